Background: an optimization exercise with open tools, aiming at small area, a short achievable clock period and few clock cycles. Do not read the settings as production practice. At most, simulation tests tie the RTL to the original design; equivalence was not proved. The runs stand in the order in which they began. Some may have run side by side, so a run need not build on the results above it, and the first need not be the original design. Some runs may be left out. An edit can pass the tests and still lose a function that they never use. For runs 2, 4, 5, 7 and 8, only the layout was checked, not whether the RTL still works.

==> flow/design.v <==
module axi4_burst_slave_mem #(
  parameter int unsigned C_S_AXI_ID_WIDTH   = 1,
  parameter int unsigned C_S_AXI_DATA_WIDTH = 32,
  parameter int unsigned C_S_AXI_ADDR_WIDTH = 32,
  parameter int unsigned C_MEM_ADDR_BITS    = 6
) (
  input  logic                            S_AXI_ACLK,
  input  logic                            S_AXI_ARESETN,
  input  logic [C_S_AXI_ID_WIDTH-1:0]     S_AXI_AWID,
  input  logic [C_S_AXI_ADDR_WIDTH-1:0]   S_AXI_AWADDR,
  input  logic [7:0]                      S_AXI_AWLEN,
  input  logic [2:0]                      S_AXI_AWSIZE,
  input  logic [1:0]                      S_AXI_AWBURST,
  input  logic                            S_AXI_AWVALID,
  output logic                            S_AXI_AWREADY,
  input  logic [C_S_AXI_DATA_WIDTH-1:0]   S_AXI_WDATA,
  input  logic [C_S_AXI_DATA_WIDTH/8-1:0] S_AXI_WSTRB,
  input  logic                            S_AXI_WLAST,
  input  logic                            S_AXI_WVALID,
  output logic                            S_AXI_WREADY,
  output logic [C_S_AXI_ID_WIDTH-1:0]     S_AXI_BID,
  output logic [1:0]                      S_AXI_BRESP,
  output logic                            S_AXI_BVALID,
  input  logic                            S_AXI_BREADY,
  input  logic [C_S_AXI_ID_WIDTH-1:0]     S_AXI_ARID,
  input  logic [C_S_AXI_ADDR_WIDTH-1:0]   S_AXI_ARADDR,
  input  logic [7:0]                      S_AXI_ARLEN,
  input  logic [2:0]                      S_AXI_ARSIZE,
  input  logic [1:0]                      S_AXI_ARBURST,
  input  logic                            S_AXI_ARVALID,
  output logic                            S_AXI_ARREADY,
  output logic [C_S_AXI_ID_WIDTH-1:0]     S_AXI_RID,
  output logic [C_S_AXI_DATA_WIDTH-1:0]   S_AXI_RDATA,
  output logic [1:0]                      S_AXI_RRESP,
  output logic                            S_AXI_RLAST,
  output logic                            S_AXI_RVALID,
  input  logic                            S_AXI_RREADY
  ,
  output logic [15:0]                     S_AXI_ERR_CNT
);
  localparam int unsigned ID_W   = C_S_AXI_ID_WIDTH;
  localparam int unsigned ADDR_W = C_S_AXI_ADDR_WIDTH;
  localparam int unsigned DATA_W = C_S_AXI_DATA_WIDTH;
  localparam int unsigned STRB_W = DATA_W / 8;
  localparam int unsigned IDX_W  = C_MEM_ADDR_BITS;
  localparam int unsigned DEPTH  = 1 << IDX_W;
  localparam logic [1:0] BURST_FIXED = 2'b00;
  localparam logic [1:0] BURST_INCR  = 2'b01;
  localparam logic [1:0] BURST_WRAP  = 2'b10;
  localparam logic [1:0] RESP_OKAY   = 2'b00;
  localparam logic [1:0] RESP_SLVERR = 2'b10;
  function automatic logic wrap_len_ok(input logic [7:0] len);
    wrap_len_ok = (len == 8'd1) || (len == 8'd3) || (len == 8'd7) || (len == 8'd15);
  endfunction
  function automatic logic req_err(input logic [1:0] addr_lo, input logic [7:0] len,
                                   input logic [2:0] size, input logic [1:0] burst);
    logic bad_wrap;
    bad_wrap = (burst == BURST_WRAP) && (!wrap_len_ok(len) || (addr_lo != 2'b00));
    req_err = (size != 3'b010) || (burst == 2'b11) || bad_wrap;
  endfunction
  function automatic logic [1:0] eff_burst(input logic [7:0] len, input logic [1:0] burst);
    logic [1:0] b;
    b = burst;
    if (burst == 2'b11) b = BURST_INCR;
    else if (burst == BURST_WRAP && !wrap_len_ok(len)) b = BURST_INCR;
    eff_burst = b;
  endfunction
  function automatic logic [ADDR_W-1:0] next_addr(input logic [ADDR_W-1:0] addr,
                                                  input logic [3:0] len_lo,
                                                  input logic [1:0] burst);
    logic [ADDR_W-1:0] mask;
    logic [ADDR_W-1:0] nxt;
    mask = ADDR_W'({len_lo, 2'b11});
    case (burst)
      BURST_FIXED: nxt = addr;
      BURST_WRAP:  nxt = (addr & ~mask) | ((addr + ADDR_W'(4)) & mask);
      default:     nxt = addr + ADDR_W'(4);
    endcase
    next_addr = nxt;
  endfunction
  logic [DATA_W-1:0] mem [DEPTH];
  typedef enum logic [1:0] {W_IDLE, W_DATA, W_RESP} w_state_t;
  typedef enum logic       {R_IDLE, R_DATA}         r_state_t;
  w_state_t          w_state;
  logic [ID_W-1:0]   w_id;
  logic [ADDR_W-1:0] w_addr;
  logic [7:0]        w_len;
  logic [1:0]        w_burst;
  logic [8:0]        w_beat;
  logic              w_err;
  r_state_t          r_state;
  logic [ADDR_W-1:0] r_addr;
  logic [7:0]        r_len;
  logic [1:0]        r_burst;
  logic [7:0]        r_beat;
  logic              w_in_range_c;
  logic              w_at_last_c;
  logic              w_beat_c;
  logic              w_err_nxt_c;
  logic              mem_we_c;
  logic [ADDR_W-1:0] w_addr_nxt_c;
  logic [ADDR_W-1:0] r_addr_nxt_c;
  always_comb begin
    w_in_range_c = (w_beat <= {1'b0, w_len});
    w_at_last_c  = (w_beat == {1'b0, w_len});
    w_beat_c     = S_AXI_WVALID & S_AXI_WREADY;
    mem_we_c     = w_beat_c & w_in_range_c;
    w_err_nxt_c  = w_err | (S_AXI_WLAST ? !w_at_last_c : w_at_last_c);
    w_addr_nxt_c = next_addr(w_addr, w_len[3:0], w_burst);
    r_addr_nxt_c = next_addr(r_addr, r_len[3:0], r_burst);
  end
  always_ff @(posedge S_AXI_ACLK) begin
    if (mem_we_c) begin
      for (int b = 0; b < int'(STRB_W); b++) begin
        if (S_AXI_WSTRB[b]) mem[w_addr[IDX_W+1:2]][8*b +: 8] <= S_AXI_WDATA[8*b +: 8];
      end
    end
  end
  always_ff @(posedge S_AXI_ACLK or negedge S_AXI_ARESETN) begin
    if (!S_AXI_ARESETN) begin
      w_state       <= W_IDLE;
      w_id          <= '0;
      w_addr        <= '0;
      w_len         <= '0;
      w_burst       <= BURST_INCR;
      w_beat        <= '0;
      w_err         <= 1'b0;
      S_AXI_AWREADY <= 1'b0;
      S_AXI_WREADY  <= 1'b0;
      S_AXI_BVALID  <= 1'b0;
      S_AXI_BID     <= '0;
      S_AXI_BRESP   <= RESP_OKAY;
    end else begin
      case (w_state)
        W_IDLE: begin
          S_AXI_AWREADY <= 1'b1;
          if (S_AXI_AWVALID && S_AXI_AWREADY) begin
            S_AXI_AWREADY <= 1'b0;
            S_AXI_WREADY  <= 1'b1;
            w_id          <= S_AXI_AWID;
            w_addr        <= S_AXI_AWADDR;
            w_len         <= S_AXI_AWLEN;
            w_burst       <= eff_burst(S_AXI_AWLEN, S_AXI_AWBURST);
            w_beat        <= '0;
            w_err         <= req_err(S_AXI_AWADDR[1:0], S_AXI_AWLEN, S_AXI_AWSIZE, S_AXI_AWBURST);
            w_state       <= W_DATA;
          end
        end
        W_DATA: begin
          if (w_beat_c) begin
            if (w_in_range_c) begin
              w_addr <= w_addr_nxt_c;
              w_beat <= w_beat + 9'd1;
            end
            w_err <= w_err_nxt_c;
            if (S_AXI_WLAST) begin
              S_AXI_WREADY <= 1'b0;
              S_AXI_BVALID <= 1'b1;
              S_AXI_BID    <= w_id;
              S_AXI_BRESP  <= w_err_nxt_c ? RESP_SLVERR : RESP_OKAY;
              w_state      <= W_RESP;
            end
          end
        end
        W_RESP: begin
          if (S_AXI_BVALID && S_AXI_BREADY) begin
            S_AXI_BVALID  <= 1'b0;
            S_AXI_AWREADY <= 1'b1;
            w_state       <= W_IDLE;
          end
        end
        default: w_state <= W_IDLE;
      endcase
    end
  end
  always_ff @(posedge S_AXI_ACLK or negedge S_AXI_ARESETN) begin
    if (!S_AXI_ARESETN) begin
      r_state       <= R_IDLE;
      r_addr        <= '0;
      r_len         <= '0;
      r_burst       <= BURST_INCR;
      r_beat        <= '0;
      S_AXI_ARREADY <= 1'b0;
      S_AXI_RVALID  <= 1'b0;
      S_AXI_RID     <= '0;
      S_AXI_RDATA   <= '0;
      S_AXI_RRESP   <= RESP_OKAY;
      S_AXI_RLAST   <= 1'b0;
    end else begin
      case (r_state)
        R_IDLE: begin
          S_AXI_ARREADY <= 1'b1;
          if (S_AXI_ARVALID && S_AXI_ARREADY) begin
            S_AXI_ARREADY <= 1'b0;
            S_AXI_RVALID  <= 1'b1;
            S_AXI_RID     <= S_AXI_ARID;
            r_addr        <= S_AXI_ARADDR;
            r_len         <= S_AXI_ARLEN;
            r_burst       <= eff_burst(S_AXI_ARLEN, S_AXI_ARBURST);
            r_beat        <= '0;
            S_AXI_RDATA   <= mem[S_AXI_ARADDR[IDX_W+1:2]];
            S_AXI_RRESP   <= req_err(S_AXI_ARADDR[1:0], S_AXI_ARLEN, S_AXI_ARSIZE, S_AXI_ARBURST)
                             ? RESP_SLVERR : RESP_OKAY;
            S_AXI_RLAST   <= (S_AXI_ARLEN == 8'd0);
            r_state       <= R_DATA;
          end
        end
        R_DATA: begin
          if (S_AXI_RVALID && S_AXI_RREADY) begin
            if (S_AXI_RLAST) begin
              S_AXI_RVALID  <= 1'b0;
              S_AXI_RLAST   <= 1'b0;
              S_AXI_ARREADY <= 1'b1;
              r_state       <= R_IDLE;
            end else begin
              r_addr      <= r_addr_nxt_c;
              r_beat      <= r_beat + 8'd1;
              S_AXI_RDATA <= mem[r_addr_nxt_c[IDX_W+1:2]];
              S_AXI_RLAST <= ((r_beat + 8'd1) == r_len);
            end
          end
        end
        default: r_state <= R_IDLE;
      endcase
    end
  end
  logic [1:0]  err_inc_c;
  logic [16:0] err_sum_c;
  always_comb begin
    err_inc_c = 2'(S_AXI_BVALID & S_AXI_BREADY & (S_AXI_BRESP == RESP_SLVERR))
              + 2'(S_AXI_RVALID & S_AXI_RREADY & S_AXI_RLAST & (S_AXI_RRESP == RESP_SLVERR));
    err_sum_c = 17'(S_AXI_ERR_CNT) + 17'(err_inc_c);
  end
  always_ff @(posedge S_AXI_ACLK or negedge S_AXI_ARESETN) begin
    if (!S_AXI_ARESETN) S_AXI_ERR_CNT <= '0;
    else                S_AXI_ERR_CNT <= err_sum_c[16] ? 16'hFFFF : err_sum_c[15:0];
  end
endmodule
==> flow/run.sh <==
#!/bin/bash
# synth_recipe.tcl (not shown) runs the flow's synth.tcl, then flattens the netlist and writes it again
# the make line also repeats each setting of config.mk as NAME=value (left out here)
make -C /OpenROAD-flow-scripts/flow DESIGN_CONFIG=/design/flow/config.mk WORK_HOME=/design/flow/orfs CLKGATE_MAP_FILE= SYNTH_SCRIPT=/design/flow/synth_recipe.tcl finish
==> flow/config.mk <==
export PLATFORM = sky130hd
export DESIGN_NAME = axi4_burst_slave_mem
export DESIGN_NICKNAME = axi4_burst_slave_mem
export VERILOG_FILES = /design/flow/design.v
export SDC_FILE = /design/flow/constraint.sdc
export NUM_CORES = 4
export LEC_CHECK = 0
export CAP_MARGIN = 20
export CORE_MARGIN = 2
export CORE_UTILIZATION = 40
export SLEW_MARGIN = 20
==> flow/constraint.sdc <==
create_clock -name core_clock -period 5.0 [get_ports {S_AXI_ACLK}]
set_input_delay 1.0000 -clock core_clock [delete_from_list [all_inputs] [get_ports {S_AXI_ACLK}]]
set_output_delay 1.0000 -clock core_clock [all_outputs]
set_load 0.01 [all_outputs]
==> flow_summary.ini, run 1 <==
[run_status]
status = no timing/DRC/antenna violations

[logic_synthesis]
yosys.area_share.simple = 0.0468
avgSynthCellArea_sq_um = 18.6
synth_cell_types = 89
ys_warn_count = 1
synthFlopType = edfxtp_1
synth_edf_count = 2048
yosysSeqAreaShare = 0.639
syn_inst = 5406
synth_compound_area_frac = 0.0363
syn_area_sq_um = 101000
synthAdderAreaFrac = 0.00182
synthArstFlopShare = 0.0519
synth-seq-cells = 2160
synth_comb_area_leader = multiplexers
synth_xor_area_frac = 0.00280
muxShareOfSynthArea = 0.253

[clock_network]
cts_hold_buf = 0
h-tree-depth = 4
cts_num_sinks = 2160
post-cts-setup-buffers = 0
clockRootBuffer = clkbuf_16
path_clk_slew_ns = 0.06
cts_resized = 0
cts_tree = done
numCtsBuffers = 226
clk_latency_ns = 0.90
clk_path_buf_depth = 3

[route]
vias_per_cell = 6.54
routed_wl_mm = 346
drtIter0Drc = 9549
drt-pass1-iter-count = 9
wl_per_cell_um = 37.1
ant_nets = 0
drc = 0
vias = 61000

[die]
core-area_sq_um = 251000
die-width_um = 506
die_height_um = 506
boundaryPins = 196
die_area_sq_um = 256000
initial_core_util = 0.401
rows = 184

[worst_setup_path]
worstPathRequired_ns = 5.49
worstPathArrival_ns = 4.66
cpPeakStageDelay_ns = 0.97
critPathBufInv = 1
rrSetupSlack_ns = 0.83
worst-setup-path-type = reg -> reg
crit-reg2reg-launch = w_addr[2]
reg2reg_depth = 4
cp-start-kind = flop
endpoint_kind = flop
cpLargestDelayFamily = simple AND/OR/NAND/NOR gates
cpMaxStageDelayCell = nor2_1
crit_path_cell_trace = inv_1 -> nor3_1 -> nand2_1 -> nor2_1
cp_max_fo = 8
r2r-end = mem[49][9]

[final_layout]
regArea_sq_um = 64300
final_cell_mix = edfxtp_1, mux4_2, buf_4
nets = 5913
multi_input_area_sq_um = 34500
syn_to_final_growth_pct = 14.9
drive_above_1_share = 0.320
fillerInstances = 21000
layout_commonest_cell = edfxtp_1

[timing]
setup_tns_ns = 0
finalCritPeriodShare = 0.833
fin_crit_ns = 4.17
finalHoldViolCount = 0
worst_pin_slew_ns = 1.20
fin_skew_ns = 0.0368
finalSetupViolCount = 0
timing.max_slew.rel_slack = 0.199
fmax_mhz = 240
slew_viol_final = 0
rsz0062_at_grt = no

[placed_design]
portBuffers = 145
dpl.hpwl_mm = 225
gp_congestion = 0.879

[global_route]
grt_pass1_wl_mm = 479
overflow = 0
antenna_found_initial = 41
track_usage = 0.268
grt_pass1_vias = 59900
grt_max_degree = 84

[run]
maxCapViolCount = 0

[min_path]
hp-class = in -> async
layout make-up:
cell class | instances | share of cell area
diodes | 26 | 0.000563
inverters | 18 | 0.000584
well taps | 3348 | 0.0362
flip-flops and latches | 2160 | 0.556
multi-input cells | 2805 | 0.298
clock buffers | 293 | 0.0528
clock inverters | 133 | 0.0117
repair buffers | 552 | 0.0438
registers in the layout, indices dropped and copies added, names as in the netlist, 2 cells and up, named ones only:
register,cells
r_len,8
w_state,2
r_burst,2
S_AXI_RDATA,32
mem,2048
r_beat,8
w_len,8
w_beat,9
w_burst,2
w_addr,3
S_AXI_ERR_CNT,16
r_addr,6
kinds of logic after synthesis:
kind of cell	after synthesis
other	1
xor gates and xnor gates	30
adders and majority gates	14
and+or+nand+nor	1034
muxes	1199
buffers and inverters	442
DFF	2160
AOI/OAI and AO/OA	526
metrics by stage:
| stage | hold WS (ns) | util | std cells | instance area (sq um) | setup slack (ns) |
|---|---|---|---|---|---|
| floorplan | 0.440 | - | 5407 | 101000 | 1.75 |
| global placement | 0.464 | 0.431 | 8883 | 108000 | 0.746 |
| detailed placement | 0.466 | 0.431 | 8883 | 108000 | 0.694 |
| CTS | 0.148 | 0.461 | 9309 | 116000 | 0.994 |
| global route | 0.176 | 0.461 | 9313 | 116000 | 0.752 |
| finish | 0.167 | 0.461 | 9335 | 116000 | 0.833 |
per-layer routing:
| metal | wire (um) | global-route usage | vias up |
|---|---|---|---|
| li1 | - | - | 23700 |
| met1 | 130000 | 0.366 | 32700 |
| met2 | 159000 | 0.408 | 4053 |
| met3 | 42800 | 0.0761 | 626 |
| met4 | 14200 | 0.104 | 18 |
| met5 | 116 | 0 | - |
how the worst max path moves through the flow:
stage / start / end / slack, ns / depth (start not counted)
after CTS: r_addr[2] / S_AXI_RDATA[28] / 0.99 / 10
after detailed placement: S_AXI_RREADY / S_AXI_ERR_CNT[3] / 0.69 / 11
after global routing: w_addr[2] / mem[51][9] / 0.75 / 4
after global placement: S_AXI_RREADY / S_AXI_ERR_CNT[6] / 0.75 / 11
final: w_addr[2] / mem[49][9] / 0.83 / 4
after floorplan: S_AXI_ARADDR[2] / S_AXI_RDATA[30] / 1.75 / 9
Yosys cell counts (34+ instances only):
master | count | area [sq um]
mux2i_1 | 111 | 1110
a22oi_1 | 63 | 473
a22o_1 | 55 | 482
a21oi_1 | 51 | 255
mux4_2 | 1073 | 24200
nand2_1 | 326 | 1220
clkbuf_1 | 207 | 777
nand4_1 | 51 | 319
a31oi_1 | 44 | 275
dfrtp_1 | 110 | 2750
nand3_1 | 200 | 1000
buf_2 | 142 | 711
edfxtp_1 | 2048 | 61500
nor2_1 | 325 | 1220
o22ai_1 | 95 | 594
buf_1 | 34 | 128
o21ai_0 | 99 | 495
Testbench counts, summed over its fixed seeds: cycles 12,792.
Power of run 1 is not shown: the default activity estimate is doubtful for this run.
==> inputs of run 2 (changes only) <==
==> flow/design.v (replaced) <==
module axi4_burst_slave_mem #(
  parameter int unsigned C_S_AXI_ID_WIDTH   = 1,
  parameter int unsigned C_S_AXI_DATA_WIDTH = 32,
  parameter int unsigned C_S_AXI_ADDR_WIDTH = 32,
  parameter int unsigned C_MEM_ADDR_BITS    = 6
) (
  input  logic                            S_AXI_ACLK,
  input  logic                            S_AXI_ARESETN,
  input  logic [C_S_AXI_ID_WIDTH-1:0]     S_AXI_AWID,
  input  logic [C_S_AXI_ADDR_WIDTH-1:0]   S_AXI_AWADDR,
  input  logic [7:0]                      S_AXI_AWLEN,
  input  logic [2:0]                      S_AXI_AWSIZE,
  input  logic [1:0]                      S_AXI_AWBURST,
  input  logic                            S_AXI_AWVALID,
  output logic                            S_AXI_AWREADY,
  input  logic [C_S_AXI_DATA_WIDTH-1:0]   S_AXI_WDATA,
  input  logic [C_S_AXI_DATA_WIDTH/8-1:0] S_AXI_WSTRB,
  input  logic                            S_AXI_WLAST,
  input  logic                            S_AXI_WVALID,
  output logic                            S_AXI_WREADY,
  output logic [C_S_AXI_ID_WIDTH-1:0]     S_AXI_BID,
  output logic [1:0]                      S_AXI_BRESP,
  output logic                            S_AXI_BVALID,
  input  logic                            S_AXI_BREADY,
  input  logic [C_S_AXI_ID_WIDTH-1:0]     S_AXI_ARID,
  input  logic [C_S_AXI_ADDR_WIDTH-1:0]   S_AXI_ARADDR,
  input  logic [7:0]                      S_AXI_ARLEN,
  input  logic [2:0]                      S_AXI_ARSIZE,
  input  logic [1:0]                      S_AXI_ARBURST,
  input  logic                            S_AXI_ARVALID,
  output logic                            S_AXI_ARREADY,
  output logic [C_S_AXI_ID_WIDTH-1:0]     S_AXI_RID,
  output logic [C_S_AXI_DATA_WIDTH-1:0]   S_AXI_RDATA,
  output logic [1:0]                      S_AXI_RRESP,
  output logic                            S_AXI_RLAST,
  output logic                            S_AXI_RVALID,
  input  logic                            S_AXI_RREADY
  ,
  output logic [15:0]                     S_AXI_ERR_CNT
);
  localparam int unsigned ID_W   = C_S_AXI_ID_WIDTH;
  localparam int unsigned DATA_W = C_S_AXI_DATA_WIDTH;
  localparam int unsigned STRB_W = DATA_W / 8;
  localparam int unsigned IDX_W  = C_MEM_ADDR_BITS;
  localparam int unsigned DEPTH  = 1 << IDX_W;
  localparam logic [1:0] BURST_FIXED = 2'b00;
  localparam logic [1:0] BURST_INCR  = 2'b01;
  localparam logic [1:0] BURST_WRAP  = 2'b10;
  localparam logic [1:0] RESP_OKAY   = 2'b00;
  localparam logic [1:0] RESP_SLVERR = 2'b10;
  function automatic logic wrap_len_ok(input logic [7:0] len);
    wrap_len_ok = (len == 8'd1) || (len == 8'd3) || (len == 8'd7) || (len == 8'd15);
  endfunction
  function automatic logic req_err(input logic [1:0] addr_lo, input logic [7:0] len,
                                   input logic [2:0] size, input logic [1:0] burst);
    logic bad_wrap;
    bad_wrap = (burst == BURST_WRAP) && (!wrap_len_ok(len) || (addr_lo != 2'b00));
    req_err = (size != 3'b010) || (burst == 2'b11) || bad_wrap;
  endfunction
  function automatic logic [1:0] eff_burst(input logic [7:0] len, input logic [1:0] burst);
    logic [1:0] b;
    b = burst;
    if (burst == 2'b11) b = BURST_INCR;
    else if (burst == BURST_WRAP && !wrap_len_ok(len)) b = BURST_INCR;
    eff_burst = b;
  endfunction
  function automatic logic [IDX_W-1:0] next_idx(input logic [IDX_W-1:0] idx,
                                                input logic [3:0] len_lo,
                                                input logic [1:0] burst);
    logic [IDX_W-1:0] mask;
    logic [IDX_W-1:0] nxt;
    mask = IDX_W'(len_lo);
    case (burst)
      BURST_FIXED: nxt = idx;
      BURST_WRAP:  nxt = (idx & ~mask) | ((idx + IDX_W'(1)) & mask);
      default:     nxt = idx + IDX_W'(1);
    endcase
    next_idx = nxt;
  endfunction
  logic [DATA_W-1:0] mem [DEPTH];
  logic              w_act;       
  logic [ID_W-1:0]   w_id;
  logic [IDX_W-1:0]  w_ptr;       
  logic [7:0]        w_left;      
  logic              w_over;      
  logic [3:0]        w_len_lo;
  logic [1:0]        w_burst;
  logic              w_err;
  logic              wp_v;
  logic [IDX_W-1:0]  wp_ptr;
  logic [DATA_W-1:0] wp_data;
  logic [STRB_W-1:0] wp_strb;
  logic              bq_v;
  logic [ID_W-1:0]   bq_id;
  logic              bq_err;
  logic              aw_hs, w_hs, b_hs;
  logic              c_first;
  logic [ID_W-1:0]   c_id;
  logic [IDX_W-1:0]  c_ptr;
  logic [7:0]        c_left;
  logic              c_over;
  logic [3:0]        c_len_lo;
  logic [1:0]        c_burst;
  logic              c_err;
  logic              c_at_last;
  logic              c_err_nxt;
  logic              b_push;
  logic              bo_v_n, bq_v_n, w_act_n;
  always_comb begin
    aw_hs    = S_AXI_AWVALID & S_AXI_AWREADY;
    w_hs     = S_AXI_WVALID & S_AXI_WREADY;
    b_hs     = S_AXI_BVALID & S_AXI_BREADY;
    c_first  = !w_act;
    c_id     = c_first ? S_AXI_AWID : w_id;
    c_ptr    = c_first ? S_AXI_AWADDR[IDX_W+1:2] : w_ptr;
    c_left   = c_first ? S_AXI_AWLEN : w_left;
    c_over   = c_first ? 1'b0 : w_over;
    c_len_lo = c_first ? S_AXI_AWLEN[3:0] : w_len_lo;
    c_burst  = c_first ? eff_burst(S_AXI_AWLEN, S_AXI_AWBURST) : w_burst;
    c_err    = c_first ? req_err(S_AXI_AWADDR[1:0], S_AXI_AWLEN, S_AXI_AWSIZE, S_AXI_AWBURST)
                       : w_err;
    c_at_last = !c_over && (c_left == 8'd0);
    c_err_nxt = c_err | (S_AXI_WLAST ? !c_at_last : c_at_last);
    b_push    = w_hs & S_AXI_WLAST;
    w_act_n   = (w_act | aw_hs) & !b_push;
    bo_v_n    = (S_AXI_BVALID & !b_hs) | bq_v | b_push;
    bq_v_n    = (S_AXI_BVALID & !b_hs) & (bq_v | b_push);
  end
  always_ff @(posedge S_AXI_ACLK) begin
    wp_ptr  <= c_ptr;
    wp_data <= S_AXI_WDATA;
    wp_strb <= S_AXI_WSTRB;
    if (aw_hs || w_hs) begin
      w_id     <= c_id;
      w_len_lo <= c_len_lo;
      w_burst  <= c_burst;
    end
    if (aw_hs && !w_hs) begin
      w_ptr  <= c_ptr;
      w_left <= c_left;
      w_over <= 1'b0;
      w_err  <= c_err;
    end else if (w_hs) begin
      if (!c_over) begin
        w_ptr  <= next_idx(c_ptr, c_len_lo, c_burst);
        w_left <= c_left - 8'd1;
      end
      w_over <= c_over | c_at_last;
      w_err  <= c_err_nxt;
    end
  end
  always_ff @(posedge S_AXI_ACLK) begin
    if (wp_v) begin
      for (int b = 0; b < int'(STRB_W); b++) begin
        if (wp_strb[b]) mem[wp_ptr][8*b +: 8] <= wp_data[8*b +: 8];
      end
    end
  end
  always_ff @(posedge S_AXI_ACLK or negedge S_AXI_ARESETN) begin
    if (!S_AXI_ARESETN) begin
      w_act         <= 1'b0;
      wp_v          <= 1'b0;
      bq_v          <= 1'b0;
      bq_id         <= '0;
      bq_err        <= 1'b0;
      S_AXI_AWREADY <= 1'b0;
      S_AXI_WREADY  <= 1'b0;
      S_AXI_BVALID  <= 1'b0;
      S_AXI_BID     <= '0;
      S_AXI_BRESP   <= RESP_OKAY;
    end else begin
      w_act <= w_act_n;
      wp_v  <= w_hs & !c_over;
      if (!S_AXI_BVALID || b_hs) begin
        if (bq_v) begin
          S_AXI_BID   <= bq_id;
          S_AXI_BRESP <= bq_err ? RESP_SLVERR : RESP_OKAY;
        end else begin
          S_AXI_BID   <= c_id;
          S_AXI_BRESP <= c_err_nxt ? RESP_SLVERR : RESP_OKAY;
        end
      end
      if (b_push && (bq_v || (S_AXI_BVALID && !b_hs))) begin
        bq_id  <= c_id;
        bq_err <= c_err_nxt;
      end
      S_AXI_BVALID  <= bo_v_n;
      bq_v          <= bq_v_n;
      S_AXI_AWREADY <= !w_act_n && !bq_v_n;
      S_AXI_WREADY  <= w_act_n || !bq_v_n;
    end
  end
  logic              ap_v;
  logic [ID_W-1:0]   ap_id;
  logic [IDX_W-1:0]  ap_ptr;
  logic [7:0]        ap_len;
  logic [1:0]        ap_burst;
  logic              ap_err;
  logic              g_act;
  logic [ID_W-1:0]   g_id;
  logic [IDX_W-1:0]  g_ptr;
  logic [7:0]        g_left;
  logic [3:0]        g_len_lo;
  logic [1:0]        g_burst;
  logic              g_err;
  logic              ar_hs, r_hs, r_adv, g_free;
  logic [ID_W-1:0]   a_id;
  logic [IDX_W-1:0]  a_ptr;
  logic [7:0]        a_len;
  logic [1:0]        a_burst;
  logic              a_err;
  logic              g_load, ap_v_n;
  logic [DEPTH-1:0]  g_sel;
  logic [DATA_W-1:0] g_rd;
  always_comb begin
    ar_hs  = S_AXI_ARVALID & S_AXI_ARREADY;
    r_hs   = S_AXI_RVALID & S_AXI_RREADY;
    r_adv  = g_act & (!S_AXI_RVALID | S_AXI_RREADY);
    g_free = !g_act | (r_adv & (g_left == 8'd0));
    a_id    = ap_v ? ap_id    : S_AXI_ARID;
    a_ptr   = ap_v ? ap_ptr   : S_AXI_ARADDR[IDX_W+1:2];
    a_len   = ap_v ? ap_len   : S_AXI_ARLEN;
    a_burst = ap_v ? ap_burst : eff_burst(S_AXI_ARLEN, S_AXI_ARBURST);
    a_err   = ap_v ? ap_err   : req_err(S_AXI_ARADDR[1:0], S_AXI_ARLEN, S_AXI_ARSIZE,
                                        S_AXI_ARBURST);
    g_load  = g_free & (ap_v | ar_hs);
    ap_v_n  = (ap_v & !g_free) | (ar_hs & !(g_free & !ap_v));
    g_sel = '0;
    g_sel[g_ptr] = 1'b1;
    g_rd  = '0;
    for (int i = 0; i < int'(DEPTH); i++) g_rd = g_rd | (mem[i] & {DATA_W{g_sel[i]}});
  end
  always_ff @(posedge S_AXI_ACLK) begin
    if (ar_hs) begin
      ap_id    <= S_AXI_ARID;
      ap_ptr   <= S_AXI_ARADDR[IDX_W+1:2];
      ap_len   <= S_AXI_ARLEN;
      ap_burst <= eff_burst(S_AXI_ARLEN, S_AXI_ARBURST);
      ap_err   <= req_err(S_AXI_ARADDR[1:0], S_AXI_ARLEN, S_AXI_ARSIZE, S_AXI_ARBURST);
    end
    if (g_load) begin
      g_id     <= a_id;
      g_ptr    <= a_ptr;
      g_left   <= a_len;
      g_len_lo <= a_len[3:0];
      g_burst  <= a_burst;
      g_err    <= a_err;
    end else if (r_adv) begin
      g_ptr  <= next_idx(g_ptr, g_len_lo, g_burst);
      g_left <= g_left - 8'd1;
    end
    if (r_adv) begin
      S_AXI_RDATA <= g_rd;
      S_AXI_RID   <= g_id;
      S_AXI_RRESP <= g_err ? RESP_SLVERR : RESP_OKAY;
      S_AXI_RLAST <= (g_left == 8'd0);
    end
  end
  always_ff @(posedge S_AXI_ACLK or negedge S_AXI_ARESETN) begin
    if (!S_AXI_ARESETN) begin
      ap_v          <= 1'b0;
      g_act         <= 1'b0;
      S_AXI_ARREADY <= 1'b0;
      S_AXI_RVALID  <= 1'b0;
    end else begin
      ap_v          <= ap_v_n;
      g_act         <= g_load | (g_act & !g_free);
      S_AXI_ARREADY <= !ap_v_n;
      if (r_adv)     S_AXI_RVALID <= 1'b1;
      else if (r_hs) S_AXI_RVALID <= 1'b0;
    end
  end
  logic [15:0] err_p1_c, err_p2_c;
  logic        err_b_c, err_r_c;
  always_comb begin
    err_b_c  = b_hs & S_AXI_BRESP[1];
    err_r_c  = r_hs & S_AXI_RLAST & S_AXI_RRESP[1];
    err_p1_c = (S_AXI_ERR_CNT == 16'hFFFF) ? 16'hFFFF : S_AXI_ERR_CNT + 16'd1;
    err_p2_c = (S_AXI_ERR_CNT[15:1] == 15'h7FFF) ? 16'hFFFF : S_AXI_ERR_CNT + 16'd2;
  end
  always_ff @(posedge S_AXI_ACLK or negedge S_AXI_ARESETN) begin
    if (!S_AXI_ARESETN)          S_AXI_ERR_CNT <= '0;
    else if (err_b_c && err_r_c) S_AXI_ERR_CNT <= err_p2_c;
    else if (err_b_c || err_r_c) S_AXI_ERR_CNT <= err_p1_c;
  end
endmodule
==> run 2 against run 1 <==
Cell count shrank 12%. Sequential share of layout area grew 12 points. Hold slack gained 0.24 ns. Critical path type unchanged. Critical endpoint is now S_AXI_RDATA[21]. Die area shrank 17%. Synthesized cell count shrank 8.4%. Global-route usage grew 0.64 points. Final area shrank 16%. Largest cell class unchanged. Count of clock-buffer cells in the layout shrank 46. Wire length shrank 15%.
==> flow_summary.ini, run 2 <==
[timing]
worst_pin_slew_ns = 1.25
finalHoldViolCount = 0
fin_crit_ns = 4.80
timing.max_slew.rel_slack = 0.162
setup_tns_ns = 0
hold_ws_ns = 0.403
finalCritPeriodShare = 0.960
fin_skew_ns = 0.0563
rsz0062_at_grt = no
finalSetupViolCount = 0
fmax_mhz = 208
slew_viol_final = 0

[placed_design]
portBuffers = 145
dpl_cell_area_sq_um = 90000
dpl.hpwl_mm = 200
gp_congestion = 1.02

[clock_network]
clk_path_buf_depth = 3
cts_resized = 0
cts_hold_buf = 0
cts_tree = done
cts_num_sinks = 2218
path_clk_slew_ns = 0.06
clk_latency_ns = 0.90
h-tree-depth = 4
post-cts-setup-buffers = 0
clockRootBuffer = clkbuf_16
numCtsBuffers = 215

[global_route]
overflow = 0
grt_pass1_vias = 48700
antenna_found_initial = 16
grt_max_degree = 65
track_usage = 0.274
grt_pass1_wl_mm = 401

[die]
die-width_um = 460
core-area_sq_um = 207000
rows = 167
boundaryPins = 196
initial_core_util = 0.402
die_area_sq_um = 211000
die_height_um = 460

[logic_synthesis]
yosysTopAreaCell = edfxtp_1
synthArstFlopShare = 0.0135
synth.area.top_cells = edfxtp_1, a22oi_1, nor2_1
ys_warn_count = 1
ys_top_cells_by_count = edfxtp_1, a22oi_1, nor2_1, nand2_1, clkbuf_1
yosysMostFrequentCell = edfxtp_1
avgSynthCellArea_sq_um = 16.8
synth_cell_types = 91
synth_top_area_share = 0.776
synth_edf_count = 2145
syn_inst = 4954
yosysSeqAreaShare = 0.795
synth-seq-cells = 2218
syn_area_sq_um = 83000
synthFlopType = edfxtp_1

[route]
drc = 0
ant_nets = 0
wl_per_cell_um = 35.7
drt-pass1-iter-count = 7
drtIter0Drc = 8788
vias = 52500
routed_wl_mm = 295
vias_per_cell = 6.36

[worst_setup_path]
cp-start-kind = flop
cpPeakStageDelay_ns = 0.95
worstPathArrival_ns = 5.30
endpoint_kind = flop
worst-setup-path-type = reg -> reg
worstPathRequired_ns = 5.51
cp_max_fo = 26
crit_top_cell = buf_4
crit_path_cell_trace = buf_4 -> o21a_1 -> nor3_1 -> o21ai_1 -> nor2_2 -> buf_4 -> a222oi_1 -> nand4_1 -> nor4_1 -> buf_4 -> nand4_1
critPathBufInv = 3
cpMaxStageDelayCell = o21ai_1
cpLargestDelayFamily = compound AO/OA/AOI/OAI gates

[final_layout]
largest_reg_flops = 2048
final_cell_mix = edfxtp_1, a22oi_1, buf_4
layout_commonest_cell = edfxtp_1
finalInstanceArea_sq_um = 97300
syn_to_final_growth_pct = 17.2
drive_above_1_share = 0.151
nets = 5515

[run]
maxCapViolCount = 0

[run_status]
status = no timing/DRC/antenna violations

[min_path]
hp-class = reg -> reg
## run 2: changes by cell type in the layout (fill, tap and decap cells not counted), sizes merged, moves of 46 or more
cell and delta:
nor3 +52, o22ai -77, mux4 -1073, a22oi +584, a221oi +91, mux2i -74
dfrtp -80, buf -114, clkbuf -47, nand3 -114, edfxtp +97, a222oi +46
nand4 +62
## run 2: stage by stage
stage                     cells  utilization  setup WS (ns)
after floorplan            4955            -          0.926
after global placement     7848        0.435          0.188
after detailed placement   7852        0.435          0.288
after CTS                  8250        0.470          0.270
after global routing       8255        0.471          0.154
final                      8259        0.471          0.201
## run 2: final cells by class
cell class                      count  area, sq um
Fill cell                       17400       109000
Sequential cell                  2218        66100
Multi-Input combinational cell   2436        16400
Clock buffer                      247         5560
Timing Repair Buffer              474         4110
Tap cell                         2704         3380
Clock inverter                    151         1660
Inverter                           24         90.1
Antenna cell                        5         12.5
## run 2: cells by family after synthesis
| kind of cell | Yosys count | synth area share |
|---|---|---|
| AO/OA/AOI/OAI | 1243 | 0.115 |
| buffers and inverters | 301 | 0.0148 |
| AND/OR/NAND/NOR | 1090 | 0.0624 |
| other | 1 | 0.0000452 |
| flip-flops | 2218 | 0.795 |
| multiplexers | 58 | 0.00731 |
| XOR/XNOR | 33 | 0.00357 |
| adder cells (fa/ha/maj) | 10 | 0.00151 |
## run 2: final timing paths
| path | start | end | slack, ns | cells past startpoint |
|---|---|---|---|---|
| max | flop | S_AXI_RDATA[21] | 0.20 | 11 |
| min | g_err | S_AXI_RRESP[1] | 0.40 | 0 |
| max reg2reg | flop | S_AXI_RDATA[21] | 0.20 | 11 |
| min reg2reg | g_err | S_AXI_RRESP[1] | 0.40 | 0 |
| max in group asynchronous | S_AXI_ARESETN | S_AXI_ERR_CNT[15] | 4.17 | 2 |
| min in group asynchronous | S_AXI_ARESETN | S_AXI_RVALID | 0.52 | 2 |
## run 2: per-layer routing
layer	GRT usage	up-vias	wire length, um
met2	0.406	3925	129000
met3	0.0739	656	39100
li1	-	21100	-
met4	0.119	8	15300
met5	0	-	68
met1	0.381	26800	112000
Power of run 2 is not shown: the default activity estimate is doubtful for this run.
==> inputs of run 3 (changes only) <==
--- a/flow/design.v
+++ b/flow/design.v
@@ -86,10 +86,6 @@
   logic [3:0]        w_len_lo;
   logic [1:0]        w_burst;
   logic              w_err;
-  logic              wp_v;
-  logic [IDX_W-1:0]  wp_ptr;
-  logic [DATA_W-1:0] wp_data;
-  logic [STRB_W-1:0] wp_strb;
   logic              bq_v;
   logic [ID_W-1:0]   bq_id;
   logic              bq_err;
@@ -127,9 +123,6 @@
     bq_v_n    = (S_AXI_BVALID & !b_hs) & (bq_v | b_push);
   end
   always_ff @(posedge S_AXI_ACLK) begin
-    wp_ptr  <= c_ptr;
-    wp_data <= S_AXI_WDATA;
-    wp_strb <= S_AXI_WSTRB;
     if (aw_hs || w_hs) begin
       w_id     <= c_id;
       w_len_lo <= c_len_lo;
@@ -150,16 +143,15 @@
     end
   end
   always_ff @(posedge S_AXI_ACLK) begin
-    if (wp_v) begin
+    if (w_hs && !c_over) begin
       for (int b = 0; b < int'(STRB_W); b++) begin
-        if (wp_strb[b]) mem[wp_ptr][8*b +: 8] <= wp_data[8*b +: 8];
+        if (S_AXI_WSTRB[b]) mem[c_ptr][8*b +: 8] <= S_AXI_WDATA[8*b +: 8];
       end
     end
   end
   always_ff @(posedge S_AXI_ACLK or negedge S_AXI_ARESETN) begin
     if (!S_AXI_ARESETN) begin
       w_act         <= 1'b0;
-      wp_v          <= 1'b0;
       bq_v          <= 1'b0;
       bq_id         <= '0;
       bq_err        <= 1'b0;
@@ -170,7 +162,6 @@
       S_AXI_BRESP   <= RESP_OKAY;
     end else begin
       w_act <= w_act_n;
-      wp_v  <= w_hs & !c_over;
       if (!S_AXI_BVALID || b_hs) begin
         if (bq_v) begin
           S_AXI_BID   <= bq_id;
@@ -198,36 +189,49 @@
   logic              ap_err;
   logic              g_act;
   logic [ID_W-1:0]   g_id;
-  logic [IDX_W-1:0]  g_ptr;
-  logic [7:0]        g_left;
-  logic [3:0]        g_len_lo;
-  logic [1:0]        g_burst;
+  logic [DEPTH-1:0]  g_sel;       
+  logic [7:0]        g_left;      
+  logic              g_last;      
   logic              g_err;
-  logic              ar_hs, r_hs, r_adv, g_free;
+  logic              g_fix, g_inc, g_w2, g_w4, g_w8, g_w16;
+  logic              ar_hs, r_hs, out_free, r_adv, g_free;
   logic [ID_W-1:0]   a_id;
   logic [IDX_W-1:0]  a_ptr;
   logic [7:0]        a_len;
   logic [1:0]        a_burst;
   logic              a_err;
+  logic              a_wrap;
   logic              g_load, ap_v_n;
-  logic [DEPTH-1:0]  g_sel;
+  logic [DEPTH-1:0]  a_sel, g_sel_adv;
   logic [DATA_W-1:0] g_rd;
   always_comb begin
-    ar_hs  = S_AXI_ARVALID & S_AXI_ARREADY;
-    r_hs   = S_AXI_RVALID & S_AXI_RREADY;
-    r_adv  = g_act & (!S_AXI_RVALID | S_AXI_RREADY);
-    g_free = !g_act | (r_adv & (g_left == 8'd0));
+    ar_hs    = S_AXI_ARVALID & S_AXI_ARREADY;
+    r_hs     = S_AXI_RVALID & S_AXI_RREADY;
+    out_free = !S_AXI_RVALID | S_AXI_RREADY;
+    r_adv    = g_act & out_free;
+    g_free   = !g_act | (out_free & g_last);
     a_id    = ap_v ? ap_id    : S_AXI_ARID;
     a_ptr   = ap_v ? ap_ptr   : S_AXI_ARADDR[IDX_W+1:2];
     a_len   = ap_v ? ap_len   : S_AXI_ARLEN;
     a_burst = ap_v ? ap_burst : eff_burst(S_AXI_ARLEN, S_AXI_ARBURST);
     a_err   = ap_v ? ap_err   : req_err(S_AXI_ARADDR[1:0], S_AXI_ARLEN, S_AXI_ARSIZE,
                                         S_AXI_ARBURST);
+    a_wrap  = (a_burst == BURST_WRAP);
     g_load  = g_free & (ap_v | ar_hs);
     ap_v_n  = (ap_v & !g_free) | (ar_hs & !(g_free & !ap_v));
-    g_sel = '0;
-    g_sel[g_ptr] = 1'b1;
-    g_rd  = '0;
+    a_sel   = '0;
+    a_sel[a_ptr] = 1'b1;
+    for (int i = 0; i < int'(DEPTH); i++) begin
+      g_sel_adv[i] = (g_fix & g_sel[i])
+                   | ((g_inc | (g_w2 & (i % 2 != 0)) | (g_w4 & (i % 4 != 0))
+                       | (g_w8 & (i % 8 != 0)) | (g_w16 & (i % 16 != 0)))
+                      & g_sel[(i + int'(DEPTH) - 1) % int'(DEPTH)]);
+      if (i % 2 == 0)  g_sel_adv[i] = g_sel_adv[i] | (g_w2 & g_sel[i + 1]);
+      if (i % 4 == 0)  g_sel_adv[i] = g_sel_adv[i] | (g_w4 & g_sel[i + 3]);
+      if (i % 8 == 0)  g_sel_adv[i] = g_sel_adv[i] | (g_w8 & g_sel[i + 7]);
+      if (i % 16 == 0) g_sel_adv[i] = g_sel_adv[i] | (g_w16 & g_sel[i + 15]);
+    end
+    g_rd = '0;
     for (int i = 0; i < int'(DEPTH); i++) g_rd = g_rd | (mem[i] & {DATA_W{g_sel[i]}});
   end
   always_ff @(posedge S_AXI_ACLK) begin
@@ -239,21 +243,27 @@
       ap_err   <= req_err(S_AXI_ARADDR[1:0], S_AXI_ARLEN, S_AXI_ARSIZE, S_AXI_ARBURST);
     end
     if (g_load) begin
-      g_id     <= a_id;
-      g_ptr    <= a_ptr;
-      g_left   <= a_len;
-      g_len_lo <= a_len[3:0];
-      g_burst  <= a_burst;
-      g_err    <= a_err;
+      g_id   <= a_id;
+      g_sel  <= a_sel;
+      g_left <= a_len;
+      g_last <= (a_len == 8'd0);
+      g_err  <= a_err;
+      g_fix  <= (a_burst == BURST_FIXED);
+      g_inc  <= (a_burst == BURST_INCR);
+      g_w2   <= a_wrap & (a_len[3:0] == 4'd1);
+      g_w4   <= a_wrap & (a_len[3:0] == 4'd3);
+      g_w8   <= a_wrap & (a_len[3:0] == 4'd7);
+      g_w16  <= a_wrap & (a_len[3:0] == 4'd15);
     end else if (r_adv) begin
-      g_ptr  <= next_idx(g_ptr, g_len_lo, g_burst);
+      g_sel  <= g_sel_adv;
       g_left <= g_left - 8'd1;
+      g_last <= (g_left == 8'd1);
     end
     if (r_adv) begin
       S_AXI_RDATA <= g_rd;
       S_AXI_RID   <= g_id;
       S_AXI_RRESP <= g_err ? RESP_SLVERR : RESP_OKAY;
-      S_AXI_RLAST <= (g_left == 8'd0);
+      S_AXI_RLAST <= g_last;
     end
   end
   always_ff @(posedge S_AXI_ACLK or negedge S_AXI_ARESETN) begin
--- a/flow/config.mk
+++ b/flow/config.mk
@@ -7,5 +7,9 @@
 export LEC_CHECK = 0
 export CAP_MARGIN = 20
 export CORE_MARGIN = 2
-export CORE_UTILIZATION = 40
+export CORE_UTILIZATION = 60
+export CTS_CLUSTER_DIAMETER = 60
+export CTS_CLUSTER_SIZE = 30
+export SETUP_SLACK_MARGIN = 2.6
 export SLEW_MARGIN = 20
+export TNS_END_PERCENT = 5
==> run 3 against run 2 <==
Still clean. Register-to-register slack improved by 2.1 ns. Die area shrank 33%. First-iteration DRC count rose by 24%. Critical path depth fell by 5. Flip-flop and latch count grew 16. Maximum frequency is 76% higher. Count of clock-buffer cells in the layout down 87. Sequential share of layout area fell by 0.60 points. Synthesized area grew 0.54%. Global-route usage up 18 points. Non-clock buffer count rose by 345. Clock skew is 0.014 ns lower. Critical endpoint is now S_AXI_RDATA[20]. Largest cell class unchanged. Highest routed layer unchanged.
==> flow_summary.ini, run 3 <==
[clock_network]
cts_tree = done
clk_latency_ns = 0.82
cts_num_sinks = 2234
clockRootBuffer = clkbuf_16
path_clk_slew_ns = 0.09
numCtsBuffers = 144
clk_path_buf_depth = 3
h-tree-depth = 4

[die]
die_area_sq_um = 142000
die_height_um = 377
core-area_sq_um = 138000
die-width_um = 377
boundaryPins = 196
initial_core_util = 0.606
rows = 136

[worst_setup_path]
cpPeakStageDelay_ns = 0.63
cpMaxStageDelayCell = or4_4
cp_max_fo = 20
endpoint_kind = flop
worst-setup-path-type = reg -> reg
crit_path_cell_trace = buf_6 -> buf_8 -> a22o_1 -> a221oi_1 -> nand4_1 -> or4_4
worstPathArrival_ns = 3.27
cp-start-kind = flop
worstPathRequired_ns = 5.54

[route]
drc = 0
routed_wl_mm = 327
wl_per_cell_um = 45.3
vias_per_cell = 7.75
vias = 55900
drtIter0Drc = 10900
drt-pass1-iter-count = 10
ant_nets = 0

[placed_design]
pre_cts_slack_ns = 0.470
gp_congestion = 0.930
portBuffers = 145
dpl_cell_area_sq_um = 89500
dpl.hpwl_mm = 196

[timing]
fin_skew_ns = 0.0425
finalHoldViolCount = 0
timing.max_slew.rel_slack = 0.369
fin_crit_ns = 2.73
setup_ws_ns = 2.27
fmax_mhz = 366
worst_pin_slew_ns = 0.947
setup_tns_ns = 0
rsz0062_at_grt = yes
finalCritPeriodShare = 0.546
finalSetupViolCount = 0
slew_viol_final = 0

[logic_synthesis]
synth.area.top_cells = edfxtp_1, a22o_1, a221oi_1
ys_top_cells_by_count = edfxtp_1, a22o_1, a221oi_1, nor2_1, clkbuf_1
synth_top_area_share = 0.793
synthArstFlopShare = 0.0130
yosysSeqAreaShare = 0.802
yosysMostFrequentCell = edfxtp_1
synth-seq-cells = 2234
avgSynthCellArea_sq_um = 17.9
synth_edf_count = 2204
synthFlopType = edfxtp_1
yosysTopAreaCell = edfxtp_1
ys_warn_count = 1
syn_area_sq_um = 83500
syn_inst = 4660
synth_cell_types = 81

[final_layout]
final_cell_mix = edfxtp_1, a22o_1, buf_4
syn_to_final_growth_pct = 19.1
drive_above_1_share = 0.246
largest_reg_flops = 2048
multi_input_area_sq_um = 17300
regArea_sq_um = 66900
fillerInstances = 8660
nets = 5432
layout_commonest_cell = edfxtp_1
finalInstanceArea_sq_um = 99400

[global_route]
grt_pass1_vias = 51000
grt_max_degree = 65
antenna_found_initial = 13
track_usage = 0.452
grt_pass1_wl_mm = 428
overflow = 0

[run]
maxCapViolCount = 0

[min_path]
hp-class = in -> async

[run_status]
status = no timing/DRC/antenna violations
## run 3: changes by cell type after synthesis, sizes merged, moves of 46 or more
cell	delta
edfxtp	+59
o21ai	-60
a221oi	+413
clkbuf	+90
a21oi	-46
a22o	+438
nor2	-52
nand3	-53
nand2	-204
a22oi	-594
## run 3: per-stage QoR
stage	cells	hold slack, ns	util
after detailed placement	6735	0.421	0.649
after CTS	7139	0.291	0.706
after global routing	7207	0.355	0.721
after floorplan	4661	0.400	-
final	7213	0.286	0.721
after global placement	6733	0.405	0.649
## run 3: kinds of logic after synthesis
family	count (synthesis)	share of synthesized area
AND/OR/NAND/NOR	728	0.0429
other	1	0.0000449
XOR/XNOR	28	0.00294
adder cells (fa/ha/maj)	8	0.00117
AO/OA/AOI/OAI	1277	0.131
buffers and inverters	350	0.0161
multiplexers	34	0.00426
flip-flops	2234	0.802
## run 3: final cells by class
class,count,share of cell area
Antenna cell,9,0.000227
Clock buffer,160,0.0392
Clock inverter,107,0.0130
Inverter,11,0.000516
Multi-Input combinational cell,2079,0.174
Sequential cell,2234,0.673
Tap cell,1794,0.0226
Timing Repair Buffer,819,0.0772
## run 3: path summary, 6_finish.rpt
check,startpoint,end,slack [ns],depth (start not counted)
setup reg to reg,g_sel[27],S_AXI_RDATA[20],2.27,6
setup / recovery,g_sel[27],S_AXI_RDATA[20],2.27,6
max in group asynchronous,S_AXI_ARESETN,S_AXI_ERR_CNT[2],4.12,1
hold / removal,S_AXI_ARESETN,S_AXI_AWREADY,0.29,1
min in group core_clock,g_err,S_AXI_RRESP[1],0.41,0
hold reg to reg,g_err,S_AXI_RRESP[1],0.41,0
## run 3: timing repair
action / in CTS / in global routing
pin swaps: 43 / 48
gates resized for setup: 410 / 326
endpoints found under the setup margin: 2304 / 2223
hold buffers: 0 / 0
setup buffers: 130 / 59
gates cloned: 7 / 6
## run 3: critical path: cells and delay by family, from the launching register on
family,cells,cell delay [ns]
simple gates,2,0.95
buf+inv,2,0.51
compound gates,2,0.59
flops,1,0.38
## run 3: per-layer routing
metal,vias up,share of wire,GRT usage
li1,21000,-,-
met1,28100,0.33,0.616
met2,5613,0.43,0.654
met3,1165,0.17,0.141
met4,18,0.076,0.251
met5,-,0.00035,0
Testbench counts for the RTL of run 3, summed over its fixed seeds: cycles 10,239.
Power of run 3 is not shown: the default activity estimate is doubtful for this run.
==> inputs of run 4 (changes only) <==
--- a/flow/design.v
+++ b/flow/design.v
@@ -189,49 +189,39 @@
   logic              ap_err;
   logic              g_act;
   logic [ID_W-1:0]   g_id;
-  logic [DEPTH-1:0]  g_sel;       
-  logic [7:0]        g_left;      
+  logic [IDX_W-1:0]  g_ptr;
+  logic [7:0]        g_left;
   logic              g_last;      
+  logic [3:0]        g_len_lo;
+  logic [1:0]        g_burst;
   logic              g_err;
-  logic              g_fix, g_inc, g_w2, g_w4, g_w8, g_w16;
-  logic              ar_hs, r_hs, out_free, r_adv, g_free;
+  logic              ar_hs, r_hs, r_adv, g_free;
   logic [ID_W-1:0]   a_id;
   logic [IDX_W-1:0]  a_ptr;
   logic [7:0]        a_len;
   logic [1:0]        a_burst;
   logic              a_err;
-  logic              a_wrap;
   logic              g_load, ap_v_n;
-  logic [DEPTH-1:0]  a_sel, g_sel_adv;
+  logic [IDX_W-1:0]  g_ptr_n;
+  logic [DEPTH-1:0]  g_sel;       
   logic [DATA_W-1:0] g_rd;
   always_comb begin
-    ar_hs    = S_AXI_ARVALID & S_AXI_ARREADY;
-    r_hs     = S_AXI_RVALID & S_AXI_RREADY;
-    out_free = !S_AXI_RVALID | S_AXI_RREADY;
-    r_adv    = g_act & out_free;
-    g_free   = !g_act | (out_free & g_last);
+    ar_hs  = S_AXI_ARVALID & S_AXI_ARREADY;
+    r_hs   = S_AXI_RVALID & S_AXI_RREADY;
+    r_adv  = g_act & (!S_AXI_RVALID | S_AXI_RREADY);
+    g_free = !g_act | (r_adv & g_last);
     a_id    = ap_v ? ap_id    : S_AXI_ARID;
     a_ptr   = ap_v ? ap_ptr   : S_AXI_ARADDR[IDX_W+1:2];
     a_len   = ap_v ? ap_len   : S_AXI_ARLEN;
     a_burst = ap_v ? ap_burst : eff_burst(S_AXI_ARLEN, S_AXI_ARBURST);
     a_err   = ap_v ? ap_err   : req_err(S_AXI_ARADDR[1:0], S_AXI_ARLEN, S_AXI_ARSIZE,
                                         S_AXI_ARBURST);
-    a_wrap  = (a_burst == BURST_WRAP);
     g_load  = g_free & (ap_v | ar_hs);
     ap_v_n  = (ap_v & !g_free) | (ar_hs & !(g_free & !ap_v));
-    a_sel   = '0;
-    a_sel[a_ptr] = 1'b1;
-    for (int i = 0; i < int'(DEPTH); i++) begin
-      g_sel_adv[i] = (g_fix & g_sel[i])
-                   | ((g_inc | (g_w2 & (i % 2 != 0)) | (g_w4 & (i % 4 != 0))
-                       | (g_w8 & (i % 8 != 0)) | (g_w16 & (i % 16 != 0)))
-                      & g_sel[(i + int'(DEPTH) - 1) % int'(DEPTH)]);
-      if (i % 2 == 0)  g_sel_adv[i] = g_sel_adv[i] | (g_w2 & g_sel[i + 1]);
-      if (i % 4 == 0)  g_sel_adv[i] = g_sel_adv[i] | (g_w4 & g_sel[i + 3]);
-      if (i % 8 == 0)  g_sel_adv[i] = g_sel_adv[i] | (g_w8 & g_sel[i + 7]);
-      if (i % 16 == 0) g_sel_adv[i] = g_sel_adv[i] | (g_w16 & g_sel[i + 15]);
-    end
-    g_rd = '0;
+    if (g_load)     g_ptr_n = a_ptr;
+    else if (r_adv) g_ptr_n = next_idx(g_ptr, g_len_lo, g_burst);
+    else            g_ptr_n = g_ptr;
+    g_rd  = '0;
     for (int i = 0; i < int'(DEPTH); i++) g_rd = g_rd | (mem[i] & {DATA_W{g_sel[i]}});
   end
   always_ff @(posedge S_AXI_ACLK) begin
@@ -242,20 +232,17 @@
       ap_burst <= eff_burst(S_AXI_ARLEN, S_AXI_ARBURST);
       ap_err   <= req_err(S_AXI_ARADDR[1:0], S_AXI_ARLEN, S_AXI_ARSIZE, S_AXI_ARBURST);
     end
+    g_ptr <= g_ptr_n;
+    g_sel <= '0;
+    g_sel[g_ptr_n] <= 1'b1;
     if (g_load) begin
-      g_id   <= a_id;
-      g_sel  <= a_sel;
-      g_left <= a_len;
-      g_last <= (a_len == 8'd0);
-      g_err  <= a_err;
-      g_fix  <= (a_burst == BURST_FIXED);
-      g_inc  <= (a_burst == BURST_INCR);
-      g_w2   <= a_wrap & (a_len[3:0] == 4'd1);
-      g_w4   <= a_wrap & (a_len[3:0] == 4'd3);
-      g_w8   <= a_wrap & (a_len[3:0] == 4'd7);
-      g_w16  <= a_wrap & (a_len[3:0] == 4'd15);
+      g_id     <= a_id;
+      g_left   <= a_len;
+      g_last   <= (a_len == 8'd0);
+      g_len_lo <= a_len[3:0];
+      g_burst  <= a_burst;
+      g_err    <= a_err;
     end else if (r_adv) begin
-      g_sel  <= g_sel_adv;
       g_left <= g_left - 8'd1;
       g_last <= (g_left == 8'd1);
     end
==> run 4 against run 3 <==
Still clean. Synthesized area shrank 2.0%. Count of clock-buffer cells in the layout grew 7. Register-to-register slack got worse by 0.097 ns. Flip-flop and latch count grew 6. Clock skew is 0.0030 ns higher. Utilization is 0.88 points lower. Final area decreased by 3.0%. Synthesized cell count shrank 3.3%. Critical path type unchanged. Critical endpoint is now S_AXI_RDATA[18]. Highest routed layer unchanged.
==> flow_summary.ini, run 4 <==
[logic_synthesis]
syn_area_sq_um = 81800
synth_top_area_share = 0.786
avgSynthCellArea_sq_um = 18.1
synth.area.top_cells = edfxtp_1, a221oi_1, a22o_1
ys_top_cells_by_count = edfxtp_1, a221oi_1, a22o_1, nor2_1, clkbuf_1
synth_cell_types = 71
yosysSeqAreaShare = 0.812
yosysMostFrequentCell = edfxtp_1
synthFlopType = edfxtp_1
synthArstFlopShare = 0.0129
ys_warn_count = 1
synth_edf_count = 2140
synth-seq-cells = 2240
yosysTopAreaCell = edfxtp_1
syn_inst = 4505

[global_route]
grt_pass1_vias = 48900
grt_pass1_wl_mm = 409
overflow = 0
antenna_found_initial = 16
track_usage = 0.438
grt_max_degree = 65

[worst_setup_path]
r2r-end = S_AXI_RDATA[18]
cp-start-kind = flop
rrSetupSlack_ns = 2.17
reg2reg_depth = 5
crit_start = g_sel[5]
worstPathRequired_ns = 5.55
worst-setup-path-type = reg -> reg
crit_path_end = S_AXI_RDATA[18]
crit-reg2reg-launch = g_sel[5]
cp_max_fo = 21
endpoint_kind = flop
worstPathArrival_ns = 3.38

[route]
vias = 53200
vias_per_cell = 7.59
routed_wl_mm = 312
drc = 0
ant_nets = 0
drtIter0Drc = 10400
drt-pass1-iter-count = 6
wl_per_cell_um = 44.5

[die]
die_height_um = 373
boundaryPins = 196
rows = 135
initial_core_util = 0.604
die-width_um = 373
core-area_sq_um = 135000
die_area_sq_um = 139000

[timing]
fin_skew_ns = 0.0455
fmax_mhz = 353
setup_tns_ns = 0
finalSetupViolCount = 0
timing.max_slew.rel_slack = 0.357
rsz0062_at_grt = yes
fin_crit_ns = 2.83
worst_pin_slew_ns = 0.965
finalCritPeriodShare = 0.566
slew_viol_final = 0
finalHoldViolCount = 0

[final_layout]
final_cell_mix = edfxtp_1, a22o_1, a221oi_1
largest_reg_flops = 2048
drive_above_1_share = 0.224
nets = 5245
syn_to_final_growth_pct = 17.9
layout_commonest_cell = edfxtp_1

[placed_design]
gp_congestion = 0.920
dpl.hpwl_mm = 183
portBuffers = 145

[clock_network]
numCtsBuffers = 144
clk_latency_ns = 0.84
cts_tree = done
cts_num_sinks = 2240
h-tree-depth = 4
clk_path_buf_depth = 3
path_clk_slew_ns = 0.09
clockRootBuffer = clkbuf_16

[run_status]
status = no timing/DRC/antenna violations

[run]
maxCapViolCount = 0

[min_path]
hp-class = in -> async
run 4: worst min path at each step:
stage                  start                to  slack (ns)
3_3_place_gp            g_id         S_AXI_RID        0.41
3_5_place_dp            g_id         S_AXI_RID        0.43
6_report       S_AXI_ARESETN  S_AXI_ERR_CNT[6]        0.27
5_1_grt        S_AXI_ARESETN      S_AXI_RVALID        0.33
4_1_cts        S_AXI_ARESETN      S_AXI_RVALID        0.27
2_1_floorplan           g_id         S_AXI_RID        0.40
run 4: metal layers:
layer	vias up	GRT usage	share of wire
li1	20200	-	-
met1	27100	0.603	0.34
met2	4976	0.647	0.44
met3	933	0.130	0.16
met4	12	0.209	0.059
met5	-	0	0.00059
run 4: cells by family (layout without fill, tap and decap cells):
family | count (synthesis) | count (layout) | synth area share
AOI/OAI and AO/OA | 1149 | 1151 | 0.121
and+or+nand+nor | 774 | 775 | 0.0457
muxes | 33 | 34 | 0.00421
DFF | 2240 | 2240 | 0.812
adders and majority gates | 8 | 8 | 0.00122
other | 1 | 14 | 0.0000459
buffers and inverters | 270 | 983 | 0.0128
xor gates and xnor gates | 30 | 30 | 0.00321
run 4: what timing repair did:
item                                    in CTS  in global routing
gates resized for setup                    334                223
hold buffers                                 0                  0
setup buffers                               88                 74
cloned                                       6                  3
pin swaps                                   59                 32
endpoints found under the setup margin    2243               2154
run 4: layout make-up:
type                            count  area (sq um)
Clock inverter                    101          1250
Sequential cell                  2240         66600
Timing Repair Buffer              680          6210
Timing Repair inverter              1          3.75
Tap cell                         1781          2230
Inverter                           34           143
Fill cell                        8558         38900
Antenna cell                       12          30.0
Multi-Input combinational cell   2000         16000
Clock buffer                      167          3970
run 4: critical path: stages (launching register included):
cell	delay [ns]
dfxtp_2	0.56
buf_6	0.37
a22o_1	0.27
a221oi_2	0.38
nand4_1	0.35
or4_1	0.61
run 4: stage by stage:
stage	worst slack, ns	area [sq um]	cells	util	hold slack, ns
after floorplan	1.70	82000	4506	-	0.400
after global placement	0.600	87500	6565	0.647	0.408
after detailed placement	0.520	87500	6565	0.647	0.426
after CTS	2.27	94600	6927	0.700	0.267
after global routing	2.13	96400	7005	0.712	0.326
final	2.17	96400	7016	0.712	0.272
Power of run 4 is not shown: the default activity estimate is doubtful for this run.
==> inputs of run 5 (changes only) <==
--- a/flow/design.v
+++ b/flow/design.v
@@ -189,40 +189,55 @@
   logic              ap_err;
   logic              g_act;
   logic [ID_W-1:0]   g_id;
-  logic [IDX_W-1:0]  g_ptr;
-  logic [7:0]        g_left;
+  logic [DEPTH-1:0]  g_sel;       
+  logic [7:0]        g_left;      
   logic              g_last;      
-  logic [3:0]        g_len_lo;
-  logic [1:0]        g_burst;
   logic              g_err;
-  logic              ar_hs, r_hs, r_adv, g_free;
+  logic              g_fix, g_inc, g_w2, g_w4, g_w8, g_w16;
+  logic              ar_hs, r_hs, out_free, r_adv, g_free;
   logic [ID_W-1:0]   a_id;
   logic [IDX_W-1:0]  a_ptr;
   logic [7:0]        a_len;
   logic [1:0]        a_burst;
   logic              a_err;
+  logic              a_wrap;
   logic              g_load, ap_v_n;
-  logic [IDX_W-1:0]  g_ptr_n;
-  logic [DEPTH-1:0]  g_sel;       
-  logic [DATA_W-1:0] g_rd;
+  logic [DEPTH-1:0]  a_sel, g_sel_adv;
+  logic [DATA_W-1:0] g_rd_lo, g_rd_hi;
+  logic [DATA_W-1:0] r_data_lo, r_data_hi;
   always_comb begin
-    ar_hs  = S_AXI_ARVALID & S_AXI_ARREADY;
-    r_hs   = S_AXI_RVALID & S_AXI_RREADY;
-    r_adv  = g_act & (!S_AXI_RVALID | S_AXI_RREADY);
-    g_free = !g_act | (r_adv & g_last);
+    ar_hs    = S_AXI_ARVALID & S_AXI_ARREADY;
+    r_hs     = S_AXI_RVALID & S_AXI_RREADY;
+    out_free = !S_AXI_RVALID | S_AXI_RREADY;
+    r_adv    = g_act & out_free;
+    g_free   = !g_act | (out_free & g_last);
     a_id    = ap_v ? ap_id    : S_AXI_ARID;
     a_ptr   = ap_v ? ap_ptr   : S_AXI_ARADDR[IDX_W+1:2];
     a_len   = ap_v ? ap_len   : S_AXI_ARLEN;
     a_burst = ap_v ? ap_burst : eff_burst(S_AXI_ARLEN, S_AXI_ARBURST);
     a_err   = ap_v ? ap_err   : req_err(S_AXI_ARADDR[1:0], S_AXI_ARLEN, S_AXI_ARSIZE,
                                         S_AXI_ARBURST);
+    a_wrap  = (a_burst == BURST_WRAP);
     g_load  = g_free & (ap_v | ar_hs);
     ap_v_n  = (ap_v & !g_free) | (ar_hs & !(g_free & !ap_v));
-    if (g_load)     g_ptr_n = a_ptr;
-    else if (r_adv) g_ptr_n = next_idx(g_ptr, g_len_lo, g_burst);
-    else            g_ptr_n = g_ptr;
-    g_rd  = '0;
-    for (int i = 0; i < int'(DEPTH); i++) g_rd = g_rd | (mem[i] & {DATA_W{g_sel[i]}});
+    a_sel   = '0;
+    a_sel[a_ptr] = 1'b1;
+    for (int i = 0; i < int'(DEPTH); i++) begin
+      g_sel_adv[i] = (g_fix & g_sel[i])
+                   | ((g_inc | (g_w2 & (i % 2 != 0)) | (g_w4 & (i % 4 != 0))
+                       | (g_w8 & (i % 8 != 0)) | (g_w16 & (i % 16 != 0)))
+                      & g_sel[(i + int'(DEPTH) - 1) % int'(DEPTH)]);
+      if (i % 2 == 0)  g_sel_adv[i] = g_sel_adv[i] | (g_w2 & g_sel[i + 1]);
+      if (i % 4 == 0)  g_sel_adv[i] = g_sel_adv[i] | (g_w4 & g_sel[i + 3]);
+      if (i % 8 == 0)  g_sel_adv[i] = g_sel_adv[i] | (g_w8 & g_sel[i + 7]);
+      if (i % 16 == 0) g_sel_adv[i] = g_sel_adv[i] | (g_w16 & g_sel[i + 15]);
+    end
+    g_rd_lo = '0;
+    g_rd_hi = '0;
+    for (int i = 0; i < int'(DEPTH) / 2; i++) begin
+      g_rd_lo = g_rd_lo | (mem[i] & {DATA_W{g_sel[i]}});
+      g_rd_hi = g_rd_hi | (mem[i + int'(DEPTH) / 2] & {DATA_W{g_sel[i + int'(DEPTH) / 2]}});
+    end
   end
   always_ff @(posedge S_AXI_ACLK) begin
     if (ar_hs) begin
@@ -232,22 +247,26 @@
       ap_burst <= eff_burst(S_AXI_ARLEN, S_AXI_ARBURST);
       ap_err   <= req_err(S_AXI_ARADDR[1:0], S_AXI_ARLEN, S_AXI_ARSIZE, S_AXI_ARBURST);
     end
-    g_ptr <= g_ptr_n;
-    g_sel <= '0;
-    g_sel[g_ptr_n] <= 1'b1;
     if (g_load) begin
-      g_id     <= a_id;
-      g_left   <= a_len;
-      g_last   <= (a_len == 8'd0);
-      g_len_lo <= a_len[3:0];
-      g_burst  <= a_burst;
-      g_err    <= a_err;
+      g_id   <= a_id;
+      g_sel  <= a_sel;
+      g_left <= a_len;
+      g_last <= (a_len == 8'd0);
+      g_err  <= a_err;
+      g_fix  <= (a_burst == BURST_FIXED);
+      g_inc  <= (a_burst == BURST_INCR);
+      g_w2   <= a_wrap & (a_len[3:0] == 4'd1);
+      g_w4   <= a_wrap & (a_len[3:0] == 4'd3);
+      g_w8   <= a_wrap & (a_len[3:0] == 4'd7);
+      g_w16  <= a_wrap & (a_len[3:0] == 4'd15);
     end else if (r_adv) begin
+      g_sel  <= g_sel_adv;
       g_left <= g_left - 8'd1;
       g_last <= (g_left == 8'd1);
     end
     if (r_adv) begin
-      S_AXI_RDATA <= g_rd;
+      r_data_lo   <= g_rd_lo;
+      r_data_hi   <= g_rd_hi;
       S_AXI_RID   <= g_id;
       S_AXI_RRESP <= g_err ? RESP_SLVERR : RESP_OKAY;
       S_AXI_RLAST <= g_last;
@@ -267,6 +286,7 @@
       else if (r_hs) S_AXI_RVALID <= 1'b0;
     end
   end
+  assign S_AXI_RDATA = r_data_lo | r_data_hi;
   logic [15:0] err_p1_c, err_p2_c;
   logic        err_b_c, err_r_c;
   always_comb begin
==> flow/flow/run.sh (new file) <==
#!/bin/bash
set -euo pipefail
cd "$(dirname "$0")/.."
bash standard.sh synth > flow_synth.log 2>&1
bash standard.sh \
  "BUFFER_PORTS_ARGS=-buffer_cell sky130_fd_sc_hd__buf_2" \
  "CTS_ARGS=-sink_clustering_enable -repair_clock_nets -sink_clustering_size 30 -sink_clustering_max_diameter 60 -dont_use_dummy_load" \
  finish > flow_layout.log 2>&1
==> flow/standard.sh (new file) <==
#!/bin/bash
# synth_recipe.tcl (not shown) runs the flow's synth.tcl, then flattens the netlist and writes it again
# the make line also repeats each setting of config.mk as NAME=value (left out here)
make -C /OpenROAD-flow-scripts/flow DESIGN_CONFIG=/design/flow/config.mk WORK_HOME=/design/flow/orfs CLKGATE_MAP_FILE= SYNTH_SCRIPT=/design/flow/synth_recipe.tcl "${@:-finish}"
removed: flow/run.sh
==> run 5 against run 4 <==
Synthesized area up 3.3%. First-iteration DRC count is 11% lower. Still clean on timing, DRC and antenna. Utilization decreased by 3.4 points. Global-route usage is 4.5 points lower.
==> flow_summary.ini, run 5 <==
[worst_setup_path]
crit_start = g_sel[20]
cp_max_fo = 18
crit-reg2reg-launch = g_sel[20]
cp-start-kind = flop
worst-setup-path-type = reg -> reg
worstPathRequired_ns = 5.52
endpoint_kind = flop
worstPathArrival_ns = 3.33

[global_route]
met3_usage = 0.0896
overflow = 0
grt_busiest_layer = met2
grt_pass1_wl_mm = 384
grt_use_met1 = 0.545
antenna_found_initial = 10
grt_util_met2 = 0.598
grt_pass1_vias = 48900
track_usage = 0.393
grt_max_degree = 83

[timing]
fmax_mhz = 355
fin_skew_ns = 0.0560
rsz0062_at_grt = yes
finalCritPeriodShare = 0.563
slew_viol_final = 0
finalHoldViolCount = 0
fin_crit_ns = 2.82
worst_pin_slew_ns = 1.24
finalSetupViolCount = 0
timing.max_slew.rel_slack = 0.173
setup_tns_ns = 0

[route]
drt-pass1-iter-count = 8
vias = 52800
ant_nets = 0
wl_per_cell_um = 39.4
vias_per_cell = 7.37
routed_wl_mm = 282
drtIter0Drc = 9292
drc = 0

[logic_synthesis]
synthArstFlopShare = 0.0128
synth_top_area_share = 0.795
synthFlopType = edfxtp_1
ys_top_cells_by_count = edfxtp_1, a22oi_1, clkbuf_1, nor2_1, nand4_1
synth_cell_types = 78
syn_inst = 4866
yosysTopAreaCell = edfxtp_1
syn_area_sq_um = 84500
ys_warn_count = 1
yosysSeqAreaShare = 0.804
synth_edf_count = 2236
yosysMostFrequentCell = edfxtp_1
synth.area.top_cells = edfxtp_1, a22oi_1, nand4_1
avgSynthCellArea_sq_um = 17.4
synth-seq-cells = 2266

[die]
boundaryPins = 196
rows = 137
die_height_um = 379
initial_core_util = 0.605
die_area_sq_um = 144000
core-area_sq_um = 140000
die-width_um = 379

[placed_design]
portBuffers = 145
gp_congestion = 0.926
dpl.hpwl_mm = 174

[clock_network]
cts_tree = done
numCtsBuffers = 145
path_clk_slew_ns = 0.08
cts_num_sinks = 2266
h-tree-depth = 4
clk_path_buf_depth = 3
cts_hold_buf = 0
clockRootBuffer = clkbuf_16
clk_latency_ns = 0.82

[final_layout]
largest_reg_flops = 2048
drive_above_1_share = 0.190
layout_commonest_cell = edfxtp_1
syn_to_final_growth_pct = 12.1
final_cell_mix = edfxtp_1, a22oi_1, buf_4
nets = 5430

[run]
maxCapViolCount = 0

[min_path]
hp-class = in -> async

[run_status]
status = no timing/DRC/antenna violations
-- run 5: cell types whose count changed after synthesis, sizes merged, moves of 58 or more --
cell    before   now
dfxtp       71     1
a221oi     516     3
edfxtp    2140  2236
a22oi        2  1076
clkbuf     208   293
nand4      138   269
a22o       514     1
o22ai        8    66
-- run 5: critical path: stages, from the launching register on --
cell and delay, ns:
edfxtp_1 0.87, buf_4 0.49, a22oi_1 0.21, nand4_1 0.30
or4_1 0.67
-- run 5: metrics by stage --
| stage | utilization | hold slack [ns] | instances | cell area (sq um) | setup slack, ns |
|---|---|---|---|---|---|
| global route | 0.679 | 0.344 | 7163 | 94700 | 2.22 |
| finish | 0.679 | 0.322 | 7168 | 94700 | 2.18 |
| global placement | 0.638 | 0.401 | 6926 | 89100 | 1.23 |
| floorplan | - | 0.400 | 4867 | 84500 | 2.20 |
| CTS | 0.671 | 0.294 | 7104 | 93600 | 2.23 |
| detailed placement | 0.639 | 0.431 | 6931 | 89200 | 1.25 |
-- run 5: cells by family (layout without fill, tap and decap cells) --
kind of cell | after synthesis | in the layout | synth area share
other | 1 | 9 | 0.0000444
DFF | 2266 | 2266 | 0.804
AOI/OAI and AO/OA | 1282 | 1282 | 0.115
muxes | 35 | 35 | 0.00430
buffers and inverters | 342 | 760 | 0.0158
adders and majority gates | 8 | 8 | 0.00116
xor gates and xnor gates | 28 | 28 | 0.00290
and+or+nand+nor | 904 | 904 | 0.0568
-- run 5: final timing paths --
check,to,slack [ns],depth (start not counted)
worst max-delay path,r_data_lo[30],2.18,4
worst min-delay path,w_act,0.32,1
worst max register to register,r_data_lo[30],2.18,4
worst min register to register,S_AXI_RRESP[1],0.45,0
max in group asynchronous,w_act,4.09,1
min in group core_clock,ap_len[7],0.42,1
-- run 5: layer usage --
layer,share of wire,wire (um)
met1,0.36,101000
met2,0.46,130000
met3,0.13,36700
met4,0.054,15200
met5,0.000096,27
-- run 5: final cells by class --
class                   instances  area (sq um)
multi-input cells            2259         16300
repair inverters                1          5.00
flip-flops and latches       2266         67900
diodes                          7          17.5
well taps                    1876          2350
fillers                      9507         44800
inverters                      17          67.6
repair buffers                597          4470
clock buffers                 145          3630
-- run 5: timing repair --
action,4_1_cts,5_1_grt
resized for setup,154,128
endpoints found under the setup margin,2258,2281
pin swaps,13,24
setup buffers,28,55
cloned,0,2
Power of run 5 is not shown: the default activity estimate is doubtful for this run.
==> inputs of run 6 (changes only) <==
--- a/flow/design.v
+++ b/flow/design.v
@@ -203,8 +203,7 @@
   logic              a_wrap;
   logic              g_load, ap_v_n;
   logic [DEPTH-1:0]  a_sel, g_sel_adv;
-  logic [DATA_W-1:0] g_rd_lo, g_rd_hi;
-  logic [DATA_W-1:0] r_data_lo, r_data_hi;
+  logic [DATA_W-1:0] g_rd;
   always_comb begin
     ar_hs    = S_AXI_ARVALID & S_AXI_ARREADY;
     r_hs     = S_AXI_RVALID & S_AXI_RREADY;
@@ -232,12 +231,8 @@
       if (i % 8 == 0)  g_sel_adv[i] = g_sel_adv[i] | (g_w8 & g_sel[i + 7]);
       if (i % 16 == 0) g_sel_adv[i] = g_sel_adv[i] | (g_w16 & g_sel[i + 15]);
     end
-    g_rd_lo = '0;
-    g_rd_hi = '0;
-    for (int i = 0; i < int'(DEPTH) / 2; i++) begin
-      g_rd_lo = g_rd_lo | (mem[i] & {DATA_W{g_sel[i]}});
-      g_rd_hi = g_rd_hi | (mem[i + int'(DEPTH) / 2] & {DATA_W{g_sel[i + int'(DEPTH) / 2]}});
-    end
+    g_rd = '0;
+    for (int i = 0; i < int'(DEPTH); i++) g_rd = g_rd | (mem[i] & {DATA_W{g_sel[i]}});
   end
   always_ff @(posedge S_AXI_ACLK) begin
     if (ar_hs) begin
@@ -265,8 +260,7 @@
       g_last <= (g_left == 8'd1);
     end
     if (r_adv) begin
-      r_data_lo   <= g_rd_lo;
-      r_data_hi   <= g_rd_hi;
+      S_AXI_RDATA <= g_rd;
       S_AXI_RID   <= g_id;
       S_AXI_RRESP <= g_err ? RESP_SLVERR : RESP_OKAY;
       S_AXI_RLAST <= g_last;
@@ -286,7 +280,6 @@
       else if (r_hs) S_AXI_RVALID <= 1'b0;
     end
   end
-  assign S_AXI_RDATA = r_data_lo | r_data_hi;
   logic [15:0] err_p1_c, err_p2_c;
   logic        err_b_c, err_r_c;
   always_comb begin
==> run 6 against run 5 <==
Die area fell by 1.2%. Count of clock-buffer cells in the layout fell by 1. Cell count decreased by 1.9%. Hold slack worse by 0.028 ns. Maximum frequency grew 2.9%. Synthesized area shrank 1.2%. Largest cell class unchanged.
==> flow_summary.ini, run 6 <==
[timing]
fin_crit_ns = 2.74
fmax_mhz = 365
setup_tns_ns = 0
timing.max_slew.rel_slack = 0.365
finalSetupViolCount = 0
slew_viol_final = 0
rsz0062_at_grt = yes
fin_skew_ns = 0.0592
worst_pin_slew_ns = 0.952
finalHoldViolCount = 0
finalCritPeriodShare = 0.547

[final_layout]
layout_commonest_cell = edfxtp_1
drive_above_1_share = 0.236
largest_reg_flops = 2048
final_cell_mix = edfxtp_1, buf_4, a22o_1
fillerInstances = 8851
nets = 5378
syn_to_final_growth_pct = 15.5

[route]
drt-pass1-iter-count = 7
wl_per_cell_um = 45.2
vias = 54800
drc = 0
vias_per_cell = 7.79
routed_wl_mm = 318
drtIter0Drc = 10900
ant_nets = 0

[worst_setup_path]
critPathBufInv = 2
cp-start-kind = flop
crit_path_cell_trace = buf_8 -> buf_4 -> a22o_1 -> a221oi_2 -> nand4_1 -> or4_1
cpMaxStageDelayCell = or4_1
rrSetupSlack_ns = 2.26
worst-setup-path-type = reg -> reg
worstPathRequired_ns = 5.49
cp_max_fo = 12
cpLargestDelayFamily = simple AND/OR/NAND/NOR gates
worstPathArrival_ns = 3.22
endpoint_kind = flop
cpPeakStageDelay_ns = 0.69

[clock_network]
path_clk_slew_ns = 0.07
clk_path_buf_depth = 3
numCtsBuffers = 144
cts_num_sinks = 2234
cts_tree = done
clockRootBuffer = clkbuf_16
clk_latency_ns = 0.81
h-tree-depth = 4

[die]
initial_core_util = 0.606
rows = 136
die_area_sq_um = 142000
die-width_um = 377
core-area_sq_um = 138000
boundaryPins = 196
die_height_um = 377

[logic_synthesis]
synthFlopType = edfxtp_1
avgSynthCellArea_sq_um = 17.9
synth-seq-cells = 2234
yosysTopAreaCell = edfxtp_1
synth_edf_count = 2204
synth_top_area_share = 0.793
ys_top_cells_by_count = edfxtp_1, a22o_1, a221oi_1, nor2_1, clkbuf_1
ys_warn_count = 1
syn_area_sq_um = 83500
yosysSeqAreaShare = 0.802
synth_cell_types = 81
syn_inst = 4660
synthArstFlopShare = 0.0130
synth.area.top_cells = edfxtp_1, a22o_1, a221oi_1
yosysMostFrequentCell = edfxtp_1

[global_route]
grt_max_degree = 74
overflow = 0
grt_pass1_wl_mm = 425
track_usage = 0.448
antenna_found_initial = 12
grt_pass1_vias = 50800

[placed_design]
dpl.hpwl_mm = 194
portBuffers = 145
gp_congestion = 0.942

[min_path]
hp-class = in -> async

[run]
maxCapViolCount = 0

[run_status]
status = no timing/DRC/antenna violations
## run 6: changes by cell type after synthesis, moves of 32 or more
cell	change
edfxtp_1	-32
o2bb2ai_1	+35
a22o_1	+517
nand4_1	-129
a22oi_1	-993
a221oi_1	+509
o22ai_1	-52
## run 6: area by class of cell
class | instances | area (sq um) | share of cell area
flip-flops and latches | 2234 | 66900 | 0.694
multi-input cells | 2078 | 17200 | 0.179
repair buffers | 766 | 6310 | 0.0655
clock buffers | 144 | 3600 | 0.0374
well taps | 1794 | 2240 | 0.0233
inverters | 11 | 52.6 | 0.000545
diodes | 7 | 17.5 | 0.000182
## run 6: repair_timing
action,4_1_cts,5_1_grt
setup endpoints to repair,2247,1791
setup buffers,129,41
pin swaps,48,20
gates cloned,2,0
hold buffers,0,0
resized for setup,364,151
## run 6: cell families after synthesis
| family | synth area share |
|---|---|
| adders and majority gates | 0.00117 |
| AOI/OAI and AO/OA | 0.131 |
| other | 0.0000449 |
| DFF | 0.802 |
| muxes | 0.00426 |
| xor gates and xnor gates | 0.00294 |
| buffers and inverters | 0.0161 |
| and+or+nand+nor | 0.0429 |
## run 6: through the flow
step	worst slack (ns)	hold WS (ns)	instances	util	instance area, sq um
final	2.26	0.294	7034	0.699	96400
after CTS	2.41	0.303	6986	0.692	95300
after global placement	0.846	0.403	6707	0.644	88800
after floorplan	2.02	0.400	4661	-	83600
after global routing	2.29	0.339	7027	0.699	96400
after detailed placement	1.16	0.412	6711	0.645	88900
## run 6: per-layer routing
layer	vias to the layer above	GRT usage	wire, um	share of wire
met5	-	0	52	0.00016
met4	8	0.256	23400	0.074
met3	1069	0.134	50500	0.16
met2	5205	0.653	138000	0.43
met1	27800	0.607	106000	0.33
li1	20700	-	-	-
## run 6: path summary, 6_finish.rpt
| check | from | endpoint | cells past startpoint |
|---|---|---|---|
| min in group core_clock | g_err | S_AXI_RRESP[1] | 0 |
| hold / removal | S_AXI_ARESETN | bq_err | 1 |
| setup reg to reg | g_sel[6] | S_AXI_RDATA[16] | 6 |
| max in group asynchronous | S_AXI_ARESETN | ap_v | 1 |
| setup / recovery | g_sel[6] | S_AXI_RDATA[16] | 6 |
| hold reg to reg | g_err | S_AXI_RRESP[1] | 0 |
Testbench counts for the RTL of run 6, summed over its fixed seeds: cycles 10,239.
Power of run 6 is not shown: the default activity estimate is doubtful for this run.
==> inputs of run 7 (changes only) <==
--- a/flow/design.v
+++ b/flow/design.v
@@ -202,7 +202,8 @@
   logic              a_err;
   logic              a_wrap;
   logic              g_load, ap_v_n;
-  logic [DEPTH-1:0]  a_sel, g_sel_adv;
+  logic [DEPTH-1:0]  a_sel, g_sel_adv, g_sel_n;
+  logic              s_hold, s_inc, s_w2, s_w4, s_w8, s_w16;
   logic [DATA_W-1:0] g_rd;
   always_comb begin
     ar_hs    = S_AXI_ARVALID & S_AXI_ARREADY;
@@ -221,16 +222,23 @@
     ap_v_n  = (ap_v & !g_free) | (ar_hs & !(g_free & !ap_v));
     a_sel   = '0;
     a_sel[a_ptr] = 1'b1;
+    s_hold = g_fix | !r_adv;
+    s_inc  = g_inc & r_adv;
+    s_w2   = g_w2 & r_adv;
+    s_w4   = g_w4 & r_adv;
+    s_w8   = g_w8 & r_adv;
+    s_w16  = g_w16 & r_adv;
     for (int i = 0; i < int'(DEPTH); i++) begin
-      g_sel_adv[i] = (g_fix & g_sel[i])
-                   | ((g_inc | (g_w2 & (i % 2 != 0)) | (g_w4 & (i % 4 != 0))
-                       | (g_w8 & (i % 8 != 0)) | (g_w16 & (i % 16 != 0)))
+      g_sel_adv[i] = (s_hold & g_sel[i])
+                   | ((s_inc | (s_w2 & (i % 2 != 0)) | (s_w4 & (i % 4 != 0))
+                       | (s_w8 & (i % 8 != 0)) | (s_w16 & (i % 16 != 0)))
                       & g_sel[(i + int'(DEPTH) - 1) % int'(DEPTH)]);
-      if (i % 2 == 0)  g_sel_adv[i] = g_sel_adv[i] | (g_w2 & g_sel[i + 1]);
-      if (i % 4 == 0)  g_sel_adv[i] = g_sel_adv[i] | (g_w4 & g_sel[i + 3]);
-      if (i % 8 == 0)  g_sel_adv[i] = g_sel_adv[i] | (g_w8 & g_sel[i + 7]);
-      if (i % 16 == 0) g_sel_adv[i] = g_sel_adv[i] | (g_w16 & g_sel[i + 15]);
-    end
+      if (i % 2 == 0)  g_sel_adv[i] = g_sel_adv[i] | (s_w2 & g_sel[i + 1]);
+      if (i % 4 == 0)  g_sel_adv[i] = g_sel_adv[i] | (s_w4 & g_sel[i + 3]);
+      if (i % 8 == 0)  g_sel_adv[i] = g_sel_adv[i] | (s_w8 & g_sel[i + 7]);
+      if (i % 16 == 0) g_sel_adv[i] = g_sel_adv[i] | (s_w16 & g_sel[i + 15]);
+    end
+    g_sel_n = ({DEPTH{g_load}} & a_sel) | ({DEPTH{!g_load}} & g_sel_adv);
     g_rd = '0;
     for (int i = 0; i < int'(DEPTH); i++) g_rd = g_rd | (mem[i] & {DATA_W{g_sel[i]}});
   end
@@ -242,9 +250,9 @@
       ap_burst <= eff_burst(S_AXI_ARLEN, S_AXI_ARBURST);
       ap_err   <= req_err(S_AXI_ARADDR[1:0], S_AXI_ARLEN, S_AXI_ARSIZE, S_AXI_ARBURST);
     end
+    g_sel <= g_sel_n;
     if (g_load) begin
       g_id   <= a_id;
-      g_sel  <= a_sel;
       g_left <= a_len;
       g_last <= (a_len == 8'd0);
       g_err  <= a_err;
@@ -255,7 +263,6 @@
       g_w8   <= a_wrap & (a_len[3:0] == 4'd7);
       g_w16  <= a_wrap & (a_len[3:0] == 4'd15);
     end else if (r_adv) begin
-      g_sel  <= g_sel_adv;
       g_left <= g_left - 8'd1;
       g_last <= (g_left == 8'd1);
     end
==> run 7 against run 6 <==
Worst setup slack better by 0.10 ns. Largest cell class unchanged. Count of clock-buffer cells in the layout unchanged. Utilization is 0.35 points higher. First-iteration DRC count increased by 2.0%. Critical path depth is 1 lower. Register-to-register slack improved by 0.10 ns. Hold slack gained 0.064 ns. Flip-flop and latch count is the same.
==> flow_summary.ini, run 7 <==
[run_status]
status = no timing/DRC/antenna violations

[worst_setup_path]
rrSetupSlack_ns = 2.37
crit_start = g_sel[47]
crit_path_cell_trace = buf_8 -> a22o_1 -> a221oi_1 -> nand4_1 -> or4_4
worstPathArrival_ns = 3.16
endpoint_kind = flop
reg2reg_depth = 5
crit-reg2reg-launch = g_sel[47]
worst-setup-path-type = reg -> reg
cpMaxStageDelayCell = or4_4
cp-start-kind = flop
cp_max_fo = 16
cpPeakStageDelay_ns = 0.70
worstPathRequired_ns = 5.52

[timing]
fmax_mhz = 380
slew_viol_final = 0
finalSetupViolCount = 0
fin_skew_ns = 0.0534
worst_pin_slew_ns = 0.949
rsz0062_at_grt = yes
setup_tns_ns = 0
finalHoldViolCount = 0
finalCritPeriodShare = 0.527
timing.max_slew.rel_slack = 0.367
fin_crit_ns = 2.63

[logic_synthesis]
yosys.area_share.simple = 0.0419
synthAdderAreaFrac = 0.00130
synth.area.top_cells = edfxtp_1, a221oi_1, a22o_1
avgSynthCellArea_sq_um = 17.8
synth_edf_count = 2140
synth_cell_types = 85
synth_xor_area_frac = 0.00367
synthFlopType = edfxtp_1
synth_comb_area_leader = compound AO/OA/AOI/OAI gates
ys_top_cells_by_count = edfxtp_1, a221oi_1, a22o_1, nor2_1, clkbuf_1
synth_compound_area_frac = 0.131
synth-seq-cells = 2234
synthArstFlopShare = 0.0130
ys_warn_count = 1
muxShareOfSynthArea = 0.00494
yosysMostFrequentCell = edfxtp_1
syn_inst = 4645
yosysSeqAreaShare = 0.801
syn_area_sq_um = 82800
synth_top_area_share = 0.776
yosysTopAreaCell = edfxtp_1

[clock_network]
cts_num_sinks = 2234
clk_latency_ns = 0.83
path_clk_slew_ns = 0.07
h-tree-depth = 4
cts_tree = done
numCtsBuffers = 144
clockRootBuffer = clkbuf_16
clk_path_buf_depth = 3

[route]
vias_per_cell = 7.82
wl_per_cell_um = 45.2
drc = 0
routed_wl_mm = 316
ant_nets = 0
drt-pass1-iter-count = 11
drtIter0Drc = 11100
vias = 54600

[die]
core-area_sq_um = 137000
initial_core_util = 0.604
die_height_um = 375
rows = 136
boundaryPins = 196
die-width_um = 375
die_area_sq_um = 141000

[min_path]
hp-class = in -> async

[placed_design]
portBuffers = 145
dpl_cell_area_sq_um = 87900
dpl.hpwl_mm = 196
gp_congestion = 0.942

[global_route]
grt_pass1_wl_mm = 414
antenna_found_initial = 8
grt_pass1_vias = 49100
track_usage = 0.438
overflow = 0
grt_max_degree = 65

[final_layout]
finalInstanceArea_sq_um = 96400
nets = 5317
largest_reg_flops = 2048
fillerInstances = 8778
syn_to_final_growth_pct = 16.4
final_cell_mix = edfxtp_1, a22o_1, buf_4
layout_commonest_cell = edfxtp_1
drive_above_1_share = 0.255

[run]
maxCapViolCount = 0
-- run 7: cell count changes after synthesis, moves of 13 or more --
| cell | before | now |
|---|---|---|
| dfxtp_1 | 1 | 65 |
| edfxtp_1 | 2204 | 2140 |
| o22ai_1 | 13 | 57 |
| o2bb2ai_1 | 37 | 5 |
| clkbuf_1 | 288 | 270 |
| a22oi_1 | 53 | 40 |
| buf_2 | 6 | 19 |
-- run 7: timing repair --
| item | 4_1_cts | 5_1_grt |
|---|---|---|
| setup buffers | 69 | 100 |
| pin swaps | 50 | 54 |
| setup endpoints to repair | 2170 | 2040 |
| cloned | 1 | 3 |
| resized for setup | 261 | 373 |
| hold buffers | 0 | 0 |
-- run 7: worst max-delay path: cells and delay by family, from the launching register on --
kind	cells	cell delay (ns)
simple gates	2	1.15
compound gates	2	0.45
flops	1	0.49
buf+inv	1	0.26
-- run 7: logic make-up after synthesis --
group | count (synthesis)
flip-flops | 2234
AO/OA/AOI/OAI | 1282
AND/OR/NAND/NOR | 705
buffers and inverters | 343
multiplexers | 38
XOR/XNOR | 33
adder cells (fa/ha/maj) | 9
other | 1
-- run 7: per-layer routing --
layer / global-route usage / vias up / wire length, um
li1: - / 20600 / -
met1: 0.610 / 27600 / 109000
met2: 0.631 / 5417 / 136000
met3: 0.143 / 975 / 51400
met4: 0.205 / 10 / 18300
met5: 0 / - / 75
-- run 7: layout make-up --
cell class | count | area, sq um | share of cell area
repair inverters | 1 | 5.00 | 0.0000519
repair buffers | 708 | 6250 | 0.0649
inverters | 14 | 70.1 | 0.000727
clock buffers | 144 | 3600 | 0.0374
diodes | 10 | 25.0 | 0.000260
well taps | 1794 | 2240 | 0.0233
flip-flops and latches | 2234 | 66500 | 0.690
multi-input cells | 2071 | 17700 | 0.183
-- run 7: stage by stage --
stage	hold slack [ns]	utilization	setup slack (ns)	std cells
5_1_grt	0.389	0.703	2.43	6966
3_5_place_dp	0.412	0.641	0.980	6649
3_3_place_gp	0.404	0.641	1.04	6649
2_1_floorplan	0.400	-	2.30	4646
4_1_cts	0.350	0.682	2.26	6863
6_report	0.358	0.703	2.37	6976
-- run 7: path summary, 6_finish.rpt --
path                                         to
worst max-delay path            S_AXI_RDATA[15]
worst min-delay path               S_AXI_RVALID
worst max register to register  S_AXI_RDATA[15]
worst min register to register   S_AXI_RRESP[1]
max in group asynchronous                 w_act
min in group core_clock                   ap_id
Power of run 7 is not shown: the default activity estimate is doubtful for this run.
==> inputs of run 8 (changes only) <==
--- a/flow/config.mk
+++ b/flow/config.mk
@@ -7,7 +7,7 @@
 export LEC_CHECK = 0
 export CAP_MARGIN = 20
 export CORE_MARGIN = 2
-export CORE_UTILIZATION = 60
+export CORE_UTILIZATION = 70
 export CTS_CLUSTER_DIAMETER = 60
 export CTS_CLUSTER_SIZE = 30
 export SETUP_SLACK_MARGIN = 2.6
==> run 8 against run 7 <==
Worst setup slack got worse by 0.090 ns. Clock skew decreased by 0.00083 ns. Register-to-register slack worse by 0.09 ns. Sequential share of layout area up 0.97 points. Count of clock-buffer cells in the layout down 1. Global-route usage rose by 6.2 points. Maximum frequency decreased by 3.3%.
==> flow_summary.ini, run 8 <==
[global_route]
overflow = 0
grt_busiest_layer = met2
track_usage = 0.500
grt_util_met2 = 0.697
grt_max_degree = 65
grt_pass1_vias = 50500
grt_use_met1 = 0.651
grt_pass1_wl_mm = 406
antenna_found_initial = 18
met3_usage = 0.225

[timing]
fin_skew_ns = 0.0526
timing.max_slew.rel_slack = 0.205
setup_tns_ns = 0
fin_crit_ns = 2.73
finalHoldViolCount = 0
rsz0062_at_grt = yes
hold_ws_ns = 0.302
worst_pin_slew_ns = 1.18
finalSetupViolCount = 0
fmax_mhz = 367
slew_viol_final = 0
finalCritPeriodShare = 0.545

[logic_synthesis]
synth.area.top_cells = edfxtp_1, a221oi_1, a22o_1
synthArstFlopShare = 0.0130
syn_inst = 4645
synth_edf_count = 2140
ys_top_cells_by_count = edfxtp_1, a221oi_1, a22o_1, nor2_1, clkbuf_1
yosysMostFrequentCell = edfxtp_1
yosysSeqAreaShare = 0.801
synth-seq-cells = 2234
yosysTopAreaCell = edfxtp_1
synthFlopType = edfxtp_1
synth_top_area_share = 0.776
ys_warn_count = 1
syn_area_sq_um = 82800
avgSynthCellArea_sq_um = 17.8
synth_cell_types = 85

[route]
wl_per_cell_um = 47.1
routed_wl_mm = 313
vias = 55900
drc = 0
drtIter0Drc = 12500
drt-pass1-iter-count = 10
ant_nets = 0
vias_per_cell = 8.43

[final_layout]
drive_above_1_share = 0.230
nets = 5229
largest_reg_flops = 2048
multi_input_area_sq_um = 17200
syn_to_final_growth_pct = 14.8
final_cell_mix = edfxtp_1, a22o_1, a221oi_1
fillerInstances = 5941
layout_commonest_cell = edfxtp_1
finalInstanceArea_sq_um = 95000
regArea_sq_um = 66500

[die]
die_area_sq_um = 121000
boundaryPins = 196
die-width_um = 348
core-area_sq_um = 118000
rows = 126
die_height_um = 348
initial_core_util = 0.704

[clock_network]
cts_hold_buf = 0
numCtsBuffers = 143
h-tree-depth = 4
cts_num_sinks = 2234
cts_tree = done
path_clk_slew_ns = 0.10
clk_latency_ns = 0.80
clk_path_buf_depth = 3
clockRootBuffer = clkbuf_16

[placed_design]
portBuffers = 145
dpl_cell_area_sq_um = 86800
gp_congestion = 0.992
dpl.hpwl_mm = 182

[worst_setup_path]
worst-setup-path-type = reg -> reg
worstPathRequired_ns = 5.53
rrSetupSlack_ns = 2.27
cp_max_fo = 24
cp-start-kind = flop
endpoint_kind = flop
r2r-end = S_AXI_RDATA[30]
reg2reg_depth = 4
worstPathArrival_ns = 3.25
crit-reg2reg-launch = g_sel[40]

[run]
maxCapViolCount = 0

[min_path]
hp-class = in -> async

[run_status]
status = no timing/DRC/antenna violations
[run 8: cell counts after synthesis]
Identical to the previous run, type by type.
[run 8: cell families (layout without fill, tap and decap cells)]
| logic type | Yosys count | after routing | share of synthesized area |
|---|---|---|---|
| AOI/OAI and AO/OA | 1282 | 1282 | 0.131 |
| buffers and inverters | 343 | 779 | 0.0164 |
| xor gates and xnor gates | 33 | 33 | 0.00367 |
| and+or+nand+nor | 705 | 707 | 0.0419 |
| DFF | 2234 | 2234 | 0.801 |
| other | 1 | 18 | 0.0000453 |
| muxes | 38 | 38 | 0.00494 |
| adders and majority gates | 9 | 9 | 0.00130 |
[run 8: how the worst max path moves through the flow]
stage,cells past startpoint,from,slack (ns),to
floorplan,5,S_AXI_AWADDR[5],2.30,mem[48][16]
global placement,5,S_AXI_AWADDR[4],0.80,mem[41][21]
detailed placement,5,S_AXI_AWADDR[4],0.79,mem[1][27]
CTS,6,w_act,2.34,mem[3][18]
global route,5,g_sel[50],2.38,S_AXI_RDATA[4]
finish,4,g_sel[40],2.27,S_AXI_RDATA[30]
[run 8: cell type report]
type,instances,area share
Inverter,14,0.000724
Clock buffer,143,0.0377
Timing Repair inverter,1,0.0000527
Tap cell,1536,0.0202
Antenna cell,16,0.000421
Sequential cell,2234,0.700
Multi-Input combinational cell,2071,0.181
Timing Repair Buffer,621,0.0603
[run 8: metal layers]
layer | vias up | wire length [um]
li1 | 20400 | -
met4 | 20 | 28000
met5 | - | 381
met2 | 6738 | 127000
met1 | 27000 | 93400
met3 | 1709 | 63800
[run 8: per-stage QoR]
stage	setup WS (ns)	instances	utilization
2_1_floorplan	2.30	4646	-
4_1_cts	2.34	6506	0.786
5_1_grt	2.38	6623	0.808
3_3_place_gp	0.803	6297	0.738
3_5_place_dp	0.792	6298	0.738
6_report	2.27	6636	0.808
[run 8: repair_timing]
item | CTS | global route
setup endpoints to repair | 2198 | 2161
hold endpoints to repair | 0 | 0
gates cloned | 1 | 8
gates resized for setup | 284 | 246
setup buffers | 64 | 106
pin swaps | 54 | 55
[run 8: critical path, stage by stage (launching register included)]
cell,delay (ns)
dfxtp_2,0.52
buf_6,0.31
a221oi_1,0.43
nand4_1,0.49
or4_4,0.69
Power of run 8 is not shown: the default activity estimate is doubtful for this run.
==> inputs of run 9 (changes only) <==
--- a/flow/design.v
+++ b/flow/design.v
@@ -86,6 +86,10 @@
   logic [3:0]        w_len_lo;
   logic [1:0]        w_burst;
   logic              w_err;
+  logic              wp_v;
+  logic [IDX_W-1:0]  wp_ptr;
+  logic [DATA_W-1:0] wp_data;
+  logic [STRB_W-1:0] wp_strb;
   logic              bq_v;
   logic [ID_W-1:0]   bq_id;
   logic              bq_err;
@@ -123,6 +127,9 @@
     bq_v_n    = (S_AXI_BVALID & !b_hs) & (bq_v | b_push);
   end
   always_ff @(posedge S_AXI_ACLK) begin
+    wp_ptr  <= c_ptr;
+    wp_data <= S_AXI_WDATA;
+    wp_strb <= S_AXI_WSTRB;
     if (aw_hs || w_hs) begin
       w_id     <= c_id;
       w_len_lo <= c_len_lo;
@@ -143,15 +150,16 @@
     end
   end
   always_ff @(posedge S_AXI_ACLK) begin
-    if (w_hs && !c_over) begin
+    if (wp_v) begin
       for (int b = 0; b < int'(STRB_W); b++) begin
-        if (S_AXI_WSTRB[b]) mem[c_ptr][8*b +: 8] <= S_AXI_WDATA[8*b +: 8];
+        if (wp_strb[b]) mem[wp_ptr][8*b +: 8] <= wp_data[8*b +: 8];
       end
     end
   end
   always_ff @(posedge S_AXI_ACLK or negedge S_AXI_ARESETN) begin
     if (!S_AXI_ARESETN) begin
       w_act         <= 1'b0;
+      wp_v          <= 1'b0;
       bq_v          <= 1'b0;
       bq_id         <= '0;
       bq_err        <= 1'b0;
@@ -162,6 +170,7 @@
       S_AXI_BRESP   <= RESP_OKAY;
     end else begin
       w_act <= w_act_n;
+      wp_v  <= w_hs & !c_over;
       if (!S_AXI_BVALID || b_hs) begin
         if (bq_v) begin
           S_AXI_BID   <= bq_id;
--- a/flow/config.mk
+++ b/flow/config.mk
@@ -7,7 +7,7 @@
 export LEC_CHECK = 0
 export CAP_MARGIN = 20
 export CORE_MARGIN = 2
-export CORE_UTILIZATION = 70
+export CORE_UTILIZATION = 60
 export CTS_CLUSTER_DIAMETER = 60
 export CTS_CLUSTER_SIZE = 30
 export SETUP_SLACK_MARGIN = 2.6
==> run 9 against run 8 <==
Synthesized area is 1.1% higher. Sequential share of layout area rose by 2.4 points. First-iteration DRC count decreased by 4.6%. Critical path type unchanged.
==> flow_summary.ini, run 9 <==
[run_status]
status = no timing/DRC/antenna violations

[timing]
timing.max_slew.rel_slack = 0.281
setup_tns_ns = 0
fin_skew_ns = 0.0802
finalHoldViolCount = 0
slew_viol_final = 0
finalSetupViolCount = 0
worst_pin_slew_ns = 1.08
fin_crit_ns = 2.80
finalCritPeriodShare = 0.560
fmax_mhz = 357
rsz0062_at_grt = yes

[logic_synthesis]
synth_edf_count = 2140
synth.area.top_cells = edfxtp_1, a22o_1, a221oi_1
syn_inst = 4726
synth_cell_types = 74
synthArstFlopShare = 0.0132
synth_top_area_share = 0.768
ys_top_cells_by_count = edfxtp_1, a22o_1, a221oi_1, nor2_1, clkbuf_1
avgSynthCellArea_sq_um = 17.7
yosysTopAreaCell = edfxtp_1
ys_warn_count = 1
syn_area_sq_um = 83700
synthFlopType = edfxtp_1
yosysSeqAreaShare = 0.803
synth-seq-cells = 2277
yosysMostFrequentCell = edfxtp_1

[final_layout]
drive_above_1_share = 0.182
nets = 5151
fillerInstances = 9416
syn_to_final_growth_pct = 11.3
largest_reg_flops = 2048
regArea_sq_um = 67400
layout.cells.non_filler = 6894
final_cell_mix = edfxtp_1, a22o_1, a221oi_1
layout_commonest_cell = edfxtp_1
multi_input_area_sq_um = 16200

[worst_setup_path]
cpMaxStageDelayCell = or4_1
rrSetupSlack_ns = 2.20
worstPathArrival_ns = 3.34
cpLargestDelayFamily = simple AND/OR/NAND/NOR gates
critPathBufInv = 1
crit_path_cell_trace = buf_4 -> a22o_1 -> a221oi_2 -> nand4_1 -> or4_1
crit-reg2reg-launch = g_sel[41]
cp-start-kind = flop
cp_max_fo = 12
reg2reg_depth = 5
worst-setup-path-type = reg -> reg
endpoint_kind = flop
worstPathRequired_ns = 5.54
cpPeakStageDelay_ns = 0.65
r2r-end = S_AXI_RDATA[13]

[global_route]
overflow = 0
grt_max_degree = 65
track_usage = 0.448
grt_pass1_vias = 48400
grt_pass1_wl_mm = 422
antenna_found_initial = 13

[die]
die_area_sq_um = 142000
die_height_um = 377
core-area_sq_um = 139000
initial_core_util = 0.602
die-width_um = 377
rows = 137
boundaryPins = 196

[route]
wl_per_cell_um = 46.5
ant_nets = 0
wl_met1_mm = 110
routed.top_layer = met5
drc = 0
routed_wl_mm = 321
drtIter0Drc = 11900
vias = 53800
vias_per_cell = 7.80
met3_length_mm = 52.6
drt-pass1-iter-count = 12
wl_met2_mm = 138

[placed_design]
dp.cells = 6716
dpl.hpwl_mm = 192
gp_congestion = 0.967
portBuffers = 145

[clock_network]
path_clk_slew_ns = 0.09
cts_tree = done
clockRootBuffer = clkbuf_16
clk_path_buf_depth = 3
cts_hold_buf = 0
numCtsBuffers = 144
h-tree-depth = 4
cts_num_sinks = 2277
clk_latency_ns = 0.82

[run]
maxCapViolCount = 0

[min_path]
hp-class = in -> async
## run 9: worst reg2reg max path, cell delays in order, from the launching register on
cell and delay, ns:
dfxtp_2 0.47, buf_4 0.33, a22o_1 0.30, a221oi_2 0.41, nand4_1 0.43, or4_1 0.65
## run 9: final cells by class
type,instances,area share
Tap cell,1876,0.0252
Timing Repair inverter,1,0.0000538
Multi-Input combinational cell,2095,0.174
Antenna cell,12,0.000323
Clock buffer,144,0.0387
Timing Repair Buffer,469,0.0370
Sequential cell,2277,0.724
Inverter,20,0.00105
## run 9: metal layers
metal	track usage	up-vias
li1	-	20300
met2	0.648	5161
met4	0.223	8
met1	0.619	27300
met5	0	-
met3	0.143	1014
## run 9: kinds of logic (layout without fill, tap and decap cells)
| logic type | count (synthesis) | in the layout | synth area share |
|---|---|---|---|
| AOI/OAI and AO/OA | 1281 | 1281 | 0.130 |
| other | 1 | 14 | 0.0000448 |
| DFF | 2277 | 2277 | 0.803 |
| muxes | 35 | 35 | 0.00444 |
| xor gates and xnor gates | 28 | 28 | 0.00293 |
| buffers and inverters | 356 | 634 | 0.0164 |
| adders and majority gates | 8 | 8 | 0.00117 |
| and+or+nand+nor | 740 | 741 | 0.0428 |
## run 9: repair_timing
item / in CTS / in global routing
pin swaps: 7 / 6
setup endpoints to repair: 981 / 1439
resized for setup: 136 / 63
setup buffers: 8 / 11
endpoints found under the hold margin: 0 / 0
cloned: 0 / 3
## run 9: through the flow
step	cell area (sq um)	setup slack, ns	hold WS [ns]	util
6_report	93100	2.20	0.248	0.670
5_1_grt	93100	2.24	0.262	0.669
4_1_cts	92600	2.29	0.247	0.666
3_5_place_dp	88300	1.61	0.424	0.635
3_3_place_gp	88200	1.63	0.421	0.635
2_1_floorplan	83800	2.51	0.400	-
## run 9: worst max-delay path by stage
| stage | from | cells past startpoint | slack, ns | to |
|---|---|---|---|---|
| after global placement | S_AXI_ARVALID | 9 | 1.63 | g_sel[18] |
| after detailed placement | S_AXI_ARVALID | 9 | 1.61 | g_sel[18] |
| after floorplan | S_AXI_ARADDR[2] | 6 | 2.51 | g_sel[10] |
| after CTS | wp_ptr[5] | 3 | 2.29 | mem[35][0] |
| after global routing | wp_ptr[4] | 4 | 2.24 | mem[51][16] |
| final | g_sel[41] | 5 | 2.20 | S_AXI_RDATA[13] |
Testbench counts for the RTL of run 9, summed over its fixed seeds: cycles 10,239.
Power of run 9 is not shown: the default activity estimate is doubtful for this run.
==> inputs of run 10 (changes only) <==
--- a/flow/design.v
+++ b/flow/design.v
@@ -86,10 +86,6 @@
   logic [3:0]        w_len_lo;
   logic [1:0]        w_burst;
   logic              w_err;
-  logic              wp_v;
-  logic [IDX_W-1:0]  wp_ptr;
-  logic [DATA_W-1:0] wp_data;
-  logic [STRB_W-1:0] wp_strb;
   logic              bq_v;
   logic [ID_W-1:0]   bq_id;
   logic              bq_err;
@@ -127,9 +123,6 @@
     bq_v_n    = (S_AXI_BVALID & !b_hs) & (bq_v | b_push);
   end
   always_ff @(posedge S_AXI_ACLK) begin
-    wp_ptr  <= c_ptr;
-    wp_data <= S_AXI_WDATA;
-    wp_strb <= S_AXI_WSTRB;
     if (aw_hs || w_hs) begin
       w_id     <= c_id;
       w_len_lo <= c_len_lo;
@@ -150,16 +143,15 @@
     end
   end
   always_ff @(posedge S_AXI_ACLK) begin
-    if (wp_v) begin
+    if (w_hs && !c_over) begin
       for (int b = 0; b < int'(STRB_W); b++) begin
-        if (wp_strb[b]) mem[wp_ptr][8*b +: 8] <= wp_data[8*b +: 8];
+        if (S_AXI_WSTRB[b]) mem[c_ptr][8*b +: 8] <= S_AXI_WDATA[8*b +: 8];
       end
     end
   end
   always_ff @(posedge S_AXI_ACLK or negedge S_AXI_ARESETN) begin
     if (!S_AXI_ARESETN) begin
       w_act         <= 1'b0;
-      wp_v          <= 1'b0;
       bq_v          <= 1'b0;
       bq_id         <= '0;
       bq_err        <= 1'b0;
@@ -170,7 +162,6 @@
       S_AXI_BRESP   <= RESP_OKAY;
     end else begin
       w_act <= w_act_n;
-      wp_v  <= w_hs & !c_over;
       if (!S_AXI_BVALID || b_hs) begin
         if (bq_v) begin
           S_AXI_BID   <= bq_id;
@@ -213,7 +204,9 @@
   logic              g_load, ap_v_n;
   logic [DEPTH-1:0]  a_sel, g_sel_adv, g_sel_n;
   logic              s_hold, s_inc, s_w2, s_w4, s_w8, s_w16;
-  logic [DATA_W-1:0] g_rd;
+  logic [DATA_W-1:0] g_rd_lo, g_rd_hi;
+  logic [DATA_W-1:0] r_data_lo, r_data_hi;
+  logic [DATA_W-1:0] r_data_lo_n, r_data_hi_n;
   always_comb begin
     ar_hs    = S_AXI_ARVALID & S_AXI_ARREADY;
     r_hs     = S_AXI_RVALID & S_AXI_RREADY;
@@ -248,8 +241,15 @@
       if (i % 16 == 0) g_sel_adv[i] = g_sel_adv[i] | (s_w16 & g_sel[i + 15]);
     end
     g_sel_n = ({DEPTH{g_load}} & a_sel) | ({DEPTH{!g_load}} & g_sel_adv);
-    g_rd = '0;
-    for (int i = 0; i < int'(DEPTH); i++) g_rd = g_rd | (mem[i] & {DATA_W{g_sel[i]}});
+    g_rd_lo = r_data_lo & {DATA_W{!r_adv}};
+    g_rd_hi = r_data_hi & {DATA_W{!r_adv}};
+    for (int i = 0; i < int'(DEPTH) / 2; i++) begin
+      g_rd_lo = g_rd_lo | (mem[i] & {DATA_W{g_sel[i] & r_adv}});
+      g_rd_hi = g_rd_hi
+              | (mem[i + int'(DEPTH) / 2] & {DATA_W{g_sel[i + int'(DEPTH) / 2] & r_adv}});
+    end
+    r_data_lo_n = g_rd_lo;
+    r_data_hi_n = g_rd_hi;
   end
   always_ff @(posedge S_AXI_ACLK) begin
     if (ar_hs) begin
@@ -259,7 +259,9 @@
       ap_burst <= eff_burst(S_AXI_ARLEN, S_AXI_ARBURST);
       ap_err   <= req_err(S_AXI_ARADDR[1:0], S_AXI_ARLEN, S_AXI_ARSIZE, S_AXI_ARBURST);
     end
-    g_sel <= g_sel_n;
+    g_sel     <= g_sel_n;
+    r_data_lo <= r_data_lo_n;
+    r_data_hi <= r_data_hi_n;
     if (g_load) begin
       g_id   <= a_id;
       g_left <= a_len;
@@ -276,7 +278,6 @@
       g_last <= (g_left == 8'd1);
     end
     if (r_adv) begin
-      S_AXI_RDATA <= g_rd;
       S_AXI_RID   <= g_id;
       S_AXI_RRESP <= g_err ? RESP_SLVERR : RESP_OKAY;
       S_AXI_RLAST <= g_last;
@@ -296,6 +297,7 @@
       else if (r_hs) S_AXI_RVALID <= 1'b0;
     end
   end
+  assign S_AXI_RDATA = r_data_lo | r_data_hi;
   logic [15:0] err_p1_c, err_p2_c;
   logic        err_b_c, err_r_c;
   always_comb begin
==> run 10 against run 9 <==
Hold slack better by 0.14 ns. Wire length shrank 6.1%. Die area rose by 0.73%.
==> flow_summary.ini, run 10 <==
[clock_network]
clockRootBuffer = clkbuf_16
clk_path_buf_depth = 3
cts_num_sinks = 2266
numCtsBuffers = 144
h-tree-depth = 4
clk_latency_ns = 0.81
path_clk_slew_ns = 0.08
cts_hold_buf = 0
cts_tree = done

[logic_synthesis]
synth-seq-cells = 2266
syn_area_sq_um = 84300
ys_warn_count = 1
synth_comb_area_leader = compound AO/OA/AOI/OAI gates
yosysMostFrequentCell = edfxtp_1
synth.area.top_cells = edfxtp_1, a22oi_1, dfxtp_1
syn_inst = 5058
synthArstFlopShare = 0.0128
synth_edf_count = 2108
synthFlopType = edfxtp_1
synth_top_area_share = 0.751
synth_cell_types = 82
muxShareOfSynthArea = 0.00482
synthAdderAreaFrac = 0.00116
synth_compound_area_frac = 0.126
ys_top_cells_by_count = edfxtp_1, a22oi_1, nor2_1, clkbuf_1, nand2_1
yosys.area_share.simple = 0.0567
yosysTopAreaCell = edfxtp_1
synth_xor_area_frac = 0.00343
avgSynthCellArea_sq_um = 16.7
yosysSeqAreaShare = 0.790

[die]
die_area_sq_um = 143000
rows = 137
die_height_um = 379
core-area_sq_um = 140000
die-width_um = 379
initial_core_util = 0.604
boundaryPins = 196

[worst_setup_path]
cp_max_fo = 32
cp-start-kind = input port
endpoint_kind = flop
reg2reg_depth = 5
worstPathRequired_ns = 5.64
worst-setup-path-type = in -> reg
worstPathArrival_ns = 3.35
rrSetupSlack_ns = 2.32
r2r-end = r_data_lo[15]
crit-reg2reg-launch = S_AXI_RVALID

[global_route]
overflow = 0
grt_max_degree = 65
grt_pass1_vias = 51100
antenna_found_initial = 13
grt_pass1_wl_mm = 405
track_usage = 0.414

[route]
vias = 55100
drtIter0Drc = 10600
drc = 0
drt-pass1-iter-count = 10
wl_per_cell_um = 40.8
ant_nets = 0
vias_per_cell = 7.48
routed_wl_mm = 301

[placed_design]
dpl.hpwl_mm = 189
dpl_cell_area_sq_um = 89000
gp_congestion = 0.923
portBuffers = 145
pre_cts_slack_ns = 1.00

[final_layout]
finalInstanceArea_sq_um = 96400
largest_reg_flops = 2048
final_cell_mix = edfxtp_1, a22oi_1, buf_4
layout_commonest_cell = edfxtp_1
multi_input_area_sq_um = 18000
drive_above_1_share = 0.211
regArea_sq_um = 66700
syn_to_final_growth_pct = 14.4
nets = 5624
fillerInstances = 9262

[timing]
setup_ws_ns = 2.29
rsz0062_at_grt = yes
timing.max_slew.rel_slack = 0.198
setup_tns_ns = 0
worst_pin_slew_ns = 1.20
slew_viol_final = 0
fmax_mhz = 368
finalSetupViolCount = 0
fin_skew_ns = 0.0458
finalCritPeriodShare = 0.543
finalHoldViolCount = 0
fin_crit_ns = 2.71

[run_status]
status = no timing/DRC/antenna violations

[min_path]
hp-class = in -> async

[run]
maxCapViolCount = 0
==> run 10: cell families (layout without fill, tap and decap cells) <==
logic type,Yosys count,in the layout
flops,2266,2266
compound gates,1363,1363
simple gates,980,984
buf+inv,368,784
mux,39,39
xor+xnor,33,33
fa+ha+maj,8,8
other cells,1,14
==> run 10: repair_timing <==
action	in CTS	in global routing
gates resized for setup	220	239
cloned	2	5
pin swaps	47	67
setup endpoints to repair	2263	2264
setup buffers	68	79
==> run 10: area by class of cell <==
class                   count  area share
flip-flops and latches   2266       0.692
multi-input cells        2429       0.187
repair buffers            626      0.0578
clock buffers             144      0.0374
well taps                1876      0.0243
inverters                  14    0.000960
diodes                     12    0.000311
==> run 10: worst max path at each step <==
stage | start | to | slack, ns | depth (start not counted)
2_1_floorplan | S_AXI_WVALID | mem[17][16] | 2.29 | 6
3_3_place_gp | S_AXI_AWADDR[2] | mem[47][26] | 1.03 | 7
3_5_place_dp | S_AXI_AWADDR[2] | mem[47][26] | 1.0 | 7
4_1_cts | r_data_hi[30] | S_AXI_RDATA[30] | 2.26 | 2
5_1_grt | r_data_hi[5] | S_AXI_RDATA[5] | 2.36 | 2
6_report | S_AXI_RREADY | r_data_lo[15] | 2.29 | 6
==> run 10: per-layer routing <==
metal / part of all wire / track usage / routed length [um] / up-vias
met4: 0.051 / 0.174 / 15300 / 10
met1: 0.35 / 0.581 / 106000 / 28000
met3: 0.15 / 0.114 / 46100 / 784
met2: 0.44 / 0.616 / 134000 / 4719
met5: 0.00022 / 0 / 65 / -
li1: - / - / - / 21600
==> run 10: per-stage QoR <==
step	utilization	hold WS (ns)	cells
after floorplan	-	0.400	5059
after global placement	0.638	0.412	7053
after detailed placement	0.638	0.405	7056
after CTS	0.676	0.371	7270
after global routing	0.691	0.400	7356
final	0.691	0.391	7367
==> run 10: worst max-delay path: stages <==
cell and delay [ns]:
buf_2 0.25, nand2b_4 0.38, nand2_8 0.28, buf_12 0.30, nor4_1 0.88, o21ai_0 0.18
Testbench counts for the RTL of run 10, summed over its fixed seeds: cycles 10,239.
Power of run 10 is not shown: the default activity estimate is doubtful for this run.
==> inputs of run 11 (changes only) <==
--- a/flow/design.v
+++ b/flow/design.v
@@ -298,17 +298,26 @@
     end
   end
   assign S_AXI_RDATA = r_data_lo | r_data_hi;
-  logic [15:0] err_p1_c, err_p2_c;
+  logic [15:0] err_cnt_n;         
+  logic [15:0] err_cnt_c, err_p1_c, err_p2_c;
   logic        err_b_c, err_r_c;
   always_comb begin
-    err_b_c  = b_hs & S_AXI_BRESP[1];
-    err_r_c  = r_hs & S_AXI_RLAST & S_AXI_RRESP[1];
-    err_p1_c = (S_AXI_ERR_CNT == 16'hFFFF) ? 16'hFFFF : S_AXI_ERR_CNT + 16'd1;
-    err_p2_c = (S_AXI_ERR_CNT[15:1] == 15'h7FFF) ? 16'hFFFF : S_AXI_ERR_CNT + 16'd2;
+    err_b_c   = b_hs & S_AXI_BRESP[1];
+    err_r_c   = r_hs & S_AXI_RLAST & S_AXI_RRESP[1];
+    err_cnt_c = ~err_cnt_n;
+    err_p1_c  = (err_cnt_c == 16'hFFFF) ? 16'hFFFF : err_cnt_c + 16'd1;
+    err_p2_c  = (err_cnt_c[15:1] == 15'h7FFF) ? 16'hFFFF : err_cnt_c + 16'd2;
   end
   always_ff @(posedge S_AXI_ACLK or negedge S_AXI_ARESETN) begin
-    if (!S_AXI_ARESETN)          S_AXI_ERR_CNT <= '0;
-    else if (err_b_c && err_r_c) S_AXI_ERR_CNT <= err_p2_c;
-    else if (err_b_c || err_r_c) S_AXI_ERR_CNT <= err_p1_c;
+    if (!S_AXI_ARESETN) begin
+      S_AXI_ERR_CNT <= '0;
+      err_cnt_n     <= '1;
+    end else if (err_b_c && err_r_c) begin
+      S_AXI_ERR_CNT <= err_p2_c;
+      err_cnt_n     <= ~err_p2_c;
+    end else if (err_b_c || err_r_c) begin
+      S_AXI_ERR_CNT <= err_p1_c;
+      err_cnt_n     <= ~err_p1_c;
+    end
   end
 endmodule
==> run 11 against run 10 <==
Count of clock-buffer cells in the layout up 1. Register-to-register slack better by 0.04 ns. Cell count down 0.20%. Flip-flop and latch count up 16. Maximum frequency up 2.9%. Critical path depth up 2. First-iteration DRC count down 12%. Wire length down 5.8%. Clock skew up 0.0092 ns. Still clean. Die area up 0.22%.
==> flow_summary.ini, run 11 <==
[worst_setup_path]
cpMaxStageDelayCell = dfrtp_2
worstPathRequired_ns = 5.49
worstPathArrival_ns = 3.13
crit_top_cell = buf_4
cp_max_fo = 10
cp-start-kind = flop
endpoint_kind = flop
crit_path_cell_trace = buf_12 -> mux2i_4 -> buf_4 -> nor3_2 -> buf_4 -> nand2_2 -> nor2_1 -> buf_4
worst-setup-path-type = reg -> reg
cpPeakStageDelay_ns = 0.49

[final_layout]
regArea_sq_um = 67200
finalInstanceArea_sq_um = 95900
fillerInstances = 9460
layout_commonest_cell = edfxtp_1
nets = 5621
final_cell_mix = edfxtp_1, a22oi_1, buf_4
largest_reg_flops = 2048
drive_above_1_share = 0.211
antenna_cells = 0
multi_input_area_sq_um = 17500
syn_to_final_growth_pct = 13.5

[logic_synthesis]
yosysSeqAreaShare = 0.794
synthFlopType = edfxtp_1
synth-seq-cells = 2282
ys_top_cells_by_count = edfxtp_1, a22oi_1, nor2_1, clkbuf_1, a221oi_1
synth.area.top_cells = edfxtp_1, a22oi_1, dfxtp_1
synthArstFlopShare = 0.0197
yosysTopAreaCell = edfxtp_1
synth_top_area_share = 0.749
synth_edf_count = 2108
syn_area_sq_um = 84500
avgSynthCellArea_sq_um = 16.7
ys_warn_count = 1
syn_inst = 5069
yosysMostFrequentCell = edfxtp_1
synth_cell_types = 80

[global_route]
grt_pass1_wl_mm = 386
grt_busiest_layer = met2
track_usage = 0.391
grt_util_met2 = 0.589
antenna_found_initial = 4
grt_pass1_vias = 49800
overflow = 0
grt_max_degree = 65
grt_use_met1 = 0.558
met3_usage = 0.0882

[route]
drtIter0Drc = 9342
wl_per_cell_um = 38.5
drt-pass1-iter-count = 7
vias_per_cell = 7.33
routed_wl_mm = 283
drc = 0
ant_nets = 0
vias = 53900

[timing]
setup_tns_ns = 0
fmax_mhz = 379
slew_viol_final = 0
timing.max_slew.rel_slack = 0.319
fin_skew_ns = 0.0549
finalCritPeriodShare = 0.528
finalSetupViolCount = 0
rsz0062_at_grt = yes
worst_pin_slew_ns = 1.02
finalHoldViolCount = 0
fin_crit_ns = 2.64

[die]
rows = 137
die_height_um = 379
boundaryPins = 196
core-area_sq_um = 140000
die-width_um = 379
die_area_sq_um = 144000
initial_core_util = 0.605

[clock_network]
h-tree-depth = 4
clockRootBuffer = clkbuf_16
clk_path_buf_depth = 3
numCtsBuffers = 145
cts_tree = done
cts_num_sinks = 2282
clk_latency_ns = 0.82
path_clk_slew_ns = 0.07

[placed_design]
dpl.hpwl_mm = 175
dpl_cell_area_sq_um = 89300
gp_congestion = 0.919
portBuffers = 145

[run]
maxCapViolCount = 0

[min_path]
hp-class = in -> async

[run_status]
status = no timing/DRC/antenna violations
==> run 11: what timing repair did <==
item | CTS | global route
setup endpoints to repair | 2219 | 2215
setup buffers | 44 | 70
gates cloned | 1 | 3
resized for setup | 249 | 197
pin swaps | 22 | 34
hold buffers | 0 | 0
==> run 11: path summary, 6_finish.rpt <==
path	from	endpoint	slack [ns]	cells past startpoint
max	w_act	mem[7][24]	2.36	8
min	S_AXI_ARESETN	ap_v	0.29	2
max reg2reg	w_act	mem[7][24]	2.36	8
min reg2reg	g_err	S_AXI_RRESP[1]	0.43	0
max in group asynchronous	S_AXI_ARESETN	S_AXI_ERR_CNT[2]	4.22	2
min in group core_clock	S_AXI_ARID[0]	ap_id	0.41	1
==> run 11: cells by family after synthesis <==
family	count (synthesis)	share of synthesized area
fa+ha+maj	8	0.00116
other cells	1	0.0000444
xor+xnor	34	0.00353
simple gates	952	0.0539
flops	2282	0.794
mux	32	0.00391
buf+inv	389	0.0175
compound gates	1371	0.126
==> run 11: worst max-delay path: cells and delay by family (launching register included) <==
family | cells | cell delay, ns
muxes | 1 | 0.23
buffers and inverters | 4 | 0.92
and+or+nand+nor | 3 | 0.69
DFF | 1 | 0.49
==> run 11: through the flow <==
stage,util,setup WS [ns],std cells,hold slack (ns)
final,0.686,2.36,7352,0.295
after global routing,0.686,2.35,7352,0.323
after CTS,0.675,2.34,7279,0.285
after detailed placement,0.639,0.714,7089,0.405
after global placement,0.639,0.729,7088,0.401
after floorplan,-,2.16,5070,0.400
==> run 11: per-layer routing <==
metal,routed length (um),share of wire,vias to the layer above
met2,128000,0.45,4211
met4,14100,0.050,4
met3,38100,0.13,687
li1,-,-,21500
met5,32,0.00011,-
met1,103000,0.37,27400
==> run 11: final cells by class <==
class / count / area share
Timing Repair Buffer: 628 / 0.0532
Multi-Input combinational cell: 2402 / 0.183
Tap cell: 1876 / 0.0245
Sequential cell: 2282 / 0.701
Inverter: 19 / 0.000992
Clock buffer: 145 / 0.0378
Testbench counts for the RTL of run 11, summed over its fixed seeds: cycles 10,239.
Power of run 11 is not shown: the default activity estimate is doubtful for this run.
==> inputs of run 12 (changes only) <==
--- a/flow/design.v
+++ b/flow/design.v
@@ -86,6 +86,10 @@
   logic [3:0]        w_len_lo;
   logic [1:0]        w_burst;
   logic              w_err;
+  logic              wp_v;
+  logic [IDX_W-1:0]  wp_ptr;
+  logic [DATA_W-1:0] wp_data;
+  logic [STRB_W-1:0] wp_strb;
   logic              bq_v;
   logic [ID_W-1:0]   bq_id;
   logic              bq_err;
@@ -123,6 +127,9 @@
     bq_v_n    = (S_AXI_BVALID & !b_hs) & (bq_v | b_push);
   end
   always_ff @(posedge S_AXI_ACLK) begin
+    wp_ptr  <= c_ptr;
+    wp_data <= S_AXI_WDATA;
+    wp_strb <= S_AXI_WSTRB;
     if (aw_hs || w_hs) begin
       w_id     <= c_id;
       w_len_lo <= c_len_lo;
@@ -143,15 +150,16 @@
     end
   end
   always_ff @(posedge S_AXI_ACLK) begin
-    if (w_hs && !c_over) begin
+    if (wp_v) begin
       for (int b = 0; b < int'(STRB_W); b++) begin
-        if (S_AXI_WSTRB[b]) mem[c_ptr][8*b +: 8] <= S_AXI_WDATA[8*b +: 8];
+        if (wp_strb[b]) mem[wp_ptr][8*b +: 8] <= wp_data[8*b +: 8];
       end
     end
   end
   always_ff @(posedge S_AXI_ACLK or negedge S_AXI_ARESETN) begin
     if (!S_AXI_ARESETN) begin
       w_act         <= 1'b0;
+      wp_v          <= 1'b0;
       bq_v          <= 1'b0;
       bq_id         <= '0;
       bq_err        <= 1'b0;
@@ -162,6 +170,7 @@
       S_AXI_BRESP   <= RESP_OKAY;
     end else begin
       w_act <= w_act_n;
+      wp_v  <= w_hs & !c_over;
       if (!S_AXI_BVALID || b_hs) begin
         if (bq_v) begin
           S_AXI_BID   <= bq_id;
==> run 12 against run 11 <==
Still clean on timing, DRC and antenna. Sequential share of layout area grew 1.1 points. Cell count up 0.19%. Synthesized area is 1.9% higher. Final area is 0.27% lower. Global-route usage rose by 1.9 points. Wire length rose by 7.7%. Register-to-register slack barely moved. First-iteration DRC count grew 15%. Count of clock-buffer cells in the layout decreased by 3. Via count up 3.3%. Clock skew grew 0.028 ns. Largest cell class unchanged.
==> flow_summary.ini, run 12 <==
[run_status]
status = no timing/DRC/antenna violations

[die]
die_area_sq_um = 147000
core-area_sq_um = 143000
die_height_um = 383
die-width_um = 383
rows = 139
boundaryPins = 196
initial_core_util = 0.602

[final_layout]
layout_commonest_cell = edfxtp_1
nets = 5603
drive_above_1_share = 0.188
final_cell_mix = edfxtp_1, a22oi_1, buf_4
syn_to_final_growth_pct = 11.1
largest_reg_flops = 2048
fillerInstances = 9831

[route]
ant_nets = 0
drt-pass1-iter-count = 10
wl_per_cell_um = 41.4
routed_wl_mm = 305
wl_met2_mm = 131
drc = 0
routed.top_layer = met4
drtIter0Drc = 10800
vias = 55600
met3_length_mm = 49.2
vias_per_cell = 7.55
wl_met1_mm = 111

[global_route]
grt_pass1_vias = 50900
track_usage = 0.411
overflow = 0
antenna_found_initial = 6
grt_pass1_wl_mm = 411
grt_max_degree = 77

[placed_design]
portBuffers = 145
dpl.hpwl_mm = 190
gp_congestion = 0.990

[worst_setup_path]
cp_max_fo = 2
worstPathArrival_ns = 1.67
endpoint_kind = output port
reg2reg_depth = 3
cp-start-kind = flop
worst-setup-path-type = reg -> out
crit-reg2reg-launch = wp_ptr[3]
rrSetupSlack_ns = 2.36
crit_start = r_data_lo[22]
worstPathRequired_ns = 4.00
crit_path_end = S_AXI_RDATA[22]
r2r-end = mem[8][13]

[logic_synthesis]
avgSynthCellArea_sq_um = 16.5
ys_top_cells_by_count = edfxtp_1, a22oi_1, nor2_1, clkbuf_1, nand2_1
synth_edf_count = 2108
synth.area.top_cells = edfxtp_1, a22oi_1, dfxtp_1
yosysMostFrequentCell = edfxtp_1
synthArstFlopShare = 0.0198
syn_inst = 5211
synth_cell_types = 88
synth-seq-cells = 2325
syn_area_sq_um = 86100
yosysSeqAreaShare = 0.789
ys_warn_count = 1
yosysTopAreaCell = edfxtp_1
synthFlopType = edfxtp_1
synth_top_area_share = 0.735

[clock_network]
path_clk_slew_ns = 0.07
clk_latency_ns = 0.83
clockRootBuffer = clkbuf_16
cts_tree = done
h-tree-depth = 4
clk_path_buf_depth = 3
cts_num_sinks = 2325
numCtsBuffers = 142

[timing]
timing.max_slew.rel_slack = 0.279
rsz0062_at_grt = yes
fin_skew_ns = 0.0826
setup_tns_ns = 0
fmax_mhz = 375
worst_pin_slew_ns = 1.08
finalCritPeriodShare = 0.534
fin_crit_ns = 2.67
finalHoldViolCount = 0
slew_viol_final = 0
finalSetupViolCount = 0

[run]
maxCapViolCount = 0

[min_path]
hp-class = in -> async
==> run 12: worst min path at each step <==
stage,endpoint,from,cells past startpoint,slack (ns)
floorplan,S_AXI_RID,g_id,0,0.40
global placement,S_AXI_RID,g_id,0,0.40
detailed placement,S_AXI_RID,g_id,0,0.41
CTS,wp_data[31],S_AXI_WDATA[31],1,0.26
global route,S_AXI_AWREADY,S_AXI_ARESETN,1,0.25
finish,S_AXI_AWREADY,S_AXI_ARESETN,1,0.23
==> run 12: final cells by class <==
| cell class | instances | area [sq um] | share of cell area |
|---|---|---|---|
| multi-input cells | 2498 | 17900 | 0.187 |
| flip-flops and latches | 2325 | 68100 | 0.712 |
| well taps | 1903 | 2380 | 0.0249 |
| inverters | 14 | 71.3 | 0.000746 |
| diodes | 5 | 12.5 | 0.000131 |
| repair buffers | 479 | 3670 | 0.0383 |
| clock buffers | 142 | 3550 | 0.0372 |
==> run 12: metal layers <==
metal / up-vias / global-route usage
li1: 21800 / -
met1: 28300 / 0.594
met2: 4788 / 0.587
met3: 728 / 0.129
met4: 0 / 0.163
met5: - / 0
==> run 12: stage by stage <==
| step | cells | setup WS, ns | util | area, sq um | hold slack (ns) |
|---|---|---|---|---|---|
| 2_1_floorplan | 5212 | 2.16 | - | 86200 | 0.400 |
| 3_3_place_gp | 7175 | 1.31 | 0.631 | 90200 | 0.404 |
| 3_5_place_dp | 7178 | 1.30 | 0.631 | 90300 | 0.411 |
| 4_1_cts | 7343 | 2.34 | 0.665 | 95000 | 0.261 |
| 5_1_grt | 7361 | 2.32 | 0.669 | 95600 | 0.251 |
| 6_report | 7366 | 2.33 | 0.669 | 95600 | 0.227 |
==> run 12: worst max-delay path, cell delays in order (launching register included) <==
cell	delay, ns
dfxtp_1	0.48
or2_4	0.25
buf_2	0.15
==> run 12: cell families (layout without fill, tap and decap cells) <==
| logic type | count (synthesis) | count (layout) | synth area share |
|---|---|---|---|
| buffers and inverters | 390 | 635 | 0.0176 |
| DFF | 2325 | 2325 | 0.789 |
| xor gates and xnor gates | 40 | 40 | 0.00407 |
| AOI/OAI and AO/OA | 1371 | 1371 | 0.125 |
| muxes | 40 | 40 | 0.00485 |
| and+or+nand+nor | 1037 | 1038 | 0.0592 |
| other | 1 | 7 | 0.0000436 |
| adders and majority gates | 7 | 7 | 0.00102 |
==> run 12: timing repair <==
item | in CTS | in global routing
cloned | 2 | 3
pin swaps | 10 | 10
gates resized for setup | 290 | 81
endpoints found under the setup margin | 2100 | 1547
hold buffers | 0 | 0
setup buffers | 21 | 15
Testbench counts for the RTL of run 12, summed over its fixed seeds: cycles 10,239.
Power of run 12 is not shown: the default activity estimate is doubtful for this run.
==> inputs of run 13 (changes only) <==
--- a/flow/design.v
+++ b/flow/design.v
@@ -211,7 +211,7 @@
   logic              a_err;
   logic              a_wrap;
   logic              g_load, ap_v_n;
-  logic [DEPTH-1:0]  a_sel, g_sel_adv, g_sel_n;
+  logic [DEPTH-1:0]  a_sel, ap_sel, ar_sel, g_sel_adv, g_sel_n;
   logic              s_hold, s_inc, s_w2, s_w4, s_w8, s_w16;
   logic [DATA_W-1:0] g_rd_lo, g_rd_hi;
   logic [DATA_W-1:0] r_data_lo, r_data_hi;
@@ -231,8 +231,11 @@
     a_wrap  = (a_burst == BURST_WRAP);
     g_load  = g_free & (ap_v | ar_hs);
     ap_v_n  = (ap_v & !g_free) | (ar_hs & !(g_free & !ap_v));
-    a_sel   = '0;
-    a_sel[a_ptr] = 1'b1;
+    ap_sel  = '0;
+    ap_sel[ap_ptr] = 1'b1;
+    ar_sel  = '0;
+    ar_sel[S_AXI_ARADDR[IDX_W+1:2]] = 1'b1;
+    a_sel   = ap_v ? ap_sel : ar_sel;
     s_hold = g_fix | !r_adv;
     s_inc  = g_inc & r_adv;
     s_w2   = g_w2 & r_adv;
==> run 13 against run 12 <==
Still clean on timing, DRC and antenna. Critical path depth increased by 2. Register-to-register slack got worse by 0.12 ns. First-iteration DRC count decreased by 3.6%. Maximum frequency decreased by 3.3%. Wire length decreased by 2.2%. Sequential share of layout area increased by 0.63 points. Die area decreased by 0.10%. Non-clock buffer count decreased by 57. Via count decreased by 2.0%. Critical path type is now reg -> reg. Highest routed layer is now met5.
==> flow_summary.ini, run 13 <==
[run_status]
status = no timing/DRC/antenna violations

[timing]
finalCritPeriodShare = 0.552
fin_skew_ns = 0.0760
fin_crit_ns = 2.76
timing.max_slew.rel_slack = 0.308
rsz0062_at_grt = yes
fmax_mhz = 362
finalSetupViolCount = 0
finalHoldViolCount = 0
worst_pin_slew_ns = 1.04
slew_viol_final = 0
setup_tns_ns = 0

[final_layout]
final_cell_mix = edfxtp_1, a22oi_1, buf_4
layout_commonest_cell = edfxtp_1
syn_to_final_growth_pct = 10.2
nets = 5471
largest_reg_flops = 2048
drive_above_1_share = 0.191

[clock_network]
path_clk_slew_ns = 0.10
clk_path_buf_depth = 3
clockRootBuffer = clkbuf_16
clk_latency_ns = 0.83
cts_num_sinks = 2325
numCtsBuffers = 143
cts_hold_buf = 0
cts_tree = done
h-tree-depth = 4

[worst_setup_path]
critPathBufInv = 2
endpoint_kind = flop
crit_path_cell_trace = nand2_8 -> buf_4 -> nor2_1 -> buf_4
cpMaxStageDelayCell = dfrtp_2
cpLargestDelayFamily = simple AND/OR/NAND/NOR gates
worstPathArrival_ns = 3.24
rrSetupSlack_ns = 2.24
cp-start-kind = flop
cp_max_fo = 38
cpPeakStageDelay_ns = 0.70
worstPathRequired_ns = 5.48
crit_top_cell = buf_4
worst-setup-path-type = reg -> reg

[die]
die-width_um = 383
die_height_um = 383
initial_core_util = 0.606
boundaryPins = 196
die_area_sq_um = 146000
rows = 138
core-area_sq_um = 142000

[global_route]
track_usage = 0.405
grt_pass1_vias = 50200
overflow = 0
grt_max_degree = 78
grt_pass1_wl_mm = 405
antenna_found_initial = 11

[placed_design]
portBuffers = 145
dpl.hpwl_mm = 187
gp_congestion = 0.937

[logic_synthesis]
muxShareOfSynthArea = 0.00500
ys_top_cells_by_count = edfxtp_1, a22oi_1, nor2_1, clkbuf_1, a221oi_1
synth_comb_area_leader = compound AO/OA/AOI/OAI gates
synth_top_area_share = 0.736
yosys.area_share.simple = 0.0551
syn_area_sq_um = 86000
ys_warn_count = 1
syn_inst = 5135
yosysTopAreaCell = edfxtp_1
synth-seq-cells = 2325
synth_cell_types = 84
avgSynthCellArea_sq_um = 16.7
yosysSeqAreaShare = 0.789
synthArstFlopShare = 0.0198
synth_edf_count = 2108
synthAdderAreaFrac = 0.00116
synth.area.top_cells = edfxtp_1, dfxtp_1, a22oi_1
yosysMostFrequentCell = edfxtp_1
synth_compound_area_frac = 0.127
synthFlopType = edfxtp_1
synth_xor_area_frac = 0.00397

[min_path]
hp-class = in -> reg

[route]
vias = 54500
ant_nets = 0
drc = 0
routed_wl_mm = 298
drt-pass1-iter-count = 13
wl_per_cell_um = 41.3
drtIter0Drc = 10400
vias_per_cell = 7.55

[run]
maxCapViolCount = 0
-- run 13: changes by cell type after synthesis, sizes merged, moves of 19 or more --
cell / delta
a22o: +55
nand2: -33
buf: +20
a22oi: -97
a222oi: -21
nand4: +19
clkbuf: -19
a221oi: +84
nand3: -22
and3: -30
-- run 13: area by class of cell --
class,instances,area [sq um]
diodes,5,12.5
repair buffers,422,2920
inverters,23,95.1
clock buffers,143,3580
repair inverters,1,5.00
flip-flops and latches,2325,68100
fillers,9897,47100
multi-input cells,2411,17800
well taps,1890,2360
-- run 13: worst paths after layout --
path                                 from        endpoint  cells after the start
min reg2reg                         g_err  S_AXI_RRESP[1]                      0
max in group asynchronous   S_AXI_ARESETN            wp_v                      2
max                                  wp_v     mem[54][14]                      4
min in group asynchronous   S_AXI_ARESETN   S_AXI_ARREADY                      2
max reg2reg                          wp_v     mem[54][14]                      4
min                        S_AXI_WDATA[0]      wp_data[0]                      1
-- run 13: cell families (layout without fill, tap and decap cells) --
group / after synthesis / after routing
other: 1 / 7
buffers and inverters: 400 / 589
xor gates and xnor gates: 39 / 39
and+or+nand+nor: 964 / 964
AOI/OAI and AO/OA: 1357 / 1357
DFF: 2325 / 2325
muxes: 41 / 41
adders and majority gates: 8 / 8
-- run 13: repair_timing --
item                       in CTS  in global routing
pin swaps                       0                  1
setup buffers                   0                  8
setup endpoints to repair    1969               1605
resized for setup             239                116
gates cloned                    0                  1
-- run 13: routing by layer --
layer / track usage / up-vias / wire length, um
met5: 0 / - / 57
met4: 0.161 / 8 / 14200
met3: 0.113 / 758 / 44900
met2: 0.595 / 4542 / 132000
met1: 0.578 / 27800 / 107000
li1: - / 21400 / -
-- run 13: stage by stage --
| step | hold WS [ns] | utilization | cells | cell area (sq um) | worst slack, ns |
|---|---|---|---|---|---|
| after floorplan | 0.400 | - | 5136 | 86100 | 2.49 |
| after global placement | 0.407 | 0.633 | 7059 | 89900 | 1.51 |
| after detailed placement | 0.421 | 0.634 | 7063 | 89900 | 1.53 |
| after CTS | 0.239 | 0.664 | 7206 | 94200 | 2.34 |
| after global routing | 0.253 | 0.668 | 7216 | 94800 | 2.26 |
| final | 0.273 | 0.668 | 7220 | 94800 | 2.24 |
Testbench counts for the RTL of run 13, summed over its fixed seeds: cycles 10,239.
Power of run 13 is not shown: the default activity estimate is doubtful for this run.
==> inputs of run 14 (changes only) <==
--- a/flow/design.v
+++ b/flow/design.v
@@ -86,10 +86,6 @@
   logic [3:0]        w_len_lo;
   logic [1:0]        w_burst;
   logic              w_err;
-  logic              wp_v;
-  logic [IDX_W-1:0]  wp_ptr;
-  logic [DATA_W-1:0] wp_data;
-  logic [STRB_W-1:0] wp_strb;
   logic              bq_v;
   logic [ID_W-1:0]   bq_id;
   logic              bq_err;
@@ -127,9 +123,6 @@
     bq_v_n    = (S_AXI_BVALID & !b_hs) & (bq_v | b_push);
   end
   always_ff @(posedge S_AXI_ACLK) begin
-    wp_ptr  <= c_ptr;
-    wp_data <= S_AXI_WDATA;
-    wp_strb <= S_AXI_WSTRB;
     if (aw_hs || w_hs) begin
       w_id     <= c_id;
       w_len_lo <= c_len_lo;
@@ -150,16 +143,15 @@
     end
   end
   always_ff @(posedge S_AXI_ACLK) begin
-    if (wp_v) begin
+    if (w_hs && !c_over) begin
       for (int b = 0; b < int'(STRB_W); b++) begin
-        if (wp_strb[b]) mem[wp_ptr][8*b +: 8] <= wp_data[8*b +: 8];
+        if (S_AXI_WSTRB[b]) mem[c_ptr][8*b +: 8] <= S_AXI_WDATA[8*b +: 8];
       end
     end
   end
   always_ff @(posedge S_AXI_ACLK or negedge S_AXI_ARESETN) begin
     if (!S_AXI_ARESETN) begin
       w_act         <= 1'b0;
-      wp_v          <= 1'b0;
       bq_v          <= 1'b0;
       bq_id         <= '0;
       bq_err        <= 1'b0;
@@ -170,7 +162,6 @@
       S_AXI_BRESP   <= RESP_OKAY;
     end else begin
       w_act <= w_act_n;
-      wp_v  <= w_hs & !c_over;
       if (!S_AXI_BVALID || b_hs) begin
         if (bq_v) begin
           S_AXI_BID   <= bq_id;
@@ -211,7 +202,7 @@
   logic              a_err;
   logic              a_wrap;
   logic              g_load, ap_v_n;
-  logic [DEPTH-1:0]  a_sel, ap_sel, ar_sel, g_sel_adv, g_sel_n;
+  logic [DEPTH-1:0]  a_sel, g_sel_adv, g_sel_n;
   logic              s_hold, s_inc, s_w2, s_w4, s_w8, s_w16;
   logic [DATA_W-1:0] g_rd_lo, g_rd_hi;
   logic [DATA_W-1:0] r_data_lo, r_data_hi;
@@ -231,11 +222,8 @@
     a_wrap  = (a_burst == BURST_WRAP);
     g_load  = g_free & (ap_v | ar_hs);
     ap_v_n  = (ap_v & !g_free) | (ar_hs & !(g_free & !ap_v));
-    ap_sel  = '0;
-    ap_sel[ap_ptr] = 1'b1;
-    ar_sel  = '0;
-    ar_sel[S_AXI_ARADDR[IDX_W+1:2]] = 1'b1;
-    a_sel   = ap_v ? ap_sel : ar_sel;
+    a_sel   = '0;
+    a_sel[a_ptr] = 1'b1;
     s_hold = g_fix | !r_adv;
     s_inc  = g_inc & r_adv;
     s_w2   = g_w2 & r_adv;
@@ -253,15 +241,15 @@
       if (i % 16 == 0) g_sel_adv[i] = g_sel_adv[i] | (s_w16 & g_sel[i + 15]);
     end
     g_sel_n = ({DEPTH{g_load}} & a_sel) | ({DEPTH{!g_load}} & g_sel_adv);
-    g_rd_lo = r_data_lo & {DATA_W{!r_adv}};
-    g_rd_hi = r_data_hi & {DATA_W{!r_adv}};
+    g_rd_lo = ~r_data_lo & {DATA_W{!r_adv}};
+    g_rd_hi = ~r_data_hi & {DATA_W{!r_adv}};
     for (int i = 0; i < int'(DEPTH) / 2; i++) begin
       g_rd_lo = g_rd_lo | (mem[i] & {DATA_W{g_sel[i] & r_adv}});
       g_rd_hi = g_rd_hi
               | (mem[i + int'(DEPTH) / 2] & {DATA_W{g_sel[i + int'(DEPTH) / 2] & r_adv}});
     end
-    r_data_lo_n = g_rd_lo;
-    r_data_hi_n = g_rd_hi;
+    r_data_lo_n = ~g_rd_lo;
+    r_data_hi_n = ~g_rd_hi;
   end
   always_ff @(posedge S_AXI_ACLK) begin
     if (ar_hs) begin
@@ -309,7 +297,7 @@
       else if (r_hs) S_AXI_RVALID <= 1'b0;
     end
   end
-  assign S_AXI_RDATA = r_data_lo | r_data_hi;
+  assign S_AXI_RDATA = ~(r_data_lo & r_data_hi);
   logic [15:0] err_cnt_n;         
   logic [15:0] err_cnt_c, err_p1_c, err_p2_c;
   logic        err_b_c, err_r_c;
==> run 14 against run 13 <==
Via count rose by 4.6%. Non-clock buffer count grew 257. Critical path depth increased by 2. Hold slack worse by 0.041 ns. Register-to-register slack improved by 0.03 ns. Maximum frequency grew 0.94%. Critical endpoint is now r_data_hi[1].
==> flow_summary.ini, run 14 <==
[run_status]
status = no timing/DRC/antenna violations

[timing]
fin_crit_ns = 2.74
fin_skew_ns = 0.0586
timing.max_slew.rel_slack = 0.253
setup_tns_ns = 0
setup_ws_ns = 2.26
worst_pin_slew_ns = 1.12
fmax_mhz = 366
slew_viol_final = 0
finalHoldViolCount = 0
finalSetupViolCount = 0
rsz0062_at_grt = yes
finalCritPeriodShare = 0.547

[logic_synthesis]
synthAdderAreaFrac = 0.00115
synth_cell_types = 84
ys_top_cells_by_count = edfxtp_1, a22oi_1, nor2_1, clkbuf_1, nand2_1
syn_inst = 5212
yosys.area_share.simple = 0.0621
synth_comb_area_leader = compound AO/OA/AOI/OAI gates
synth_xor_area_frac = 0.00278
yosysMostFrequentCell = edfxtp_1
synth-seq-cells = 2282
synth_top_area_share = 0.744
synthFlopType = edfxtp_1
ys_warn_count = 1
synth_edf_count = 2108
muxShareOfSynthArea = 0.00525
synthArstFlopShare = 0.0197
synth.area.top_cells = edfxtp_1, a22oi_1, dfxtp_1
synth_compound_area_frac = 0.123
syn_area_sq_um = 85100
avgSynthCellArea_sq_um = 16.3
yosysSeqAreaShare = 0.787
yosysTopAreaCell = edfxtp_1

[worst_setup_path]
worstPathArrival_ns = 3.36
cpPeakStageDelay_ns = 0.70
endpoint_kind = flop
cpMaxStageDelayCell = dfxtp_1
crit_path_cell_trace = buf_4 -> a222oi_1 -> nand3_1 -> o21ai_1 -> nand3_1 -> nor4_1
cp-start-kind = flop
cp_max_fo = 8
critPathBufInv = 1
crit_top_cell = nand3_1
cpLargestDelayFamily = compound AO/OA/AOI/OAI gates
worst-setup-path-type = reg -> reg
worstPathRequired_ns = 5.63

[route]
drtIter0Drc = 11000
drc = 0
ant_nets = 0
vias_per_cell = 7.53
drt-pass1-iter-count = 9
routed_wl_mm = 311
vias = 57000
wl_per_cell_um = 41.1

[clock_network]
cts_tree = done
cts_num_sinks = 2282
h-tree-depth = 4
numCtsBuffers = 144
clk_path_buf_depth = 3
clk_latency_ns = 0.81
cts_hold_buf = 0
clockRootBuffer = clkbuf_16
path_clk_slew_ns = 0.08

[die]
boundaryPins = 196
rows = 138
die-width_um = 381
die_area_sq_um = 145000
initial_core_util = 0.603
die_height_um = 381
core-area_sq_um = 141000

[final_layout]
final_cell_mix = edfxtp_1, a22oi_1, buf_4
drive_above_1_share = 0.214
layout_commonest_cell = edfxtp_1
syn_to_final_growth_pct = 14.2
regArea_sq_um = 67100
fillerInstances = 9575
multi_input_area_sq_um = 18400
nets = 5815
largest_reg_flops = 2048

[global_route]
grt_pass1_wl_mm = 421
grt_use_met1 = 0.586
antenna_found_initial = 10
track_usage = 0.424
grt_pass1_vias = 52500
met3_usage = 0.129
overflow = 0
grt_util_met2 = 0.623
grt_busiest_layer = met2
grt_max_degree = 78

[placed_design]
gp_congestion = 0.966
dpl.hpwl_mm = 194
pre_cts_slack_ns = 0.721
portBuffers = 145

[run]
maxCapViolCount = 0

[min_path]
hp-class = in -> async
run 14: path summary, 6_finish.rpt:
path	from	to	slack (ns)	cells past startpoint
max	g_sel[42]	r_data_hi[1]	2.26	6
min	S_AXI_ARESETN	S_AXI_ERR_CNT[15]	0.23	1
max reg2reg	g_sel[42]	r_data_hi[1]	2.26	6
min reg2reg	g_id	S_AXI_RID	0.44	0
max in group asynchronous	S_AXI_ARESETN	async pin	4.28	1
min in group core_clock	S_AXI_ARID[0]	ap_id	0.42	1
run 14: layout make-up:
class                      instances  area share
antenna                            9    0.000232
clock buffer                     144      0.0371
inverter                          22     0.00113
multi-input combinational       2543       0.189
sequential                      2282       0.691
tap                             1890      0.0243
timing repair buffer             679      0.0575
run 14: kinds of logic (layout without fill, tap and decap cells):
| kind of cell | Yosys count | after routing |
|---|---|---|
| buffers and inverters | 394 | 845 |
| XOR/XNOR | 27 | 27 |
| AO/OA/AOI/OAI | 1360 | 1360 |
| other | 1 | 11 |
| adder cells (fa/ha/maj) | 8 | 8 |
| flip-flops | 2282 | 2282 |
| multiplexers | 43 | 43 |
| AND/OR/NAND/NOR | 1097 | 1103 |
run 14: per-stage QoR:
step                      hold slack (ns)  utilization  area [sq um]  cells
after floorplan                     0.400            -         85500   5213
after global placement              0.408        0.638         90100   7263
after detailed placement            0.429        0.638         90100   7264
after CTS                           0.391        0.679         95800   7498
after global routing                0.256        0.688         97200   7560
final                               0.232        0.688         97200   7569
run 14: what timing repair did:
action | CTS | global route
pin swaps | 46 | 34
gates resized for setup | 292 | 173
cloned | 5 | 4
setup endpoints to repair | 2270 | 2160
setup buffers | 85 | 58
run 14: per-layer routing:
| metal | wire length, um | share of wire | vias up |
|---|---|---|---|
| li1 | - | - | 22200 |
| met2 | 136000 | 0.44 | 5103 |
| met1 | 109000 | 0.35 | 28700 |
| met3 | 47600 | 0.15 | 973 |
| met5 | 63 | 0.00020 | - |
| met4 | 18600 | 0.060 | 8 |
run 14: worst register-to-register path, stage by stage, from the launching register on:
cell	delay [ns]
dfxtp_1	0.70
buf_4	0.39
a222oi_1	0.39
nand3_1	0.13
o21ai_1	0.42
nand3_1	0.19
nor4_1	0.36
Testbench counts for the RTL of run 14, summed over its fixed seeds: cycles 10,239.
Power of run 14 is not shown: the default activity estimate is doubtful for this run.
==> inputs of run 15 (changes only) <==
==> flow/design.v: back to that of run 13 <==
--- a/flow/config.mk
+++ b/flow/config.mk
@@ -12,4 +12,4 @@
 export CTS_CLUSTER_SIZE = 30
 export SETUP_SLACK_MARGIN = 2.6
 export SLEW_MARGIN = 20
-export TNS_END_PERCENT = 5
+export TNS_END_PERCENT = 10
==> run 15 against run 14 <==
Still clean on timing, DRC and antenna. Count of clock-buffer cells in the layout up 1. Worst setup slack better by 0.022 ns. Die area grew 1.0%. Critical path depth down 1. Global-route usage fell by 2.5 points. Cell count fell by 4.6%. Synthesized area grew 1.0%. Via count down 5.4%. Non-clock buffer count down 262. Hold slack better by 0.067 ns.
==> flow_summary.ini, run 15 <==
[run_status]
status = no timing/DRC/antenna violations

[clock_network]
cts_hold_buf = 0
h-tree-depth = 4
cts_num_sinks = 2325
clk_latency_ns = 0.80
cts_tree = done
clockRootBuffer = clkbuf_16
path_clk_slew_ns = 0.09
clk_path_buf_depth = 3
numCtsBuffers = 145

[route]
vias_per_cell = 7.46
ant_nets = 0
vias = 53900
drc = 0
drt-pass1-iter-count = 8
drtIter0Drc = 9866
routed_wl_mm = 295
wl_per_cell_um = 40.8

[logic_synthesis]
ys_warn_count = 1
avgSynthCellArea_sq_um = 16.7
yosysTopAreaCell = edfxtp_1
synth_top_area_share = 0.736
synth-seq-cells = 2325
syn_inst = 5135
yosysMostFrequentCell = edfxtp_1
synthFlopType = edfxtp_1
synthArstFlopShare = 0.0198
ys_top_cells_by_count = edfxtp_1, a22oi_1, nor2_1, clkbuf_1, a221oi_1
yosysSeqAreaShare = 0.789
synth.area.top_cells = edfxtp_1, dfxtp_1, a22oi_1
syn_area_sq_um = 86000
synth_edf_count = 2108
synth_cell_types = 84

[global_route]
antenna_found_initial = 11
grt_max_degree = 65
track_usage = 0.399
grt_pass1_wl_mm = 401
grt_pass1_vias = 50000
overflow = 0

[die]
die_height_um = 383
die-width_um = 383
boundaryPins = 196
core-area_sq_um = 142000
rows = 138
die_area_sq_um = 146000
initial_core_util = 0.606

[placed_design]
portBuffers = 145
dpl.hpwl_mm = 183
gp_congestion = 1.00

[worst_setup_path]
worst-setup-path-type = reg -> reg
crit_path_end = mem[54][4]
endpoint_kind = flop
r2r-end = mem[54][4]
worstPathRequired_ns = 5.48
rrSetupSlack_ns = 2.29
cp_max_fo = 8
cp-start-kind = flop
crit-reg2reg-launch = wp_ptr[4]
crit_start = wp_ptr[4]
reg2reg_depth = 5
worstPathArrival_ns = 3.20

[final_layout]
syn_to_final_growth_pct = 10.4
layout_commonest_cell = edfxtp_1
final_cell_mix = edfxtp_1, a22oi_1, buf_4
nets = 5472
drive_above_1_share = 0.190
largest_reg_flops = 2048

[timing]
finalSetupViolCount = 0
fin_crit_ns = 2.71
rsz0062_at_grt = yes
fmax_mhz = 369
finalHoldViolCount = 0
fin_skew_ns = 0.0567
setup_tns_ns = 0
slew_viol_final = 0
worst_pin_slew_ns = 1.15
finalCritPeriodShare = 0.543
timing.max_slew.rel_slack = 0.232

[min_path]
hp-class = in -> reg

[run]
maxCapViolCount = 0
-- run 15: worst min-delay path by stage --
| stage | start | end | slack (ns) | depth (start not counted) |
|---|---|---|---|---|
| final | S_AXI_WDATA[22] | wp_data[22] | 0.30 | 1 |
| after global routing | S_AXI_WDATA[22] | wp_data[22] | 0.27 | 1 |
| after CTS | S_AXI_WDATA[22] | wp_data[22] | 0.26 | 1 |
| after detailed placement | g_id | S_AXI_RID | 0.41 | 0 |
| after global placement | g_err | S_AXI_RRESP[1] | 0.40 | 0 |
| after floorplan | g_id | S_AXI_RID | 0.40 | 0 |
-- run 15: final cells by class --
class	count	area, sq um
repair buffers	417	2990
fillers	9791	47000
inverters	23	119
well taps	1890	2360
multi-input cells	2413	17700
repair inverters	3	27.5
flip-flops and latches	2325	68100
diodes	6	15.0
clock buffers	145	3630
-- run 15: per-stage QoR --
step            util  setup slack [ns]  hold WS (ns)  cells  area [sq um]
6_report       0.669              2.29         0.299   7222         95000
5_1_grt        0.669              2.32         0.269   7216         94900
4_1_cts        0.665              2.30         0.262   7201         94400
3_5_place_dp   0.634              1.37         0.412   7053         90000
3_3_place_gp   0.633              1.44         0.401   7050         89900
2_1_floorplan      -              2.49         0.400   5136         86100
-- run 15: cell families (layout without fill, tap and decap cells) --
logic type | count (synthesis) | count (layout) | synth area share
other cells | 1 | 8 | 0.0000436
buf+inv | 400 | 588 | 0.0186
flops | 2325 | 2325 | 0.789
xor+xnor | 39 | 39 | 0.00397
simple gates | 964 | 966 | 0.0551
mux | 41 | 41 | 0.00500
compound gates | 1357 | 1357 | 0.127
fa+ha+maj | 8 | 8 | 0.00116
-- run 15: routing by layer --
layer,up-vias,GRT usage,wire [um]
met2,4233,0.617,136000
met1,27400,0.554,104000
met5,-,0,38
met3,765,0.0817,38800
li1,21400,-,-
met4,6,0.179,15900
-- run 15: worst max-delay path, cell delays in order, from the launching register on --
cell and delay [ns]:
dfxtp_2 0.60, nand2_1 0.09, nor2_1 0.44, nand2_1 0.45, nor2_2 0.54, buf_4 0.28
-- run 15: repair_timing --
item	in CTS	in global routing
endpoints found under the setup margin	2069	1301
setup buffers	3	10
resized for setup	254	94
pin swaps	0	4
gates cloned	0	5
Testbench counts for the RTL of run 15, summed over its fixed seeds: cycles 10,239.
Power of run 15 is not shown: the default activity estimate is doubtful for this run.
==> inputs of run 16 (changes only) <==
--- a/flow/design.v
+++ b/flow/design.v
@@ -253,15 +253,15 @@
       if (i % 16 == 0) g_sel_adv[i] = g_sel_adv[i] | (s_w16 & g_sel[i + 15]);
     end
     g_sel_n = ({DEPTH{g_load}} & a_sel) | ({DEPTH{!g_load}} & g_sel_adv);
-    g_rd_lo = r_data_lo & {DATA_W{!r_adv}};
-    g_rd_hi = r_data_hi & {DATA_W{!r_adv}};
+    g_rd_lo = ~r_data_lo & {DATA_W{!r_adv}};
+    g_rd_hi = ~r_data_hi & {DATA_W{!r_adv}};
     for (int i = 0; i < int'(DEPTH) / 2; i++) begin
       g_rd_lo = g_rd_lo | (mem[i] & {DATA_W{g_sel[i] & r_adv}});
       g_rd_hi = g_rd_hi
               | (mem[i + int'(DEPTH) / 2] & {DATA_W{g_sel[i + int'(DEPTH) / 2] & r_adv}});
     end
-    r_data_lo_n = g_rd_lo;
-    r_data_hi_n = g_rd_hi;
+    r_data_lo_n = ~g_rd_lo;
+    r_data_hi_n = ~g_rd_hi;
   end
   always_ff @(posedge S_AXI_ACLK) begin
     if (ar_hs) begin
@@ -309,7 +309,7 @@
       else if (r_hs) S_AXI_RVALID <= 1'b0;
     end
   end
-  assign S_AXI_RDATA = r_data_lo | r_data_hi;
+  assign S_AXI_RDATA = ~(r_data_lo & r_data_hi);
   logic [15:0] err_cnt_n;         
   logic [15:0] err_cnt_c, err_p1_c, err_p2_c;
   logic        err_b_c, err_r_c;
--- a/flow/config.mk
+++ b/flow/config.mk
@@ -12,4 +12,4 @@
 export CTS_CLUSTER_SIZE = 30
 export SETUP_SLACK_MARGIN = 2.6
 export SLEW_MARGIN = 20
-export TNS_END_PERCENT = 10
+export TNS_END_PERCENT = 5
==> run 16 against run 15 <==
Cell count is essentially flat. Clock skew grew 0.0037 ns. Final area shrank 0.51%. Still clean on timing, DRC and antenna. Die area shrank 0.48%. Maximum frequency shrank 1.2%. Wire length shrank 1.2%. Synthesized cell count is essentially flat. Count of clock-buffer cells in the layout shrank 2.
==> flow_summary.ini, run 16 <==
[worst_setup_path]
worstPathRequired_ns = 5.49
worstPathArrival_ns = 3.23
cp_max_fo = 8
worst-setup-path-type = reg -> reg
endpoint_kind = flop
cp-start-kind = flop

[placed_design]
dpl.hpwl_mm = 179
gp_congestion = 0.956
dpl_cell_area_sq_um = 89500
portBuffers = 145
dp.cells = 7066

[die]
die_height_um = 382
boundaryPins = 196
initial_core_util = 0.604
core-area_sq_um = 142000
die_area_sq_um = 146000
rows = 138
die-width_um = 382

[logic_synthesis]
synthFlopType = edfxtp_1
synthArstFlopShare = 0.0198
yosysSeqAreaShare = 0.793
ys_top_cells_by_count = edfxtp_1, a22oi_1, clkbuf_1, nor2_1, nand2_1
ys_warn_count = 1
syn_inst = 5136
yosysTopAreaCell = edfxtp_1
syn_area_sq_um = 85600
synth_edf_count = 2108
synth_top_area_share = 0.740
synth.area.top_cells = edfxtp_1, a22oi_1, dfxtp_1
synth_cell_types = 86
avgSynthCellArea_sq_um = 16.7
yosysMostFrequentCell = edfxtp_1
synth-seq-cells = 2325

[final_layout]
layout_commonest_cell = edfxtp_1
largest_reg_flops = 2048
drive_above_1_share = 0.181
syn_to_final_growth_pct = 10.4
layout.cells.non_filler = 7226
finalInstanceArea_sq_um = 94500
fillerInstances = 9821
final_cell_mix = edfxtp_1, a22oi_1, buf_4
nets = 5481

[run]
maxCapViolCount = 0

[route]
wl_per_cell_um = 40.3
ant_nets = 0
drt-pass1-iter-count = 9
routed_wl_mm = 291
drtIter0Drc = 10300
drc = 0
vias = 54400
vias_per_cell = 7.53

[timing]
worst_pin_slew_ns = 1.12
finalHoldViolCount = 0
fmax_mhz = 364
finalCritPeriodShare = 0.549
fin_crit_ns = 2.75
timing.max_slew.rel_slack = 0.253
fin_skew_ns = 0.0604
rsz0062_at_grt = yes
setup_tns_ns = 0
slew_viol_final = 0
finalSetupViolCount = 0

[clock_network]
clk_path_buf_depth = 3
clk_latency_ns = 0.82
numCtsBuffers = 143
h-tree-depth = 4
clockRootBuffer = clkbuf_16
cts_tree = done
cts_num_sinks = 2325
path_clk_slew_ns = 0.10

[global_route]
grt_pass1_vias = 50200
antenna_found_initial = 8
grt_max_degree = 65
track_usage = 0.396
grt_pass1_wl_mm = 396
overflow = 0

[run_status]
status = no timing/DRC/antenna violations

[min_path]
hp-class = in -> reg
[run 16: cell count changes after synthesis, moves of 36 or more]
cell	change
a221oi_1	-52
nor2_1	-36
nand2_1	+49
a22oi_1	+134
nand3_1	+42
[run 16: routing by layer]
metal,global-route usage,vias up,part of all wire
li1,-,21400,-
met1,0.576,27600,0.36
met2,0.564,4683,0.43
met3,0.128,706,0.16
met4,0.146,10,0.044
met5,0,-,0.00040
[run 16: worst paths after layout]
| kind | startpoint | endpoint | slack [ns] | depth (start not counted) |
|---|---|---|---|---|
| hold / removal | S_AXI_WDATA[24] | wp_data[24] | 0.27 | 1 |
| hold reg to reg | g_id | S_AXI_RID | 0.41 | 0 |
| max in group asynchronous | S_AXI_ARESETN | w_act | 4.16 | 2 |
| min in group asynchronous | S_AXI_ARESETN | ap_v | 0.33 | 2 |
| setup / recovery | wp_ptr[1] | mem[6][11] | 2.25 | 5 |
| setup reg to reg | wp_ptr[1] | mem[6][11] | 2.25 | 5 |
[run 16: what timing repair did]
| item | CTS | global route |
|---|---|---|
| hold buffers | 0 | 0 |
| resized for setup | 217 | 129 |
| hold endpoints to repair | 0 | 0 |
| endpoints found under the setup margin | 2005 | 1591 |
| cloned | 1 | 1 |
| setup buffers | 2 | 12 |
| pin swaps | 2 | 10 |
[run 16: per-stage QoR]
| step | hold WS, ns | setup slack, ns | util |
|---|---|---|---|
| final | 0.270 | 2.25 | 0.667 |
| after global routing | 0.256 | 2.34 | 0.667 |
| after CTS | 0.235 | 2.36 | 0.662 |
| after detailed placement | 0.413 | 1.34 | 0.632 |
| after global placement | 0.403 | 1.38 | 0.632 |
| after floorplan | 0.400 | 2.23 | - |
[run 16: layout make-up]
cell class | count | area (sq um) | share of cell area
Sequential cell | 2325 | 68100 | 0.721
Multi-Input combinational cell | 2420 | 17400 | 0.184
Clock buffer | 143 | 3580 | 0.0379
Timing Repair Buffer | 430 | 2970 | 0.0315
Tap cell | 1890 | 2360 | 0.0250
Inverter | 17 | 83.8 | 0.000887
Antenna cell | 1 | 2.50 | 0.0000265
[run 16: critical path, stage by stage (launching register included)]
cell	delay, ns
dfxtp_1	0.52
nand2_1	0.12
nor2_2	0.50
nand2_1	0.57
nor2_2	0.45
buf_4	0.27
[run 16: cells by family (layout without fill, tap and decap cells)]
| kind of cell | count (synthesis) | in the layout | synth area share |
|---|---|---|---|
| flops | 2325 | 2325 | 0.793 |
| compound gates | 1376 | 1376 | 0.126 |
| simple gates | 961 | 963 | 0.0539 |
| buf+inv | 394 | 590 | 0.0177 |
| mux | 39 | 39 | 0.00488 |
| xor+xnor | 31 | 31 | 0.00317 |
| fa+ha+maj | 9 | 9 | 0.00129 |
| other cells | 1 | 3 | 0.0000438 |
Testbench counts for the RTL of run 16, summed over its fixed seeds: cycles 10,239.
Power of run 16 is not shown: the default activity estimate is doubtful for this run.

[what the ideal ports hide]
Ports are ideal in the flow. The routed layouts listed here were re-timed in OpenROAD.
Step 1: set_driving_cell puts a clkbuf_16 on S_AXI_ACLK and a buf_2 on each other input, an assumption about the parent block.
Step 2 times the ports against the registers' clock, not the clock port: input delays grow and output delays shrink by t, the midpoint of the rising clock arrivals with the driver on.
Three values: ideal, step 1, step 2; two values: the first two.
| run | t, ns | setup slack, ns | worst data-port slew with drivers (ns) |
|---|---|---|---|
| run 1 | 0.976 | 0.833 / 0.833 / 0.825 | 0.22 |
| run 2 | 0.952 | 0.201 / 0.201 / 0.201 | 0.07 |
| run 3 | 0.880 | 2.268 / 2.268 / 1.530 | 0.04 |
| run 4 | 0.898 | 2.171 / 2.171 / 1.318 | 0.09 |
| run 5 | 0.867 | 2.184 / 2.136 / 1.624 | 0.18 |
| run 6 | 0.874 | 2.264 / 2.264 / 1.681 | 0.05 |
| run 7 | 0.885 | 2.365 / 2.365 / 1.889 | 0.05 |
| run 8 | 0.857 | 2.275 / 2.275 / 1.759 | 0.07 |
| run 9 | 0.869 | 2.201 / 2.201 / 1.923 | 0.04 |
| run 10 | 0.867 | 2.286 / 2.285 / 1.466 | 0.08 |
| run 11 | 0.879 | 2.361 / 2.301 / 1.716 | 0.08 |
| run 12 | 0.875 | 2.331 / 2.242 / 1.563 | 0.06 |
| run 13 | 0.878 | 2.239 / 2.239 / 1.631 | 0.06 |
| run 14 | 0.864 | 2.265 / 2.265 / 1.587 | 0.09 |
| run 15 | 0.855 | 2.287 / 2.236 / 1.632 | 0.07 |
| run 16 | 0.872 | 2.255 / 2.255 / 1.811 | 0.06 |
After both steps every run listed still meets setup and hold. The setup slack of run 4, which loses most, moves by 0.000 ns with the drivers and by -0.853 ns with both steps.
